This is an optimization exercise on Yosys and OpenROAD, whose aim is small area and few clock cycles, not a production implementation. At most, simulation tests tie the RTL to the original design; equivalence was not proved. The runs stand in the order in which they began. Some may have run side by side, so a run need not build on the results above it, and the first need not be the original design. Not every run is shown, and edits may drop behaviour that the tests do not exercise. Only the layout flow was run in runs 4 and 7 to 9; the RTL was not checked for function there.

==> design/flow/design.v <==
package rpnc_pkg;
  localparam int unsigned DataW = 32;
  typedef enum logic [1:0] {
    OP_PUSH   = 2'd0,
    OP_ADD    = 2'd1,
    OP_MUL    = 2'd2,
    OP_FINISH = 2'd3
  } op_e;
  typedef enum logic [1:0] {
    ST_OK        = 2'd0,
    ST_UNDERFLOW = 2'd1,
    ST_OVERFLOW  = 2'd2
  } status_e;
  typedef struct packed {
    logic load;
    logic from_next;
  } cell_ctrl_t;
endpackage
module rpnc_cell
(
  input  logic             clk_i,
  input  rpnc_pkg::cell_ctrl_t       ctrl_i,
  input  logic [rpnc_pkg::DataW-1:0] prev_i,
  input  logic [rpnc_pkg::DataW-1:0] next_i,
  output logic [rpnc_pkg::DataW-1:0] q_o
);
  logic [rpnc_pkg::DataW-1:0] entry_q;
  logic [rpnc_pkg::DataW-1:0] entry_d;
  assign entry_d = ctrl_i.from_next ? next_i : prev_i;
  always_ff @(posedge clk_i) begin
    if (ctrl_i.load) begin
      entry_q <= entry_d;
    end
  end
  assign q_o = entry_q;
endmodule
module rpn_stack_calculator_core
#(
  parameter int unsigned STACK_DEPTH = 16
) (
  input  logic             clk_i,
  input  logic             rst_ni,
  input  logic             s_axis_tvalid_i,
  output logic             s_axis_tready_o,
  input  logic [rpnc_pkg::DataW-1:0] s_axis_tdata_i,    
  input  logic [1:0]       s_axis_tuser_i,    
  output logic             m_axis_tvalid_o,
  input  logic             m_axis_tready_i,
  output logic [rpnc_pkg::DataW-1:0] m_axis_tdata_o,    
  output logic [1:0]       m_axis_tuser_o,    
  output logic             m_axis_tlast_o     
);
  localparam int unsigned CntW = $clog2(STACK_DEPTH + 1);
  localparam logic [CntW-1:0] Full = CntW'(STACK_DEPTH);
  localparam logic [CntW-1:0] Two  = CntW'(2);
  logic in_fire;
  logic out_valid_q;
  assign s_axis_tready_o = !out_valid_q || m_axis_tready_i;
  assign in_fire         = s_axis_tvalid_i && s_axis_tready_o;
  rpnc_pkg::op_e op;
  assign op = rpnc_pkg::op_e'(s_axis_tuser_i);
  logic [CntW-1:0] count_q;
  logic [CntW-1:0] count_d;
  logic [rpnc_pkg::DataW-1:0] cell_w [STACK_DEPTH];
  logic [rpnc_pkg::DataW-1:0] top_a;
  logic [rpnc_pkg::DataW-1:0] top_b;
  logic [rpnc_pkg::DataW-1:0] sum_w;
  logic [rpnc_pkg::DataW-1:0] prod_w;
  assign top_a  = cell_w[0];
  assign top_b  = cell_w[1];
  assign sum_w  = top_a + top_b;
  assign prod_w = top_a * top_b;
  logic             op_ok;
  logic             shift_down;    
  logic             merge_top;     
  logic [rpnc_pkg::DataW-1:0] new_top;
  logic [rpnc_pkg::DataW-1:0] res_value;
  rpnc_pkg::status_e          res_status;
  logic             res_final;
  always_comb begin
    op_ok      = 1'b0;
    shift_down = 1'b0;
    merge_top  = 1'b0;
    new_top    = s_axis_tdata_i;
    res_value  = '0;
    res_status = rpnc_pkg::ST_OK;
    res_final  = 1'b0;
    count_d    = count_q;
    case (op)
      rpnc_pkg::OP_PUSH: begin
        if (count_q >= Full) begin
          res_status = rpnc_pkg::ST_OVERFLOW;
        end else begin
          op_ok      = 1'b1;
          shift_down = 1'b1;
          res_value  = s_axis_tdata_i;
          count_d    = count_q + CntW'(1);
        end
      end
      rpnc_pkg::OP_ADD, rpnc_pkg::OP_MUL: begin
        if (count_q < Two) begin
          res_status = rpnc_pkg::ST_UNDERFLOW;
        end else begin
          op_ok     = 1'b1;
          merge_top = 1'b1;
          new_top   = (op == rpnc_pkg::OP_ADD) ? sum_w : prod_w;
          res_value = new_top;
          count_d   = count_q - CntW'(1);
        end
      end
      rpnc_pkg::OP_FINISH: begin
        res_final = 1'b1;
        if (count_q == '0) begin
          res_status = rpnc_pkg::ST_UNDERFLOW;
        end else begin
          op_ok     = 1'b1;
          res_value = top_a;
          count_d   = count_q - CntW'(1);
        end
      end
      default: begin
        res_status = rpnc_pkg::ST_UNDERFLOW;
      end
    endcase
  end
  rpnc_pkg::cell_ctrl_t top_ctrl;
  rpnc_pkg::cell_ctrl_t rest_ctrl;
  assign top_ctrl.load       = in_fire && op_ok;
  assign top_ctrl.from_next  = !(shift_down || merge_top);
  assign rest_ctrl.load      = in_fire && op_ok;
  assign rest_ctrl.from_next = !shift_down;
  for (genvar i = 0; i < STACK_DEPTH; i++) begin : g_cell
    logic [rpnc_pkg::DataW-1:0] prev_w;
    logic [rpnc_pkg::DataW-1:0] next_w;
    rpnc_pkg::cell_ctrl_t       ctrl_w;
    if (i == 0) begin : g_top
      assign prev_w = new_top;
      assign ctrl_w = top_ctrl;
    end else begin : g_inner
      assign prev_w = cell_w[i-1];
      assign ctrl_w = rest_ctrl;
    end
    if (i == STACK_DEPTH - 1) begin : g_bottom
      assign next_w = '0;
    end else begin : g_link
      assign next_w = cell_w[i+1];
    end
    rpnc_cell u_cell (
      .clk_i  (clk_i),
      .ctrl_i (ctrl_w),
      .prev_i (prev_w),
      .next_i (next_w),
      .q_o    (cell_w[i])
    );
  end
  always_ff @(posedge clk_i or negedge rst_ni) begin
    if (!rst_ni) begin
      count_q     <= '0;
      out_valid_q <= 1'b0;
    end else begin
      if (in_fire) begin
        count_q <= count_d;
      end
      if (s_axis_tready_o) begin
        out_valid_q <= in_fire;
      end
    end
  end
  logic [rpnc_pkg::DataW-1:0] out_value_q;
  logic [1:0]       out_status_q;
  logic             out_final_q;
  always_ff @(posedge clk_i) begin
    if (in_fire) begin
      out_value_q  <= res_value;
      out_status_q <= res_status;
      out_final_q  <= res_final;
    end
  end
  assign m_axis_tvalid_o = out_valid_q;
  assign m_axis_tdata_o  = out_value_q;
  assign m_axis_tuser_o  = out_status_q;
  assign m_axis_tlast_o  = out_final_q;
endmodule
==> design/flow/run.sh <==
#!/bin/bash
# synth_recipe.tcl (not shown) runs the flow's synth.tcl, then flattens the netlist and writes it again
# the make line also repeats each setting of config.mk as NAME=value (left out here)
make -C /OpenROAD-flow-scripts/flow DESIGN_CONFIG=/design/flow/config.mk WORK_HOME=/design/flow/orfs CLKGATE_MAP_FILE= SYNTH_SCRIPT=/design/flow/synth_recipe.tcl finish
==> design/flow/config.mk <==
export PLATFORM = sky130hd
export DESIGN_NAME = rpn_stack_calculator_core
export DESIGN_NICKNAME = rpn_stack_calculator_core
export VERILOG_FILES = /design/flow/design.v
export SDC_FILE = /design/flow/constraint.sdc
export NUM_CORES = 4
export LEC_CHECK = 0
export CAP_MARGIN = 20
export CORE_MARGIN = 2
export CORE_UTILIZATION = 40
export SLEW_MARGIN = 20
==> design/flow/constraint.sdc <==
create_clock -name core_clock -period 8.5 [get_ports {clk_i}]
set_input_delay 1.7000 -clock core_clock [delete_from_list [all_inputs] [get_ports {clk_i}]]
set_output_delay 1.7000 -clock core_clock [all_outputs]
set_load 0.01 [all_outputs]
==> results_dict.tcl, run 1 <==
set metrics [dict create \
    cts_resized 0 \
    hold_buffers 0 \
    critical_path_arrival_ns 8.64 \
    grt_pass1_vias 29800 \
    crit_start "g_cell[1].u_cell.entry_q[12]" \
    async_flop_share_pct 1.08 \
    viasPerCell 5.17 \
    synthXorXnorAreaFrac_pct 2.50 \
    mostFrequentLayoutCells "1,657 x nand2_1, 547 x edfxtp_1, 410 x fa_1" \
    rr_endpoint "out_value_q[31]" \
    dieWidth_um 325 \
    fmax_ghz 0.121 \
    synth_area_mm2 0.0413 \
    post_cts_buffers 0 \
    synthAdderAreaFrac_pct 24.7 \
    clk_latency_ns 0.67 \
    run_status "timing/DRC/antenna clean" \
    ant_nets 0 \
    crit_required_ns 8.88 \
    first_pass_iters 6 \
    cts_max_path_buffers 3 \
    antenna_found_initial 3 \
    overflow 0 \
    syn_area_per_cell_um2 9.65 \
    r2r_setup_slack_ns 0.24 \
    crit_path_end "out_value_q[31]" \
    core_area_mm2 0.102 \
    max-cap-violations 0 \
    gp_congestion 0.955 \
    cp_common_cell "fa_1" \
    crit_path_top_delay_cell "edfxtp_1" \
    worst_pin_slew_ns 1.04 \
    synth_edf_count 547 \
    std_cell_rows 117 \
    drive_gt1_share_pct 5.23 \
    io_pins 75 \
    htree_levels 3 \
    die_area_mm2 0.106 \
    r2r_start "g_cell[1].u_cell.entry_q[12]" \
    yosys.area_share.simple_pct 21.7 \
    cts_sinks 553 \
    fin_crit_ns 8.26 \
    ys_types 77 \
    ys_seq_elements 553 \
    max-slew-margin-rel_pct 30.7 \
    synth_comb_area_leader "adder cells" \
    fill_cells 9973 \
    clkTransAtPathRegs_ns 0.06 \
    nets 4895 \
    wl_per_cell_um 19.7 \
    fin_crit_sh_pct 97.2 \
    drc_errors 0 \
    vias 29500 \
    drt_wl_total_um 112000 \
    die_h_um 325 \
    critPathKind "reg2reg" \
    grt_pass1_wl_um 176000 \
    ff2ff_path_depth 21 \
    synth-main-ff-cell "edfxtp_1" \
    yosysSeqAreaShare_pct 40.1 \
    rsz0062_at_grt "false" \
    max_stage_delay_ns 0.90 \
    fin_tns_setup_ns 0 \
    area_delta_synth_final_pct 11.2 \
    path_cells "ha_1 -> fa_1 -> inv_1 -> fa_1 -> fa_1 -> fa_1 -> fa_1 -> inv_1 -> fa_1 -> fa_1 -> fa_1 -> ha_1 -> and3_1 -> and3_1 -> nand3_1 -> a211oi_1 -> nor3_2 -> o21ai_0 -> a31oi_1 -> xnor2_1 -> o221ai_1" \
    portBuffers 74 \
    hold_path_depth 2 \
    start_util_pct 40.4 \
    hpwl_um 79000 \
    skew_ns 0.0620 \
    worst_hold_path_type "reg2reg" \
    cts_tree "built" \
    maxSlewViolCount 0 \
    grt_start_max_net_pins 177 \
    synth.area.mux_share_pct 0.357 \
    drtIter0Drc 2922 \
    start_kind "flop" \
    synth_compound_area_share_pct 4.74 \
    finalHoldViolations 0 \
    cp-end-kind "flop" \
    path_max_fanout 17 \
    setup_viol_count_final 0 \
    grt_util_all_layers_pct 21.4 \
    ys_warn_count 3 \
    cts-root-buf "clkbuf_16" \
    synth_cells 4281 \
    cts_made_buffers 66 \
    layout_commonest_cell "nand2_1" \
]
-- final cells by class --
cell class / count / area (um^2) / area share [%]
multi-input cells: 3103 / 22400 / 48.8
flip-flops and latches: 553 / 16600 / 36.1
clock buffers: 83 / 1740 / 3.78
well taps: 1368 / 1710 / 3.73
repair buffers: 164 / 1540 / 3.36
inverters: 398 / 1510 / 3.30
clock inverters: 36 / 448 / 0.975
diodes: 2 / 5.00 / 0.0109
-- cells in the mapped netlist, drive strengths merged, types with 7 or more instances --
cell type,count,share of area [%]
o21bai,9,0.17
o21ai,49,0.60
clkbuf,212,2.0
a31oi,17,0.37
nor2,55,0.50
nor3,13,0.17
fa,410,20
and3,53,0.80
xnor2,92,2.0
xor2,26,0.55
a211oi,15,0.31
a21o,30,0.55
o21a,12,0.22
ha,161,4.9
buf,15,0.20
nand2,1661,15
a21boi,7,0.15
inv,397,3.6
and2,306,4.6
a21oi,76,0.96
o211ai,20,0.40
mux2i,11,0.27
edfxtp,547,40
-- routing by layer --
layer / track usage (%) / part of all wire [%] / vias to the layer above
li1: - / - / 13600
met3: 3.83 / 7.2 / 245
met2: 32.5 / 44 / 1013
met5: 0 / 0.028 / -
met4: 7.18 / 3.5 / 4
met1: 30.8 / 45 / 14700
-- flip-flops by register name (all words and copies together), names as in the netlist --
name / count
out_final_q: 1
g_cell.u_cell.entry_q: 512
out_status_q: 2
out_valid_q: 1
count_q: 5
out_value_q: 32
-- worst max-delay path: cells and delay by family, from the launching register on --
family / cells / cell delay, ns
DFF: 1 / 0.90
adders and majority gates: 10 / 4.68
AOI/OAI and AO/OA: 4 / 1.27
xor gates and xnor gates: 1 / 0.29
and+or+nand+nor: 4 / 0.71
buffers and inverters: 2 / 0.13
-- through the flow --
| step | hold slack, ns | util, % | worst slack, ns | cell area [um^2] | std cells |
|---|---|---|---|---|---|
| 3_5_place_dp | 0.506 | 42.8 | 0.401 | 43700 | 5586 |
| 5_1_grt | 0.538 | 44.9 | 0.117 | 45900 | 5705 |
| 2_1_floorplan | 0.491 | - | -6.40 | 41400 | 4281 |
| 3_3_place_gp | 0.495 | 42.8 | 0.503 | 43700 | 5586 |
| 4_1_cts | 0.524 | 44.9 | 0.373 | 45900 | 5705 |
| 6_report | 0.517 | 44.9 | 0.240 | 45900 | 5707 |
-- worst min-delay path by stage --
| stage | startpoint | end | slack, ns |
|---|---|---|---|
| 3_3_place_gp | g_cell[15].u_cell.entry_q[10] | g_cell[14].u_cell.entry_q[10] | 0.50 |
| 6_report | g_cell[6].u_cell.entry_q[20] | g_cell[7].u_cell.entry_q[20] | 0.52 |
| 3_5_place_dp | g_cell[15].u_cell.entry_q[29] | g_cell[14].u_cell.entry_q[29] | 0.51 |
| 2_1_floorplan | g_cell[15].u_cell.entry_q[0] | g_cell[14].u_cell.entry_q[0] | 0.49 |
| 4_1_cts | g_cell[4].u_cell.entry_q[23] | g_cell[3].u_cell.entry_q[23] | 0.52 |
| 5_1_grt | g_cell[4].u_cell.entry_q[23] | g_cell[3].u_cell.entry_q[23] | 0.54 |
-- cell families after synthesis --
group,after synthesis
AND/OR/NAND/NOR,2121
buffers and inverters,625
adder cells (fa/ha/maj),571
flip-flops,553
AO/OA/AOI/OAI,279
XOR/XNOR,118
multiplexers,14
Testbench counts, summed over its fixed seeds: cycles 24,008.
Power of run 1 is left out: the tool's default activity adds up to more than one toggle a clock period on the data nets, which glitch-free logic cannot reach.
==> run 2: too many edits to list; what changed since run 1 <==
design/flow/design.v: 183 -> 2489 lines; modules unchanged: 0
  rpnc_cell: edited, 18 -> 2225 lines, shown in part
  rpnc_benc: new, 12 lines
  rpnc_oai22: new, 10 lines
  rpnc_xor2: new, 8 lines
  rpnc_fa: new, 11 lines
  rpnc_ha: new, 10 lines
  rpnc_ao21: new, 9 lines
  rpn_stack_calculator_core: edited, 147 -> 174 lines
  rpnc_aoi222: new, 12 lines
==> module rpnc_cell, changes in run 2, first 90 of 2240 lines <==
@@ -1,18 +1,2225 @@
 module rpnc_cell
 (
-  input  logic             clk_i,
-  input  rpnc_pkg::cell_ctrl_t       ctrl_i,
-  input  logic [rpnc_pkg::DataW-1:0] prev_i,
-  input  logic [rpnc_pkg::DataW-1:0] next_i,
-  output logic [rpnc_pkg::DataW-1:0] q_o
+  input  logic [31:0] x_n,
+  input  logic [31:0] t_i,
+  input  logic [31:0] c_i,
+  output logic [31:0] y_o
 );
-  logic [rpnc_pkg::DataW-1:0] entry_q;
-  logic [rpnc_pkg::DataW-1:0] entry_d;
-  assign entry_d = ctrl_i.from_next ? next_i : prev_i;
-  always_ff @(posedge clk_i) begin
-    if (ctrl_i.load) begin
-      entry_q <= entry_d;
-    end
-  end
-  assign q_o = entry_q;
+  logic [15:0] one_n;
+  logic [15:0] two_n;
+  logic [15:0] neg;
+  logic pp0_0;
+  logic ao0_0;
+  logic pp0_1;
+  logic ao0_1;
+  logic pp0_2;
+  logic ao0_2;
+  logic pp0_3;
+  logic ao0_3;
+  logic pp0_4;
+  logic ao0_4;
+  logic pp0_5;
+  logic ao0_5;
+  logic pp0_6;
+  logic ao0_6;
+  logic pp0_7;
+  logic ao0_7;
+  logic pp0_8;
+  logic ao0_8;
+  logic pp0_9;
+  logic ao0_9;
+  logic pp0_10;
+  logic ao0_10;
+  logic pp0_11;
+  logic ao0_11;
+  logic pp0_12;
+  logic ao0_12;
+  logic pp0_13;
+  logic ao0_13;
+  logic pp0_14;
+  logic ao0_14;
+  logic pp0_15;
+  logic ao0_15;
+  logic pp0_16;
+  logic ao0_16;
+  logic pp0_17;
+  logic ao0_17;
+  logic pp0_18;
+  logic ao0_18;
+  logic pp0_19;
+  logic ao0_19;
+  logic pp0_20;
+  logic ao0_20;
+  logic pp0_21;
+  logic ao0_21;
+  logic pp0_22;
+  logic ao0_22;
+  logic pp0_23;
+  logic ao0_23;
+  logic pp0_24;
+  logic ao0_24;
+  logic pp0_25;
+  logic ao0_25;
+  logic pp0_26;
+  logic ao0_26;
+  logic pp0_27;
+  logic ao0_27;
+  logic pp0_28;
+  logic ao0_28;
+  logic pp0_29;
+  logic ao0_29;
+  logic pp0_30;
+  logic ao0_30;
+  logic pp0_31;
+  logic ao0_31;
+  logic pp1_0;
==> module rpnc_benc as of run 2 <==
module rpnc_benc
(
  input  logic [1:0] y_i,
  input  logic       ym1_i,
  output logic       one_no,
  output logic       two_no,
  output logic       neg_o
);
  assign one_no = ~(y_i[0] ^ ym1_i);
  assign two_no = ~((y_i[1] & ~y_i[0] & ~ym1_i) | (~y_i[1] & y_i[0] & ym1_i));
  assign neg_o  = y_i[1];
endmodule
==> module rpnc_oai22 as of run 2 <==
module rpnc_oai22
(
  input  logic a1_i,
  input  logic a2_i,
  input  logic b1_i,
  input  logic b2_i,
  output logic y_o
);
  assign y_o = ~((a1_i | a2_i) & (b1_i | b2_i));
endmodule
==> module rpnc_xor2 as of run 2 <==
module rpnc_xor2
(
  input  logic a_i,
  input  logic b_i,
  output logic y_o
);
  assign y_o = a_i ^ b_i;
endmodule
==> module rpnc_fa as of run 2 <==
module rpnc_fa
(
  input  logic a_i,
  input  logic b_i,
  input  logic c_i,
  output logic s_o,
  output logic c_o
);
  assign s_o = a_i ^ b_i ^ c_i;
  assign c_o = (a_i & b_i) | (a_i & c_i) | (b_i & c_i);
endmodule
==> module rpnc_ha as of run 2 <==
module rpnc_ha
(
  input  logic a_i,
  input  logic b_i,
  output logic s_o,
  output logic c_o
);
  assign s_o = a_i ^ b_i;
  assign c_o = a_i & b_i;
endmodule
==> module rpnc_ao21 as of run 2 <==
module rpnc_ao21
(
  input  logic a1_i,
  input  logic a2_i,
  input  logic b_i,
  output logic y_o
);
  assign y_o = (a1_i & a2_i) | b_i;
endmodule
==> module rpn_stack_calculator_core as of run 2 <==
module rpn_stack_calculator_core
#(
  parameter int unsigned STACK_DEPTH = 16
) (
  input  logic             clk_i,
  input  logic             rst_ni,
  input  logic             s_axis_tvalid_i,
  output logic             s_axis_tready_o,
  input  logic [rpnc_pkg::DataW-1:0] s_axis_tdata_i,
  input  logic [1:0]       s_axis_tuser_i,
  output logic             m_axis_tvalid_o,
  input  logic             m_axis_tready_i,
  output logic [rpnc_pkg::DataW-1:0] m_axis_tdata_o,
  output logic [1:0]       m_axis_tuser_o,
  output logic             m_axis_tlast_o
);
  localparam int unsigned DataW = rpnc_pkg::DataW;
  localparam int unsigned MemD  = STACK_DEPTH - 1;
  logic [DataW-1:0] top_q;
  logic             top_vld_q;      
  logic [MemD:0]    ptr_q;          
  logic [DataW-1:0] mem_q [MemD];
  logic             out_valid_q;
  logic             out_ok_q;
  logic             out_ovf_q;
  logic             out_last_q;
  rpnc_pkg::op_e op;
  assign op = rpnc_pkg::op_e'(s_axis_tuser_i);
  logic advance;                     
  assign advance = !out_valid_q || m_axis_tready_i;
  logic [DataW-1:0] below;
  localparam int unsigned NGrp = MemD / 3;
  logic [DataW-1:0] grp_n [NGrp];    
  for (genvar g = 0; g < NGrp; g++) begin : g_rd
    for (genvar b = 0; b < DataW; b++) begin : g_bit
      rpnc_aoi222 u_aoi (
        .a1_i (mem_q[3*g][b]),   .a2_i (ptr_q[3*g+1]),
        .b1_i (mem_q[3*g+1][b]), .b2_i (ptr_q[3*g+2]),
        .c1_i (mem_q[3*g+2][b]), .c2_i (ptr_q[3*g+3]),
        .y_o  (grp_n[g][b])
      );
    end
  end
  always_comb begin
    below = '0;
    for (int g = 0; g < NGrp; g++) begin
      below = below | ~grp_n[g];
    end
  end
  logic is_mul;
  logic is_add;
  logic [DataW-1:0] mac_x_n;
  logic [DataW-1:0] mac_c;
  logic [DataW-1:0] alu_y;
  assign is_mul = top_vld_q && (op == rpnc_pkg::OP_MUL);
  assign is_add = top_vld_q && (op == rpnc_pkg::OP_ADD);
  assign mac_x_n = ~(is_mul ? below : DataW'(is_add));
  assign mac_c  = is_mul ? '0 : below;
  rpnc_cell u_alu (
    .x_n (mac_x_n),
    .t_i (top_q),
    .c_i (mac_c),
    .y_o (alu_y)
  );
  logic mem_empty;
  logic mem_full;
  logic mem_one;
  assign mem_empty = ptr_q[0];
  assign mem_one   = ptr_q[1];
  assign mem_full  = ptr_q[MemD];
  logic refill;                      
  logic accept;
  logic ok;
  logic ovf;
  logic push_mem;                    
  logic pop_mem;                     
  logic top_load;
  logic [DataW-1:0] top_d;
  logic top_vld_d;
  always_comb begin
    refill    = 1'b0;
    ok        = 1'b0;
    ovf       = 1'b0;
    push_mem  = 1'b0;
    pop_mem   = 1'b0;
    top_load  = 1'b0;
    top_d     = alu_y;
    top_vld_d = top_vld_q;
    case (op)
      rpnc_pkg::OP_PUSH: begin
        if (top_vld_q && mem_full) begin
          ovf = 1'b1;
        end else begin
          ok        = 1'b1;
          push_mem  = top_vld_q;
          top_load  = 1'b1;
          top_d     = s_axis_tdata_i;
          top_vld_d = 1'b1;
        end
      end
      rpnc_pkg::OP_ADD, rpnc_pkg::OP_MUL: begin
        if (top_vld_q) begin
          if (!mem_empty) begin
            ok       = 1'b1;
            pop_mem  = 1'b1;
            top_load = 1'b1;
          end
        end else if (!mem_empty && !mem_one) begin
          refill    = 1'b1;
          pop_mem   = 1'b1;
          top_load  = 1'b1;
          top_vld_d = 1'b1;
        end
      end
      default: begin   
        if (top_vld_q) begin
          ok        = 1'b1;
          top_vld_d = 1'b0;
        end else if (!mem_empty) begin
          ok       = 1'b1;
          pop_mem  = 1'b1;
          top_load = 1'b1;
        end
      end
    endcase
  end
  assign accept          = s_axis_tvalid_i && advance && !refill;
  assign s_axis_tready_o = advance && !refill;
  logic step;                        
  assign step = s_axis_tvalid_i && advance;
  always_ff @(posedge clk_i or negedge rst_ni) begin
    if (!rst_ni) begin
      ptr_q       <= (MemD+1)'(1);
      top_vld_q   <= 1'b0;
      out_valid_q <= 1'b0;
    end else begin
      if (advance) begin
        out_valid_q <= accept;
      end
      if (step) begin
        top_vld_q <= top_vld_d;
        if (push_mem) begin
          ptr_q <= {ptr_q[MemD-1:0], 1'b0};
        end else if (pop_mem) begin
          ptr_q <= {1'b0, ptr_q[MemD:1]};
        end
      end
    end
  end
  always_ff @(posedge clk_i) begin
    if (step && top_load) begin
      top_q <= top_d;
    end
  end
  for (genvar i = 0; i < MemD; i++) begin : g_mem
    always_ff @(posedge clk_i) begin
      if (step && push_mem && ptr_q[i]) begin
        mem_q[i] <= top_q;
      end
    end
  end
  always_ff @(posedge clk_i) begin
    if (accept) begin
      out_ok_q   <= ok;
      out_ovf_q  <= ovf;
      out_last_q <= (op == rpnc_pkg::OP_FINISH);
    end
  end
  assign m_axis_tvalid_o = out_valid_q;
  assign m_axis_tdata_o  = out_ok_q ? top_q : '0;
  assign m_axis_tuser_o  = out_ok_q ? rpnc_pkg::ST_OK :
                           out_ovf_q ? rpnc_pkg::ST_OVERFLOW : rpnc_pkg::ST_UNDERFLOW;
  assign m_axis_tlast_o  = out_last_q;
endmodule
==> module rpnc_aoi222 as of run 2 <==
module rpnc_aoi222
(
  input  logic a1_i,
  input  logic a2_i,
  input  logic b1_i,
  input  logic b2_i,
  input  logic c1_i,
  input  logic c2_i,
  output logic y_o
);
  assign y_o = ~((a1_i & a2_i) | (b1_i & b2_i) | (c1_i & c2_i));
endmodule
--- a/design/flow/config.mk
+++ b/design/flow/config.mk
@@ -5,7 +5,11 @@
 export SDC_FILE = /design/flow/constraint.sdc
 export NUM_CORES = 4
 export LEC_CHECK = 0
+export ABC_CLOCK_PERIOD_IN_PS = 8500
 export CAP_MARGIN = 20
 export CORE_MARGIN = 2
-export CORE_UTILIZATION = 40
+export CORE_UTILIZATION = 55
+export CTS_BUF_LIST = sky130_fd_sc_hd__clkbuf_4 sky130_fd_sc_hd__clkbuf_8
 export SLEW_MARGIN = 20
+export SYNTH_HIERARCHICAL = 1
+export SYNTH_MINIMUM_KEEP_SIZE = 0
==> run 2 against run 1 <==
Net effect: sequential share of layout area is 9.3 points higher; non-clock buffer count increased by 31; utilization is 19 points higher; highest routed layer is now met4.
==> results_dict.tcl, run 2 <==
set metrics [dict create \
    max-cap-violations 0 \
    hold_start "ptr_q[0]" \
    start_util_pct 55.7 \
    synth_area_mm2 0.0307 \
    path_cells "clkdlybuf4s50_1 -> inv_1 -> ha_1 -> and2_2 -> buf_12 -> buf_12 -> nand2_1 -> o22ai_1 -> xor2_1 -> fa_1 -> fa_1 -> fa_1 -> fa_1 -> fa_1 -> ha_1 -> and2_2 -> a21o_1 -> a21o_1 -> a21o_1 -> a21o_1 -> a21o_1 -> a21o_1 -> xor2_1 -> mux2_2" \
    grt_util_all_layers_pct 31.1 \
    drt_wl_total_um 88300 \
    synthTopCellsByCount "515 x edfxtp_1, 303 x xor2_1, 272 x o22ai_1" \
    critical_path_arrival_ns 8.25 \
    path_max_fanout 35 \
    first_pass_iters 9 \
    largest_register_ffs 480 \
    drtIter0Drc 2697 \
    skew_ns 0.0690 \
    ys_types 48 \
    cts_resized 0 \
    rsz0062_at_grt "false" \
    dieWidth_um 240 \
    cts_tree "built" \
    maxSlewViolCount 0 \
    fin_cells 3113 \
    grt_pass1_vias 20400 \
    synth_area_leaders "edfxtp_1 50%, fa_1 16%, xor2_1 8.6%" \
    die_area_mm2 0.0578 \
    cts-root-buf "clkbuf_8" \
    regMostFlops "mem_q" \
    vias 20400 \
    setup_viol_count_final 0 \
    io_pins 75 \
    nets 2639 \
    portBuffers 74 \
    crit_required_ns 8.93 \
    antenna_found_initial 2 \
    ff2ff_path_depth 23 \
    finalHoldViolations 0 \
    mostFrequentLayoutCells "515 x edfxtp_1, 303 x xor2_1, 272 x o22ai_1" \
    htree_levels 3 \
    overflow 0 \
    r2r_start "ptr_q[6]" \
    max_stage_delay_ns 0.59 \
    hold_path_depth 2 \
    async_flop_share_pct 3.38 \
    post_cts_buffers 0 \
    fin_crit_sh_pct 91.9 \
    yosysTopAreaCellShare_pct 50.3 \
    hold_end "ptr_q[0]" \
    fin_crit_ns 7.81 \
    cp-end-kind "flop" \
    critPathKind "in2reg" \
    area_delta_synth_final_pct 14.1 \
    ys_seq_elements 533 \
    yosys.area.top_type "edfxtp_1" \
    start_kind "input port" \
    viasPerCell 6.54 \
    clk_latency_ns 0.70 \
    clkTransAtPathRegs_ns 0.06 \
    max-slew-margin-rel_pct 23.7 \
    hold_buffers 0 \
    worst_hold_path_type "reg2reg" \
    die_h_um 240 \
    run_status "timing/DRC/antenna clean" \
    core_area_mm2 0.0552 \
    synth_cells 2028 \
    syn_area_per_cell_um2 15.2 \
    fmax_ghz 0.128 \
    wl_per_cell_um 28.4 \
    synth.most_common_cell "edfxtp_1" \
    synth-main-ff-cell "edfxtp_1" \
    grt_start_max_net_pins 42 \
    yosysSeqAreaShare_pct 51.8 \
    cp_common_cell "a21o_1" \
    cts_made_buffers 85 \
    crit_path_top_delay_cell "fa_1" \
    cts_sinks 533 \
    cts_max_path_buffers 3 \
    drive_gt1_share_pct 15.1 \
    fin_tns_setup_ns 0 \
    worst_pin_slew_ns 1.15 \
    ant_nets 0 \
    r2r_setup_slack_ns 1.10 \
    grt_pass1_wl_um 132000 \
    top_regs "mem_q x480, top_q x32, ptr_q x16" \
    dp_cells 2954 \
    std_cell_rows 86 \
    ys_warn_count 10 \
    path_buf_inv 4 \
    hpwl_um 59000 \
    layout_commonest_cell "edfxtp_1" \
    rr_endpoint "top_q[31]" \
    synth_edf_count 515 \
    gp_congestion 0.918 \
    critical_path.top_delay_family "adder cells" \
    drc_errors 0 \
]
==> run 2: changes by cell type in the layout (fill, tap and decap cells not counted), moves of 90 or more <==
cell | before | now
nand2_1 | 1657 | 37
inv_1 | 394 | 5
xor2_1 | 26 | 303
o22ai_1 | 1 | 272
and2_1 | 305 | 49
fa_1 | 410 | 240
a222oi_1 | 2 | 160
ha_1 | 158 | 68
==> run 2: per-module statistics from Yosys, one instance, submodules excluded, a selection <==
module                     times used  cells inside  flip-flops and latches
rpn_stack_calculator_core           1           832                     533
rpnc_cell                           1            56                       0
rpnc_benc                          16             5                       0
rpnc_aoi222                       160             1                       0
rpnc_xor2                         272             1                       0
rpnc_oai22                        272             1                       0
==> run 2: worst reg2reg max path: cells and delay by family (launching register included) <==
family | cells | cell delay [ns]
compound gates | 8 | 1.65
xor+xnor | 2 | 0.36
fa+ha+maj | 6 | 2.53
buf+inv | 2 | 0.71
flops | 1 | 0.80
mux | 1 | 0.25
simple gates | 4 | 0.89
==> run 2: routing by layer <==
metal	global-route usage, %	share of wire [%]	up-vias
met4	8.09	2.0	0
met5	0	0	-
met3	4.49	8.1	121
met1	46.9	44	10400
li1	-	-	8742
met2	47.8	46	1066
==> run 2: worst max path at each step <==
| stage | endpoint | slack, ns | start | cells after the start |
|---|---|---|---|---|
| finish | top_q[31] | 0.69 | s_axis_tuser_i[0] | 24 |
| global route | top_q[31] | 0.42 | s_axis_tuser_i[0] | 24 |
| CTS | top_q[31] | 0.81 | s_axis_tuser_i[0] | 24 |
| detailed placement | top_q[31] | 0.06 | s_axis_tuser_i[0] | 24 |
| global placement | top_q[31] | 0.12 | s_axis_tuser_i[0] | 23 |
| floorplan | top_q[31] | 0.50 | s_axis_tuser_i[0] | 20 |
==> run 2: cell families (layout without fill, tap and decap cells) <==
| family | after synthesis | count (layout) | share of synthesized area (%) |
|---|---|---|---|
| AOI/OAI and AO/OA | 544 | 544 | 13.4 |
| xor gates and xnor gates | 319 | 319 | 9.09 |
| adders and majority gates | 308 | 308 | 18.4 |
| buffers and inverters | 39 | 357 | 0.794 |
| DFF | 533 | 533 | 51.8 |
| muxes | 59 | 59 | 2.25 |
| other | 2 | 21 | 0.0244 |
| and+or+nand+nor | 224 | 224 | 4.22 |
==> run 2: area by class of cell <==
| cell class | instances | area, um^2 |
|---|---|---|
| Tap cell | 748 | 936 |
| Clock inverter | 50 | 357 |
| Clock buffer | 107 | 1340 |
| Antenna cell | 2 | 5.00 |
| Multi-Input combinational cell | 1473 | 14700 |
| Inverter | 5 | 18.8 |
| Sequential cell | 533 | 15900 |
| Fill cell | 4142 | 20100 |
| Timing Repair Buffer | 195 | 1760 |
==> run 2: per-stage QoR <==
stage	area, um^2	utilization, %	hold WS [ns]	worst slack [ns]
final	35100	63.5	0.601	0.685
after global routing	35100	63.5	0.626	0.422
after CTS	35100	63.5	0.598	0.808
after detailed placement	33400	60.4	0.588	0.0579
after global placement	33400	60.4	0.571	0.116
after floorplan	30800	-	0.513	0.501
Testbench counts for the RTL of run 2, summed over its fixed seeds: cycles 24,428.
Power of run 2 is left out for the same reason.
==> run 3, diff against run 2 <==
--- a/design/flow/config.mk
+++ b/design/flow/config.mk
@@ -8,8 +8,7 @@
 export ABC_CLOCK_PERIOD_IN_PS = 8500
 export CAP_MARGIN = 20
 export CORE_MARGIN = 2
-export CORE_UTILIZATION = 55
-export CTS_BUF_LIST = sky130_fd_sc_hd__clkbuf_4 sky130_fd_sc_hd__clkbuf_8
+export CORE_UTILIZATION = 40
 export SLEW_MARGIN = 20
 export SYNTH_HIERARCHICAL = 1
 export SYNTH_MINIMUM_KEEP_SIZE = 0
==> run 3 against run 2 <==
Net effect: die area is 37% higher; still clean; register-to-register slack got worse by 0.11 ns; sequential share of layout area down 0.63 points; final cell count grew 7.6%; flip-flop and latch count is the same; first-iteration DRC count fell by 0.48%; maximum frequency grew 0.60%; utilization is 17 points lower; critical path type unchanged.
==> results_dict.tcl, run 3 <==
set metrics [dict create \
    fin_tns_setup_ns 0 \
    vias 20300 \
    cts-root-buf "clkbuf_16" \
    synth_area_mm2 0.0307 \
    nets 2619 \
    synth_edf_count 515 \
    path_cells "clkdlybuf4s50_1 -> inv_1 -> ha_1 -> and2_2 -> buf_12 -> nand2_1 -> o22ai_1 -> xor2_1 -> fa_1 -> fa_1 -> fa_1 -> fa_1 -> fa_1 -> ha_1 -> and2_2 -> a21o_1 -> a21o_1 -> a21o_1 -> a21o_1 -> a21o_1 -> a21o_1 -> xor2_1 -> mux2_2" \
    route.met3.wl_um 7420 \
    crit_required_ns 8.87 \
    start_util_pct 40.5 \
    cts_made_buffers 56 \
    top_regs "mem_q x480, top_q x32, ptr_q x16" \
    path_buf_inv 3 \
    synth_area_leaders "edfxtp_1 50%, fa_1 16%, xor2_1 8.6%" \
    largest_register_ffs 480 \
    critical_path.top_delay_family "adder cells" \
    worst_hold_path_type "reg2reg" \
    cts_resized 0 \
    fmax_ghz 0.129 \
    drt_wl_total_um 89500 \
    cts_sinks 533 \
    io_pins 75 \
    syn_area_per_cell_um2 15.2 \
    first_pass_iters 10 \
    rsz0062_at_grt "false" \
    antenna_found_initial 2 \
    synth_cells 2028 \
    worst_pin_slew_ns 1.12 \
    core_area_mm2 0.0759 \
    drt-met1-wl_um 38600 \
    area_delta_synth_final_pct 15.7 \
    setup_viol_count_final 0 \
    cts_max_path_buffers 3 \
    regMostFlops "mem_q" \
    die_h_um 281 \
    ys_types 48 \
    htree_levels 2 \
    start_kind "input port" \
    fin_crit_sh_pct 91.4 \
    diodes 0 \
    critical_path_arrival_ns 8.14 \
    wl_met2_um 42100 \
    mostFrequentLayoutCells "515 x edfxtp_1, 303 x xor2_1, 272 x o22ai_1" \
    overflow 0 \
    hpwl_um 60700 \
    synth-main-ff-cell "edfxtp_1" \
    std_cell_rows 101 \
    drive_gt1_share_pct 13.6 \
    ys_seq_elements 533 \
    wl_per_cell_um 26.7 \
    yosysTopAreaCellShare_pct 50.3 \
    cts_tree "built" \
    fin_crit_ns 7.77 \
    ant_nets 0 \
    die_area_mm2 0.0791 \
    top_layer "met4" \
    synthTopCellsByCount "515 x edfxtp_1, 303 x xor2_1, 272 x o22ai_1" \
    cp-end-kind "flop" \
    run_status "timing/DRC/antenna clean" \
    grt_start_max_net_pins 49 \
    dieWidth_um 281 \
    async_flop_share_pct 3.38 \
    grt_pass1_vias 20600 \
    grt_pass1_wl_um 135000 \
    portBuffers 74 \
    max-slew-margin-rel_pct 24.9 \
    maxSlewViolCount 0 \
    gp_congestion 0.914 \
    layout_commonest_cell "edfxtp_1" \
    synth.most_common_cell "edfxtp_1" \
    hold_buffers 0 \
    post_cts_buffers 0 \
    ys_warn_count 10 \
    clkTransAtPathRegs_ns 0.06 \
    critPathKind "in2reg" \
    crit_path_top_delay_cell "fa_1" \
    path_max_fanout 28 \
    clk_latency_ns 0.63 \
    yosys.area.top_type "edfxtp_1" \
    fill_cells 6624 \
    skew_ns 0.0188 \
    yosysSeqAreaShare_pct 51.8 \
    viasPerCell 6.05 \
    max_stage_delay_ns 0.68 \
    finalHoldViolations 0 \
    drc_errors 0 \
    grt_util_all_layers_pct 22.8 \
    max-cap-violations 0 \
    cp_common_cell "a21o_1" \
    drtIter0Drc 2684 \
]
[run 3: final cells by class]
class / count / area (um^2) / share of cell area [%]
Multi-Input combinational cell: 1473 / 14700 / 41.4
Timing Repair Buffer: 204 / 1820 / 5.11
Clock buffer: 74 / 1500 / 4.22
Inverter: 5 / 18.8 / 0.0528
Tap cell: 1030 / 1290 / 3.62
Clock inverter: 31 / 295 / 0.830
Sequential cell: 533 / 15900 / 44.8
[run 3: kinds of logic (layout without fill, tap and decap cells)]
family	count (synthesis)	in the layout	share of synthesized area (%)
other cells	2	19	0.0244
compound gates	544	544	13.4
flops	533	533	51.8
xor+xnor	319	319	9.09
buf+inv	39	314	0.794
mux	59	59	2.25
fa+ha+maj	308	308	18.4
simple gates	224	224	4.22
[run 3: routing by layer]
layer	vias to the layer above	GRT usage, %
li1	8672	-
met1	10600	32.6
met2	895	36.5
met3	105	3.83
met4	0	4.57
met5	-	0
[run 3: path summary, 6_finish.rpt]
path | slack, ns | cells after the start | end | from
max | 0.73 | 23 | top_q[31] | s_axis_tuser_i[0]
min in group asynchronous | 1.61 | 1 | top_vld_q | rst_ni
max in group asynchronous | 6.29 | 1 | ptr_q[9] | rst_ni
min | 0.59 | 1 | ptr_q[10] | ptr_q[10]
min reg2reg | 0.59 | 1 | ptr_q[10] | ptr_q[10]
max reg2reg | 0.99 | 25 | top_q[31] | ptr_q[7]
[run 3: stage by stage]
step	setup slack (ns)	instances	hold slack [ns]	util, %	cell area, um^2
floorplan	0.501	2045	0.513	-	30800
global placement	0.163	3245	0.561	44.5	33800
detailed placement	0.157	3245	0.572	44.5	33800
CTS	0.824	3350	0.586	46.8	35600
global route	0.563	3350	0.622	46.8	35600
finish	0.732	3350	0.585	46.8	35600
[run 3: modules after synthesis, one instance, submodules excluded]
module,cells inside,times used
rpnc_ao21,1,52
rpnc_xor2,1,272
rpnc_aoi222,1,160
rpnc_ha,1,64
rpnc_oai22,1,272
rpnc_cell,56,1
rpn_stack_calculator_core,832,1
rpnc_fa,1,240
rpnc_benc,5,16
Power of run 3 is left out for the same reason.
==> run 4, diff against run 3 <==
--- a/design/flow/design.v
+++ b/design/flow/design.v
@@ -2350,15 +2350,14 @@
       below = below | ~grp_n[g];
     end
   end
-  logic is_mul;
-  logic is_add;
+  logic mul_sel;
+  logic add_sel;
+  logic move_sel;
   logic [DataW-1:0] mac_x_n;
   logic [DataW-1:0] mac_c;
   logic [DataW-1:0] alu_y;
-  assign is_mul = top_vld_q && (op == rpnc_pkg::OP_MUL);
-  assign is_add = top_vld_q && (op == rpnc_pkg::OP_ADD);
-  assign mac_x_n = ~(is_mul ? below : DataW'(is_add));
-  assign mac_c  = is_mul ? '0 : below;
+  assign mac_x_n = ~(mul_sel ? below : DataW'(!move_sel));
+  assign mac_c   = (add_sel || move_sel) ? below : '0;
   rpnc_cell u_alu (
     .x_n (mac_x_n),
     .t_i (top_q),
@@ -2378,7 +2377,7 @@
   logic push_mem;                    
   logic pop_mem;                     
   logic top_load;
-  logic [DataW-1:0] top_d;
+  logic top_push;                    
   logic top_vld_d;
   always_comb begin
     refill    = 1'b0;
@@ -2387,7 +2386,7 @@
     push_mem  = 1'b0;
     pop_mem   = 1'b0;
     top_load  = 1'b0;
-    top_d     = alu_y;
+    top_push  = 1'b0;
     top_vld_d = top_vld_q;
     case (op)
       rpnc_pkg::OP_PUSH: begin
@@ -2397,7 +2396,7 @@
           ok        = 1'b1;
           push_mem  = top_vld_q;
           top_load  = 1'b1;
-          top_d     = s_axis_tdata_i;
+          top_push  = 1'b1;
           top_vld_d = 1'b1;
         end
       end
@@ -2431,6 +2430,12 @@
   assign s_axis_tready_o = advance && !refill;
   logic step;                        
   assign step = s_axis_tvalid_i && advance;
+  logic binop;                       
+  assign binop    = top_vld_q && !mem_empty &&
+                    (op == rpnc_pkg::OP_ADD || op == rpnc_pkg::OP_MUL);
+  assign mul_sel  = step && binop && (op == rpnc_pkg::OP_MUL);
+  assign add_sel  = step && binop && (op == rpnc_pkg::OP_ADD);
+  assign move_sel = step && top_load && !top_push && !binop;
   always_ff @(posedge clk_i or negedge rst_ni) begin
     if (!rst_ni) begin
       ptr_q       <= (MemD+1)'(1);
@@ -2451,9 +2456,7 @@
     end
   end
   always_ff @(posedge clk_i) begin
-    if (step && top_load) begin
-      top_q <= top_d;
-    end
+    top_q <= (step && top_push) ? s_axis_tdata_i : alu_y;
   end
   for (genvar i = 0; i < MemD; i++) begin : g_mem
     always_ff @(posedge clk_i) begin
==> design/flow/flow/run.sh (new file) <==
#!/bin/bash
set -o pipefail
export BUFFER_PORTS_ARGS="-buffer_cell sky130_fd_sc_hd__buf_1"
export CTS_ARGS="-sink_clustering_enable -repair_clock_nets -dont_use_dummy_load"
bash standard.sh > standard.log 2>&1
==> design/flow/standard.sh (new file) <==
#!/bin/bash
# synth_recipe.tcl (not shown) runs the flow's synth.tcl, then flattens the netlist and writes it again
# the make line also repeats each setting of config.mk as NAME=value (left out here)
make -C /OpenROAD-flow-scripts/flow DESIGN_CONFIG=/design/flow/config.mk WORK_HOME=/design/flow/orfs CLKGATE_MAP_FILE= SYNTH_SCRIPT=/design/flow/synth_recipe.tcl "${@:-finish}"
--- a/design/flow/config.mk
+++ b/design/flow/config.mk
@@ -8,7 +8,7 @@
 export ABC_CLOCK_PERIOD_IN_PS = 8500
 export CAP_MARGIN = 20
 export CORE_MARGIN = 2
-export CORE_UTILIZATION = 40
+export CORE_UTILIZATION = 55
 export SLEW_MARGIN = 20
 export SYNTH_HIERARCHICAL = 1
 export SYNTH_MINIMUM_KEEP_SIZE = 0
removed: design/flow/run.sh
==> run 4 against run 3 <==
Net effect: design area down 4.9%; still clean; via count fell by 0.79%; critical path type unchanged; die area fell by 28%; final cell count shrank 11%; synthesized cell count rose by 1.5%; global-route usage rose by 8.9 points; worst hold slack got worse by 0.0013 ns.
==> results_dict.tcl, run 4 <==
set metrics [dict create \
    seq_area_mm2 0.0156 \
    vias 20100 \
    cts-root-buf "clkbuf_16" \
    grt_start_max_net_pins 45 \
    clkTransAtPathRegs_ns 0.06 \
    run_status "timing/DRC/antenna clean" \
    regMostFlops "mem_q" \
    finalHoldViolations 0 \
    worst_pin_slew_ns 1.10 \
    std_cell_rows 86 \
    htree_levels 2 \
    ff2ff_path_depth 23 \
    fin_tns_setup_ns 0 \
    top_regs "mem_q x480, top_q x32, ptr_q x16" \
    die_h_um 239 \
    cts_sinks 533 \
    max-slew-margin-rel_pct 26.9 \
    viasPerCell 6.73 \
    cts_tree "built" \
    synthTopCellsByCount "483 x edfxtp_1, 303 x xor2_1, 272 x o22ai_1" \
    post_cts_buffers 0 \
    overflow 0 \
    drt_wl_total_um 88700 \
    wl_per_cell_um 29.7 \
    cp-end-kind "flop" \
    core_area_mm2 0.0549 \
    ys_warn_count 10 \
    synth.most_common_cell "edfxtp_1" \
    synth_area_mm2 0.0304 \
    grt_pass1_vias 20800 \
    critPathKind "in2reg" \
    synth_cells 2059 \
    start_util_pct 55.4 \
    clk_latency_ns 0.64 \
    drtIter0Drc 2506 \
    drc_errors 0 \
    yosys.area.top_type "edfxtp_1" \
    layout_commonest_cell "edfxtp_1" \
    largest_register_ffs 480 \
    cts_made_buffers 55 \
    diodes 0 \
    dieWidth_um 239 \
    yosysSeqAreaShare_pct 51.3 \
    antenna_found_initial 1 \
    syn_area_per_cell_um2 14.8 \
    rsz0062_at_grt "false" \
    hold_buffers 0 \
    die_area_mm2 0.0572 \
    yosysTopAreaCellShare_pct 47.7 \
    grt_util_all_layers_pct 31.7 \
    hpwl_um 58000 \
    cts_resized 0 \
    fin_crit_ns 7.75 \
    first_pass_iters 8 \
    fmax_ghz 0.129 \
    worst_hold_path_type "reg2reg" \
    fin_crit_sh_pct 91.2 \
    cts_max_path_buffers 3 \
    crit_required_ns 9.02 \
    gp_congestion 0.928 \
    max-cap-violations 0 \
    mostFrequentLayoutCells "483 x edfxtp_1, 303 x xor2_1, 272 x o22ai_1" \
    synth_edf_count 483 \
    maxSlewViolCount 0 \
    io_pins 75 \
    async_flop_share_pct 3.38 \
    area_delta_synth_final_pct 11.3 \
    multi_input_area_mm2 0.0148 \
    synth_area_leaders "edfxtp_1 48%, fa_1 16%, xor2_1 8.7%" \
    critical_path_arrival_ns 8.27 \
    start_kind "input port" \
    skew_ns 0.0966 \
    grt_pass1_wl_um 133000 \
    setup_viol_count_final 0 \
    fill_cells 4237 \
    path_max_fanout 31 \
    drive_gt1_share_pct 12.8 \
    portBuffers 74 \
    hold_path_depth 0 \
    ant_nets 0 \
    ys_types 50 \
    ys_seq_elements 533 \
    synth-main-ff-cell "edfxtp_1" \
    nets 2632 \
]
[run 4: cell families (layout without fill, tap and decap cells)]
group                    count (synthesis)  in the layout  share of synthesized area [%]
buffers and inverters                   40            248                          0.807
AO/OA/AOI/OAI                          547            547                           13.5
multiplexers                            60             60                           2.31
adder cells (fa/ha/maj)                308            308                           18.6
XOR/XNOR                               319            319                           9.19
AND/OR/NAND/NOR                        250            250                           4.23
other                                    2             19                         0.0247
flip-flops                             533            533                           51.3
[run 4: cell type report]
cell class                 count  area share [%]
multi-input combinational   1503            43.7
tap                          704            2.60
inverter                       7          0.0777
timing repair buffer         186            3.38
clock buffer                  55            4.07
sequential                   533            46.1
[run 4: final timing paths]
path / from / to / slack, ns
max in group asynchronous: rst_ni / ptr_q[0] / 7.09
max: s_axis_tuser_i[0] / top_q[31] / 0.75
min: top_q[3] / mem_q[13][3] / 0.58
min in group asynchronous: rst_ni / ptr_q[14] / 1.06
min reg2reg: top_q[3] / mem_q[13][3] / 0.58
max reg2reg: ptr_q[4] / top_q[31] / 1.01
[run 4: stage by stage]
stage	utilization, %	setup slack [ns]	instances	area (um^2)	hold WS, ns
2_1_floorplan	-	0.0856	2076	30500	0.519
3_3_place_gp	59.1	0.260	2933	32400	0.571
3_5_place_dp	59.1	0.192	2933	32400	0.572
4_1_cts	61.6	0.857	2988	33800	0.583
5_1_grt	61.6	0.491	2988	33800	0.594
6_report	61.6	0.748	2988	33800	0.584
[run 4: metal layers]
metal | up-vias | share of wire [%] | routed length [um] | GRT usage (%)
met3 | 147 | 7.3 | 6520 | 4.75
met2 | 954 | 48 | 43000 | 51.9
met4 | 0 | 3.4 | 3050 | 11.3
li1 | 8615 | - | - | -
met5 | - | 0 | 0 | 0
met1 | 10400 | 41 | 36100 | 43.5
[run 4: per-module statistics from Yosys (local to each module, per instance)]
module	flops+latches	copies in the design
rpnc_xor2	0	272
rpnc_ha	0	64
rpnc_benc	0	16
rpnc_fa	0	240
rpnc_aoi222	0	160
rpnc_cell	0	1
rpnc_ao21	0	52
rpn_stack_calculator_core	533	1
rpnc_oai22	0	272
[run 4: worst max-delay path: stages]
cell     delay (ns)
buf_1          0.13
inv_1          0.08
ha_1           0.30
nor2b_1        0.24
nand3_1        0.12
nor2_2         0.15
buf_12         0.21
o21ai_0        0.33
o22ai_1        0.30
xor2_1         0.25
fa_1           0.46
fa_1           0.45
fa_1           0.49
fa_1           0.54
fa_1           0.42
ha_1           0.34
and2_2         0.19
a21o_1         0.18
a21o_1         0.15
a21o_1         0.23
a21o_1         0.23
a21o_1         0.19
a21o_1         0.17
xor2_1         0.15
mux2_2         0.25
Power of run 4 is left out for the same reason.
==> run 5, diff against run 4 <==
--- a/design/flow/design.v
+++ b/design/flow/design.v
@@ -2321,6 +2321,7 @@
   localparam int unsigned MemD  = STACK_DEPTH - 1;
   logic [DataW-1:0] top_q;
   logic             top_vld_q;      
+  logic [3:0]       cnt_q;          
   logic [MemD:0]    ptr_q;          
   logic [DataW-1:0] mem_q [MemD];
   logic             out_valid_q;
@@ -2331,6 +2332,11 @@
   assign op = rpnc_pkg::op_e'(s_axis_tuser_i);
   logic advance;                     
   assign advance = !out_valid_q || m_axis_tready_i;
+  always_comb begin
+    for (int i = 0; i <= MemD; i++) begin
+      ptr_q[i] = (cnt_q == 4'(i));
+    end
+  end
   logic [DataW-1:0] below;
   localparam int unsigned NGrp = MemD / 3;
   logic [DataW-1:0] grp_n [NGrp];    
@@ -2438,7 +2444,7 @@
   assign move_sel = step && top_load && !top_push && !binop;
   always_ff @(posedge clk_i or negedge rst_ni) begin
     if (!rst_ni) begin
-      ptr_q       <= (MemD+1)'(1);
+      cnt_q       <= '0;
       top_vld_q   <= 1'b0;
       out_valid_q <= 1'b0;
     end else begin
@@ -2448,9 +2454,9 @@
       if (step) begin
         top_vld_q <= top_vld_d;
         if (push_mem) begin
-          ptr_q <= {ptr_q[MemD-1:0], 1'b0};
+          cnt_q <= cnt_q + 4'd1;
         end else if (pop_mem) begin
-          ptr_q <= {1'b0, ptr_q[MemD:1]};
+          cnt_q <= cnt_q - 4'd1;
         end
       end
     end
==> design/flow/flow/run.sh (replaced) <==
#!/bin/bash
set -o pipefail
export BUFFER_PORTS_ARGS="-buffer_cell sky130_fd_sc_hd__buf_1"
export CTS_ARGS="-sink_clustering_enable -repair_clock_nets -dont_use_dummy_load -buf_list {sky130_fd_sc_hd__clkbuf_8 sky130_fd_sc_hd__clkbuf_16} -sink_clustering_size 25 -sink_clustering_max_diameter 80"
bash standard.sh > standard.log 2>&1
--- a/design/flow/config.mk
+++ b/design/flow/config.mk
@@ -8,7 +8,7 @@
 export ABC_CLOCK_PERIOD_IN_PS = 8500
 export CAP_MARGIN = 20
 export CORE_MARGIN = 2
-export CORE_UTILIZATION = 55
+export CORE_UTILIZATION = 70
 export SLEW_MARGIN = 20
 export SYNTH_HIERARCHICAL = 1
 export SYNTH_MINIMUM_KEEP_SIZE = 0
==> run 5 against run 4 <==
Net effect: global-route usage rose by 5.2 points; maximum frequency down 5.4%; synthesized cell count fell by 0.92%; first-iteration DRC count rose by 36%; flip-flop and latch count shrank 12; clock skew down 0.018 ns; routed wire length down 8.7%; count of clock-buffer cells in the layout down 26; worst setup slack worse by 0.44 ns; utilization is 15 points higher.
==> results_dict.tcl, run 5 <==
set metrics [dict create \
    ys_types 45 \
    critical_path_arrival_ns 8.64 \
    ys_seq_elements 521 \
    fin_tns_setup_ns 0 \
    overflow 0 \
    fin_crit_ns 8.19 \
    fill_cells 2733 \
    htree_levels 1 \
    max-slew-margin-rel_pct 22.8 \
    grt_start_max_net_pins 49 \
    fin_crit_sh_pct 96.4 \
    fmax_ghz 0.122 \
    fin_area_mm2 0.0328 \
    clkTransAtPathRegs_ns 0.08 \
    start_kind "flop" \
    core_area_mm2 0.0428 \
    finalHoldViolations 0 \
    mostFrequentLayoutCells "483 x edfxtp_1, 303 x xor2_1, 272 x o22ai_1" \
    gp_congestion 0.982 \
    drive_gt1_share_pct 11.1 \
    synth_area_leaders "edfxtp_1 48%, fa_1 16%, xor2_1 8.8%" \
    largest_register_ffs 480 \
    clk_latency_ns 0.61 \
    hold_buffers 0 \
    worst_pin_slew_ns 1.16 \
    synth-main-ff-cell "edfxtp_1" \
    hpwl_um 53900 \
    cp-end-kind "flop" \
    drtIter0Drc 3408 \
    yosys.area.top_type "edfxtp_1" \
    yosysSeqAreaShare_pct 50.7 \
    dieWidth_um 212 \
    cts_max_path_buffers 3 \
    viasPerCell 7.30 \
    die_area_mm2 0.0447 \
    grt_util_all_layers_pct 36.9 \
    path_max_fanout 24 \
    synth_cells 2040 \
    synth.most_common_cell "edfxtp_1" \
    cts_sinks 521 \
    drc_errors 0 \
    syn_area_per_cell_um2 14.8 \
    crit_required_ns 8.95 \
    cts_resized 0 \
    layout_commonest_cell "edfxtp_1" \
    max_stage_delay_ns 0.94 \
    async_flop_share_pct 1.15 \
    io_pins 75 \
    grt_pass1_wl_um 123000 \
    seq_area_mm2 0.0153 \
    critical_path.top_delay_family "adder cells" \
    area_delta_synth_final_pct 8.69 \
    path_cells "nor2b_1 -> and2_1 -> a222oi_1 -> nand3_1 -> nand2_1 -> o22ai_1 -> xor2_1 -> fa_1 -> fa_1 -> fa_1 -> fa_1 -> fa_1 -> ha_1 -> and2_2 -> a21o_1 -> a21o_1 -> a21o_1 -> a21o_1 -> a21o_1 -> a21o_1 -> xor2_1 -> mux2_2" \
    top_regs "mem_q x480, top_q x32, cnt_q x4" \
    synth_edf_count 483 \
    critPathKind "reg2reg" \
    synthTopCellsByCount "483 x edfxtp_1, 303 x xor2_1, 272 x o22ai_1" \
    std_cell_rows 76 \
    cts_tree "built" \
    worst_hold_path_type "reg2reg" \
    ant_nets 0 \
    path_buf_inv 0 \
    post_cts_buffers 0 \
    rsz0062_at_grt "false" \
    die_h_um 212 \
    synth_area_mm2 0.0301 \
    cts-root-buf "clkbuf_16" \
    max-cap-violations 0 \
    drt_wl_total_um 81000 \
    nets 2578 \
    setup_viol_count_final 0 \
    antenna_found_initial 2 \
    regMostFlops "mem_q" \
    ys_warn_count 10 \
    maxSlewViolCount 0 \
    placed_area_mm2 0.0319 \
    skew_ns 0.0788 \
    wl_per_cell_um 29.2 \
    cp_common_cell "a21o_1" \
    multi_input_area_mm2 0.0148 \
    yosysTopAreaCellShare_pct 48.1 \
    run_status "timing/DRC/antenna clean" \
    portBuffers 74 \
    vias 20200 \
    crit_path_top_delay_cell "and2_1" \
    grt_pass1_vias 19900 \
    start_util_pct 70.4 \
    cts_made_buffers 29 \
    first_pass_iters 10 \
]
==> run 5: worst paths after layout <==
| kind | start | end | slack [ns] | cells past startpoint |
|---|---|---|---|---|
| max | cnt_q[3] | top_q[31] | 0.31 | 22 |
| min | cnt_q[0] | cnt_q[0] | 0.59 | 1 |
| max reg2reg | cnt_q[3] | top_q[31] | 0.31 | 22 |
| min reg2reg | cnt_q[0] | cnt_q[0] | 0.59 | 1 |
| max in group asynchronous | rst_ni | cnt_q[2] | 7.23 | 1 |
| min in group asynchronous | rst_ni | cnt_q[1] | 0.97 | 1 |
==> run 5: final cells by class <==
cell class                 instances  area share, %
antenna                            1        0.00764
clock buffer                      29           2.22
inverter                           9          0.103
multi-input combinational       1493           45.2
sequential                       521           46.7
tap                              546           2.09
timing repair buffer             174           3.63
==> run 5: metrics by stage <==
step | worst slack, ns | instances | utilization, % | hold WS [ns]
after floorplan | 0.0653 | 2057 | - | 0.528
after global placement | 0.333 | 2737 | 74.5 | 0.540
after detailed placement | 0.145 | 2737 | 74.5 | 0.573
after CTS | 0.266 | 2766 | 76.2 | 0.584
after global routing | 0.0108 | 2772 | 76.6 | 0.614
final | 0.306 | 2773 | 76.6 | 0.588
==> run 5: cells by family after synthesis <==
logic type	Yosys count	share of synthesized area, %
buf+inv	43	0.851
flops	521	50.7
fa+ha+maj	312	18.9
compound gates	524	13.3
simple gates	285	5.65
other cells	2	0.0249
mux	32	1.20
xor+xnor	321	9.33
==> run 5: per-module statistics from Yosys (local to each module, per instance) <==
module / times used / cells / cell area, um^2 / flops+latches
rpn_stack_calculator_core: 1 / 844 / 17400 / 521
rpnc_cell: 1 / 56 / 437 / 0
rpnc_benc: 16 / 5 / 37.5 / 0
rpnc_fa: 240 / 1 / 20.0 / 0
rpnc_ha: 64 / 1 / 12.5 / 0
rpnc_aoi222: 160 / 1 / 10.0 / 0
rpnc_xor2: 272 / 1 / 8.76 / 0
rpnc_ao21: 52 / 1 / 7.51 / 0
rpnc_oai22: 272 / 1 / 6.26 / 0
==> run 5: metal layers <==
layer,share of wire (%),track usage (%),vias to the layer above
met2,47,57.7,1404
met5,0,0,-
met3,11,5.96,188
met1,39,55.0,10200
li1,-,-,8451
met4,2.9,9.79,0
Testbench counts for the RTL of run 5, summed over its fixed seeds: cycles 24,428.
Power of run 5 is left out for the same reason.
==> run 6, diff against run 5 <==
--- a/design/flow/config.mk
+++ b/design/flow/config.mk
@@ -8,7 +8,7 @@
 export ABC_CLOCK_PERIOD_IN_PS = 8500
 export CAP_MARGIN = 20
 export CORE_MARGIN = 2
-export CORE_UTILIZATION = 70
+export CORE_UTILIZATION = 55
 export SLEW_MARGIN = 20
 export SYNTH_HIERARCHICAL = 1
 export SYNTH_MINIMUM_KEEP_SIZE = 0
==> run 6 against run 5 <==
Net effect: still clean; utilization fell by 15 points; critical path depth up 3; final cell count up 5.9%; register-to-register slack better by 0.05 ns; count of clock-buffer cells in the layout unchanged; worst hold slack lost 0.0060 ns; design area rose by 1.0%; routed wire length up 5.4%; flip-flop and latch count did not move; critical endpoint unchanged; largest cell class unchanged; highest routed layer unchanged.
==> results_dict.tcl, run 6 <==
set metrics [dict create \
    synth.most_common_cell "edfxtp_1" \
    clk_latency_ns 0.64 \
    use_met3_pct 5.25 \
    drive_gt1_share_pct 11.6 \
    critPathKind "reg2reg" \
    drtIter0Drc 2422 \
    die_area_mm2 0.0567 \
    cts_sinks 521 \
    start_kind "flop" \
    wl_per_cell_um 29.1 \
    ys_seq_elements 521 \
    regMostFlops "mem_q" \
    fin_crit_ns 8.14 \
    fin_tns_setup_ns 0 \
    skew_ns 0.0864 \
    path_max_fanout 19 \
    async_flop_share_pct 1.15 \
    std_cell_rows 85 \
    htree_levels 1 \
    core_area_mm2 0.0540 \
    synth_area_leaders "edfxtp_1 48%, fa_1 16%, xor2_1 8.8%" \
    area_delta_synth_final_pct 9.83 \
    worst_hold_path_type "reg2reg" \
    grt_pass1_vias 19800 \
    maxSlewViolCount 0 \
    ff2ff_path_depth 25 \
    synth_cells 2040 \
    setup_viol_count_final 0 \
    yosys.area.top_type "edfxtp_1" \
    finalHoldViolations 0 \
    cts_made_buffers 29 \
    grt_pass1_wl_um 129000 \
    synth-main-ff-cell "edfxtp_1" \
    synthTopCellsByCount "483 x edfxtp_1, 303 x xor2_1, 272 x o22ai_1" \
    rsz0062_at_grt "false" \
    cts_resized 0 \
    first_pass_iters 11 \
    ys_types 45 \
    max-slew-margin-rel_pct 25.4 \
    nets 2591 \
    antenna_found_initial 0 \
    run_status "timing/DRC/antenna clean" \
    hpwl_um 57300 \
    syn_area_per_cell_um2 14.8 \
    max-cap-violations 0 \
    synth_edf_count 483 \
    cts_max_path_buffers 3 \
    layout_commonest_cell "edfxtp_1" \
    fmax_ghz 0.123 \
    largest_register_ffs 480 \
    critical_path_arrival_ns 8.60 \
    overflow 0 \
    use_met1_pct 44.8 \
    start_util_pct 55.8 \
    portBuffers 74 \
    met2_usage_pct 48.3 \
    cp-end-kind "flop" \
    io_pins 75 \
    viasPerCell 6.70 \
    mostFrequentLayoutCells "483 x edfxtp_1, 303 x xor2_1, 272 x o22ai_1" \
    yosysTopAreaCellShare_pct 48.1 \
    post_cts_buffers 0 \
    die_h_um 238 \
    grt_start_max_net_pins 50 \
    grt_util_all_layers_pct 30.6 \
    top_regs "mem_q x480, top_q x32, cnt_q x4" \
    drc_errors 0 \
    hold_path_depth 2 \
    hold_buffers 0 \
    crit_required_ns 8.96 \
    worst_pin_slew_ns 1.12 \
    yosysSeqAreaShare_pct 50.7 \
    busiest_layer "met2" \
    drt_wl_total_um 85400 \
    ant_nets 0 \
    cts-root-buf "clkbuf_16" \
    dieWidth_um 238 \
    vias 19700 \
    cts_tree "built" \
    synth_area_mm2 0.0301 \
    fin_crit_sh_pct 95.8 \
    ys_warn_count 10 \
    gp_congestion 0.894 \
    clkTransAtPathRegs_ns 0.08 \
]
[run 6: cell counts after synthesis]
No cell type changed its count.
[run 6: worst max-delay path, stage by stage, from the launching register on]
cell and delay [ns]:
dfrtp_1 0.70, nor2b_1 0.24, and2_1 0.60, buf_4 0.42, a222oi_1 0.19, and3_1 0.25
nand3_1 0.22, nand2_1 0.21, buf_4 0.25, o22ai_1 0.19, xor2_1 0.23, fa_1 0.49
fa_1 0.48, fa_1 0.42, fa_1 0.51, fa_1 0.42, ha_1 0.34, and2_1 0.16
a21o_1 0.20, a21o_1 0.16, a21o_1 0.24, a21o_1 0.24, a21o_1 0.19, a21o_1 0.17
xor2_1 0.15, mux2_2 0.26
[run 6: cells by family (layout without fill, tap and decap cells)]
family                     after synthesis  after routing  share of synthesized area [%]
AOI/OAI and AO/OA                      524            524                           13.3
DFF                                    521            521                           50.7
xor gates and xnor gates               321            321                           9.33
adders and majority gates              312            312                           18.9
and+or+nand+nor                        285            285                           5.65
buffers and inverters                   43            225                          0.851
muxes                                   32             32                           1.20
other                                    2             20                         0.0249
[run 6: per-module statistics from Yosys (local to each module, per instance)]
module | cells | cell area (um^2) | flip-flops and latches
rpnc_xor2 | 1 | 8.76 | 0
rpnc_aoi222 | 1 | 10.0 | 0
rpnc_fa | 1 | 20.0 | 0
rpn_stack_calculator_core | 844 | 17400 | 521
rpnc_cell | 56 | 437 | 0
rpnc_ha | 1 | 12.5 | 0
rpnc_oai22 | 1 | 6.26 | 0
rpnc_benc | 5 | 37.5 | 0
rpnc_ao21 | 1 | 7.51 | 0
[run 6: metal layers]
metal  up-vias  share of wire (%)
met1     10100                 42
met3       128                8.7
met4         0                2.2
li1       8485                  -
met5         -                  0
met2       928                 47
[run 6: path summary, 6_finish.rpt]
kind,from,end,slack [ns]
max in group asynchronous,rst_ni,cnt_q[3],7.21
setup / recovery,cnt_q[2],top_q[31],0.36
min in group asynchronous,rst_ni,cnt_q[2],0.98
hold reg to reg,out_valid_q,out_valid_q,0.58
setup reg to reg,cnt_q[2],top_q[31],0.36
hold / removal,out_valid_q,out_valid_q,0.58
[run 6: through the flow]
stage	hold WS, ns	utilization, %	instance area, um^2	instances	worst slack [ns]
global placement	0.541	59.6	32200	2900	0.368
global route	0.631	61.3	33100	2935	0.112
CTS	0.585	61.2	33100	2933	0.450
floorplan	0.528	-	30200	2057	0.0653
finish	0.582	61.3	33100	2936	0.360
detailed placement	0.566	59.8	32300	2904	0.210
[run 6: layout make-up]
type	instances	area (um^2)
antenna	1	2.50
clock buffer	29	726
fill	4221	20900
inverter	9	33.8
multi-input combinational	1493	14800
sequential	521	15300
tap	696	871
timing repair buffer	187	1350
Power of run 6 is left out for the same reason.
==> run 7, diff against run 6 <==
--- a/design/flow/design.v
+++ b/design/flow/design.v
@@ -1261,8 +1261,8 @@
   logic pg54;
   logic pg55;
   logic pg56;
-  rpnc_benc u_enc0 (.y_i(t_i[1:0]), .ym1_i(1'b0), .one_no(one_n[0]), .two_no(two_n[0]), .neg_o(neg[0]));
-  rpnc_oai22 u_ao0_0 (.a1_i(one_n[0]), .a2_i(x_n[0]), .b1_i(two_n[0]), .b2_i(1'b1), .y_o(ao0_0));
+  rpnc_benc0 u_enc0 (.y_i(t_i[1:0]), .one_no(one_n[0]), .two_no(two_n[0]), .neg_o(neg[0]));
+  rpnc_nor2 u_ao0_0 (.a_i(one_n[0]), .b_i(x_n[0]), .y_o(ao0_0));
   rpnc_xor2 u_sel0_0 (.a_i(ao0_0), .b_i(neg[0]), .y_o(pp0_0));
   rpnc_oai22 u_ao0_1 (.a1_i(one_n[0]), .a2_i(x_n[1]), .b1_i(two_n[0]), .b2_i(x_n[0]), .y_o(ao0_1));
   rpnc_xor2 u_sel0_1 (.a_i(ao0_1), .b_i(neg[0]), .y_o(pp0_1));
@@ -1327,7 +1327,7 @@
   rpnc_oai22 u_ao0_31 (.a1_i(one_n[0]), .a2_i(x_n[31]), .b1_i(two_n[0]), .b2_i(x_n[30]), .y_o(ao0_31));
   rpnc_xor2 u_sel0_31 (.a_i(ao0_31), .b_i(neg[0]), .y_o(pp0_31));
   rpnc_benc u_enc1 (.y_i(t_i[3:2]), .ym1_i(t_i[1]), .one_no(one_n[1]), .two_no(two_n[1]), .neg_o(neg[1]));
-  rpnc_oai22 u_ao1_0 (.a1_i(one_n[1]), .a2_i(x_n[0]), .b1_i(two_n[1]), .b2_i(1'b1), .y_o(ao1_0));
+  rpnc_nor2 u_ao1_0 (.a_i(one_n[1]), .b_i(x_n[0]), .y_o(ao1_0));
   rpnc_xor2 u_sel1_0 (.a_i(ao1_0), .b_i(neg[1]), .y_o(pp1_0));
   rpnc_oai22 u_ao1_1 (.a1_i(one_n[1]), .a2_i(x_n[1]), .b1_i(two_n[1]), .b2_i(x_n[0]), .y_o(ao1_1));
   rpnc_xor2 u_sel1_1 (.a_i(ao1_1), .b_i(neg[1]), .y_o(pp1_1));
@@ -1388,7 +1388,7 @@
   rpnc_oai22 u_ao1_29 (.a1_i(one_n[1]), .a2_i(x_n[29]), .b1_i(two_n[1]), .b2_i(x_n[28]), .y_o(ao1_29));
   rpnc_xor2 u_sel1_29 (.a_i(ao1_29), .b_i(neg[1]), .y_o(pp1_29));
   rpnc_benc u_enc2 (.y_i(t_i[5:4]), .ym1_i(t_i[3]), .one_no(one_n[2]), .two_no(two_n[2]), .neg_o(neg[2]));
-  rpnc_oai22 u_ao2_0 (.a1_i(one_n[2]), .a2_i(x_n[0]), .b1_i(two_n[2]), .b2_i(1'b1), .y_o(ao2_0));
+  rpnc_nor2 u_ao2_0 (.a_i(one_n[2]), .b_i(x_n[0]), .y_o(ao2_0));
   rpnc_xor2 u_sel2_0 (.a_i(ao2_0), .b_i(neg[2]), .y_o(pp2_0));
   rpnc_oai22 u_ao2_1 (.a1_i(one_n[2]), .a2_i(x_n[1]), .b1_i(two_n[2]), .b2_i(x_n[0]), .y_o(ao2_1));
   rpnc_xor2 u_sel2_1 (.a_i(ao2_1), .b_i(neg[2]), .y_o(pp2_1));
@@ -1445,7 +1445,7 @@
   rpnc_oai22 u_ao2_27 (.a1_i(one_n[2]), .a2_i(x_n[27]), .b1_i(two_n[2]), .b2_i(x_n[26]), .y_o(ao2_27));
   rpnc_xor2 u_sel2_27 (.a_i(ao2_27), .b_i(neg[2]), .y_o(pp2_27));
   rpnc_benc u_enc3 (.y_i(t_i[7:6]), .ym1_i(t_i[5]), .one_no(one_n[3]), .two_no(two_n[3]), .neg_o(neg[3]));
-  rpnc_oai22 u_ao3_0 (.a1_i(one_n[3]), .a2_i(x_n[0]), .b1_i(two_n[3]), .b2_i(1'b1), .y_o(ao3_0));
+  rpnc_nor2 u_ao3_0 (.a_i(one_n[3]), .b_i(x_n[0]), .y_o(ao3_0));
   rpnc_xor2 u_sel3_0 (.a_i(ao3_0), .b_i(neg[3]), .y_o(pp3_0));
   rpnc_oai22 u_ao3_1 (.a1_i(one_n[3]), .a2_i(x_n[1]), .b1_i(two_n[3]), .b2_i(x_n[0]), .y_o(ao3_1));
   rpnc_xor2 u_sel3_1 (.a_i(ao3_1), .b_i(neg[3]), .y_o(pp3_1));
@@ -1498,7 +1498,7 @@
   rpnc_oai22 u_ao3_25 (.a1_i(one_n[3]), .a2_i(x_n[25]), .b1_i(two_n[3]), .b2_i(x_n[24]), .y_o(ao3_25));
   rpnc_xor2 u_sel3_25 (.a_i(ao3_25), .b_i(neg[3]), .y_o(pp3_25));
   rpnc_benc u_enc4 (.y_i(t_i[9:8]), .ym1_i(t_i[7]), .one_no(one_n[4]), .two_no(two_n[4]), .neg_o(neg[4]));
-  rpnc_oai22 u_ao4_0 (.a1_i(one_n[4]), .a2_i(x_n[0]), .b1_i(two_n[4]), .b2_i(1'b1), .y_o(ao4_0));
+  rpnc_nor2 u_ao4_0 (.a_i(one_n[4]), .b_i(x_n[0]), .y_o(ao4_0));
   rpnc_xor2 u_sel4_0 (.a_i(ao4_0), .b_i(neg[4]), .y_o(pp4_0));
   rpnc_oai22 u_ao4_1 (.a1_i(one_n[4]), .a2_i(x_n[1]), .b1_i(two_n[4]), .b2_i(x_n[0]), .y_o(ao4_1));
   rpnc_xor2 u_sel4_1 (.a_i(ao4_1), .b_i(neg[4]), .y_o(pp4_1));
@@ -1547,7 +1547,7 @@
   rpnc_oai22 u_ao4_23 (.a1_i(one_n[4]), .a2_i(x_n[23]), .b1_i(two_n[4]), .b2_i(x_n[22]), .y_o(ao4_23));
   rpnc_xor2 u_sel4_23 (.a_i(ao4_23), .b_i(neg[4]), .y_o(pp4_23));
   rpnc_benc u_enc5 (.y_i(t_i[11:10]), .ym1_i(t_i[9]), .one_no(one_n[5]), .two_no(two_n[5]), .neg_o(neg[5]));
-  rpnc_oai22 u_ao5_0 (.a1_i(one_n[5]), .a2_i(x_n[0]), .b1_i(two_n[5]), .b2_i(1'b1), .y_o(ao5_0));
+  rpnc_nor2 u_ao5_0 (.a_i(one_n[5]), .b_i(x_n[0]), .y_o(ao5_0));
   rpnc_xor2 u_sel5_0 (.a_i(ao5_0), .b_i(neg[5]), .y_o(pp5_0));
   rpnc_oai22 u_ao5_1 (.a1_i(one_n[5]), .a2_i(x_n[1]), .b1_i(two_n[5]), .b2_i(x_n[0]), .y_o(ao5_1));
   rpnc_xor2 u_sel5_1 (.a_i(ao5_1), .b_i(neg[5]), .y_o(pp5_1));
@@ -1592,7 +1592,7 @@
   rpnc_oai22 u_ao5_21 (.a1_i(one_n[5]), .a2_i(x_n[21]), .b1_i(two_n[5]), .b2_i(x_n[20]), .y_o(ao5_21));
   rpnc_xor2 u_sel5_21 (.a_i(ao5_21), .b_i(neg[5]), .y_o(pp5_21));
   rpnc_benc u_enc6 (.y_i(t_i[13:12]), .ym1_i(t_i[11]), .one_no(one_n[6]), .two_no(two_n[6]), .neg_o(neg[6]));
-  rpnc_oai22 u_ao6_0 (.a1_i(one_n[6]), .a2_i(x_n[0]), .b1_i(two_n[6]), .b2_i(1'b1), .y_o(ao6_0));
+  rpnc_nor2 u_ao6_0 (.a_i(one_n[6]), .b_i(x_n[0]), .y_o(ao6_0));
   rpnc_xor2 u_sel6_0 (.a_i(ao6_0), .b_i(neg[6]), .y_o(pp6_0));
   rpnc_oai22 u_ao6_1 (.a1_i(one_n[6]), .a2_i(x_n[1]), .b1_i(two_n[6]), .b2_i(x_n[0]), .y_o(ao6_1));
   rpnc_xor2 u_sel6_1 (.a_i(ao6_1), .b_i(neg[6]), .y_o(pp6_1));
@@ -1633,7 +1633,7 @@
   rpnc_oai22 u_ao6_19 (.a1_i(one_n[6]), .a2_i(x_n[19]), .b1_i(two_n[6]), .b2_i(x_n[18]), .y_o(ao6_19));
   rpnc_xor2 u_sel6_19 (.a_i(ao6_19), .b_i(neg[6]), .y_o(pp6_19));
   rpnc_benc u_enc7 (.y_i(t_i[15:14]), .ym1_i(t_i[13]), .one_no(one_n[7]), .two_no(two_n[7]), .neg_o(neg[7]));
-  rpnc_oai22 u_ao7_0 (.a1_i(one_n[7]), .a2_i(x_n[0]), .b1_i(two_n[7]), .b2_i(1'b1), .y_o(ao7_0));
+  rpnc_nor2 u_ao7_0 (.a_i(one_n[7]), .b_i(x_n[0]), .y_o(ao7_0));
   rpnc_xor2 u_sel7_0 (.a_i(ao7_0), .b_i(neg[7]), .y_o(pp7_0));
   rpnc_oai22 u_ao7_1 (.a1_i(one_n[7]), .a2_i(x_n[1]), .b1_i(two_n[7]), .b2_i(x_n[0]), .y_o(ao7_1));
   rpnc_xor2 u_sel7_1 (.a_i(ao7_1), .b_i(neg[7]), .y_o(pp7_1));
@@ -1670,7 +1670,7 @@
   rpnc_oai22 u_ao7_17 (.a1_i(one_n[7]), .a2_i(x_n[17]), .b1_i(two_n[7]), .b2_i(x_n[16]), .y_o(ao7_17));
   rpnc_xor2 u_sel7_17 (.a_i(ao7_17), .b_i(neg[7]), .y_o(pp7_17));
   rpnc_benc u_enc8 (.y_i(t_i[17:16]), .ym1_i(t_i[15]), .one_no(one_n[8]), .two_no(two_n[8]), .neg_o(neg[8]));
-  rpnc_oai22 u_ao8_0 (.a1_i(one_n[8]), .a2_i(x_n[0]), .b1_i(two_n[8]), .b2_i(1'b1), .y_o(ao8_0));
+  rpnc_nor2 u_ao8_0 (.a_i(one_n[8]), .b_i(x_n[0]), .y_o(ao8_0));
   rpnc_xor2 u_sel8_0 (.a_i(ao8_0), .b_i(neg[8]), .y_o(pp8_0));
   rpnc_oai22 u_ao8_1 (.a1_i(one_n[8]), .a2_i(x_n[1]), .b1_i(two_n[8]), .b2_i(x_n[0]), .y_o(ao8_1));
   rpnc_xor2 u_sel8_1 (.a_i(ao8_1), .b_i(neg[8]), .y_o(pp8_1));
@@ -1703,7 +1703,7 @@
   rpnc_oai22 u_ao8_15 (.a1_i(one_n[8]), .a2_i(x_n[15]), .b1_i(two_n[8]), .b2_i(x_n[14]), .y_o(ao8_15));
   rpnc_xor2 u_sel8_15 (.a_i(ao8_15), .b_i(neg[8]), .y_o(pp8_15));
   rpnc_benc u_enc9 (.y_i(t_i[19:18]), .ym1_i(t_i[17]), .one_no(one_n[9]), .two_no(two_n[9]), .neg_o(neg[9]));
-  rpnc_oai22 u_ao9_0 (.a1_i(one_n[9]), .a2_i(x_n[0]), .b1_i(two_n[9]), .b2_i(1'b1), .y_o(ao9_0));
+  rpnc_nor2 u_ao9_0 (.a_i(one_n[9]), .b_i(x_n[0]), .y_o(ao9_0));
   rpnc_xor2 u_sel9_0 (.a_i(ao9_0), .b_i(neg[9]), .y_o(pp9_0));
   rpnc_oai22 u_ao9_1 (.a1_i(one_n[9]), .a2_i(x_n[1]), .b1_i(two_n[9]), .b2_i(x_n[0]), .y_o(ao9_1));
   rpnc_xor2 u_sel9_1 (.a_i(ao9_1), .b_i(neg[9]), .y_o(pp9_1));
@@ -1732,7 +1732,7 @@
   rpnc_oai22 u_ao9_13 (.a1_i(one_n[9]), .a2_i(x_n[13]), .b1_i(two_n[9]), .b2_i(x_n[12]), .y_o(ao9_13));
   rpnc_xor2 u_sel9_13 (.a_i(ao9_13), .b_i(neg[9]), .y_o(pp9_13));
   rpnc_benc u_enc10 (.y_i(t_i[21:20]), .ym1_i(t_i[19]), .one_no(one_n[10]), .two_no(two_n[10]), .neg_o(neg[10]));
-  rpnc_oai22 u_ao10_0 (.a1_i(one_n[10]), .a2_i(x_n[0]), .b1_i(two_n[10]), .b2_i(1'b1), .y_o(ao10_0));
+  rpnc_nor2 u_ao10_0 (.a_i(one_n[10]), .b_i(x_n[0]), .y_o(ao10_0));
   rpnc_xor2 u_sel10_0 (.a_i(ao10_0), .b_i(neg[10]), .y_o(pp10_0));
   rpnc_oai22 u_ao10_1 (.a1_i(one_n[10]), .a2_i(x_n[1]), .b1_i(two_n[10]), .b2_i(x_n[0]), .y_o(ao10_1));
   rpnc_xor2 u_sel10_1 (.a_i(ao10_1), .b_i(neg[10]), .y_o(pp10_1));
@@ -1757,7 +1757,7 @@
   rpnc_oai22 u_ao10_11 (.a1_i(one_n[10]), .a2_i(x_n[11]), .b1_i(two_n[10]), .b2_i(x_n[10]), .y_o(ao10_11));
   rpnc_xor2 u_sel10_11 (.a_i(ao10_11), .b_i(neg[10]), .y_o(pp10_11));
   rpnc_benc u_enc11 (.y_i(t_i[23:22]), .ym1_i(t_i[21]), .one_no(one_n[11]), .two_no(two_n[11]), .neg_o(neg[11]));
-  rpnc_oai22 u_ao11_0 (.a1_i(one_n[11]), .a2_i(x_n[0]), .b1_i(two_n[11]), .b2_i(1'b1), .y_o(ao11_0));
+  rpnc_nor2 u_ao11_0 (.a_i(one_n[11]), .b_i(x_n[0]), .y_o(ao11_0));
   rpnc_xor2 u_sel11_0 (.a_i(ao11_0), .b_i(neg[11]), .y_o(pp11_0));
   rpnc_oai22 u_ao11_1 (.a1_i(one_n[11]), .a2_i(x_n[1]), .b1_i(two_n[11]), .b2_i(x_n[0]), .y_o(ao11_1));
   rpnc_xor2 u_sel11_1 (.a_i(ao11_1), .b_i(neg[11]), .y_o(pp11_1));
@@ -1778,7 +1778,7 @@
   rpnc_oai22 u_ao11_9 (.a1_i(one_n[11]), .a2_i(x_n[9]), .b1_i(two_n[11]), .b2_i(x_n[8]), .y_o(ao11_9));
   rpnc_xor2 u_sel11_9 (.a_i(ao11_9), .b_i(neg[11]), .y_o(pp11_9));
   rpnc_benc u_enc12 (.y_i(t_i[25:24]), .ym1_i(t_i[23]), .one_no(one_n[12]), .two_no(two_n[12]), .neg_o(neg[12]));
-  rpnc_oai22 u_ao12_0 (.a1_i(one_n[12]), .a2_i(x_n[0]), .b1_i(two_n[12]), .b2_i(1'b1), .y_o(ao12_0));
+  rpnc_nor2 u_ao12_0 (.a_i(one_n[12]), .b_i(x_n[0]), .y_o(ao12_0));
   rpnc_xor2 u_sel12_0 (.a_i(ao12_0), .b_i(neg[12]), .y_o(pp12_0));
   rpnc_oai22 u_ao12_1 (.a1_i(one_n[12]), .a2_i(x_n[1]), .b1_i(two_n[12]), .b2_i(x_n[0]), .y_o(ao12_1));
   rpnc_xor2 u_sel12_1 (.a_i(ao12_1), .b_i(neg[12]), .y_o(pp12_1));
@@ -1795,7 +1795,7 @@
   rpnc_oai22 u_ao12_7 (.a1_i(one_n[12]), .a2_i(x_n[7]), .b1_i(two_n[12]), .b2_i(x_n[6]), .y_o(ao12_7));
   rpnc_xor2 u_sel12_7 (.a_i(ao12_7), .b_i(neg[12]), .y_o(pp12_7));
   rpnc_benc u_enc13 (.y_i(t_i[27:26]), .ym1_i(t_i[25]), .one_no(one_n[13]), .two_no(two_n[13]), .neg_o(neg[13]));
-  rpnc_oai22 u_ao13_0 (.a1_i(one_n[13]), .a2_i(x_n[0]), .b1_i(two_n[13]), .b2_i(1'b1), .y_o(ao13_0));
+  rpnc_nor2 u_ao13_0 (.a_i(one_n[13]), .b_i(x_n[0]), .y_o(ao13_0));
   rpnc_xor2 u_sel13_0 (.a_i(ao13_0), .b_i(neg[13]), .y_o(pp13_0));
   rpnc_oai22 u_ao13_1 (.a1_i(one_n[13]), .a2_i(x_n[1]), .b1_i(two_n[13]), .b2_i(x_n[0]), .y_o(ao13_1));
   rpnc_xor2 u_sel13_1 (.a_i(ao13_1), .b_i(neg[13]), .y_o(pp13_1));
@@ -1808,7 +1808,7 @@
   rpnc_oai22 u_ao13_5 (.a1_i(one_n[13]), .a2_i(x_n[5]), .b1_i(two_n[13]), .b2_i(x_n[4]), .y_o(ao13_5));
   rpnc_xor2 u_sel13_5 (.a_i(ao13_5), .b_i(neg[13]), .y_o(pp13_5));
   rpnc_benc u_enc14 (.y_i(t_i[29:28]), .ym1_i(t_i[27]), .one_no(one_n[14]), .two_no(two_n[14]), .neg_o(neg[14]));
-  rpnc_oai22 u_ao14_0 (.a1_i(one_n[14]), .a2_i(x_n[0]), .b1_i(two_n[14]), .b2_i(1'b1), .y_o(ao14_0));
+  rpnc_nor2 u_ao14_0 (.a_i(one_n[14]), .b_i(x_n[0]), .y_o(ao14_0));
   rpnc_xor2 u_sel14_0 (.a_i(ao14_0), .b_i(neg[14]), .y_o(pp14_0));
   rpnc_oai22 u_ao14_1 (.a1_i(one_n[14]), .a2_i(x_n[1]), .b1_i(two_n[14]), .b2_i(x_n[0]), .y_o(ao14_1));
   rpnc_xor2 u_sel14_1 (.a_i(ao14_1), .b_i(neg[14]), .y_o(pp14_1));
@@ -1817,7 +1817,7 @@
   rpnc_oai22 u_ao14_3 (.a1_i(one_n[14]), .a2_i(x_n[3]), .b1_i(two_n[14]), .b2_i(x_n[2]), .y_o(ao14_3));
   rpnc_xor2 u_sel14_3 (.a_i(ao14_3), .b_i(neg[14]), .y_o(pp14_3));
   rpnc_benc u_enc15 (.y_i(t_i[31:30]), .ym1_i(t_i[29]), .one_no(one_n[15]), .two_no(two_n[15]), .neg_o(neg[15]));
-  rpnc_oai22 u_ao15_0 (.a1_i(one_n[15]), .a2_i(x_n[0]), .b1_i(two_n[15]), .b2_i(1'b1), .y_o(ao15_0));
+  rpnc_nor2 u_ao15_0 (.a_i(one_n[15]), .b_i(x_n[0]), .y_o(ao15_0));
   rpnc_xor2 u_sel15_0 (.a_i(ao15_0), .b_i(neg[15]), .y_o(pp15_0));
   rpnc_oai22 u_ao15_1 (.a1_i(one_n[15]), .a2_i(x_n[1]), .b1_i(two_n[15]), .b2_i(x_n[0]), .y_o(ao15_1));
   rpnc_xor2 u_sel15_1 (.a_i(ao15_1), .b_i(neg[15]), .y_o(pp15_1));
@@ -2253,6 +2253,25 @@
   assign two_no = ~((y_i[1] & ~y_i[0] & ~ym1_i) | (~y_i[1] & y_i[0] & ym1_i));
   assign neg_o  = y_i[1];
 endmodule
+module rpnc_benc0
+(
+  input  logic [1:0] y_i,
+  output logic       one_no,
+  output logic       two_no,
+  output logic       neg_o
+);
+  assign one_no = ~y_i[0];
+  assign two_no = ~(y_i[1] & ~y_i[0]);
+  assign neg_o  = y_i[1];
+endmodule
+module rpnc_nor2
+(
+  input  logic a_i,
+  input  logic b_i,
+  output logic y_o
+);
+  assign y_o = ~(a_i | b_i);
+endmodule
 module rpnc_oai22
 (
   input  logic a1_i,
--- a/design/flow/config.mk
+++ b/design/flow/config.mk
@@ -8,7 +8,8 @@
 export ABC_CLOCK_PERIOD_IN_PS = 8500
 export CAP_MARGIN = 20
 export CORE_MARGIN = 2
-export CORE_UTILIZATION = 55
+export CORE_UTILIZATION = 70
+export GPL_TIMING_DRIVEN = 0
 export SLEW_MARGIN = 20
 export SYNTH_HIERARCHICAL = 1
 export SYNTH_MINIMUM_KEEP_SIZE = 0
==> run 7 against run 6 <==
Net effect: flip-flop and latch count unchanged; routed wire length rose by 0.51%; utilization increased by 17 points; global-route usage is 8.4 points higher; area after synthesis shrank 0.22%; register-to-register slack got worse by 0.05 ns.
==> results_dict.tcl, run 7 <==
set metrics [dict create \
    run_status "timing/DRC/antenna clean" \
    clk_latency_ns 0.63 \
    cts_sinks 521 \
    clkTransAtPathRegs_ns 0.10 \
    fin_cells 2738 \
    viasPerCell 7.47 \
    critical_path_arrival_ns 8.72 \
    wl_per_cell_um 31.3 \
    grt_start_max_net_pins 34 \
    synth.most_common_cell "edfxtp_1" \
    grt_pass1_vias 20500 \
    die_area_mm2 0.0446 \
    first_pass_iters 10 \
    htree_levels 1 \
    overflow 0 \
    path_cells "buf_1 -> inv_1 -> ha_1 -> nand3_1 -> nor2_2 -> clkbuf_4 -> nand2_2 -> o22ai_1 -> xor2_1 -> fa_1 -> fa_1 -> fa_1 -> fa_1 -> fa_1 -> ha_1 -> and2_2 -> a21o_1 -> a21o_1 -> a21o_1 -> a21o_1 -> a21o_1 -> a21o_1 -> xor2_1 -> mux2_2" \
    cts_tree "built" \
    ys_warn_count 10 \
    hold_end "out_valid_q" \
    synth_area_leaders "edfxtp_1 48%, fa_1 16%, xor2_1 8.8%" \
    setup_viol_count_final 0 \
    vias 20500 \
    cts_max_path_buffers 3 \
    dieWidth_um 211 \
    cts-root-buf "clkbuf_16" \
    portBuffers 74 \
    synth_edf_count 483 \
    ys_seq_elements 521 \
    ant_nets 0 \
    area_delta_synth_final_pct 10.2 \
    cts_made_buffers 29 \
    async_flop_share_pct 1.15 \
    regMostFlops "mem_q" \
    fin_crit_ns 8.27 \
    io_pins 75 \
    worst_hold_path_type "reg2reg" \
    rr_endpoint "top_q[31]" \
    synth_area_mm2 0.0301 \
    fin_crit_sh_pct 97.3 \
    grt_pass1_wl_um 128000 \
    hold_buffers 0 \
    drt_wl_total_um 85800 \
    max-cap-violations 0 \
    ys_types 44 \
    cp_common_cell "a21o_1" \
    max-slew-margin-rel_pct 26.5 \
    yosysSeqAreaShare_pct 50.9 \
    grt_util_all_layers_pct 39.0 \
    finalHoldViolations 0 \
    worst_pin_slew_ns 1.10 \
    ff2ff_path_depth 27 \
    mostFrequentLayoutCells "483 x edfxtp_1, 303 x xor2_1, 256 x o22ai_1" \
    rsz0062_at_grt "false" \
    fmax_ghz 0.121 \
    crit_required_ns 8.95 \
    die_h_um 211 \
    synth_cells 2036 \
    crit_path_top_delay_cell "fa_1" \
    hold_start "out_valid_q" \
    cp-end-kind "flop" \
    top_regs "mem_q x480, top_q x32, cnt_q x4" \
    drc_errors 0 \
    std_cell_rows 75 \
    core_area_mm2 0.0421 \
    nets 2549 \
    holdWs_ns 0.606 \
    synthTopCellsByCount "483 x edfxtp_1, 303 x xor2_1, 256 x o22ai_1" \
    gp_congestion 0.927 \
    drive_gt1_share_pct 11.9 \
    maxSlewViolCount 0 \
    hold_path_depth 2 \
    largest_register_ffs 480 \
    start_util_pct 71.4 \
    yosysTopAreaCellShare_pct 48.2 \
    antenna_found_initial 0 \
    synth-main-ff-cell "edfxtp_1" \
    syn_area_per_cell_um2 14.8 \
    dp_cells 2705 \
    r2r_start "cnt_q[1]" \
    yosys.area.top_type "edfxtp_1" \
    start_kind "input port" \
    critical_path.top_delay_family "adder cells" \
    r2r_setup_slack_ns 0.31 \
    path_max_fanout 20 \
    skew_ns 0.0891 \
    drtIter0Drc 3510 \
    layout_commonest_cell "edfxtp_1" \
    hpwl_um 57700 \
    path_buf_inv 3 \
    critPathKind "in2reg" \
    max_stage_delay_ns 0.55 \
]
-- run 7: changes by cell type in the layout (fill, tap and decap cells not counted), sizes merged --
cell	before	now
conb	19	0
clkbuf	29	38
o22ai	272	256
nand2b	3	4
inv	9	10
diode	1	2
a21oi	24	23
xnor2	18	17
and3b	17	16
nor2	37	52
buf	187	157
-- run 7: metrics by stage --
stage                     util (%)  instance area [um^2]  TNS (ns)  setup WS, ns
final                         78.7                 33100         0         0.229
after global routing          78.6                 33100         0        0.0106
after CTS                     78.4                 33000         0        0.0207
after detailed placement      76.6                 32300     -9.83         -1.21
after global placement        73.6                 31000    -31.51         -2.15
after floorplan                  -                 30100         0         0.166
-- run 7: final cells by class --
cell class,instances,area (um^2)
clock buffer,29,726
inverter,10,37.5
sequential,521,15300
buffer,34,235
multi-input combinational,1471,14900
fill,2447,8990
timing repair buffer,132,1300
antenna,2,5.00
tap,539,674
-- run 7: per-module statistics from Yosys, one instance, submodules excluded --
module | cells | area, um^2 | times used | flip-flops and latches
rpn_stack_calculator_core | 844 | 17400 | 1 | 521
rpnc_cell | 54 | 429 | 1 | 0
rpnc_benc | 5 | 37.5 | 15 | 0
rpnc_fa | 1 | 20.0 | 240 | 0
rpnc_benc0 | 3 | 17.5 | 1 | 0
rpnc_ha | 1 | 12.5 | 64 | 0
rpnc_aoi222 | 1 | 10.0 | 160 | 0
rpnc_xor2 | 1 | 8.76 | 272 | 0
rpnc_ao21 | 1 | 7.51 | 52 | 0
rpnc_oai22 | 1 | 6.26 | 256 | 0
rpnc_nor2 | 1 | 3.75 | 16 | 0
-- run 7: worst reg2reg max path, stage by stage (launching register included) --
cell      delay (ns)
dfrtp_1         0.47
inv_1           0.14
ha_1            0.25
or3b_4          0.46
inv_2           0.45
buf_16          0.24
a222oi_1        0.12
and3_1          0.17
nand3_1         0.25
nand2_2         0.28
buf_8           0.26
o22ai_1         0.18
xor2_1          0.22
fa_1            0.48
fa_1            0.49
fa_1            0.41
fa_1            0.55
fa_1            0.45
ha_1            0.35
and2_2          0.21
a21o_1          0.17
a21o_1          0.15
a21o_1          0.23
a21o_1          0.25
a21o_1          0.22
a21o_1          0.18
xor2_1          0.16
mux2_2          0.27
-- run 7: cells by family (layout without fill, tap and decap cells) --
logic type | after synthesis | count (layout) | synth area share [%]
flops | 521 | 521 | 50.9
compound gates | 507 | 507 | 12.9
xor+xnor | 320 | 320 | 9.32
fa+ha+maj | 312 | 312 | 19.0
simple gates | 300 | 300 | 5.84
buf+inv | 44 | 205 | 0.865
mux | 32 | 32 | 1.20
other cells | 0 | 2 | 0
-- run 7: how the worst max path moves through the flow --
stage,startpoint,endpoint,cells after the start
after detailed placement,s_axis_tuser_i[0],top_q[31],24
final,s_axis_tuser_i[0],top_q[31],24
after floorplan,s_axis_tuser_i[0],top_q[31],22
after global routing,s_axis_tuser_i[0],top_q[31],24
after CTS,s_axis_tuser_i[0],top_q[31],25
after global placement,cnt_q[1],top_q[31],25
-- run 7: what timing repair did --
item	in CTS	in global routing
setup buffers	0	2
gates resized for setup	16	22
endpoints found under the setup margin	8	4
pin swaps	0	1
-- run 7: metal layers --
metal	track usage [%]	vias to the layer above	routed length (um)
met4	13.5	0	3030
li1	-	8387	-
met3	9.53	259	10900
met2	63.1	1608	41200
met5	0	-	0
met1	52.4	10200	30700
Power of run 7 is left out for the same reason.
==> run 8, diff against run 7 <==
--- a/design/flow/config.mk
+++ b/design/flow/config.mk
@@ -9,7 +9,6 @@
 export CAP_MARGIN = 20
 export CORE_MARGIN = 2
 export CORE_UTILIZATION = 70
-export GPL_TIMING_DRIVEN = 0
 export SLEW_MARGIN = 20
 export SYNTH_HIERARCHICAL = 1
 export SYNTH_MINIMUM_KEEP_SIZE = 0
==> run 8 against run 7 <==
Net effect: die area is the same; register-to-register slack got worse by 0.02 ns; flip-flop and latch count did not move; global-route usage shrank 2.2 points; maximum frequency grew 0.77%; worst setup slack better by 0.063 ns; area after synthesis did not move; clock skew is 0.029 ns lower; worst hold slack worse by 0.0059 ns; design area shrank 1.3%; synthesized cell count did not move; first-iteration DRC count decreased by 11%; largest cell class unchanged.
==> results_dict.tcl, run 8 <==
set metrics [dict create \
    first_pass_iters 10 \
    r2r_setup_slack_ns 0.29 \
    antenna_found_initial 1 \
    grt_pass1_vias 20400 \
    cts_max_path_buffers 3 \
    viasPerCell 7.34 \
    cts_made_buffers 29 \
    critPathKind "reg2reg" \
    drtIter0Drc 3140 \
    core_area_mm2 0.0421 \
    hold_buffers 0 \
    clk_latency_ns 0.61 \
    rsz0062_at_grt "false" \
    path_buf_inv 2 \
    dieWidth_um 211 \
    crit_required_ns 8.99 \
    crit_start "cnt_q[1]" \
    path_max_fanout 11 \
    fin_cells 2763 \
    ant_nets 0 \
    fin_area_mm2 0.0327 \
    run_status "timing/DRC/antenna clean" \
    critical_path.top_delay_family "adder cells" \
    drt_wl_total_um 81800 \
    async_flop_share_pct 1.15 \
    yosysTopAreaCellShare_pct 48.2 \
    synth-main-ff-cell "edfxtp_1" \
    std_cell_rows 75 \
    hold_start "out_valid_q" \
    ys_types 44 \
    synth_area_leaders "edfxtp_1 48%, fa_1 16%, xor2_1 8.8%" \
    wl_per_cell_um 29.6 \
    use_met1_pct 51.5 \
    cts_resized 0 \
    fmax_ghz 0.122 \
    skew_ns 0.0599 \
    maxSlewViolCount 0 \
    io_pins 75 \
    fill_cells 2551 \
    syn_area_per_cell_um2 14.8 \
    mostFrequentLayoutCells "483 x edfxtp_1, 303 x xor2_1, 256 x o22ai_1" \
    largest_register_ffs 480 \
    critical_path_arrival_ns 8.69 \
    overflow 0 \
    busiest_layer "met2" \
    regMostFlops "mem_q" \
    max-cap-violations 0 \
    max_stage_delay_ns 0.54 \
    dp_cells 2722 \
    hpwl_um 54400 \
    layout_commonest_cell "edfxtp_1" \
    cts-root-buf "clkbuf_16" \
    htree_levels 1 \
    yosys.area.top_type "edfxtp_1" \
    setup_viol_count_final 0 \
    max-slew-margin-rel_pct 22.7 \
    clkTransAtPathRegs_ns 0.09 \
    drc_errors 0 \
    drive_gt1_share_pct 11.8 \
    synth.most_common_cell "edfxtp_1" \
    start_util_pct 71.4 \
    post_cts_buffers 0 \
    grt_start_max_net_pins 52 \
    finalHoldViolations 0 \
    fin_crit_sh_pct 96.6 \
    crit_path_top_delay_cell "fa_1" \
    synthTopCellsByCount "483 x edfxtp_1, 303 x xor2_1, 256 x o22ai_1" \
    worst_pin_slew_ns 1.16 \
    grt_pass1_wl_um 122000 \
    ys_seq_elements 521 \
    yosysSeqAreaShare_pct 50.9 \
    fin_tns_setup_ns 0 \
    synth_cells 2036 \
    worst_hold_path_type "reg2reg" \
    ff2ff_path_depth 25 \
    cts_sinks 521 \
    fin_crit_ns 8.21 \
    nets 2574 \
    cp.depth 25 \
    cts_tree "built" \
    gp_congestion 0.962 \
    cp-end-kind "flop" \
    die_area_mm2 0.0446 \
    met2_usage_pct 59.1 \
    use_met3_pct 6.82 \
    synth_area_mm2 0.0301 \
    vias 20300 \
    cp_common_cell "a21o_1" \
    start_kind "flop" \
    placed_area_mm2 0.0318 \
    die_h_um 211 \
    area_delta_synth_final_pct 8.74 \
    hold_path_depth 2 \
    grt_util_all_layers_pct 36.8 \
    portBuffers 74 \
    ys_warn_count 10 \
    synth_edf_count 483 \
    r2r_start "cnt_q[1]" \
    top_regs "mem_q x480, top_q x32, cnt_q x4" \
]
-- run 8: final cells by class --
type | instances | area (um^2) | share of cell area [%]
Inverter | 10 | 41.3 | 0.126
Multi-Input combinational cell | 1471 | 14700 | 44.9
Timing Repair inverter | 1 | 5.00 | 0.0153
Tap cell | 539 | 674 | 2.06
Timing Repair Buffer | 190 | 1270 | 3.89
Sequential cell | 521 | 15300 | 46.8
Clock buffer | 29 | 726 | 2.22
Antenna cell | 2 | 5.00 | 0.0153
-- run 8: through the flow --
| step | util (%) | hold WS [ns] | worst slack [ns] |
|---|---|---|---|
| 2_1_floorplan | - | 0.528 | 0.166 |
| 6_report | 77.6 | 0.600 | 0.292 |
| 5_1_grt | 77.6 | 0.644 | 0.0991 |
| 4_1_cts | 77.1 | 0.588 | 0.354 |
| 3_5_place_dp | 75.4 | 0.563 | 0.115 |
| 3_3_place_gp | 75.4 | 0.543 | 0.295 |
-- run 8: per-module statistics from Yosys (local to each module, per instance), a selection --
| module | cell area, um^2 | flip-flops and latches | times used | cells inside |
|---|---|---|---|---|
| rpn_stack_calculator_core | 17400 | 521 | 1 | 844 |
| rpnc_ha | 12.5 | 0 | 64 | 1 |
| rpnc_fa | 20.0 | 0 | 240 | 1 |
| rpnc_aoi222 | 10.0 | 0 | 160 | 1 |
| rpnc_ao21 | 7.51 | 0 | 52 | 1 |
| rpnc_benc | 37.5 | 0 | 15 | 5 |
| rpnc_cell | 429 | 0 | 1 | 54 |
| rpnc_oai22 | 6.26 | 0 | 256 | 1 |
-- run 8: tightest hold or removal path: cells and delay by family, from the launching register on --
kind | cells | cell delay [ns]
flip-flops | 1 | 0.40
AND/OR/NAND/NOR | 1 | 0.09
AO/OA/AOI/OAI | 1 | 0.08
-- run 8: cell families after synthesis --
| logic type | count (synthesis) | share of synthesized area [%] |
|---|---|---|
| AND/OR/NAND/NOR | 300 | 5.84 |
| multiplexers | 32 | 1.20 |
| AO/OA/AOI/OAI | 507 | 12.9 |
| adder cells (fa/ha/maj) | 312 | 19.0 |
| flip-flops | 521 | 50.9 |
| buffers and inverters | 44 | 0.865 |
| XOR/XNOR | 320 | 9.32 |
-- run 8: routing by layer --
metal  vias up  routed length (um)
li1       8428                   -
met1     10200               30700
met2      1422               39300
met3       204                9190
met4         0                2500
met5         -                   0
-- run 8: path summary, 6_finish.rpt --
check / endpoint
setup / recovery: top_q[31]
hold / removal: out_valid_q
setup reg to reg: top_q[31]
hold reg to reg: out_valid_q
max in group asynchronous: out_valid_q
min in group asynchronous: cnt_q[1]
Power of run 8 is left out for the same reason.
==> run 9, diff against run 8 <==
--- a/design/flow/config.mk
+++ b/design/flow/config.mk
@@ -6,9 +6,9 @@
 export NUM_CORES = 4
 export LEC_CHECK = 0
 export ABC_CLOCK_PERIOD_IN_PS = 8500
-export CAP_MARGIN = 20
+export CAP_MARGIN = 5
 export CORE_MARGIN = 2
 export CORE_UTILIZATION = 70
-export SLEW_MARGIN = 20
+export SLEW_MARGIN = 5
 export SYNTH_HIERARCHICAL = 1
 export SYNTH_MINIMUM_KEEP_SIZE = 0
==> run 9 against run 8 <==
Net effect: still clean on timing, DRC and antenna; clock skew fell by 0.0020 ns; final cell count fell by 0.29%; count of clock-buffer cells in the layout did not move; die area did not move; synthesized cell count did not move; flip-flop and latch count did not move.
==> results_dict.tcl, run 9 <==
set metrics [dict create \
    run_status "timing/DRC/antenna clean" \
    synth.most_common_cell "edfxtp_1" \
    start_util_pct 71.4 \
    hold_buffers 0 \
    drc_errors 0 \
    largest_register_ffs 480 \
    max-cap-violations 0 \
    cts_sinks 521 \
    yosysSeqAreaShare_pct 50.9 \
    cts-root-buf "clkbuf_16" \
    ys_seq_elements 521 \
    synth_cells 2036 \
    top_regs "mem_q x480, top_q x32, cnt_q x4" \
    ys_types 44 \
    critical_path_arrival_ns 8.69 \
    regMostFlops "mem_q" \
    crit_path_end "top_q[31]" \
    r2r_start "cnt_q[1]" \
    ys_warn_count 10 \
    r2r_setup_slack_ns 0.29 \
    die_h_um 211 \
    ant_nets 0 \
    area_delta_synth_final_pct 8.12 \
    clk_latency_ns 0.61 \
    io_pins 75 \
    fin_tns_setup_ns 0 \
    fmax_ghz 0.122 \
    synth_area_leaders "edfxtp_1 48%, fa_1 16%, xor2_1 8.8%" \
    antenna_found_initial 1 \
    worst_hold_path_type "reg2reg" \
    htree_levels 1 \
    viasPerCell 7.33 \
    fin_crit_sh_pct 96.6 \
    core_area_mm2 0.0421 \
    grt_start_max_net_pins 52 \
    rsz0062_at_grt "false" \
    rr_endpoint "top_q[31]" \
    synth_edf_count 483 \
    layout_commonest_cell "edfxtp_1" \
    path_max_fanout 11 \
    crit_required_ns 8.98 \
    max-slew-margin-rel_pct 17.7 \
    overflow 0 \
    hold_path_depth 2 \
    worst_pin_slew_ns 1.23 \
    skew_ns 0.0580 \
    start_kind "flop" \
    busiest_layer "met2" \
    hpwl_um 54400 \
    drt_wl_total_um 81500 \
    cts_tree "built" \
    cts_resized 0 \
    drive_gt1_share_pct 11.4 \
    met2_usage_pct 59.1 \
    nets 2565 \
    first_pass_iters 9 \
    cp-end-kind "flop" \
    std_cell_rows 75 \
    grt_pass1_vias 20400 \
    mostFrequentLayoutCells "483 x edfxtp_1, 303 x xor2_1, 256 x o22ai_1" \
    drtIter0Drc 2982 \
    crit_start "cnt_q[1]" \
    synthTopCellsByCount "483 x edfxtp_1, 303 x xor2_1, 256 x o22ai_1" \
    use_met1_pct 51.5 \
    maxSlewViolCount 0 \
    cts_max_path_buffers 3 \
    syn_area_per_cell_um2 14.8 \
    synth_area_mm2 0.0301 \
    critPathKind "reg2reg" \
    fin_crit_ns 8.21 \
    yosysTopAreaCellShare_pct 48.2 \
    async_flop_share_pct 1.15 \
    finalHoldViolations 0 \
    die_area_mm2 0.0446 \
    post_cts_buffers 0 \
    cts_made_buffers 29 \
    vias 20200 \
    grt_pass1_wl_um 122000 \
    wl_per_cell_um 29.6 \
    gp_congestion 0.962 \
    portBuffers 74 \
    setup_viol_count_final 0 \
    yosys.area.top_type "edfxtp_1" \
    grt_util_all_layers_pct 36.8 \
    synth-main-ff-cell "edfxtp_1" \
    dieWidth_um 211 \
    clkTransAtPathRegs_ns 0.09 \
    hold_start "out_valid_q" \
    ff2ff_path_depth 25 \
    use_met3_pct 6.82 \
]
## run 9: cell types whose count changed in the layout (fill, tap and decap cells not counted), sizes merged
cell   delta
diode     +1
buf       -9
## run 9: metrics by stage
stage	util [%]	setup slack, ns	std cells	hold slack [ns]	area (um^2)
final	77.2	0.292	2755	0.592	32500
after global routing	77.2	0.0744	2753	0.644	32500
after CTS	77.1	0.354	2751	0.588	32500
after detailed placement	75.4	0.115	2722	0.563	31800
after global placement	75.4	0.295	2722	0.543	31800
after floorplan	-	0.166	2036	0.528	30100
## run 9: layout make-up
class	instances	area (um^2)
diodes	3	7.51
well taps	539	674
repair buffers	181	1090
clock buffers	29	726
flip-flops and latches	521	15300
multi-input cells	1471	14700
repair inverters	1	5.00
inverters	10	41.3
fillers	2595	9620
## run 9: logic make-up after synthesis
kind of cell             share of synthesized area [%]
AND/OR/NAND/NOR                                   5.84
flip-flops                                        50.9
buffers and inverters                            0.865
XOR/XNOR                                          9.32
multiplexers                                      1.20
adder cells (fa/ha/maj)                           19.0
AO/OA/AOI/OAI                                     12.9
## run 9: worst min-delay path by stage
| stage | endpoint | slack, ns |
|---|---|---|
| floorplan | cnt_q[0] | 0.53 |
| global placement | out_valid_q | 0.54 |
| detailed placement | out_valid_q | 0.56 |
| CTS | out_valid_q | 0.59 |
| global route | out_valid_q | 0.64 |
| finish | out_valid_q | 0.59 |
## run 9: per-module statistics from Yosys (local to each module, per instance), excerpt
| module | flops+latches | area, um^2 |
|---|---|---|
| rpnc_cell | 0 | 429 |
| rpnc_fa | 0 | 20.0 |
| rpnc_benc0 | 0 | 17.5 |
| rpnc_xor2 | 0 | 8.76 |
| rpnc_ao21 | 0 | 7.51 |
| rpnc_oai22 | 0 | 6.26 |
## run 9: metal layers
layer	up-vias	part of all wire (%)	wire, um
li1	8413	-	-
met1	10200	38	30900
met2	1362	48	38900
met3	219	11	8950
met4	0	3.4	2800
met5	-	0	0
## run 9: worst max-delay path, cell delays in order (launching register included)
cell and delay (ns):
dfrtp_1 0.46, inv_1 0.11, ha_1 0.27, or3b_4 0.35, clkinvlp_2 0.53, a222oi_1 0.51
and3_1 0.29, nand3_1 0.20, nand2_1 0.37, o22ai_1 0.18, xor2_1 0.22, fa_1 0.53
fa_1 0.51, fa_1 0.40, fa_1 0.53, fa_1 0.45, ha_1 0.36, and2_2 0.22
a21o_1 0.17, a21o_1 0.15, a21o_1 0.25, a21o_1 0.24, a21o_1 0.22, a21o_1 0.18
xor2_1 0.15, mux2_2 0.25
Power of run 9 is left out for the same reason.
==> run 10, diff against run 9 <==
--- a/design/flow/design.v
+++ b/design/flow/design.v
@@ -2356,7 +2356,6 @@
       ptr_q[i] = (cnt_q == 4'(i));
     end
   end
-  logic [DataW-1:0] below;
   localparam int unsigned NGrp = MemD / 3;
   logic [DataW-1:0] grp_n [NGrp];    
   for (genvar g = 0; g < NGrp; g++) begin : g_rd
@@ -2369,20 +2368,26 @@
       );
     end
   end
-  always_comb begin
-    below = '0;
-    for (int g = 0; g < NGrp; g++) begin
-      below = below | ~grp_n[g];
-    end
-  end
   logic mul_sel;
   logic add_sel;
   logic move_sel;
+  logic c_sel;
   logic [DataW-1:0] mac_x_n;
   logic [DataW-1:0] mac_c;
   logic [DataW-1:0] alu_y;
-  assign mac_x_n = ~(mul_sel ? below : DataW'(!move_sel));
-  assign mac_c   = (add_sel || move_sel) ? below : '0;
+  logic [DataW-1:0] below_lo;        
+  logic [DataW-1:0] below_hi;        
+  assign c_sel = add_sel || move_sel;
+  for (genvar b = 0; b < DataW; b++) begin : g_opnd
+    rpnc_nand3 u_lo (.a_i(grp_n[0][b]), .b_i(grp_n[1][b]), .c_i(grp_n[2][b]), .y_o(below_lo[b]));
+    rpnc_nand2 u_hi (.a_i(grp_n[3][b]), .b_i(grp_n[4][b]), .y_o(below_hi[b]));
+    rpnc_oa21 u_c (.a1_i(below_lo[b]), .a2_i(below_hi[b]), .b_i(c_sel), .y_o(mac_c[b]));
+    if (b == 0) begin : g_x0
+      assign mac_x_n[b] = ~(mul_sel ? (below_lo[b] | below_hi[b]) : !move_sel);
+    end else begin : g_xn
+      rpnc_oai21 u_x (.a1_i(below_lo[b]), .a2_i(below_hi[b]), .b_i(mul_sel), .y_o(mac_x_n[b]));
+    end
+  end
   rpnc_cell u_alu (
     .x_n (mac_x_n),
     .t_i (top_q),
@@ -2515,3 +2520,38 @@
 );
   assign y_o = ~((a1_i & a2_i) | (b1_i & b2_i) | (c1_i & c2_i));
 endmodule
+module rpnc_nand3
+(
+  input  logic a_i,
+  input  logic b_i,
+  input  logic c_i,
+  output logic y_o
+);
+  assign y_o = ~(a_i & b_i & c_i);
+endmodule
+module rpnc_nand2
+(
+  input  logic a_i,
+  input  logic b_i,
+  output logic y_o
+);
+  assign y_o = ~(a_i & b_i);
+endmodule
+module rpnc_oa21
+(
+  input  logic a1_i,
+  input  logic a2_i,
+  input  logic b_i,
+  output logic y_o
+);
+  assign y_o = (a1_i | a2_i) & b_i;
+endmodule
+module rpnc_oai21
+(
+  input  logic a1_i,
+  input  logic a2_i,
+  input  logic b_i,
+  output logic y_o
+);
+  assign y_o = ~((a1_i | a2_i) & b_i);
+endmodule
--- a/design/flow/config.mk
+++ b/design/flow/config.mk
@@ -6,9 +6,9 @@
 export NUM_CORES = 4
 export LEC_CHECK = 0
 export ABC_CLOCK_PERIOD_IN_PS = 8500
-export CAP_MARGIN = 5
+export CAP_MARGIN = 20
 export CORE_MARGIN = 2
 export CORE_UTILIZATION = 70
-export SLEW_MARGIN = 5
+export SLEW_MARGIN = 20
 export SYNTH_HIERARCHICAL = 1
 export SYNTH_MINIMUM_KEEP_SIZE = 0
==> run 10 against run 9 <==
Net effect: utilization grew 0.70 points; worst hold slack gained 0.0036 ns; design area grew 0.68%; die area shrank 0.55%; critical path type unchanged; clock skew grew 0.031 ns; first-iteration DRC count grew 16%; critical path depth is the same.
==> results_dict.tcl, run 10 <==
set metrics [dict create \
    synth_area_leaders "edfxtp_1 49%, fa_1 16%, xor2_1 8.9%" \
    fin_crit_ns 8.21 \
    htree_levels 1 \
    first_pass_iters 10 \
    synthAdderAreaFrac_pct 19.1 \
    clk_latency_ns 0.63 \
    cts_sinks 521 \
    start_util_pct 71.1 \
    fin_crit_sh_pct 96.6 \
    area_delta_synth_final_pct 9.47 \
    max-slew-margin-rel_pct 18.6 \
    fin_tns_setup_ns 0 \
    ys_warn_count 10 \
    std_cell_rows 75 \
    max-cap-violations 0 \
    die_h_um 211 \
    grt_start_max_net_pins 50 \
    grt_pass1_wl_um 124000 \
    largest_register_ffs 480 \
    synth_comb_area_leader "adder cells" \
    drt_wl_total_um 82200 \
    nets 2574 \
    async_flop_share_pct 1.15 \
    grt_pass1_vias 20100 \
    die_area_mm2 0.0444 \
    yosysTopAreaCellShare_pct 48.5 \
    maxSlewViolCount 0 \
    yosys.area.top_type "edfxtp_1" \
    crit_required_ns 8.95 \
    worst_pin_slew_ns 1.22 \
    gp_congestion 0.964 \
    viasPerCell 7.35 \
    setup_viol_count_final 0 \
    drtIter0Drc 3469 \
    mostFrequentLayoutCells "483 x edfxtp_1, 304 x xor2_1, 257 x o22ai_1" \
    ys_types 47 \
    antenna_found_initial 1 \
    synth_compound_area_share_pct 14.2 \
    synth-main-ff-cell "edfxtp_1" \
    syn_area_per_cell_um2 14.8 \
    synthXorXnorAreaFrac_pct 9.43 \
    ys_seq_elements 521 \
    drive_gt1_share_pct 11.3 \
    pre_cts_ws_ns 0.0696 \
    cts_made_buffers 30 \
    critPathKind "reg2reg" \
    worst_hold_path_type "reg2reg" \
    synth_edf_count 483 \
    yosys.area_share.simple_pct 4.22 \
    diodes 0 \
    top_regs "mem_q x480, top_q x32, cnt_q x4" \
    clkTransAtPathRegs_ns 0.09 \
    cts-root-buf "clkbuf_16" \
    finalHoldViolations 0 \
    start_kind "flop" \
    fill_cells 2532 \
    cp-end-kind "flop" \
    yosysSeqAreaShare_pct 51.1 \
    synth_cells 2025 \
    vias 20300 \
    synthTopCellsByCount "483 x edfxtp_1, 304 x xor2_1, 257 x o22ai_1" \
    placed_area_mm2 0.0318 \
    synth_area_mm2 0.0299 \
    run_status "timing/DRC/antenna clean" \
    hpwl_um 55100 \
    critical_path_arrival_ns 8.66 \
    ant_nets 0 \
    cts_tree "built" \
    synth.area.mux_share_pct 1.21 \
    layout_commonest_cell "edfxtp_1" \
    fin_area_mm2 0.0327 \
    io_pins 75 \
    core_area_mm2 0.0420 \
    skew_ns 0.0886 \
    path_max_fanout 21 \
    overflow 0 \
    wl_per_cell_um 29.8 \
    r2r_setup_slack_ns 0.29 \
    fmax_ghz 0.122 \
    synth.most_common_cell "edfxtp_1" \
    rsz0062_at_grt "false" \
    portBuffers 74 \
    grt_util_all_layers_pct 37.6 \
    cts_max_path_buffers 3 \
    regMostFlops "mem_q" \
    dieWidth_um 211 \
    setup_slack_ns 0.287 \
    drc_errors 0 \
]
run 10: changes by cell type after synthesis, moves of 4 or more:
cell	delta
and3_1	-32
nor2b_2	-19
clkbuf_1	-4
o21ai_1	+32
nor2b_4	-10
o21ai_0	-4
nand2_1	-5
o21a_1	+32
run 10: final cells by class:
| cell class | instances | area [um^2] | area share, % |
|---|---|---|---|
| clock buffers | 30 | 751 | 2.29 |
| inverters | 11 | 41.3 | 0.126 |
| multi-input cells | 1466 | 14600 | 44.6 |
| flip-flops and latches | 521 | 15300 | 46.8 |
| well taps | 539 | 674 | 2.06 |
| repair buffers | 194 | 1360 | 4.15 |
run 10: cells by family after synthesis:
group | after synthesis
and+or+nand+nor | 235
muxes | 32
xor gates and xnor gates | 322
adders and majority gates | 312
AOI/OAI and AO/OA | 565
buffers and inverters | 38
DFF | 521
run 10: Yosys stat by module, one instance, submodules excluded, a selection:
module / copies in the design / cell area, um^2 / flops+latches / cells
rpnc_benc: 15 / 37.5 / 0 / 5
rpnc_cell: 1 / 429 / 0 / 54
rpnc_ha: 64 / 12.5 / 0 / 1
rpnc_oa21: 32 / 7.51 / 0 / 1
rpnc_oai21: 31 / 5.00 / 0 / 1
rpnc_oai22: 256 / 6.26 / 0 / 1
rpnc_xor2: 272 / 8.76 / 0 / 1
run 10: through the flow:
step,hold slack (ns),utilization (%),instances
after floorplan,0.579,-,2025
after global placement,0.538,75.6,2722
after detailed placement,0.566,75.6,2723
after CTS,0.587,77.4,2753
after global routing,0.600,77.9,2761
final,0.595,77.9,2761
run 10: what timing repair did:
action	4_1_cts	5_1_grt
endpoints found under the setup margin	0	2
gates resized for setup	0	6
setup buffers	0	0
hold buffers	0	0
run 10: path summary, 6_finish.rpt:
kind,end,start,cells after the start
max in group asynchronous,cnt_q[3],rst_ni,1
worst min register to register,out_valid_q,out_valid_q,2
worst max register to register,top_q[31],cnt_q[1],25
worst min-delay path,out_valid_q,out_valid_q,2
min in group asynchronous,out_valid_q,rst_ni,1
worst max-delay path,top_q[31],cnt_q[1],25
run 10: critical path, cell delays in order, from the launching register on:
cell	delay, ns
dfrtp_1	0.42
inv_1	0.10
ha_1	0.27
or3b_1	0.32
inv_1	0.43
buf_4	0.38
a222oi_1	0.37
nand3_1	0.27
o21ai_1	0.42
o22ai_1	0.17
xor2_1	0.21
fa_1	0.62
fa_1	0.46
fa_1	0.43
fa_1	0.54
fa_1	0.45
ha_1	0.35
and2_2	0.21
a21o_1	0.17
a21o_1	0.14
a21o_1	0.25
a21o_1	0.24
a21o_1	0.22
a21o_1	0.18
xor2_1	0.15
mux2_2	0.25
run 10: layer usage:
layer	up-vias	wire, um	GRT usage (%)
li1	8446	-	-
met1	10200	31900	56.3
met2	1483	38200	57.9
met3	185	9710	7.39
met4	0	2280	9.52
met5	-	0	0
Testbench counts for the RTL of run 10, summed over its fixed seeds: cycles 24,428.
Power of run 10 is left out for the same reason.
==> run 11, diff against run 10 <==
==> design/flow/flow/run.sh (replaced) <==
#!/bin/bash
set -o pipefail
export BUFFER_PORTS_ARGS="-buffer_cell sky130_fd_sc_hd__buf_1"
export CTS_ARGS="-sink_clustering_enable -repair_clock_nets -dont_use_dummy_load -buf_list {sky130_fd_sc_hd__clkbuf_8} -sink_clustering_size 16 -sink_clustering_max_diameter 100"
bash standard.sh > standard.log 2>&1
--- a/design/flow/config.mk
+++ b/design/flow/config.mk
@@ -6,9 +6,9 @@
 export NUM_CORES = 4
 export LEC_CHECK = 0
 export ABC_CLOCK_PERIOD_IN_PS = 8500
-export CAP_MARGIN = 20
+export CAP_MARGIN = 5
 export CORE_MARGIN = 2
 export CORE_UTILIZATION = 70
-export SLEW_MARGIN = 20
+export SLEW_MARGIN = 5
 export SYNTH_HIERARCHICAL = 1
 export SYNTH_MINIMUM_KEEP_SIZE = 0
==> run 11 against run 10 <==
Net effect: utilization shrank 1.0 points; register-to-register slack hardly changed; area after synthesis unchanged; count of clock-buffer cells in the layout is 10 higher; routed wire length is 0.33% lower; design area down 1.3%; critical path depth decreased by 1; worst hold slack got worse by 0.011 ns; synthesized cell count unchanged.
==> results_dict.tcl, run 11 <==
set metrics [dict create \
    drt_wl_total_um 81900 \
    mostFrequentLayoutCells "483 x edfxtp_1, 304 x xor2_1, 257 x o22ai_1" \
    max_stage_delay_ns 0.72 \
    fmax_ghz 0.122 \
    die_area_mm2 0.0444 \
    max-cap-violations 0 \
    cts_resized 0 \
    fin_area_mm2 0.0323 \
    path_cells "inv_1 -> ha_1 -> or3b_1 -> inv_1 -> a222oi_1 -> nand3_1 -> o21ai_1 -> o22ai_1 -> xor2_1 -> fa_1 -> fa_1 -> fa_1 -> fa_1 -> fa_1 -> ha_1 -> and2_2 -> a21o_1 -> a21o_1 -> a21o_1 -> a21o_1 -> a21o_1 -> a21o_1 -> xor2_1 -> mux2_2" \
    synth_area_leaders "edfxtp_1 49%, fa_1 16%, xor2_1 8.9%" \
    dieWidth_um 211 \
    critical_path_arrival_ns 8.74 \
    cts_sinks 521 \
    cts_tree "built" \
    yosysTopAreaCellShare_pct 48.5 \
    rsz0062_at_grt "false" \
    synth_edf_count 483 \
    grt_pass1_vias 20200 \
    drc_errors 0 \
    finalHoldViolations 0 \
    setup_viol_count_final 0 \
    cts-root-buf "clkbuf_8" \
    worst_pin_slew_ns 1.32 \
    first_pass_iters 9 \
    synth_cells 2025 \
    crit_required_ns 9.02 \
    regMostFlops "mem_q" \
    placed_area_mm2 0.0318 \
    synth_area_mm2 0.0299 \
    syn_area_per_cell_um2 14.8 \
    gp_congestion 0.964 \
    async_flop_share_pct 1.15 \
    max-slew-margin-rel_pct 11.7 \
    grt_start_max_net_pins 50 \
    hpwl_um 55000 \
    synthTopCellsByCount "483 x edfxtp_1, 304 x xor2_1, 257 x o22ai_1" \
    grt_util_all_layers_pct 37.6 \
    largest_register_ffs 480 \
    fin_crit_sh_pct 96.7 \
    portBuffers 74 \
    antenna_found_initial 1 \
    yosys.area.top_type "edfxtp_1" \
    diodes 0 \
    drive_gt1_share_pct 11.0 \
    layout_commonest_cell "edfxtp_1" \
    fin_crit_ns 8.22 \
    die_h_um 211 \
    viasPerCell 7.35 \
    top_regs "mem_q x480, top_q x32, cnt_q x4" \
    clk_latency_ns 0.64 \
    maxSlewViolCount 0 \
    core_area_mm2 0.0420 \
    wl_per_cell_um 29.6 \
    run_status "timing/DRC/antenna clean" \
    critical_path.top_delay_family "adder cells" \
    area_delta_synth_final_pct 8.07 \
    hold_buffers 0 \
    worst_hold_path_type "reg2reg" \
    cts_max_path_buffers 3 \
    io_pins 75 \
    ys_types 47 \
    drtIter0Drc 3262 \
    clkTransAtPathRegs_ns 0.10 \
    synth-main-ff-cell "edfxtp_1" \
    htree_levels 2 \
    crit_path_top_delay_cell "o21ai_1" \
    ys_warn_count 10 \
    ant_nets 0 \
    nets 2575 \
    std_cell_rows 75 \
    path_max_fanout 21 \
    vias 20300 \
    post_cts_buffers 0 \
    cts_made_buffers 40 \
    ys_seq_elements 521 \
    overflow 0 \
    grt_pass1_wl_um 124000 \
    yosysSeqAreaShare_pct 51.1 \
    start_kind "flop" \
    path_buf_inv 2 \
    cp_common_cell "a21o_1" \
    start_util_pct 71.1 \
    critPathKind "reg2reg" \
    synth.most_common_cell "edfxtp_1" \
    skew_ns 0.0761 \
    cp-end-kind "flop" \
    fin_tns_setup_ns 0 \
]
run 11: cell counts after synthesis:
Identical to the previous run, type by type.
run 11: cell families (layout without fill, tap and decap cells):
logic type      after synthesis  after routing  synth area share, %
simple gates                235            235                 4.22
mux                          32             32                 1.21
xor+xnor                    322            322                 9.43
fa+ha+maj                   312            312                 19.1
buf+inv                      38            236                0.707
flops                       521            521                 51.1
compound gates              565            565                 14.2
run 11: Yosys stat by module (local to each module, per instance), excerpt:
module,times used,flops+latches,cells inside
rpnc_nand3,32,0,1
rpnc_ao21,52,0,1
rpnc_benc,15,0,5
rpnc_nand2,32,0,1
rpnc_aoi222,160,0,1
rpnc_oai22,256,0,1
rpnc_benc0,1,0,3
rpn_stack_calculator_core,1,521,706
rpnc_fa,240,0,1
rpnc_ha,64,0,1
run 11: through the flow:
stage	setup WS, ns	utilization (%)	std cells	hold WS (ns)
after global routing	0.0288	76.9	2762	0.634
after CTS	0.421	76.9	2762	0.588
after floorplan	0.183	-	2025	0.579
after detailed placement	0.0677	75.6	2722	0.564
after global placement	0.202	75.6	2722	0.538
final	0.279	76.9	2762	0.584
run 11: final timing paths:
check                      slack [ns]         from  cells past startpoint          end
setup / recovery                 0.28     cnt_q[1]                     24    top_q[31]
hold / removal                   0.58  out_valid_q                      2  out_valid_q
setup reg to reg                 0.28     cnt_q[1]                     24    top_q[31]
hold reg to reg                  0.58  out_valid_q                      2  out_valid_q
max in group asynchronous        7.26       rst_ni                      1     cnt_q[2]
min in group asynchronous        0.97       rst_ni                      1  out_valid_q
run 11: tightest hold or removal path, cell delays in order, from the launching register on:
cell and delay, ns:
dfrtp_1 0.40, nand2b_1 0.08, o21ai_0 0.07
run 11: metal layers:
metal	GRT usage (%)	part of all wire, %
met4	11.8	3.1
met5	0.334	0
met2	57.8	46
met3	8.15	12
met1	54.9	39
run 11: final cells by class:
class / instances / area (um^2)
multi-input combinational: 1466 / 14600
fill: 2630 / 9720
inverter: 11 / 41.3
clock buffer: 40 / 551
sequential: 521 / 15300
timing repair buffer: 185 / 1160
tap: 539 / 674
Power of run 11 is left out for the same reason.
--- run 12: outline of the changes from run 11 ---
design/flow/design.v: 2557 -> 2244 lines; modules unchanged: 9
  rpnc_cell: edited, 2225 -> 1877 lines, shown in part
  rpnc_rdec: new, 16 lines
  rpnc_rdec0: new, 13 lines
  rpnc_psel: new, 12 lines
  rpnc_psel0: new, 10 lines
  rpnc_xnor2: new, 8 lines
  rpnc_or2: new, 8 lines
  rpn_stack_calculator_core: edited, 188 -> 199 lines
  removed: rpnc_benc, rpnc_benc0, rpnc_oai22, rpnc_ha
==> module rpnc_cell as of run 12, first 118 of 1877 lines <==
module rpnc_cell
(
  input  logic [31:0] x_i,
  input  logic [31:0] x_n,
  input  logic [31:0] t_i,
  input  logic [31:0] c_n,
  output logic [31:0] y_o
);
  logic [15:0] one;
  logic [15:0] two;
  logic [15:0] m1;
  logic [15:0] m1_n;
  logic dg0;
  logic dg1;
  logic dg2;
  logic dg3;
  logic dg4;
  logic dg5;
  logic dg6;
  logic dg7;
  logic dg8;
  logic dg9;
  logic dg10;
  logic dg11;
  logic dg12;
  logic dg13;
  logic dg14;
  logic dg15;
  logic dG0;
  logic dG1;
  logic dP1;
  logic dG2;
  logic dP2;
  logic dG3;
  logic dP3;
  logic dG4;
  logic dP4;
  logic dG5;
  logic dP5;
  logic dG6;
  logic dP6;
  logic dG7;
  logic dP7;
  logic dG8;
  logic dG9;
  logic dG10;
  logic dP10;
  logic dG11;
  logic dP11;
  logic dG12;
  logic dP12;
  logic dG13;
  logic dP13;
  logic dG14;
  logic dP14;
  logic dG15;
  logic dP15;
  logic dG16;
  logic dG17;
  logic dG18;
  logic dG19;
  logic dG20;
  logic dP20;
  logic dG21;
  logic dP21;
  logic dG22;
  logic dP22;
  logic dG23;
  logic dP23;
  logic dG24;
  logic dG25;
  logic dG26;
  logic dG27;
  logic dG28;
  logic dG29;
  logic dG30;
  logic dG31;
  logic ppn0_0;
  logic ppn0_1;
  logic ppn0_2;
  logic ppn0_3;
  logic ppn0_4;
  logic ppn0_5;
  logic ppn0_6;
  logic ppn0_7;
  logic ppn0_8;
  logic ppn0_9;
  logic ppn0_10;
  logic ppn0_11;
  logic ppn0_12;
  logic ppn0_13;
  logic ppn0_14;
  logic ppn0_15;
  logic ppn0_16;
  logic ppn0_17;
  logic ppn0_18;
  logic ppn0_19;
  logic ppn0_20;
  logic ppn0_21;
  logic ppn0_22;
  logic ppn0_23;
  logic ppn0_24;
  logic ppn0_25;
  logic ppn0_26;
  logic ppn0_27;
  logic ppn0_28;
  logic ppn0_29;
  logic ppn0_30;
  logic ppn0_31;
  logic ppn1_0;
  logic ppn1_1;
  logic ppn1_2;
  logic ppn1_3;
  logic ppn1_4;
  logic ppn1_5;
  logic ppn1_6;
  logic ppn1_7;
  logic ppn1_8;
==> module rpnc_rdec as of run 12 <==
module rpnc_rdec
(
  input  logic [1:0] y_i,
  input  logic       c_i,
  output logic       one_o,
  output logic       two_o,
  output logic       m1_o,
  output logic       m1_no
);
  logic q;
  assign q     = y_i[0] ^ c_i;
  assign one_o = ~y_i[1] & q;
  assign m1_o  = y_i[1] & q;
  assign m1_no = ~(y_i[1] & q);
  assign two_o = (y_i[1] & ~y_i[0] & ~c_i) | (~y_i[1] & y_i[0] & c_i);
endmodule
==> module rpnc_rdec0 as of run 12 <==
module rpnc_rdec0
(
  input  logic [1:0] y_i,
  output logic       one_o,
  output logic       two_o,
  output logic       m1_o,
  output logic       m1_no
);
  assign one_o = ~y_i[1] & y_i[0];
  assign m1_o  = y_i[1] & y_i[0];
  assign m1_no = ~(y_i[1] & y_i[0]);
  assign two_o = y_i[1] & ~y_i[0];
endmodule
==> module rpnc_psel as of run 12 <==
module rpnc_psel
(
  input  logic a1_i,
  input  logic a2_i,
  input  logic b1_i,
  input  logic b2_i,
  input  logic c1_i,
  input  logic c2_i,
  output logic y_o
);
  assign y_o = ~((a1_i & a2_i) | (b1_i & b2_i) | (c1_i & c2_i));
endmodule
==> module rpnc_psel0 as of run 12 <==
module rpnc_psel0
(
  input  logic a1_i,
  input  logic a2_i,
  input  logic b1_i,
  input  logic b2_i,
  output logic y_o
);
  assign y_o = ~((a1_i & a2_i) | (b1_i & b2_i));
endmodule
==> module rpnc_xnor2 as of run 12 <==
module rpnc_xnor2
(
  input  logic a_i,
  input  logic b_i,
  output logic y_o
);
  assign y_o = ~(a_i ^ b_i);
endmodule
==> module rpnc_or2 as of run 12 <==
module rpnc_or2
(
  input  logic a_i,
  input  logic b_i,
  output logic y_o
);
  assign y_o = a_i | b_i;
endmodule
==> module rpn_stack_calculator_core, changes in run 12 <==
@@ -49,9 +49,11 @@
   logic mul_sel;
   logic add_sel;
   logic move_sel;
+  logic push_sel;
   logic c_sel;
+  logic [DataW-1:0] mac_x;
   logic [DataW-1:0] mac_x_n;
-  logic [DataW-1:0] mac_c;
+  logic [DataW-1:0] mac_c_n;
   logic [DataW-1:0] alu_y;
   logic [DataW-1:0] below_lo;        
   logic [DataW-1:0] below_hi;        
@@ -59,17 +61,25 @@
   for (genvar b = 0; b < DataW; b++) begin : g_opnd
     rpnc_nand3 u_lo (.a_i(grp_n[0][b]), .b_i(grp_n[1][b]), .c_i(grp_n[2][b]), .y_o(below_lo[b]));
     rpnc_nand2 u_hi (.a_i(grp_n[3][b]), .b_i(grp_n[4][b]), .y_o(below_hi[b]));
-    rpnc_oa21 u_c (.a1_i(below_lo[b]), .a2_i(below_hi[b]), .b_i(c_sel), .y_o(mac_c[b]));
+    rpnc_aoi222 u_c (
+      .a1_i (below_lo[b]),       .a2_i (c_sel),
+      .b1_i (below_hi[b]),       .b2_i (c_sel),
+      .c1_i (s_axis_tdata_i[b]), .c2_i (push_sel),
+      .y_o  (mac_c_n[b])
+    );
     if (b == 0) begin : g_x0
-      assign mac_x_n[b] = ~(mul_sel ? (below_lo[b] | below_hi[b]) : !move_sel);
+      assign mac_x[b]   = mul_sel ? (below_lo[b] | below_hi[b]) : !(move_sel || push_sel);
+      assign mac_x_n[b] = ~mac_x[b];
     end else begin : g_xn
-      rpnc_oai21 u_x (.a1_i(below_lo[b]), .a2_i(below_hi[b]), .b_i(mul_sel), .y_o(mac_x_n[b]));
+      rpnc_oa21 u_xp (.a1_i(below_lo[b]), .a2_i(below_hi[b]), .b_i(mul_sel), .y_o(mac_x[b]));
+      rpnc_oai21 u_xn (.a1_i(below_lo[b]), .a2_i(below_hi[b]), .b_i(mul_sel), .y_o(mac_x_n[b]));
     end
   end
   rpnc_cell u_alu (
+    .x_i (mac_x),
     .x_n (mac_x_n),
     .t_i (top_q),
-    .c_i (mac_c),
+    .c_n (mac_c_n),
     .y_o (alu_y)
   );
   logic mem_empty;
@@ -144,6 +154,7 @@
   assign mul_sel  = step && binop && (op == rpnc_pkg::OP_MUL);
   assign add_sel  = step && binop && (op == rpnc_pkg::OP_ADD);
   assign move_sel = step && top_load && !top_push && !binop;
+  assign push_sel = step && top_push;
   always_ff @(posedge clk_i or negedge rst_ni) begin
     if (!rst_ni) begin
       cnt_q       <= '0;
@@ -164,7 +175,7 @@
     end
   end
   always_ff @(posedge clk_i) begin
-    top_q <= (step && top_push) ? s_axis_tdata_i : alu_y;
+    top_q <= alu_y;
   end
   for (genvar i = 0; i < MemD; i++) begin : g_mem
     always_ff @(posedge clk_i) begin
==> design/flow/flow/run.sh (replaced) <==
#!/bin/bash
set -o pipefail
export BUFFER_PORTS_ARGS="-buffer_cell sky130_fd_sc_hd__buf_1"
export CTS_ARGS="-sink_clustering_enable -repair_clock_nets -dont_use_dummy_load -buf_list {sky130_fd_sc_hd__clkbuf_8 sky130_fd_sc_hd__clkbuf_16} -sink_clustering_size 25 -sink_clustering_max_diameter 80"
bash standard.sh > standard.log 2>&1
--- a/design/flow/config.mk
+++ b/design/flow/config.mk
@@ -8,7 +8,7 @@
 export ABC_CLOCK_PERIOD_IN_PS = 8500
 export CAP_MARGIN = 5
 export CORE_MARGIN = 2
-export CORE_UTILIZATION = 70
+export CORE_UTILIZATION = 62
 export SLEW_MARGIN = 5
 export SYNTH_HIERARCHICAL = 1
 export SYNTH_MINIMUM_KEEP_SIZE = 0
==> run 12 against run 11 <==
Net effect: register-to-register slack improved by 0.14 ns; worst setup slack improved by 0.14 ns; critical path depth decreased by 3; highest routed layer unchanged.
==> results_dict.tcl, run 12 <==
set metrics [dict create \
    run_status "timing/DRC/antenna clean" \
    synth_area_mm2 0.0291 \
    ys_seq_elements 521 \
    worst_hold_path_type "reg2reg" \
    top_regs "mem_q x480, top_q x32, cnt_q x4" \
    yosys.area.top_type "edfxtp_1" \
    wl_per_cell_um 34.2 \
    start_util_pct 62.7 \
    viasPerCell 7.97 \
    cts_made_buffers 28 \
    drtIter0Drc 5911 \
    skew_ns 0.0663 \
    cts_sinks 521 \
    io_pins 75 \
    crit_start "cnt_q[2]" \
    htree_levels 1 \
    mostFrequentLayoutCells "483 x edfxtp_1, 448 x a222oi_1, 240 x fa_1" \
    synthTopCellsByCount "483 x edfxtp_1, 448 x a222oi_1, 240 x fa_1" \
    nets 2432 \
    clk_latency_ns 0.62 \
    ff2ff_path_depth 21 \
    fill_cells 3172 \
    finalHoldViolations 0 \
    synth_cells 1901 \
    layout_commonest_cell "edfxtp_1" \
    fmax_ghz 0.124 \
    die_area_mm2 0.0488 \
    cts-root-buf "clkbuf_16" \
    grt_pass1_wl_um 138000 \
    fin_cells 2752 \
    grt_pass1_vias 21700 \
    synth-main-ff-cell "edfxtp_1" \
    synth_edf_count 483 \
    clkTransAtPathRegs_ns 0.09 \
    antenna_found_initial 0 \
    async_flop_share_pct 1.15 \
    core_area_mm2 0.0465 \
    dp_cells 2723 \
    ant_nets 0 \
    die_h_um 221 \
    critical_path_arrival_ns 8.52 \
    drc_errors 0 \
    regMostFlops "mem_q" \
    hpwl_um 65000 \
    rsz0062_at_grt "false" \
    cts_tree "built" \
    maxSlewViolCount 0 \
    ys_types 49 \
    drive_gt1_share_pct 10.9 \
    dieWidth_um 221 \
    synth.most_common_cell "edfxtp_1" \
    portBuffers 74 \
    gp_congestion 0.976 \
    grt_util_all_layers_pct 38.9 \
    post_cts_buffers 0 \
    yosysSeqAreaShare_pct 52.5 \
    vias 21900 \
    std_cell_rows 79 \
    postLayoutCoreUtil_pct 69.3 \
    grt_start_max_net_pins 63 \
    cp-end-kind "flop" \
    overflow 0 \
    synth_area_leaders "edfxtp_1 50%, fa_1 16%, a222oi_1 15%" \
    max-cap-violations 0 \
    max-slew-margin-rel_pct 7.07 \
    syn_area_per_cell_um2 15.3 \
    first_pass_iters 17 \
    start_kind "flop" \
    cts_max_path_buffers 3 \
    critPathKind "reg2reg" \
    largest_register_ffs 480 \
    path_max_fanout 17 \
    crit_required_ns 8.94 \
    fin_crit_ns 8.08 \
    hold_buffers 0 \
    crit_path_end "top_q[31]" \
    yosysTopAreaCellShare_pct 49.8 \
    r2r_setup_slack_ns 0.42 \
    drt_wl_total_um 94100 \
    setup_viol_count_final 0 \
    area_delta_synth_final_pct 10.5 \
    r2r_start "cnt_q[2]" \
    fin_tns_setup_ns 0 \
    rr_endpoint "top_q[31]" \
    cts_resized 0 \
    worst_pin_slew_ns 1.39 \
    ys_warn_count 10 \
    fin_crit_sh_pct 95.1 \
]
-- run 12: through the flow --
step           hold slack [ns]  setup WS (ns)  area (um^2)
2_1_floorplan            0.562        0.00117        29100
3_3_place_gp             0.512          0.349        31500
3_5_place_dp             0.533          0.233        31500
4_1_cts                  0.551          0.666        32200
5_1_grt                  0.621          0.238        32200
6_report                 0.548          0.415        32200
-- run 12: final cells by class --
cell class | instances | area (um^2) | share of cell area [%]
inverters | 6 | 22.5 | 0.0699
diodes | 1 | 2.50 | 0.00777
clock buffers | 28 | 701 | 2.18
repair buffers | 226 | 1480 | 4.60
well taps | 607 | 759 | 2.36
flip-flops and latches | 521 | 15300 | 47.5
multi-input cells | 1363 | 13900 | 43.3
-- run 12: metal layers --
metal	GRT usage, %	routed length, um	up-vias
met5	0	0	-
met4	19.4	5740	0
met3	7.97	12100	379
met2	60.4	42900	1864
met1	52.9	33400	10900
li1	-	-	8780
-- run 12: per-module statistics from Yosys (local to each module, per instance), excerpt --
module / cells inside / area [um^2] / copies in the design / flip-flops and latches
rpnc_oa21: 1 / 7.51 / 31 / 0
rpn_stack_calculator_core: 673 / 16200 / 1 / 521
rpnc_oai21: 1 / 5.00 / 31 / 0
rpnc_cell: 83 / 613 / 1 / 0
rpnc_nand2: 1 / 3.75 / 32 / 0
rpnc_xor2: 1 / 8.76 / 32 / 0
rpnc_nor2: 1 / 3.75 / 31 / 0
-- run 12: cells by family (layout without fill, tap and decap cells) --
kind of cell / count (synthesis) / after routing / share of synthesized area, %
flops: 521 / 521 / 52.5
buf+inv: 17 / 260 / 0.258
xor+xnor: 114 / 114 / 3.43
fa+ha+maj: 248 / 248 / 16.8
mux: 1 / 1 / 0.0344
simple gates: 363 / 363 / 6.71
other cells: 0 / 1 / 0
compound gates: 637 / 637 / 20.3
-- run 12: worst min-delay path by stage --
stage,from,end,slack (ns),cells after the start
CTS,out_valid_q,out_valid_q,0.55,2
global route,out_valid_q,out_valid_q,0.62,2
floorplan,out_valid_q,out_valid_q,0.56,2
global placement,out_valid_q,out_valid_q,0.51,2
finish,out_valid_q,out_valid_q,0.55,2
detailed placement,out_valid_q,out_valid_q,0.53,2
-- run 12: critical path: stages (launching register included) --
cell and delay [ns]:
dfrtp_1 0.61, nor2b_1 0.26, and2_1 0.46, buf_4 0.30
a222oi_1 0.47, nand3_1 0.38, o21ai_1 0.99, a222oi_1 0.26
fa_1 0.62, fa_1 0.44, fa_1 0.41, fa_1 0.55
fa_1 0.45, xor2_1 0.22, a21o_1 0.20, a21o_1 0.15
a21o_1 0.15, a21o_1 0.25, a21o_1 0.24, a21o_1 0.19
a21o_1 0.16, xor2_1 0.15
Testbench counts for the RTL of run 12, summed over its fixed seeds: cycles 24,428.
Power of run 12 is left out for the same reason.
--- run 13: outline of the changes from run 12 ---
design/flow/design.v: 2244 -> 2564 lines; modules unchanged: 9
  rpnc_cell: edited, 1877 -> 2225 lines, shown in part
  rpnc_benc: new, 12 lines
  rpnc_benc0: new, 11 lines
  rpnc_oai22: new, 10 lines
  rpnc_ha: new, 10 lines
  rpn_stack_calculator_core: edited, 199 -> 195 lines
  removed: rpnc_rdec, rpnc_rdec0, rpnc_psel, rpnc_psel0, rpnc_xnor2, rpnc_or2
==> module rpnc_cell as of run 13, first 112 of 2225 lines <==
module rpnc_cell
(
  input  logic [31:0] x_n,
  input  logic [31:0] t_i,
  input  logic [31:0] c_i,
  output logic [31:0] y_o
);
  logic [15:0] one_n;
  logic [15:0] two_n;
  logic [15:0] neg;
  logic pp0_0;
  logic ao0_0;
  logic pp0_1;
  logic ao0_1;
  logic pp0_2;
  logic ao0_2;
  logic pp0_3;
  logic ao0_3;
  logic pp0_4;
  logic ao0_4;
  logic pp0_5;
  logic ao0_5;
  logic pp0_6;
  logic ao0_6;
  logic pp0_7;
  logic ao0_7;
  logic pp0_8;
  logic ao0_8;
  logic pp0_9;
  logic ao0_9;
  logic pp0_10;
  logic ao0_10;
  logic pp0_11;
  logic ao0_11;
  logic pp0_12;
  logic ao0_12;
  logic pp0_13;
  logic ao0_13;
  logic pp0_14;
  logic ao0_14;
  logic pp0_15;
  logic ao0_15;
  logic pp0_16;
  logic ao0_16;
  logic pp0_17;
  logic ao0_17;
  logic pp0_18;
  logic ao0_18;
  logic pp0_19;
  logic ao0_19;
  logic pp0_20;
  logic ao0_20;
  logic pp0_21;
  logic ao0_21;
  logic pp0_22;
  logic ao0_22;
  logic pp0_23;
  logic ao0_23;
  logic pp0_24;
  logic ao0_24;
  logic pp0_25;
  logic ao0_25;
  logic pp0_26;
  logic ao0_26;
  logic pp0_27;
  logic ao0_27;
  logic pp0_28;
  logic ao0_28;
  logic pp0_29;
  logic ao0_29;
  logic pp0_30;
  logic ao0_30;
  logic pp0_31;
  logic ao0_31;
  logic pp1_0;
  logic ao1_0;
  logic pp1_1;
  logic ao1_1;
  logic pp1_2;
  logic ao1_2;
  logic pp1_3;
  logic ao1_3;
  logic pp1_4;
  logic ao1_4;
  logic pp1_5;
  logic ao1_5;
  logic pp1_6;
  logic ao1_6;
  logic pp1_7;
  logic ao1_7;
  logic pp1_8;
  logic ao1_8;
  logic pp1_9;
  logic ao1_9;
  logic pp1_10;
  logic ao1_10;
  logic pp1_11;
  logic ao1_11;
  logic pp1_12;
  logic ao1_12;
  logic pp1_13;
  logic ao1_13;
  logic pp1_14;
  logic ao1_14;
  logic pp1_15;
  logic ao1_15;
  logic pp1_16;
  logic ao1_16;
  logic pp1_17;
  logic ao1_17;
  logic pp1_18;
  logic ao1_18;
==> module rpnc_benc as of run 13 <==
module rpnc_benc
(
  input  logic [1:0] y_i,
  input  logic       ym1_i,
  output logic       one_no,
  output logic       two_no,
  output logic       neg_o
);
  assign one_no = ~(y_i[0] ^ ym1_i);
  assign two_no = ~((y_i[1] & ~y_i[0] & ~ym1_i) | (~y_i[1] & y_i[0] & ym1_i));
  assign neg_o  = y_i[1];
endmodule
==> module rpnc_benc0 as of run 13 <==
module rpnc_benc0
(
  input  logic [1:0] y_i,
  output logic       one_no,
  output logic       two_no,
  output logic       neg_o
);
  assign one_no = ~y_i[0];
  assign two_no = ~(y_i[1] & ~y_i[0]);
  assign neg_o  = y_i[1];
endmodule
==> module rpnc_oai22 as of run 13 <==
module rpnc_oai22
(
  input  logic a1_i,
  input  logic a2_i,
  input  logic b1_i,
  input  logic b2_i,
  output logic y_o
);
  assign y_o = ~((a1_i | a2_i) & (b1_i | b2_i));
endmodule
==> module rpnc_ha as of run 13 <==
module rpnc_ha
(
  input  logic a_i,
  input  logic b_i,
  output logic s_o,
  output logic c_o
);
  assign s_o = a_i ^ b_i;
  assign c_o = a_i & b_i;
endmodule
==> module rpn_stack_calculator_core, changes in run 13 <==
@@ -51,7 +51,6 @@
   logic move_sel;
   logic push_sel;
   logic c_sel;
-  logic [DataW-1:0] mac_x;
   logic [DataW-1:0] mac_x_n;
   logic [DataW-1:0] mac_c_n;
   logic [DataW-1:0] alu_y;
@@ -68,18 +67,15 @@
       .y_o  (mac_c_n[b])
     );
     if (b == 0) begin : g_x0
-      assign mac_x[b]   = mul_sel ? (below_lo[b] | below_hi[b]) : !(move_sel || push_sel);
-      assign mac_x_n[b] = ~mac_x[b];
+      assign mac_x_n[b] = ~(mul_sel ? (below_lo[b] | below_hi[b]) : !(move_sel || push_sel));
     end else begin : g_xn
-      rpnc_oa21 u_xp (.a1_i(below_lo[b]), .a2_i(below_hi[b]), .b_i(mul_sel), .y_o(mac_x[b]));
-      rpnc_oai21 u_xn (.a1_i(below_lo[b]), .a2_i(below_hi[b]), .b_i(mul_sel), .y_o(mac_x_n[b]));
+      rpnc_oai21 u_x (.a1_i(below_lo[b]), .a2_i(below_hi[b]), .b_i(mul_sel), .y_o(mac_x_n[b]));
     end
   end
   rpnc_cell u_alu (
-    .x_i (mac_x),
     .x_n (mac_x_n),
     .t_i (top_q),
-    .c_n (mac_c_n),
+    .c_i (~mac_c_n),
     .y_o (alu_y)
   );
   logic mem_empty;
--- a/design/flow/config.mk
+++ b/design/flow/config.mk
@@ -8,7 +8,7 @@
 export ABC_CLOCK_PERIOD_IN_PS = 8500
 export CAP_MARGIN = 5
 export CORE_MARGIN = 2
-export CORE_UTILIZATION = 62
+export CORE_UTILIZATION = 70
 export SLEW_MARGIN = 5
 export SYNTH_HIERARCHICAL = 1
 export SYNTH_MINIMUM_KEEP_SIZE = 0
==> run 13 against run 12 <==
Net effect: count of clock-buffer cells in the layout grew 1; die area shrank 9.4%; worst hold slack gained 0.013 ns; routed wire length shrank 10%; utilization grew 7.5 points; clock skew grew 0.0023 ns; still clean; critical path depth grew 2; final cell count shrank 0.76%; flip-flop and latch count is the same.
==> results_dict.tcl, run 13 <==
set metrics [dict create \
    run_status "timing/DRC/antenna clean" \
    hold_buffers 0 \
    io_pins 75 \
    yosys.area_share.simple_pct 4.33 \
    synthXorXnorAreaFrac_pct 9.47 \
    core_area_mm2 0.0419 \
    ys_types 45 \
    fin_area_mm2 0.0322 \
    synth_edf_count 483 \
    path_max_fanout 25 \
    overflow 0 \
    viasPerCell 7.45 \
    die_h_um 210 \
    critPathKind "reg2reg" \
    synth-main-ff-cell "edfxtp_1" \
    max-cap-violations 0 \
    worst_pin_slew_ns 1.24 \
    drive_gt1_share_pct 8.72 \
    critical_path_arrival_ns 8.43 \
    gp_congestion 0.934 \
    hold_start "out_valid_q" \
    dp_cells 2701 \
    grt_util_all_layers_pct 38.5 \
    setup_viol_count_final 0 \
    synth_area_leaders "edfxtp_1 49%, fa_1 16%, xor2_1 9.0%" \
    cts_max_path_buffers 3 \
    dieWidth_um 210 \
    largest_register_ffs 480 \
    crit_required_ns 8.97 \
    fin_crit_ns 7.97 \
    area_delta_synth_final_pct 8.26 \
    cts_resized 0 \
    syn_area_per_cell_um2 14.7 \
    ys_seq_elements 521 \
    std_cell_rows 75 \
    post_cts_buffers 0 \
    top_regs "mem_q x480, top_q x32, cnt_q x4" \
    synth_cells 2023 \
    synth_compound_area_share_pct 14.5 \
    finalHoldViolations 0 \
    wl_per_cell_um 30.9 \
    grt_start_max_net_pins 65 \
    worst_hold_path_type "reg2reg" \
    placed_area_mm2 0.0315 \
    cp-end-kind "flop" \
    async_flop_share_pct 1.15 \
    drtIter0Drc 3740 \
    ys_warn_count 10 \
    start_kind "flop" \
    yosysSeqAreaShare_pct 51.4 \
    fin_cells 2731 \
    vias 20400 \
    fin_tns_setup_ns 0 \
    max-slew-margin-rel_pct 17.0 \
    layout_commonest_cell "edfxtp_1" \
    yosys.area.top_type "edfxtp_1" \
    postLayoutCoreUtil_pct 76.8 \
    synth.most_common_cell "edfxtp_1" \
    clk_latency_ns 0.62 \
    ant_nets 0 \
    cts_made_buffers 29 \
    cts_sinks 521 \
    synthAdderAreaFrac_pct 19.2 \
    htree_levels 1 \
    cts_tree "built" \
    mostFrequentLayoutCells "483 x edfxtp_1, 306 x xor2_1, 257 x o22ai_1" \
    fin_crit_sh_pct 93.7 \
    cts-root-buf "clkbuf_16" \
    hpwl_um 55400 \
    antenna_found_initial 0 \
    nets 2543 \
    fmax_ghz 0.126 \
    rsz0062_at_grt "false" \
    hold_path_depth 2 \
    synth_area_mm2 0.0298 \
    first_pass_iters 14 \
    drc_errors 0 \
    ff2ff_path_depth 23 \
    start_util_pct 71.0 \
    clkTransAtPathRegs_ns 0.10 \
    drt_wl_total_um 84300 \
    regMostFlops "mem_q" \
    crit_start "cnt_q[2]" \
    maxSlewViolCount 0 \
    die_area_mm2 0.0442 \
    portBuffers 74 \
    grt_pass1_vias 20200 \
    synth_comb_area_leader "adder cells" \
    synth.area.mux_share_pct 0.0336 \
    grt_pass1_wl_um 126000 \
    synthTopCellsByCount "483 x edfxtp_1, 306 x xor2_1, 257 x o22ai_1" \
    yosysTopAreaCellShare_pct 48.7 \
    r2r_start "cnt_q[2]" \
    skew_ns 0.0686 \
]
## run 13: final timing paths
| path | endpoint | slack [ns] |
|---|---|---|
| max in group asynchronous | cnt_q[1] | 7.22 |
| worst max-delay path | top_q[31] | 0.53 |
| worst max register to register | top_q[31] | 0.53 |
| worst min register to register | out_valid_q | 0.56 |
| worst min-delay path | out_valid_q | 0.56 |
| min in group asynchronous | cnt_q[3] | 1.00 |
## run 13: cell families after synthesis
logic type	count (synthesis)
compound gates	561
xor+xnor	322
mux	1
fa+ha+maj	312
flops	521
simple gates	240
buf+inv	66
## run 13: per-module statistics from Yosys (local to each module, per instance), a selection
module | flops+latches | cells | times used | cell area (um^2)
rpn_stack_calculator_core | 521 | 704 | 1 | 16400
rpnc_cell | 0 | 54 | 1 | 429
rpnc_benc | 0 | 5 | 15 | 37.5
rpnc_aoi222 | 0 | 1 | 192 | 10.0
rpnc_ao21 | 0 | 1 | 52 | 7.51
rpnc_nand3 | 0 | 1 | 32 | 5.00
rpnc_oai21 | 0 | 1 | 31 | 5.00
rpnc_nor2 | 0 | 1 | 16 | 3.75
rpnc_nand2 | 0 | 1 | 32 | 3.75
## run 13: worst max-delay path: stages, from the launching register on
cell and delay (ns):
dfrtp_1 0.69, and2b_1 0.28, and2_1 0.30, buf_4 0.33
a222oi_1 0.53, nand3_1 0.30, o21ai_1 0.67, buf_4 0.30
o22ai_1 0.11, xor2_1 0.29, fa_1 0.50, fa_1 0.42
fa_1 0.52, fa_1 0.43, ha_1 0.34, and2_1 0.17
a21o_1 0.22, a21o_1 0.17, a21o_1 0.24, a21o_1 0.26
a21o_1 0.24, a21o_1 0.19, a21o_1 0.16, xor2_1 0.15
## run 13: final cells by class
| cell class | instances | area, um^2 |
|---|---|---|
| sequential | 521 | 15300 |
| multi-input combinational | 1436 | 14400 |
| fill | 2602 | 9720 |
| timing repair buffer | 166 | 1010 |
| clock buffer | 29 | 726 |
| tap | 539 | 674 |
| inverter | 39 | 146 |
| antenna | 1 | 2.50 |
## run 13: per-stage QoR
step	setup slack, ns	hold slack [ns]
2_1_floorplan	0.0160	0.562
3_3_place_gp	0.464	0.509
3_5_place_dp	0.284	0.546
4_1_cts	0.716	0.566
5_1_grt	0.335	0.594
6_report	0.534	0.560
## run 13: per-layer routing
metal / GRT usage [%] / part of all wire (%) / vias to the layer above
met2: 62.3 / 48 / 1500
met1: 53.3 / 36 / 10200
met5: 0 / 0 / -
met4: 16.1 / 4.7 / 0
li1: - / - / 8420
met3: 5.75 / 11 / 222
Testbench counts for the RTL of run 13, summed over its fixed seeds: cycles 24,428.
Power of run 13 is left out for the same reason.

-- port drivers added, routing unchanged --
No port has a modelled driver above. Below, the same layouts with a new extraction and two added sets of constraints. Step 1: set_driving_cell puts a clkbuf_16 on clk_i and a buf_2 on each other input, an assumption about the parent block. Step 2, shift: input delay + t, output delay - t, t = (earliest + latest rising clock arrival at the registers) / 2. This alone moves slack from input paths to output paths. Slacks: no drivers / after step 1 / after step 2; pairs: no drivers / after step 1.
run	shift t [ns]	setup slack, ns	hold slack, ns	slew at the worst register clock pin (ns)
run 1	0.699	0.240 / 0.240 / 0.240	0.517 / 0.517 / 0.517	0.07 / 0.07
run 2	0.725	0.685 / 0.725 / 0.000	0.601 / 0.601 / 0.601	0.06 / 0.06
run 3	0.682	0.732 / 0.770 / 0.088	0.585 / 0.585 / 0.585	0.07 / 0.07
run 4	0.654	0.748 / 0.788 / 0.133	0.584 / 0.584 / 0.584	0.06 / 0.06
run 5	0.627	0.306 / 0.306 / 0.056	0.588 / 0.588 / 0.588	0.09 / 0.09
run 6	0.656	0.360 / 0.360 / 0.110	0.582 / 0.582 / 0.582	0.10 / 0.10
run 7	0.643	0.229 / 0.260 / -0.384	0.606 / 0.606 / 0.606	0.10 / 0.10
run 8	0.639	0.292 / 0.292 / -0.073	0.600 / 0.600 / 0.600	0.10 / 0.10
run 9	0.638	0.292 / 0.292 / -0.037	0.592 / 0.592 / 0.592	0.09 / 0.09
run 10	0.645	0.287 / 0.287 / -0.129	0.595 / 0.595 / 0.595	0.10 / 0.10
run 11	0.659	0.279 / 0.279 / -0.027	0.584 / 0.584 / 0.584	0.12 / 0.12
run 12	0.639	0.415 / 0.415 / -0.013	0.548 / 0.548 / 0.548	0.10 / 0.10
run 13	0.640	0.534 / 0.534 / 0.155	0.560 / 0.560 / 0.560	0.10 / 0.10
Met with ideal ports but missed after step 2: setup timing in 6 of these runs. The setup slack of run 2, which loses most, moves by +0.040 ns with the drivers and by -0.685 ns with both steps.
